From an optimization exercise on the open Yosys and OpenROAD flow, aimed at small area; shortcuts taken in it are not production practice.
Function was checked by simulation only, so behaviour that the tests miss may differ from the original.
Runs are listed by start time; runs that overlapped did not see each other's results, and the first one shown may already differ from the original design.
Some runs may be left out. An edit can pass the tests and still lose a function that they never use.
Power figures rest on the tool's default switching activity, not on a simulated workload.

==> design/flow/run.sh <==
#!/bin/bash
# synth_recipe.tcl (not shown) runs the flow's synth.tcl, then flattens the netlist and writes it again
# the make line also repeats each setting of config.mk as NAME=value (left out here)
make -C /OpenROAD-flow-scripts/flow DESIGN_CONFIG=/design/flow/config.mk WORK_HOME=/design/flow/orfs CLKGATE_MAP_FILE= SYNTH_SCRIPT=/design/flow/synth_recipe.tcl finish
==> design/flow/config.mk <==
export PLATFORM = sky130hd
export DESIGN_NAME = conv_top
export DESIGN_NICKNAME = conv_top
export VERILOG_FILES = /design/flow/design.v
export SDC_FILE = /design/flow/constraint.sdc
export NUM_CORES = 4
export LEC_CHECK = 0
export CAP_MARGIN = 20
export CORE_MARGIN = 2
export CORE_UTILIZATION = 40
export SLEW_MARGIN = 20
==> design/flow/constraint.sdc <==
create_clock -name core_clock -period 9.0 [get_ports {clk}]
set_input_delay 1.8000 -clock core_clock [delete_from_list [all_inputs] [get_ports {clk}]]
set_output_delay 1.8000 -clock core_clock [all_outputs]
set_load 0.01 [all_outputs]
==> design/flow/design.v <==
module conv_loader (
    input  logic        clk,
    input  logic        reset,
    input  logic [7:0]  in_data,
    input  logic        in_start,
    input  logic [2:0]  in_k,
    input  logic        in_valid,
    output logic        in_ready,
    input  logic [5:0]  rd_pix_base,
    input  logic [3:0]  rd_wgt_base,
    input  logic        frame_done,
    output logic [2:0]  k,
    output logic [7:0]  bias,
    output logic        loaded,
    output logic [31:0] pix_rd,
    output logic [31:0] wgt_rd
);
    localparam int IMG_ROWS = 8;
    localparam int IMG_COLS = 8;
    localparam int MAX_K    = 4;
    localparam int LANES    = MAX_K;
    localparam logic [1:0] LD_WEIGHTS = 2'd0;
    localparam logic [1:0] LD_BIAS    = 2'd1;
    localparam logic [1:0] LD_PIXELS  = 2'd2;
    localparam logic [1:0] LD_FULL    = 2'd3;
    logic [1:0] phase;
    logic [5:0] cnt;
    logic [7:0] pix_mem [0:IMG_ROWS*IMG_COLS-1];
    logic [7:0] wgt_mem [0:MAX_K*MAX_K-1];
    logic       take;
    logic [2:0] k_eff;
    logic [3:0] w_idx;
    logic       w_last;
    assign in_ready = (phase != LD_FULL);
    assign loaded   = (phase == LD_FULL);
    assign take     = in_valid && in_ready;
    always_comb begin
        k_eff  = in_start ? in_k : k;
        w_idx  = in_start ? 4'd0 : cnt[3:0];
        w_last = (w_idx == {1'b0, k_eff} * {1'b0, k_eff} - 4'd1);
    end
    always_ff @(posedge clk) begin
        if (reset) begin
            phase <= LD_WEIGHTS;
            cnt   <= '0;
            k     <= '0;
        end else begin
            case (phase)
                LD_WEIGHTS: if (take) begin
                    if (in_start)
                        k <= in_k;
                    if (w_last) begin
                        cnt   <= '0;
                        phase <= LD_BIAS;
                    end else begin
                        cnt <= {2'b00, w_idx} + 6'd1;
                    end
                end
                LD_BIAS: if (take) begin
                    phase <= LD_PIXELS;
                end
                LD_PIXELS: if (take) begin
                    if (cnt == 6'(IMG_ROWS * IMG_COLS - 1)) begin
                        cnt   <= '0;
                        phase <= LD_FULL;
                    end else begin
                        cnt <= cnt + 6'd1;
                    end
                end
                LD_FULL: if (frame_done) begin
                    phase <= LD_WEIGHTS;
                end
                default: phase <= LD_WEIGHTS;
            endcase
        end
    end
    always_ff @(posedge clk) begin
        if (take && phase == LD_WEIGHTS)
            wgt_mem[w_idx] <= in_data;
        if (take && phase == LD_BIAS)
            bias <= in_data;
        if (take && phase == LD_PIXELS)
            pix_mem[cnt] <= in_data;
    end
    always_ff @(posedge clk) begin
        for (int l = 0; l < LANES; l++) begin
            if ({1'b0, rd_pix_base} + 7'(l) < 7'(IMG_ROWS * IMG_COLS))
                pix_rd[8*l +: 8] <= pix_mem[rd_pix_base + 6'(l)];
            else
                pix_rd[8*l +: 8] <= '0;
            if ({1'b0, rd_wgt_base} + 5'(l) < 5'(MAX_K * MAX_K))
                wgt_rd[8*l +: 8] <= wgt_mem[rd_wgt_base + 4'(l)];
            else
                wgt_rd[8*l +: 8] <= '0;
        end
    end
endmodule
module conv_sequencer (
    input  logic       clk,
    input  logic       reset,
    input  logic [2:0] k,
    input  logic       loaded,
    input  logic       room,
    output logic [5:0] rd_pix_base,
    output logic [3:0] rd_wgt_base,
    output logic       ctrl_valid,
    output logic       ctrl_first,
    output logic [3:0] ctrl_mask,
    output logic       push,
    output logic       frame_done
);
    localparam int IMG_ROWS = 8;
    localparam int IMG_COLS = 8;
    localparam int LANES    = 4;
    localparam int MAC_LAT  = 2;
    localparam logic [1:0] LOAD_WAIT = 2'd0;
    localparam logic [1:0] COMPUTE   = 2'd1;
    localparam logic [1:0] DRAIN     = 2'd2;
    localparam logic [1:0] WRITE     = 2'd3;
    logic [1:0] state;
    logic [5:0] row;
    logic [5:0] col;
    logic [5:0] row_end;
    logic [5:0] col_end;
    logic [2:0] krow;
    logic [2:0] drain;
    logic       last_row;
    logic       last_col;
    assign row_end  = 6'(IMG_ROWS) - {3'b000, k};
    assign col_end  = 6'(IMG_COLS) - {3'b000, k};
    assign last_row = (row == row_end);
    assign last_col = (col == col_end);
    always_ff @(posedge clk) begin
        if (reset) begin
            state <= LOAD_WAIT;
            row   <= '0;
            col   <= '0;
            krow  <= '0;
            drain <= '0;
        end else begin
            case (state)
                LOAD_WAIT: begin
                    row   <= '0;
                    col   <= '0;
                    krow  <= '0;
                    drain <= '0;
                    if (loaded)
                        state <= COMPUTE;
                end
                COMPUTE: begin
                    if (krow == k - 3'd1) begin
                        krow  <= '0;
                        drain <= '0;
                        state <= DRAIN;
                    end else begin
                        krow <= krow + 3'd1;
                    end
                end
                DRAIN: begin
                    if (drain == 3'(MAC_LAT - 1))
                        state <= WRITE;
                    else
                        drain <= drain + 3'd1;
                end
                WRITE: if (room) begin
                    if (last_col) begin
                        col <= '0;
                        row <= row + 6'd1;
                    end else begin
                        col <= col + 6'd1;
                    end
                    state <= (last_row && last_col) ? LOAD_WAIT : COMPUTE;
                end
                default: state <= LOAD_WAIT;
            endcase
        end
    end
    always_comb begin
        rd_pix_base = (row + {3'b000, krow}) * 6'(IMG_COLS) + col;
        rd_wgt_base = {1'b0, krow} * {1'b0, k};
    end
    always_comb begin
        ctrl_valid = (state == COMPUTE);
        ctrl_first = (state == COMPUTE) && (krow == 3'd0);
        for (int l = 0; l < LANES; l++)
            ctrl_mask[l] = ctrl_valid && (3'(l) < k);
    end
    assign push       = (state == WRITE);
    assign frame_done = (state == WRITE) && room && last_row && last_col;
endmodule
module conv_mac (
    input  logic        clk,
    input  logic        reset,
    input  logic [31:0] pix_rd,
    input  logic [31:0] wgt_rd,
    input  logic        ctrl_valid,
    input  logic        ctrl_first,
    input  logic [3:0]  ctrl_mask,
    input  logic [7:0]  bias,
    output logic [20:0] result
);
    localparam int LANES   = 4;
    localparam int MAC_LAT = 2;
    localparam int CTRL_W  = 2 + LANES;
    logic signed [15:0]       prod [0:LANES-1];
    logic [CTRL_W*MAC_LAT-1:0] ctrl_pipe;
    logic                     d_valid;
    logic                     d_first;
    logic [LANES-1:0]         d_mask;
    logic signed [20:0]       lane_sum;
    always_ff @(posedge clk) begin
        for (int l = 0; l < LANES; l++)
            prod[l] <= $signed(pix_rd[8*l +: 8]) * $signed(wgt_rd[8*l +: 8]);
    end
    always_ff @(posedge clk) begin
        if (reset)
            ctrl_pipe <= '0;
        else
            ctrl_pipe <= {ctrl_pipe[CTRL_W*(MAC_LAT-1)-1:0], ctrl_valid, ctrl_first, ctrl_mask};
    end
    assign {d_valid, d_first, d_mask} = ctrl_pipe[CTRL_W*MAC_LAT-1 -: CTRL_W];
    always_comb begin
        lane_sum = '0;
        for (int l = 0; l < LANES; l++) begin
            if (d_mask[l])
                lane_sum = lane_sum + 21'(prod[l]);
        end
    end
    always_ff @(posedge clk) begin
        if (d_first)
            result <= 21'($signed(bias)) + lane_sum;
        else if (d_valid)
            result <= result + lane_sum;
    end
endmodule
module result_fifo (
    input  logic        clk,
    input  logic        reset,
    input  logic [20:0] wr_data,
    input  logic        wr_valid,
    output logic        room,
    output logic [20:0] rd_data,
    output logic        rd_valid,
    input  logic        rd_ready
);
    localparam int FIFO_DEPTH = 8;
    logic [20:0]                     mem [0:FIFO_DEPTH-1];
    logic [$clog2(FIFO_DEPTH)-1:0]   wr_ptr;
    logic [$clog2(FIFO_DEPTH)-1:0]   rd_ptr;
    logic [$clog2(FIFO_DEPTH+1)-1:0] count;
    logic                            do_wr;
    logic                            do_rd;
    assign room     = (count != FIFO_DEPTH);
    assign rd_valid = (count != '0);
    assign rd_data  = mem[rd_ptr];
    assign do_wr    = wr_valid && room;
    assign do_rd    = rd_valid && rd_ready;
    always_ff @(posedge clk) begin
        if (do_wr)
            mem[wr_ptr] <= wr_data;
    end
    always_ff @(posedge clk) begin
        if (reset) begin
            wr_ptr <= '0;
            rd_ptr <= '0;
            count  <= '0;
        end else begin
            if (do_wr)
                wr_ptr <= wr_ptr + 1'b1;
            if (do_rd)
                rd_ptr <= rd_ptr + 1'b1;
            case ({do_wr, do_rd})
                2'b10:   count <= count + 1'b1;
                2'b01:   count <= count - 1'b1;
                default: count <= count;
            endcase
        end
    end
endmodule
module conv_top (
    input  logic        clk,
    input  logic        reset,
    input  logic [7:0]  in_data,
    input  logic [3:0]  in_user,
    input  logic        in_valid,
    output logic        in_ready,
    output logic [20:0] out_data,
    output logic        out_valid,
    input  logic        out_ready
);
    logic [2:0]  k;
    logic [7:0]  bias;
    logic        loaded;
    logic [5:0]  rd_pix_base;
    logic [3:0]  rd_wgt_base;
    logic [31:0] pix_rd;
    logic [31:0] wgt_rd;
    logic        ctrl_valid;
    logic        ctrl_first;
    logic [3:0]  ctrl_mask;
    logic        frame_done;
    logic        push;
    logic        room;
    logic [20:0] result;
    conv_loader u_conv_loader (
        .clk         (clk),
        .reset       (reset),
        .in_data     (in_data),
        .in_start    (in_user[3]),
        .in_k        (in_user[2:0]),
        .in_valid    (in_valid),
        .in_ready    (in_ready),
        .rd_pix_base (rd_pix_base),
        .rd_wgt_base (rd_wgt_base),
        .frame_done  (frame_done),
        .k           (k),
        .bias        (bias),
        .loaded      (loaded),
        .pix_rd      (pix_rd),
        .wgt_rd      (wgt_rd)
    );
    conv_sequencer u_conv_sequencer (
        .clk         (clk),
        .reset       (reset),
        .k           (k),
        .loaded      (loaded),
        .room        (room),
        .rd_pix_base (rd_pix_base),
        .rd_wgt_base (rd_wgt_base),
        .ctrl_valid  (ctrl_valid),
        .ctrl_first  (ctrl_first),
        .ctrl_mask   (ctrl_mask),
        .push        (push),
        .frame_done  (frame_done)
    );
    conv_mac u_conv_mac (
        .clk        (clk),
        .reset      (reset),
        .pix_rd     (pix_rd),
        .wgt_rd     (wgt_rd),
        .ctrl_valid (ctrl_valid),
        .ctrl_first (ctrl_first),
        .ctrl_mask  (ctrl_mask),
        .bias       (bias),
        .result     (result)
    );
    result_fifo u_result_fifo (
        .clk      (clk),
        .reset    (reset),
        .wr_data  (result),
        .wr_valid (push),
        .room     (room),
        .rd_data  (out_data),
        .rd_valid (out_valid),
        .rd_ready (out_ready)
    );
endmodule
==> flow_summary_export.csv, run 1 <==
group,metric,value,unit
critical_path,setup.worst_path.end_class,"flip-flop",
cells_and_area,final_cell_area,75090,um^2
cts,cts_repair_resize_count,0,
floorplan,num_rows,151,
route,routed-via-count,41630,
cts,tritoncts,"done",
sta,worstMarginPinSlew,1.183,ns
cells_and_area,layout_common_cells,"837 x sky130_fd_sc_hd__edfxtp_1, 818 x sky130_fd_sc_hd__mux4_2, 332 x sky130_fd_sc_hd__inv_1",
placed_design,dp_worst_setup_slack,0.7711,ns
cts,postCtsSetupRepairBufs,0,
cells_and_area,final_core_utilization,44.45,%
route,drc,0,
placed_design,post_place_instance_area,71250,um^2
placed_design,post-dp-hpwl,123400,um
floorplan,width_of_the_die,416.0,um
placed_design,gp_routability_congestion,0.8696,
route,avgViaCountPerCell,6.010,
floorplan,die-height,416.0,um
sta,fin_setup_tns,0,ns
cts,clk-insertion-delay-late,0.76,ns
pwr,switching_share,36.58,%
logic_synthesis,dominantRegCellSynth,"sky130_fd_sc_hd__edfxtp_1",
critical_path,path_max_fanout,28,
critical_path,crit_type,"reg -> reg",
logic_synthesis,total_nets_after_synthesis,5074,
sta,final_setup_margin,0.8468,ns
critical_path,timing.critical_path.mode_cell,"sky130_fd_sc_hd__a21o_1",
logic_synthesis,post_synth.cell_area_avg,14.83,um^2
logic_synthesis,post_synth_instance_area,67890,um^2
global_route,first_global_vias,41980,
route,first_pass_iters,5,
route,avgRoutedWirePerCell,26.36,um
cts,cts.sink_count,1021,
cts,clock-root-buffer,"sky130_fd_sc_hd__clkbuf_16",
logic_synthesis,synth-edff-count,837,
global_route,overflow_left_after_global_routing,0,
run,drv.max_cap_violation_count,0,
sta,max_freq,122.7,MHz
sta,post-route-period-util,90.59,%
critical_path,setup.worst_path.start,"u_conv_mac.ctrl_pipe[6]",
pwr,vdd_drop_max,0.4196,mV
route,ant_nets,0,
placed_design,numPortBuffers,38,
critical_path,crit_arrival,8.72,ns
global_route,top_usage_layer,"met2",
cts,clkSlewWorstSetupHoldPaths,0.07,ns
cts,ctsHtreeMaxLevel,3,
sta,report.final.setup_viol,0,
critical_path,worst_r2r_startpoint,"u_conv_mac.ctrl_pipe[6]",
critical_path,crit_path_max_incr_delay,0.47,ns
sta,clock_skew,0.03835,ns
status,run_status,"timing/DRC/antenna clean",
pwr,power_frac_seq,30.0,%
hold_path,hold_path_startpoint,"u_conv_mac.ctrl_pipe[5]",
global_route,grt_util_met3,4.955,%
sta,slew_headroom,20.85,%
route,dr.first_iter.drc_count,4410,
global_route,grt.total_usage,21.12,%
critical_path,critical_path.slowest_cell,"sky130_fd_sc_hd__or4_1",
floorplan,design.core.area,168900,um^2
pwr,comb_power_share,45.2,%
critical_path,timing.critical_path.from_type,"flip-flop",
route,routed_wl,182600,um
logic_synthesis,synth_cell_type_count,80,
cells_and_area,layout-area-overhead-vs-synth,10.61,%
pwr,p_int,0.01225,W
floorplan,floorplan.die_area,173000,um^2
cts,clock_path_buffers,3,
global_route,number_of_antenna_violations_at_the_first_check_in_global_routing,10,
global_route,grt_use_met2,34.32,%
cts,cts_made_buffers,113,
logic_synthesis,async_reset_ff_share,0,%
global_route,grt_first_pass_wirelength,272300,um
logic_synthesis,synth_seq_cells,1021,
global_route,maximum_number_of_pins_on_one_net_before_global_route_repair,137,
floorplan,initial_utilization,40.19,%
sta,post_route_hold_slack,0.4393,ns
cells_and_area,fillerInstances,14930,
sta,final_max_slew_viol_count,0,
sta,post-route-min-period,8.153,ns
cells_and_area,layout_commonest_cell,"sky130_fd_sc_hd__edfxtp_1",
cells_and_area,finish.net_count,5108,
hold_path,worst_hold_path_type,"reg -> reg",
logic_synthesis,yosysSeqAreaShare,42.45,%
pwr,power_frac_clock,24.7,%
cells_and_area,final_layout_size_suffix_gt1_share,27.46,%
sta,unrepaired_setup_endpoints_after_global_routing,"no",
cts,cts_hold_buffers,0,
critical_path,timing.critical_path.required,9.57,ns
pwr,power.density_cell_area,257.3,nW/um^2
pwr,net-switching-power,0.007068,W
logic_synthesis,syn-instance-count,4577,
sta,final-hold-violation-count,0,
floorplan,design.portCount,39,
global_route,met1_usage_in_global_routing,27.30,%
pwr,static-leakage-power,25.63,nW
logic_synthesis,yosysWarnings,5,
## synthesized netlist by cell type, types with 16 or more instances
library cell               number  area share [%]
sky130_fd_sc_hd__a211oi_1      61            0.67
sky130_fd_sc_hd__a21o_1        48            0.53
sky130_fd_sc_hd__a21oi_1      135             1.0
sky130_fd_sc_hd__a221o_1       16            0.24
sky130_fd_sc_hd__and2_1       183             1.7
sky130_fd_sc_hd__buf_1         46            0.25
sky130_fd_sc_hd__buf_2         77            0.57
sky130_fd_sc_hd__clkbuf_1     129            0.71
sky130_fd_sc_hd__dfxtp_1      184             5.4
sky130_fd_sc_hd__edfxtp_1     837              37
sky130_fd_sc_hd__fa_1         229             6.8
sky130_fd_sc_hd__ha_1         252             4.6
sky130_fd_sc_hd__inv_1        333             1.8
sky130_fd_sc_hd__mux2_2        71             1.2
sky130_fd_sc_hd__mux2i_1       48            0.71
sky130_fd_sc_hd__mux4_2       818              27
sky130_fd_sc_hd__nand2_1      227             1.3
sky130_fd_sc_hd__nand2b_1      57            0.53
sky130_fd_sc_hd__nand3_1       29            0.21
sky130_fd_sc_hd__nor2_1       209             1.2
sky130_fd_sc_hd__nor2b_1       72            0.66
sky130_fd_sc_hd__nor3_1        28            0.21
sky130_fd_sc_hd__o21a_1        25            0.28
sky130_fd_sc_hd__o21ai_0       74            0.55
sky130_fd_sc_hd__o22ai_1       23            0.21
sky130_fd_sc_hd__xnor2_1      134             1.7
sky130_fd_sc_hd__xor2_1        68            0.88
## path summary, 6_finish.rpt
kind	end	slack, ns	cells past startpoint
setup reg to reg	u_conv_mac.result[19]	0.85	36
hold reg to reg	u_conv_mac.ctrl_pipe[11]	0.44	1
hold / removal	u_conv_mac.ctrl_pipe[11]	0.44	1
setup / recovery	u_conv_mac.result[19]	0.85	36
## kinds of logic after synthesis
group           after synthesis  synth area share [%]
compound gates              472                 4.646
mux                         938                 29.06
buf+inv                     590                 3.421
flops                      1021                 42.45
xor+xnor                    202                 2.606
fa+ha+maj                   482                 11.41
simple gates                872                 6.408
## power by group through the flow
stage	sequential [W]	clock [W]	combinational, W
floorplan	0.00571	0	0.00667
global placement	0.00590	0	0.00870
detailed placement	0.00590	0	0.00882
CTS	0.00580	0.00488	0.00889
global route	0.00584	0.00505	0.00989
finish	0.00580	0.00478	0.00874
## worst max-delay path: cells and delay by family, from the launching register on
kind            cells  cell delay, ns
simple gates        5            1.27
flops               1            0.32
fa+ha+maj           4            1.30
compound gates     20            3.73
mux                 2            0.57
xor+xnor            3            0.46
buf+inv             2            0.33
## final cells by class
cell class | instances | area, um^2 | area share, %
multi-input combinational | 2966 | 37020 | 49.30
sequential | 1021 | 28830 | 38.40
clock buffer | 136 | 2977 | 3.964
tap | 2218 | 2775 | 3.696
timing repair buffer | 174 | 1406 | 1.873
inverter | 335 | 1260 | 1.678
clock inverter | 76 | 815.8 | 1.086
antenna | 1 | 2.502 | 0.003333
## registers in the layout (all words and copies together), names as in the netlist, 4 cells and up, named ones only
register,count
u_conv_loader.wgt_mem,128
u_result_fifo.count,4
u_conv_loader.pix_mem,512
u_conv_mac.prod,64
u_result_fifo.mem,168
u_conv_sequencer.row,6
u_conv_mac.ctrl_pipe,12
u_conv_loader.bias,8
u_conv_loader.cnt,6
u_conv_mac.result,21
u_conv_loader.pix_rd,32
u_conv_loader.wgt_rd,32
u_conv_sequencer.col,6
## stage by stage
stage	cells	power (W)
global placement	6714	0.01460
detailed placement	6714	0.01473
global route	6927	0.02078
CTS	6926	0.01958
finish	6927	0.01932
floorplan	4577	0.01238
## metal layers
metal  vias up  part of all wire [%]
met5         -                0.0088
met1     21560                    39
met4         2                   4.3
met2      1837                    48
li1      17910                     -
met3       324                   8.6
==> inputs of run 2 (changes only) <==
==> design/flow/design.v (replaced) <==
module conv_top (
    input  logic        clk,
    input  logic        reset,
    input  logic [7:0]  in_data,
    input  logic [3:0]  in_user,
    input  logic        in_valid,
    output logic        in_ready,
    output logic [20:0] out_data,
    output logic        out_valid,
    input  logic        out_ready
);
    localparam logic [2:0] S_IDLE  = 3'd0;
    localparam logic [2:0] S_LOADW = 3'd1;
    localparam logic [2:0] S_BIAS  = 3'd2;
    localparam logic [2:0] S_PIX   = 3'd3;
    localparam logic [2:0] S_SCAN  = 3'd4;
    logic [7:0]  pr [0:26];
    logic [7:0]  wr [0:15];
    logic [4:0]  age;       
    logic [3:0]  wslot;     
    logic [2:0]  st;
    logic        done;      
    logic [1:0]  km1;       
    logic [2:0]  row, col;
    logic [7:0]  bias;
    logic [19:0] acc;
    logic        ov;
    logic [5:0]  sc;        
    logic        take, a27, a1, needwin, start, scanning, ins_p, ins_w;
    logic        ring_match, in_match, match, binj, shift, last_pix;
    logic [7:0]  p_op;
    logic [1:0]  dig;
    logic [2:0]  d3;
    logic [10:0] prod;
    logic [19:0] addend;
    assign a27      = (age == 5'd27);
    assign a1       = (age == 5'd1);
    assign needwin  = (row >= {1'b0, km1}) && (col >= {1'b0, km1});
    assign last_pix = (row == 3'd7) && (col == 3'd7);
    always_comb begin
        case (st)
            S_LOADW: in_ready = (wslot == {row[1:0], col[1:0]});
            S_BIAS:  in_ready = 1'b1;
            S_PIX:   in_ready = a27 && (!needwin || done);
            default: in_ready = 1'b0;
        endcase
    end
    assign take  = in_valid && in_ready;
    assign ins_p = take && (st == S_PIX);
    assign ins_w = take && (st == S_LOADW);
    assign start    = (st == S_PIX) && in_valid && needwin && !done && !ov && a27 && (acc == 20'd0);
    assign scanning = start || (st == S_SCAN);
    assign ring_match = (wslot == {age[4:3], age[1:0]}) && !age[2] &&
                        (age[4:3] <= km1) && (age[1:0] <= km1);
    assign in_match   = (wslot == 4'd0) && a27;
    assign match      = scanning && (ring_match || in_match);
    assign binj       = scanning && (sc[5:4] == 2'd3) && (wslot == 4'd0) && (age == 5'd26);
    assign shift      = scanning ? (a27 && (sc[3:0] == 4'd0) && (sc[5:4] != 2'd0)) : !(ov || done);
    assign p_op = (wslot == 4'd0) ? in_data : pr[26];
    always_comb begin
        case (sc[5:4])
            2'd0: dig = wr[15][7:6];
            2'd1: dig = wr[15][5:4];
            2'd2: dig = wr[15][3:2];
            default: dig = wr[15][1:0];
        endcase
    end
    assign d3   = match ? {(sc[5:4] == 2'd0) & dig[1], dig} : 3'd0;
    assign prod = 11'($signed(p_op) * $signed(d3));
    assign addend = binj ? 20'($signed(bias)) : 20'($signed(prod));
    always_ff @(posedge clk) begin
        pr[0] <= ins_p ? in_data : pr[26];
        for (int i = 1; i < 27; i++) pr[i] <= pr[i-1];
        wr[0] <= ins_w ? in_data : wr[15];
        for (int i = 1; i < 16; i++) wr[i] <= wr[i-1];
    end
    always_ff @(posedge clk) begin
        acc <= (shift ? {acc[17:0], 2'b00} : acc) + addend;
    end
    always_ff @(posedge clk) begin
        if (take && st == S_BIAS) bias <= in_data;
    end
    always_ff @(posedge clk) begin
        if (reset) begin
            st    <= S_IDLE;
            age   <= 5'd27;
            wslot <= 4'd0;
            sc    <= 6'd0;
            done  <= 1'b0;
            ov    <= 1'b0;
        end else begin
            age   <= (a1 || ins_p) ? 5'd27 : age - 5'd1;
            wslot <= wslot + 4'd1;
            if (ov && out_ready) ov <= 1'b0;
            if (scanning && a1) sc <= sc + 6'd1;
            case (st)
                S_IDLE: if (in_valid) begin
                    km1 <= in_user[1:0] - 2'd1;
                    row <= {1'b0, in_user[1:0] - 2'd1};
                    col <= {1'b0, in_user[1:0] - 2'd1};
                    st  <= S_LOADW;
                end
                S_LOADW: if (take) begin
                    if (col[1:0] == 2'd0) begin
                        col <= {1'b0, km1};
                        if (row[1:0] == 2'd0) st <= S_BIAS;
                        else row <= row - 3'd1;
                    end else begin
                        col <= col - 3'd1;
                    end
                end
                S_BIAS: if (take) begin
                    row  <= 3'd0;
                    col  <= 3'd0;
                    done <= 1'b0;
                    st   <= S_PIX;
                end
                S_PIX: begin
                    if (take) begin
                        done <= 1'b0;
                        if (done) ov <= 1'b1;
                        col  <= col + 3'd1;
                        if (col == 3'd7) row <= row + 3'd1;
                        if (last_pix) st <= S_IDLE;
                    end else if (start) begin
                        st <= S_SCAN;
                    end
                end
                S_SCAN: if (a1 && sc == 6'd63) begin
                    st   <= S_PIX;
                    done <= 1'b1;
                end
                default: st <= S_IDLE;
            endcase
        end
    end
    assign out_data  = {acc[19], acc};
    assign out_valid = ov;
endmodule
==> run 2 against run 1 <==
  * Die area decreased by 82%
  * Clock skew shrank 0.019 ns
  * Highest routed layer is now met4
  * Routed wire length decreased by 90%
  * Sequential share of layout area increased by 20 points
  * Worst hold slack worse by 0.13 ns
==> flow_summary_export.csv, run 2 <==
group,metric,value,unit
status,run_status,"timing/DRC/antenna clean",
hold_path,worst_hold_path_type,"reg -> reg",
critical_path,timing.critical_path.required,9.42,ns
logic_synthesis,synth-edff-count,16,
route,drc,0,
cts,clk-insertion-delay-late,0.53,ns
cells_and_area,final_cell_area,14000,um^2
cts,clock-root-buffer,"sky130_fd_sc_hd__clkbuf_16",
sta,post-route-period-util,90.20,%
cells_and_area,regMostFlops,"pr",
global_route,grt.total_usage,12.62,%
logic_synthesis,dominantRegCellSynth,"sky130_fd_sc_hd__dfxtp_1",
route,avgRoutedWirePerCell,13.81,um
cells_and_area,layout_commonest_cell,"sky130_fd_sc_hd__dfxtp_1",
logic_synthesis,syn-instance-count,899,
cts,clock_path_buffers,3,
sta,final_max_slew_viol_count,0,
logic_synthesis,ys_top_cells_by_count,"384 x sky130_fd_sc_hd__dfxtp_1, 62 x sky130_fd_sc_hd__nor2_1, 53 x sky130_fd_sc_hd__ha_1",
route,dr.first_iter.drc_count,237,
sta,final-hold-violation-count,0,
sta,worstMarginPinSlew,0.8504,ns
placed_design,gp_routability_congestion,0.8159,
sta,slew_headroom,42.99,%
cts,postCtsSetupRepairBufs,0,
cells_and_area,layout.cells.non_filler,1387,
cells_and_area,reg.largest.list,"pr x216, wr x128, acc x20",
cells_and_area,fillerInstances,2662,
logic_synthesis,yosysTopAreaCellShare,64.69,%
logic_synthesis,yosysWarnings,3,
critical_path,timing.critical_path.from_type,"input pin",
cells_and_area,finish.net_count,1051,
global_route,maximum_number_of_pins_on_one_net_before_global_route_repair,19,
route,routed-via-count,6247,
route,routed_wl,19160,um
route,ant_nets,0,
sta,max_freq,123.2,MHz
logic_synthesis,total_nets_after_synthesis,980,
logic_synthesis,synth_seq_cells,400,
critical_path,path_max_fanout,3,
floorplan,num_rows,63,
cts,cts.sink_count,400,
logic_synthesis,yosysSeqAreaShare,68.73,%
pwr,static-leakage-power,5.781,nW
floorplan,width_of_the_die,176.4,um
sta,report.final.setup_viol,0,
pwr,vdd_drop_max,0.1722,mV
route,first_pass_iters,4,
floorplan,design.core.area,29480,um^2
placed_design,post_place_instance_area,12770,um^2
pwr,power.density_cell_area,258.1,nW/um^2
cts,clkSlewWorstSetupHoldPaths,0.07,ns
cts,cts_made_buffers,37,
logic_synthesis,synth_top_cells_by_area,"sky130_fd_sc_hd__dfxtp_1 65%, sky130_fd_sc_hd__ha_1 5.6%, sky130_fd_sc_hd__edfxtp_1 4.0%, sky130_fd_sc_hd__mux2_2 3.0%, sky130_fd_sc_hd__xnor2_1 2.4%",
cells_and_area,max_reg_flops,216,
logic_synthesis,post_synth.cell_area_avg,13.22,um^2
logic_synthesis,post_synth_instance_area,11880,um^2
cts,tritoncts,"done",
cts,cts_hold_buffers,0,
sta,post-route-min-period,8.118,ns
sta,clock_skew,0.01962,ns
placed_design,post-dp-hpwl,13030,um
critical_path,crit_arrival,8.54,ns
placed_design,numPortBuffers,36,
sta,fin_setup_tns,0,ns
critical_path,critical_path.slowest_cell,"sky130_fd_sc_hd__fa_1",
global_route,number_of_antenna_violations_at_the_first_check_in_global_routing,0,
critical_path,setup.worst_path.end_class,"flip-flop",
floorplan,die-height,176.4,um
cells_and_area,layout-area-overhead-vs-synth,17.80,%
logic_synthesis,synth_cell_type_count,68,
run,drv.max_cap_violation_count,0,
logic_synthesis,async_reset_ff_share,0,%
global_route,first_global_vias,6073,
placed_design,dp.cells,1321,
sta,unrepaired_setup_endpoints_after_global_routing,"no",
floorplan,initial_utilization,40.31,%
floorplan,design.portCount,39,
critical_path,crit_type,"in -> reg",
cells_and_area,final_layout_size_suffix_gt1_share,12.65,%
floorplan,floorplan.die_area,31100,um^2
cts,cts_repair_resize_count,0,
route,avgViaCountPerCell,4.504,
logic_synthesis,synth_area_leader_cell,"sky130_fd_sc_hd__dfxtp_1",
global_route,grt_first_pass_wirelength,31050,um
logic_synthesis,yosysMostFrequentCell,"sky130_fd_sc_hd__dfxtp_1",
critical_path,crit_path_max_incr_delay,0.54,ns
cells_and_area,layout_common_cells,"384 x sky130_fd_sc_hd__dfxtp_1, 62 x sky130_fd_sc_hd__nor2_1, 53 x sky130_fd_sc_hd__ha_1",
global_route,overflow_left_after_global_routing,0,
cts,ctsHtreeMaxLevel,2,
run 2: changes by cell type in the layout (fill, tap and decap cells not counted), moves of 174 or more:
cell	delta
sky130_fd_sc_hd__dfxtp_1	+206
sky130_fd_sc_hd__mux4_2	-817
sky130_fd_sc_hd__inv_1	-299
sky130_fd_sc_hd__edfxtp_1	-821
sky130_fd_sc_hd__fa_1	-217
sky130_fd_sc_hd__and2_1	-174
sky130_fd_sc_hd__ha_1	-195
sky130_fd_sc_hd__nand2_1	-201
run 2: layer usage:
layer / global-route usage [%] / wire [um] / vias to the layer above
met5: 0 / 0 / -
met2: 19.25 / 8314 / 97
met1: 17.09 / 9409 / 2908
met4: 6.198 / 728 / 0
li1: - / - / 3195
met3: 2.606 / 704 / 47
run 2: where the power goes:
part           internal [W]  switching, W  total, W
logic             0.0000756     0.0000967  0.000172
registers           0.00186     0.0000462   0.00191
clock network      0.000891      0.000641   0.00153
run 2: worst paths after layout:
check	from	endpoint	slack, ns	cells past startpoint
worst min register to register	wr[13][2]	wr[14][2]	0.31	0
worst min-delay path	wr[13][2]	wr[14][2]	0.31	0
worst max register to register	row[0]	acc[16]	1.86	32
worst max-delay path	in_valid	acc[16]	0.88	31
run 2: critical path: cells and delay by family:
kind,cells,cell delay (ns)
buf+inv,3,0.63
fa+ha+maj,5,1.88
xor+xnor,1,0.14
simple gates,11,1.91
compound gates,11,2.14
run 2: layout make-up:
type | count | area (um^2) | area share (%)
well taps | 390 | 488.0 | 3.486
flip-flops and latches | 400 | 8168 | 58.34
inverters | 35 | 131.4 | 0.9384
clock inverters | 8 | 76.32 | 0.5452
multi-input cells | 444 | 3500 | 25.00
clock buffers | 57 | 1154 | 8.240
diodes | 1 | 2.502 | 0.01787
repair buffers | 52 | 480.5 | 3.432
run 2: per-stage QoR:
stage               setup slack, ns  total power [W]  utilization, %  hold slack, ns
CTS                          0.8888         0.003663           47.48          0.3094
global placement             0.3715         0.002117           43.31          0.3098
floorplan                     1.132         0.002065               -          0.3096
detailed placement           0.3454         0.002121           43.31          0.3121
global route                 0.4702         0.003766           47.48          0.3131
finish                       0.8824         0.003614           47.49          0.3055
run 2: logic make-up after synthesis:
logic type	after synthesis	share of synthesized area, %
adders and majority gates	65	7.602
buffers and inverters	55	1.916
muxes	48	4.527
and+or+nand+nor	173	7.433
xor gates and xnor gates	46	3.390
DFF	400	68.73
AOI/OAI and AO/OA	112	6.402
==> inputs of run 3 (changes only) <==
--- a/design/flow/design.v
+++ b/design/flow/design.v
@@ -29,7 +29,5 @@
     logic        take, a27, a1, needwin, start, scanning, ins_p, ins_w;
-    logic        ring_match, in_match, match, binj, shift, last_pix;
-    logic [7:0]  p_op;
-    logic [1:0]  dig;
-    logic [2:0]  d3;
-    logic [10:0] prod;
+    logic        ring_match, in_match, wbit, m, neg, binj, shift, last_pix;
+    logic [7:0]  p_op, w_op;
+    logic [2:0]  pass;
     logic [19:0] addend;
@@ -39,2 +37,3 @@
     assign last_pix = (row == 3'd7) && (col == 3'd7);
+    assign pass     = sc[5:3];
     always_comb begin
@@ -52,20 +51,13 @@
     assign scanning = start || (st == S_SCAN);
-    assign ring_match = (wslot == {age[4:3], age[1:0]}) && !age[2] &&
+    assign ring_match = (wslot[2:0] == {age[3], age[1:0]}) && !age[2] &&
                         (age[4:3] <= km1) && (age[1:0] <= km1);
-    assign in_match   = (wslot == 4'd0) && a27;
-    assign match      = scanning && (ring_match || in_match);
-    assign binj       = scanning && (sc[5:4] == 2'd3) && (wslot == 4'd0) && (age == 5'd26);
-    assign shift      = scanning ? (a27 && (sc[3:0] == 4'd0) && (sc[5:4] != 2'd0)) : !(ov || done);
-    assign p_op = (wslot == 4'd0) ? in_data : pr[26];
-    always_comb begin
-        case (sc[5:4])
-            2'd0: dig = wr[15][7:6];
-            2'd1: dig = wr[15][5:4];
-            2'd2: dig = wr[15][3:2];
-            default: dig = wr[15][1:0];
-        endcase
-    end
-    assign d3   = match ? {(sc[5:4] == 2'd0) & dig[1], dig} : 3'd0;
-    assign prod = 11'($signed(p_op) * $signed(d3));
-    assign addend = binj ? 20'($signed(bias)) : 20'($signed(prod));
+    assign in_match   = (wslot[2:0] == 3'd0) && a1;
+    assign w_op       = (wslot[3] == age[4]) ? wr[15] : wr[7];
+    assign wbit       = w_op[3'd7 - pass];
+    assign m          = scanning && (ring_match || in_match) && wbit;
+    assign neg        = (pass == 3'd0);
+    assign binj       = scanning && (pass == 3'd7) && (wslot[2:0] == 3'd0) && (age == 5'd26);
+    assign shift      = scanning ? (a27 && (sc[2:0] == 3'd0) && (pass != 3'd0)) : !(ov || done);
+    assign p_op   = in_match ? in_data : pr[26];
+    assign addend = m ? 20'($signed(p_op ^ {8{neg}})) : (binj ? 20'($signed(bias)) : 20'd0);
     always_ff @(posedge clk) begin
@@ -77,3 +69,3 @@
     always_ff @(posedge clk) begin
-        acc <= (shift ? {acc[17:0], 2'b00} : acc) + addend;
+        acc <= (shift ? {acc[18:0], 1'b0} : acc) + addend + {19'd0, m && neg};
     end
--- a/design/flow/config.mk
+++ b/design/flow/config.mk
@@ -10,2 +10,5 @@
 export CORE_UTILIZATION = 40
+export CTS_BUF_LIST = sky130_fd_sc_hd__clkbuf_8
+export CTS_CLUSTER_DIAMETER = 60
+export CTS_CLUSTER_SIZE = 24
 export SLEW_MARGIN = 20
==> run 3 against run 2 <==
  * Still clean
  * Clock-buffer cell count shrank 31
  * Maximum frequency grew 35%
  * Register-to-register slack gained 2.1 ns
  * Global-route usage shrank 0.76 points
  * Worst setup slack gained 2.1 ns
  * Routed wire length shrank 13%
  * Die area shrank 5.7%
  * Synthesized area shrank 5.9%
  * Sequential cell count is the same
  * Cell count shrank 10%
  * Clock skew grew 0.015 ns
  * Sequential power is essentially flat
  * Largest cell class unchanged
  * Highest routed layer unchanged
==> flow_summary_export.csv, run 3 <==
group,metric,value,unit
logic_synthesis,synth-edff-count,16,
critical_path,crit_type,"in -> reg",
cells_and_area,regMostFlops,"pr",
route,dr.first_iter.drc_count,314,
logic_synthesis,synth_area_leader_cell,"sky130_fd_sc_hd__dfxtp_1",
global_route,number_of_antenna_violations_at_the_first_check_in_global_routing,1,
pwr,design_power,0.002924,W
global_route,first_global_vias,5282,
cts,postCtsSetupRepairBufs,0,
critical_path,timing.critical_path.required,9.51,ns
pwr,net-switching-power,0.0006785,W
floorplan,design.portCount,39,
pwr,power.density_cell_area,234.2,nW/um^2
route,avgRoutedWirePerCell,13.46,um
sta,post_route_hold_slack,0.3116,ns
logic_synthesis,yosysMostFrequentCell,"sky130_fd_sc_hd__dfxtp_1",
floorplan,num_rows,61,
route,ant_nets,0,
cts,tritoncts,"done",
cts,clkSlewWorstSetupHoldPaths,0.12,ns
run,drv.max_cap_violation_count,0,
critical_path,setup.worst_path.end_class,"flip-flop",
logic_synthesis,synth_seq_cells,400,
critical_path,timing.critical_path.cells,"clkdlybuf4s50_1 > nand4b_1 > or4_1 > or3_1 > o21a_4 > mux2i_2 > buf_4 > mux2_2 > ha_1 > a211oi_1 > nor2_1 > o21ai_0 > o31ai_1 > o211ai_1 > nand3b_1 > a31oi_1 > xor2_1",
sta,fin_setup_tns,0,ns
route,routed_wl,16730,um
sta,final-hold-violation-count,0,
floorplan,design.core.area,27630,um^2
logic_synthesis,total_nets_after_synthesis,855,
critical_path,critical_path_depth,17,
cells_and_area,fillerInstances,2511,
cts,cts_hold_buffers,0,
cells_and_area,finish.net_count,907,
logic_synthesis,syn-instance-count,798,
route,routed-via-count,5426,
hold_path,timing.hold.worst_path_depth,0,
logic_synthesis,post_synth.cell_area_avg,14.02,um^2
cells_and_area,layout-area-overhead-vs-synth,11.60,%
critical_path,ff2ff_setup_slack,3.99,ns
critical_path,crit-reg2reg-capture,"acc[19]",
pwr,p_int,0.002245,W
hold_path,hold_path_startpoint,"wr[6][3]",
logic_synthesis,yosysSeqAreaShare,73.01,%
route,drc,0,
critical_path,critical_path.top_delay_family,"compound AO/OA/AOI/OAI gates",
pwr,static-leakage-power,5.111,nW
cells_and_area,seqCellArea,8168,um^2
sta,unrepaired_setup_endpoints_after_global_routing,"no",
pwr,switching_share,23.20,%
status,run_status,"timing/DRC/antenna clean",
sta,max_freq,166.1,MHz
critical_path,crit_arrival,6.53,ns
placed_design,numPortBuffers,36,
route,first_pass_iters,4,
cells_and_area,layout_common_cells,"384 x sky130_fd_sc_hd__dfxtp_1, 38 x sky130_fd_sc_hd__nor2_1, 38 x sky130_fd_sc_hd__ha_1",
logic_synthesis,synth_cell_type_count,55,
pwr,vdd_drop_max,0.1274,mV
sta,post-route-period-util,66.89,%
hold_path,holdPathEnd,"wr[7][3]",
cts,clock_path_buffers,3,
logic_synthesis,post_synth_instance_area,11190,um^2
critical_path,worst_r2r_path_depth,16,
cts,cts.sink_count,400,
pwr,power_frac_seq,64.8,%
sta,slew_headroom,37.90,%
sta,worstMarginPinSlew,0.9264,ns
sta,clock_skew,0.03488,ns
logic_synthesis,ys_top_cells_by_count,"384 x sky130_fd_sc_hd__dfxtp_1, 38 x sky130_fd_sc_hd__ha_1, 38 x sky130_fd_sc_hd__nor2_1",
sta,post-route-min-period,6.020,ns
floorplan,width_of_the_die,171.2,um
logic_synthesis,yosysWarnings,3,
cells_and_area,reg.largest.list,"pr x216, wr x128, acc x20",
critical_path,timing.critical_path.from_type,"input pin",
cells_and_area,final_layout_size_suffix_gt1_share,10.76,%
global_route,maximum_number_of_pins_on_one_net_before_global_route_repair,25,
cells_and_area,multiInputGateArea,2825,um^2
hold_path,worst_hold_path_type,"reg -> reg",
cts,ctsHtreeMaxLevel,1,
route,avgViaCountPerCell,4.365,
sta,report.final.setup_viol,0,
pwr,power_frac_clock,30.6,%
global_route,grt_first_pass_wirelength,27560,um
critical_path,path_max_fanout,20,
global_route,grt.total_usage,11.86,%
floorplan,initial_utilization,40.49,%
cts,cts_repair_resize_count,0,
floorplan,floorplan.die_area,29320,um^2
global_route,overflow_left_after_global_routing,0,
logic_synthesis,dominantRegCellSynth,"sky130_fd_sc_hd__dfxtp_1",
critical_path,critical_path.slowest_cell,"sky130_fd_sc_hd__clkdlybuf4s50_1",
sta,final_max_slew_viol_count,0,
logic_synthesis,async_reset_ff_share,0,%
logic_synthesis,yosysTopAreaCellShare,68.72,%
cells_and_area,max_reg_flops,216,
logic_synthesis,synth_top_cells_by_area,"sky130_fd_sc_hd__dfxtp_1 69%, sky130_fd_sc_hd__edfxtp_1 4.3%, sky130_fd_sc_hd__ha_1 4.3%, sky130_fd_sc_hd__mux2_2 3.5%, sky130_fd_sc_hd__xor2_1 1.8%",
critical_path,worst_r2r_startpoint,"st[1]",
critical_path,critical_path.n_buffers_inverters,2,
placed_design,gp_routability_congestion,0.8156,
cts,cts_made_buffers,25,
cts,clk-insertion-delay-late,0.57,ns
placed_design,post-dp-hpwl,11350,um
cells_and_area,layout_commonest_cell,"sky130_fd_sc_hd__dfxtp_1",
cts,clock-root-buffer,"sky130_fd_sc_hd__clkbuf_8",
floorplan,die-height,171.2,um
pwr,comb_power_share,4.6,%
critical_path,crit_path_max_incr_delay,0.60,ns
run 3: changes by cell type in the layout (fill, tap and decap cells not counted), moves of 11 or more:
cell / previous run / this run
sky130_fd_sc_hd__nor2_1: 62 / 38
sky130_fd_sc_hd__buf_4: 16 / 4
sky130_fd_sc_hd__clkbuf_8: 11 / 26
sky130_fd_sc_hd__clkbuf_16: 39 / 0
sky130_fd_sc_hd__ha_1: 53 / 38
sky130_fd_sc_hd__a21oi_1: 32 / 21
run 3: area by class of cell:
type	count	share of cell area [%]
inverter	22	0.6615
antenna	1	0.02004
clock inverter	15	1.483
clock buffer	26	2.866
tap	378	3.788
timing repair buffer	40	3.127
multi-input combinational	361	22.63
sequential	400	65.42
run 3: worst max path at each step:
stage	end	start	slack [ns]
after floorplan	acc[16]	in_valid	3.43
after global placement	acc[19]	in_valid	2.40
after detailed placement	acc[19]	in_valid	2.41
after CTS	acc[19]	in_valid	3.01
after global routing	acc[19]	in_valid	2.61
final	acc[19]	in_valid	2.98
run 3: per-stage QoR:
stage                     area, um^2  utilization [%]  setup WS, ns  std cells
final                          12480            45.19         2.980       1243
after floorplan                11190                -         3.432        798
after CTS                      12480            45.18         3.013       1242
after global placement         11940            43.21         2.401       1201
after global routing           12480            45.19         2.613       1243
after detailed placement       11940            43.21         2.413       1201
run 3: kinds of logic after synthesis:
family / synth area share (%)
AO/OA/AOI/OAI: 4.787
XOR/XNOR: 3.523
adder cells (fa/ha/maj): 4.787
buffers and inverters: 1.778
flip-flops: 73.01
multiplexers: 5.413
AND/OR/NAND/NOR: 6.699
run 3: power by group through the flow:
stage | Sequential, W | Combinational, W | Clock (W)
after floorplan | 0.00191 | 0.000115 | 0
after global placement | 0.00193 | 0.000131 | 0
after detailed placement | 0.00194 | 0.000133 | 0
after CTS | 0.00190 | 0.000135 | 0.000930
after global routing | 0.00191 | 0.000154 | 0.000994
final | 0.00190 | 0.000134 | 0.000895
run 3: layer usage:
metal  track usage (%)  vias to the layer above  share of wire (%)
met5                 0                        -                  0
li1                  -                     2784                  -
met3             1.933                       31                3.1
met4             3.832                        0                2.7
met1             16.97                     2554                 52
met2             18.39                       57                 43
==> inputs of run 4 (changes only) <==
--- a/design/flow/config.mk
+++ b/design/flow/config.mk
@@ -10,5 +10,5 @@
 export CORE_UTILIZATION = 40
-export CTS_BUF_LIST = sky130_fd_sc_hd__clkbuf_8
-export CTS_CLUSTER_DIAMETER = 60
-export CTS_CLUSTER_SIZE = 24
+export CTS_BUF_LIST = sky130_fd_sc_hd__clkbuf_4
+export CTS_CLUSTER_DIAMETER = 40
+export CTS_CLUSTER_SIZE = 12
 export SLEW_MARGIN = 20
==> run 4 against run 3 <==
  * Utilization shrank 0.23 points
  * Worst hold slack gained 0.0037 ns
  * Register-to-register slack hardly changed
  * Combinational power about the same
==> flow_summary_export.csv, run 4 <==
group,metric,value,unit
cells_and_area,layout_common_cells,"384 x sky130_fd_sc_hd__dfxtp_1, 54 x sky130_fd_sc_hd__clkbuf_4, 38 x sky130_fd_sc_hd__nor2_1, 38 x sky130_fd_sc_hd__ha_1, 36 x sky130_fd_sc_hd__clkdlybuf4s50_1",
critical_path,crit_arrival,6.54,ns
hold_path,worst_hold_path_type,"reg -> reg",
logic_synthesis,yosysWarnings,3,
logic_synthesis,total_nets_after_synthesis,855,
logic_synthesis,synth_seq_cells,400,
sta,clock_skew,0.03477,ns
logic_synthesis,post_synth_instance_area,11190,um^2
placed_design,numPortBuffers,36,
floorplan,die-height,171.2,um
cts,postCtsSetupRepairBufs,0,
placed_design,post-dp-hpwl,11350,um
sta,worstMarginPinSlew,0.9301,ns
logic_synthesis,yosysMostFrequentCell,"sky130_fd_sc_hd__dfxtp_1",
logic_synthesis,yosysSeqAreaShare,73.01,%
placed_design,gp_routability_congestion,0.8156,
route,first_pass_iters,4,
critical_path,path_max_fanout,20,
sta,final_max_slew_viol_count,0,
floorplan,floorplan.die_area,29320,um^2
cts,ctsHtreeMaxLevel,2,
critical_path,timing.critical_path.required,9.57,ns
cts,clock_path_buffers,3,
cts,cts_made_buffers,46,
route,dr.first_iter.drc_count,309,
cells_and_area,max_reg_flops,216,
logic_synthesis,dominantRegCellSynth,"sky130_fd_sc_hd__dfxtp_1",
floorplan,design.portCount,39,
logic_synthesis,synth_cell_type_count,55,
placed_design,dp_worst_setup_slack,2.413,ns
route,avgViaCountPerCell,4.388,
route,avgRoutedWirePerCell,13.44,um
cts,tritoncts,"done",
global_route,overflow_left_after_global_routing,0,
floorplan,width_of_the_die,171.2,um
sta,slew_headroom,37.66,%
cts,clock-root-buffer,"sky130_fd_sc_hd__clkbuf_4",
cells_and_area,reg.largest.list,"pr x216, wr x128, acc x20",
global_route,grt.total_usage,12.24,%
critical_path,crit_type,"in -> reg",
global_route,maximum_number_of_pins_on_one_net_before_global_route_repair,22,
pwr,static-leakage-power,5.123,nW
logic_synthesis,synth_top_cells_by_area,"sky130_fd_sc_hd__dfxtp_1 69%, sky130_fd_sc_hd__edfxtp_1 4.3%, sky130_fd_sc_hd__ha_1 4.3%, sky130_fd_sc_hd__mux2_2 3.5%, sky130_fd_sc_hd__xor2_1 1.8%",
sta,final_setup_margin,3.026,ns
cts,clkSlewWorstSetupHoldPaths,0.11,ns
cells_and_area,layout-area-overhead-vs-synth,11.04,%
floorplan,initial_utilization,40.49,%
cells_and_area,final_layout_size_suffix_gt1_share,12.94,%
sta,post-route-period-util,66.38,%
cells_and_area,layout_commonest_cell,"sky130_fd_sc_hd__dfxtp_1",
logic_synthesis,yosysTopAreaCellShare,68.72,%
sta,unrepaired_setup_endpoints_after_global_routing,"no",
route,top_signal_layer_used,"met4",
logic_synthesis,post_synth.cell_area_avg,14.02,um^2
logic_synthesis,syn-instance-count,798,
route,drc,0,
floorplan,design.core.area,27630,um^2
cells_and_area,multiInputGateArea,2825,um^2
route,detailroute.wirelength.met3,641,um
pwr,vdd_drop_max,0.1363,mV
status,run_status,"timing/DRC/antenna clean",
critical_path,setup.worst_path.end_class,"flip-flop",
sta,final-hold-violation-count,0,
sta,post-route-min-period,5.974,ns
sta,max_freq,167.4,MHz
sta,report.final.setup_viol,0,
cts,cts.sink_count,400,
route,ant_nets,0,
critical_path,timing.critical_path.from_type,"input pin",
run,drv.max_cap_violation_count,0,
cts,clk-insertion-delay-late,0.66,ns
cells_and_area,regMostFlops,"pr",
floorplan,num_rows,61,
logic_synthesis,async_reset_ff_share,0,%
route,routed_wl,17050,um
global_route,number_of_antenna_violations_at_the_first_check_in_global_routing,2,
route,detail_route.wirelength.met1,8577,um
route,routed-via-count,5568,
global_route,grt_first_pass_wirelength,28130,um
cells_and_area,seqCellArea,8168,um^2
pwr,power.density_cell_area,229.6,nW/um^2
logic_synthesis,synth_area_leader_cell,"sky130_fd_sc_hd__dfxtp_1",
route,met2_length,7288,um
global_route,first_global_vias,5510,
cts,cts_repair_resize_count,0,
logic_synthesis,ys_top_cells_by_count,"384 x sky130_fd_sc_hd__dfxtp_1, 38 x sky130_fd_sc_hd__ha_1, 38 x sky130_fd_sc_hd__nor2_1",
sta,fin_setup_tns,0,ns
logic_synthesis,synth-edff-count,16,
cells_and_area,fillerInstances,2554,
cells_and_area,finish.net_count,928,
cts,cts_hold_buffers,0,
-- run 4: report_power, final --
part / internal, W / switching (W) / total [W] / leakage [nW]
Sequential: 0.00185 / 0.0000415 / 0.00189 / 3.24
Combinational: 0.0000597 / 0.0000744 / 0.000134 / 1.59
Clock: 0.000290 / 0.000534 / 0.000824 / 0.287
-- run 4: cell type report --
class / instances / area share, %
inverter: 22 / 0.6648
timing repair buffer: 40 / 3.143
sequential: 400 / 65.75
clock buffer: 54 / 3.264
clock inverter: 12 / 0.5842
tap: 378 / 3.807
antenna: 2 / 0.04029
multi-input combinational: 361 / 22.74
-- run 4: cells by family (layout without fill, tap and decap cells) --
family,Yosys count,in the layout,synth area share (%)
multiplexers,52,52,5.413
AND/OR/NAND/NOR,140,140,6.699
AO/OA/AOI/OAI,83,83,4.787
other,0,2,0
adder cells (fa/ha/maj),41,41,4.787
buffers and inverters,37,128,1.778
XOR/XNOR,45,45,3.523
flip-flops,400,400,73.01
-- run 4: per-layer routing --
| layer | track usage [%] | up-vias |
|---|---|---|
| li1 | - | 2852 |
| met1 | 16.59 | 2599 |
| met2 | 18.76 | 78 |
| met3 | 2.830 | 39 |
| met4 | 5.380 | 0 |
| met5 | 0 | - |
-- run 4: final timing paths --
kind,from,endpoint,slack [ns],depth (start not counted)
worst max-delay path,in_valid,acc[19],3.03,17
worst min-delay path,wr[1][6],wr[2][6],0.32,0
worst max register to register,st[1],acc[19],4.00,16
worst min register to register,wr[1][6],wr[2][6],0.32,0
-- run 4: worst max-delay path, cell delays in order --
cell	delay [ns]
sky130_fd_sc_hd__clkdlybuf4s50_1	0.60
sky130_fd_sc_hd__nand4b_1	0.19
sky130_fd_sc_hd__or4_1	0.48
sky130_fd_sc_hd__or3_1	0.34
sky130_fd_sc_hd__o21a_4	0.24
sky130_fd_sc_hd__mux2i_2	0.16
sky130_fd_sc_hd__buf_4	0.30
sky130_fd_sc_hd__mux2_2	0.39
sky130_fd_sc_hd__ha_1	0.29
sky130_fd_sc_hd__a211oi_1	0.24
sky130_fd_sc_hd__nor2_1	0.12
sky130_fd_sc_hd__o21ai_0	0.49
sky130_fd_sc_hd__o31ai_1	0.18
sky130_fd_sc_hd__o211ai_1	0.22
sky130_fd_sc_hd__nand3b_1	0.15
sky130_fd_sc_hd__a31oi_1	0.22
sky130_fd_sc_hd__xor2_1	0.15
-- run 4: metrics by stage --
step | total power [W] | instance area (um^2) | cells | hold WS, ns | utilization [%]
floorplan | 0.002027 | 11190 | 798 | 0.3096 | -
global placement | 0.002065 | 11940 | 1201 | 0.3099 | 43.21
detailed placement | 0.002070 | 11940 | 1201 | 0.3121 | 43.21
CTS | 0.002900 | 12420 | 1267 | 0.3098 | 44.94
global route | 0.003000 | 12420 | 1269 | 0.3090 | 44.96
finish | 0.002852 | 12420 | 1269 | 0.3153 | 44.96
==> inputs of run 5 (changes only) <==
--- a/design/flow/config.mk
+++ b/design/flow/config.mk
@@ -9,3 +9,3 @@
 export CORE_MARGIN = 2
-export CORE_UTILIZATION = 40
+export CORE_UTILIZATION = 65
 export CTS_BUF_LIST = sky130_fd_sc_hd__clkbuf_4
==> run 5 against run 4 <==
  * Total power increased by 2.9%
  * Synthesized area unchanged
  * Register-to-register slack got worse by 0.17 ns
  * Clock-buffer cell count decreased by 6
  * Utilization increased by 29 points
  * Die area decreased by 38%
  * Still clean on timing, DRC and antenna
  * Cell count decreased by 13%
  * Routed wire length increased by 6.7%
  * Synthesized cell count unchanged
  * Maximum frequency decreased by 1.2%
  * Sequential share of layout area increased by 0.81 points
==> flow_summary_export.csv, run 5 <==
group,metric,value,unit
status,run_status,"timing/DRC/antenna clean",
critical_path,critical_path.top_delay_family,"simple AND/OR/NAND/NOR gates",
floorplan,initial_utilization,66.98,%
critical_path,worst_r2r_startpoint,"st[1]",
floorplan,design.core.area,16700,um^2
logic_synthesis,async_reset_ff_share,0,%
logic_synthesis,post_synth_instance_area,11190,um^2
logic_synthesis,synth_top_cells_by_area,"sky130_fd_sc_hd__dfxtp_1 69%, sky130_fd_sc_hd__edfxtp_1 4.3%, sky130_fd_sc_hd__ha_1 4.3%, sky130_fd_sc_hd__mux2_2 3.5%, sky130_fd_sc_hd__xor2_1 1.8%",
hold_path,hold_path_startpoint,"pr[8][5]",
global_route,overflow_left_after_global_routing,0,
critical_path,timing.critical_path.required,9.60,ns
pwr,power_frac_seq,64.6,%
placed_design,dp_worst_setup_slack,2.348,ns
cts,clock-root-buffer,"sky130_fd_sc_hd__clkbuf_4",
cells_and_area,max_reg_flops,216,
pwr,vdd_drop_max,0.2019,mV
logic_synthesis,synth_cell_type_count,55,
critical_path,critical_path.n_buffers_inverters,3,
logic_synthesis,dominantRegCellSynth,"sky130_fd_sc_hd__dfxtp_1",
cells_and_area,fillerInstances,1052,
pwr,net-switching-power,0.0006676,W
cts,cts.sink_count,400,
cts,cts_hold_buffers,0,
logic_synthesis,yosysTopAreaCellShare,68.72,%
logic_synthesis,yosysSeqAreaShare,73.01,%
floorplan,num_rows,47,
cells_and_area,layout_commonest_cell,"sky130_fd_sc_hd__dfxtp_1",
cells_and_area,final_cell_area,12270,um^2
critical_path,setup.worst_path.start,"in_valid",
cts,clock_path_buffers,3,
pwr,power_frac_clock,30.8,%
cts,cts_repair_resize_count,0,
critical_path,timing.critical_path.mode_cell,"sky130_fd_sc_hd__fa_1",
global_route,maximum_number_of_pins_on_one_net_before_global_route_repair,22,
logic_synthesis,syn-instance-count,798,
cts,ctsHtreeMaxLevel,2,
sta,fin_setup_tns,0,ns
logic_synthesis,post_synth.cell_area_avg,14.02,um^2
route,avgRoutedWirePerCell,16.48,um
pwr,power.density_cell_area,239.3,nW/um^2
cells_and_area,layout_common_cells,"384 x sky130_fd_sc_hd__dfxtp_1, 48 x sky130_fd_sc_hd__clkbuf_4, 38 x sky130_fd_sc_hd__nor2_1, 38 x sky130_fd_sc_hd__ha_1, 36 x sky130_fd_sc_hd__clkdlybuf4s50_1",
logic_synthesis,synth-edff-count,16,
floorplan,design.portCount,39,
placed_design,post_place_instance_area,11730,um^2
sta,final-hold-violation-count,0,
route,routed_wl,18190,um
cells_and_area,reg.largest.list,"pr x216, wr x128, acc x20",
critical_path,critical_path_depth,19,
hold_path,worst_hold_path_type,"reg -> reg",
placed_design,gp_routability_congestion,0.8364,
logic_synthesis,yosysWarnings,3,
sta,post-route-min-period,6.045,ns
placed_design,post-dp-hpwl,12030,um
cts,clk-insertion-delay-late,0.67,ns
hold_path,holdPathEnd,"pr[9][5]",
critical_path,crit_arrival,6.65,ns
cells_and_area,finish.net_count,925,
cells_and_area,layout-area-overhead-vs-synth,9.686,%
route,ant_nets,0,
route,drc,0,
sta,max_freq,165.4,MHz
pwr,comb_power_share,4.6,%
critical_path,critical_path.slowest_cell,"sky130_fd_sc_hd__clkdlybuf4s50_1",
sta,final_max_slew_viol_count,0,
critical_path,crit_type,"in -> reg",
logic_synthesis,synth_seq_cells,400,
cells_and_area,final_layout_size_suffix_gt1_share,12.68,%
cells_and_area,regMostFlops,"pr",
pwr,static-leakage-power,5.133,nW
pwr,p_int,0.002268,W
sta,clock_skew,0.03594,ns
sta,worstMarginPinSlew,0.7963,ns
route,avgViaCountPerCell,5.163,
critical_path,ff2ff_setup_slack,3.83,ns
critical_path,timing.critical_path.cells,"clkdlybuf4s50_1 > nand4b_1 > or4_1 > or3_1 > o21a_4 > mux2i_2 > buf_4 > and2_1 > fa_1 > inv_1 > fa_1 > nor2b_1 > o21a_1 > o21ai_0 > a211oi_1 > or2_2 > a21o_1 > a21oi_1 > xnor2_1",
route,first_pass_iters,4,
cts,tritoncts,"done",
floorplan,width_of_the_die,135.2,um
sta,final_setup_margin,2.955,ns
logic_synthesis,yosysMostFrequentCell,"sky130_fd_sc_hd__dfxtp_1",
critical_path,worst_r2r_path_depth,18,
sta,report.final.setup_viol,0,
cts,cts_made_buffers,44,
sta,unrepaired_setup_endpoints_after_global_routing,"no",
critical_path,crit_path_max_incr_delay,0.56,ns
sta,slew_headroom,46.53,%
logic_synthesis,synth_area_leader_cell,"sky130_fd_sc_hd__dfxtp_1",
critical_path,setup.worst_path.end_class,"flip-flop",
critical_path,path_max_fanout,20,
critical_path,crit-reg2reg-capture,"acc[16]",
pwr,design_power,0.002936,W
run,drv.max_cap_violation_count,0,
global_route,first_global_vias,6025,
logic_synthesis,total_nets_after_synthesis,855,
cts,clkSlewWorstSetupHoldPaths,0.11,ns
pwr,switching_share,22.74,%
global_route,grt_first_pass_wirelength,29970,um
route,dr.first_iter.drc_count,255,
floorplan,die-height,135.2,um
route,routed-via-count,5700,
cts,postCtsSetupRepairBufs,0,
logic_synthesis,ys_top_cells_by_count,"384 x sky130_fd_sc_hd__dfxtp_1, 38 x sky130_fd_sc_hd__ha_1, 38 x sky130_fd_sc_hd__nor2_1",
floorplan,floorplan.die_area,18280,um^2
placed_design,numPortBuffers,36,
global_route,grt.total_usage,21.16,%
hold_path,timing.hold.worst_path_depth,0,
global_route,number_of_antenna_violations_at_the_first_check_in_global_routing,3,
sta,post-route-period-util,67.16,%
critical_path,timing.critical_path.from_type,"input pin",
## run 5: cell counts after synthesis
Identical to the previous run, type by type.
## run 5: worst max-delay path by stage
stage          endpoint  slack (ns)
2_1_floorplan   acc[16]        3.43
3_3_place_gp    acc[19]        2.43
3_5_place_dp    acc[16]        2.35
4_1_cts         acc[16]        3.05
5_1_grt         acc[16]        2.78
6_report        acc[16]        2.96
## run 5: worst register-to-register path: stages, from the launching register on
cell                       delay, ns
sky130_fd_sc_hd__dfxtp_1        0.74
sky130_fd_sc_hd__nand4b_1       0.30
sky130_fd_sc_hd__or4_1          0.54
sky130_fd_sc_hd__or3_1          0.35
sky130_fd_sc_hd__o21a_4         0.24
sky130_fd_sc_hd__mux2i_2        0.14
sky130_fd_sc_hd__buf_4          0.24
sky130_fd_sc_hd__and2_1         0.21
sky130_fd_sc_hd__fa_1           0.44
sky130_fd_sc_hd__inv_1          0.09
sky130_fd_sc_hd__fa_1           0.21
sky130_fd_sc_hd__nor2b_1        0.06
sky130_fd_sc_hd__o21a_1         0.18
sky130_fd_sc_hd__o21ai_0        0.34
sky130_fd_sc_hd__a211oi_1       0.20
sky130_fd_sc_hd__or2_2          0.35
sky130_fd_sc_hd__a21o_1         0.18
sky130_fd_sc_hd__a21oi_1        0.17
sky130_fd_sc_hd__xnor2_1        0.13
## run 5: per-stage QoR
stage                     util (%)  std cells  hold WS, ns
final                        73.47       1104       0.3225
after global routing         73.47       1104       0.3311
after CTS                    73.44       1103       0.3245
after detailed placement     70.23       1042       0.3121
after global placement       70.23       1042       0.3097
after floorplan                  -        798       0.3096
## run 5: power by group through the flow
| stage | Sequential [W] | Clock (W) | Combinational [W] |
|---|---|---|---|
| finish | 0.00190 | 0.000904 | 0.000135 |
| global route | 0.00191 | 0.00100 | 0.000152 |
| CTS | 0.00190 | 0.000934 | 0.000134 |
| detailed placement | 0.00194 | 0 | 0.000134 |
| global placement | 0.00193 | 0 | 0.000126 |
| floorplan | 0.00191 | 0 | 0.000115 |
## run 5: layout make-up
cell class                      count  area (um^2)  share of cell area, %
Sequential cell                   400         8168                  66.56
Inverter                           22        82.58                 0.6730
Antenna cell                        1        2.502                0.02039
Tap cell                          220        275.3                  2.243
Clock buffer                       48        360.3                  2.937
Timing Repair Buffer               39        382.9                  3.120
Clock inverter                     13        176.4                  1.438
Multi-Input combinational cell    361         2823                  23.00
## run 5: per-layer routing
| metal | global-route usage [%] | routed length [um] |
|---|---|---|
| met2 | 36.04 | 8949 |
| met1 | 26.02 | 7920 |
| met4 | 8.449 | 480 |
| met3 | 5.238 | 815 |
| met5 | 0 | 24 |
## run 5: kinds of logic after synthesis
group	after synthesis	share of synthesized area, %
mux	52	5.413
compound gates	83	4.787
flops	400	73.01
fa+ha+maj	41	4.787
xor+xnor	45	3.523
buf+inv	37	1.778
simple gates	140	6.699
==> inputs of run 6 (changes only) <==
==> design/flow/flow/run.sh (new file) <==
#!/bin/bash
# The standard layout (standard.sh, the standard flow's own ORFS run), with two changes:
#  - port buffers use the smallest buffer cell instead of the flow's default pick
#  - clock tree synthesis does not add dummy loads
# Every tool's full output goes to a log file in the work folder.
set -euo pipefail
export BUFFER_PORTS_ARGS="-inputs -outputs -buffer_cell sky130_fd_sc_hd__buf_1"
export CTS_ARGS="-sink_clustering_enable -repair_clock_nets -dont_use_dummy_load -buf_list sky130_fd_sc_hd__clkbuf_4 -sink_clustering_size 12 -sink_clustering_max_diameter 40"
bash standard.sh finish > flow.log 2>&1
==> design/flow/standard.sh (new file) <==
#!/bin/bash
# synth_recipe.tcl (not shown) runs the flow's synth.tcl, then flattens the netlist and writes it again
# the make line also repeats each setting of config.mk as NAME=value (left out here)
make -C /OpenROAD-flow-scripts/flow DESIGN_CONFIG=/design/flow/config.mk WORK_HOME=/design/flow/orfs CLKGATE_MAP_FILE= SYNTH_SCRIPT=/design/flow/synth_recipe.tcl "${@:-finish}"
--- a/design/flow/config.mk
+++ b/design/flow/config.mk
@@ -9,3 +9,3 @@
 export CORE_MARGIN = 2
-export CORE_UTILIZATION = 65
+export CORE_UTILIZATION = 40
 export CTS_BUF_LIST = sky130_fd_sc_hd__clkbuf_4
removed: design/flow/run.sh
==> run 6 against run 5 <==
  * Still clean
  * Global-route usage shrank 9.1 points
  * Routed wire length is 8.0% lower
  * Maximum frequency rose by 4.6%
  * Sequential cell count did not move
  * Sequential share of layout area is 1.1 points higher
  * Design area decreased by 1.6%
  * Total power shrank 6.1%
  * Critical path type unchanged
  * Highest routed layer is now met4
==> flow_summary_export.csv, run 6 <==
group,metric,value,unit
logic_synthesis,total_nets_after_synthesis,855,
logic_synthesis,yosysSeqAreaShare,73.01,%
critical_path,crit_type,"in -> reg",
cells_and_area,fillerInstances,2596,
critical_path,timing.critical_path.from_type,"input pin",
sta,final_max_slew_viol_count,0,
cells_and_area,finish.net_count,929,
cts,cts.sink_count,400,
cts,clk-insertion-delay-late,0.66,ns
critical_path,crit_arrival,6.31,ns
logic_synthesis,post_synth.cell_area_avg,14.02,um^2
placed_design,dp.cells,1200,
sta,post-route-min-period,5.777,ns
floorplan,design.portCount,39,
route,ant_nets,0,
sta,slew_headroom,31.60,%
sta,post-route-period-util,64.19,%
logic_synthesis,post_synth_instance_area,11190,um^2
route,first_pass_iters,4,
cells_and_area,multiInputGateArea,2825,um^2
sta,max_freq,173.1,MHz
pwr,vdd_drop_max,0.1286,mV
status,run_status,"timing/DRC/antenna clean",
logic_synthesis,synth_top_cells_by_area,"sky130_fd_sc_hd__dfxtp_1 69%, sky130_fd_sc_hd__edfxtp_1 4.3%, sky130_fd_sc_hd__ha_1 4.3%, sky130_fd_sc_hd__mux2_2 3.5%, sky130_fd_sc_hd__xor2_1 1.8%",
cells_and_area,layout.cells.non_filler,1249,
floorplan,initial_utilization,40.49,%
cts,ctsHtreeMaxLevel,2,
cells_and_area,regMostFlops,"pr",
cts,cts_hold_buffers,0,
placed_design,numPortBuffers,36,
route,drc,0,
cells_and_area,max_reg_flops,216,
critical_path,path_max_fanout,20,
global_route,grt.total_usage,12.06,%
logic_synthesis,synth-edff-count,16,
logic_synthesis,dominantRegCellSynth,"sky130_fd_sc_hd__dfxtp_1",
placed_design,gp_routability_congestion,0.8006,
logic_synthesis,synth_seq_cells,400,
run,drv.max_cap_violation_count,0,
logic_synthesis,synth_area_leader_cell,"sky130_fd_sc_hd__dfxtp_1",
cts,clock-root-buffer,"sky130_fd_sc_hd__clkbuf_4",
global_route,maximum_number_of_pins_on_one_net_before_global_route_repair,22,
cells_and_area,seqCellArea,8168,um^2
cts,clkSlewWorstSetupHoldPaths,0.11,ns
route,avgViaCountPerCell,4.455,
logic_synthesis,syn-instance-count,798,
global_route,grt_first_pass_wirelength,27690,um
logic_synthesis,ys_top_cells_by_count,"384 x sky130_fd_sc_hd__dfxtp_1, 38 x sky130_fd_sc_hd__ha_1, 38 x sky130_fd_sc_hd__nor2_1",
cts,cts_made_buffers,48,
critical_path,timing.critical_path.required,9.53,ns
placed_design,post-dp-hpwl,11170,um
floorplan,num_rows,61,
hold_path,worst_hold_path_type,"reg -> reg",
logic_synthesis,yosysMostFrequentCell,"sky130_fd_sc_hd__dfxtp_1",
sta,report.final.setup_viol,0,
cts,postCtsSetupRepairBufs,0,
logic_synthesis,synth_cell_type_count,55,
cts,clock_path_buffers,3,
cts,tritoncts,"done",
sta,final-hold-violation-count,0,
floorplan,die-height,171.2,um
cells_and_area,final_cell_area,12070,um^2
critical_path,setup.worst_path.end_class,"flip-flop",
global_route,number_of_antenna_violations_at_the_first_check_in_global_routing,1,
sta,unrepaired_setup_endpoints_after_global_routing,"no",
route,routed_wl,16740,um
placed_design,post_place_instance_area,11710,um^2
floorplan,floorplan.die_area,29320,um^2
pwr,static-leakage-power,4.965,nW
sta,fin_setup_tns,0,ns
global_route,first_global_vias,5450,
cells_and_area,layout-area-overhead-vs-synth,7.885,%
route,avgRoutedWirePerCell,13.40,um
pwr,power.density_cell_area,228.5,nW/um^2
cells_and_area,reg.largest.list,"pr x216, wr x128, acc x20",
sta,clock_skew,0.08078,ns
logic_synthesis,yosysWarnings,3,
logic_synthesis,async_reset_ff_share,0,%
cells_and_area,final_layout_size_suffix_gt1_share,11.49,%
logic_synthesis,yosysTopAreaCellShare,68.72,%
sta,worstMarginPinSlew,1.026,ns
route,dr.first_iter.drc_count,326,
global_route,overflow_left_after_global_routing,0,
floorplan,width_of_the_die,171.2,um
cts,cts_repair_resize_count,0,
cells_and_area,layout_commonest_cell,"sky130_fd_sc_hd__dfxtp_1",
floorplan,design.core.area,27630,um^2
cells_and_area,layout_common_cells,"384 x sky130_fd_sc_hd__dfxtp_1, 48 x sky130_fd_sc_hd__clkbuf_4, 38 x sky130_fd_sc_hd__nor2_1, 38 x sky130_fd_sc_hd__ha_1, 36 x sky130_fd_sc_hd__buf_1",
route,routed-via-count,5564,
run 6: cell types whose count changed in the layout (fill, tap and decap cells not counted), moves of 2 or more:
| cell | before | now |
|---|---|---|
| sky130_fd_sc_hd__buf_1 | 0 | 36 |
| sky130_fd_sc_hd__bufinv_16 | 3 | 0 |
| sky130_fd_sc_hd__clkdlybuf4s50_1 | 36 | 0 |
| sky130_fd_sc_hd__clkinv_4 | 3 | 0 |
| sky130_fd_sc_hd__inv_6 | 3 | 0 |
| sky130_fd_sc_hd__inv_8 | 2 | 0 |
run 6: layout make-up:
class                           instances  share of cell area, %
Antenna cell                            1                0.02073
Clock buffer                           48                  2.986
Inverter                               22                 0.6842
Multi-Input combinational cell        361                  23.41
Sequential cell                       400                  67.68
Tap cell                              378                  3.919
Timing Repair Buffer                   39                  1.306
run 6: worst paths after layout:
kind                   from        end  slack [ns]  depth (start not counted)
setup / recovery   in_valid    acc[19]        3.22                         17
setup reg to reg      st[1]    acc[19]        3.82                         16
hold / removal    pr[13][0]  pr[14][0]        0.26                          0
hold reg to reg   pr[13][0]  pr[14][0]        0.26                          0
run 6: routing by layer:
metal	share of wire (%)	track usage, %	vias to the layer above
met5	0	0	-
met1	49	16.28	2593
li1	-	-	2836
met4	2.7	4.827	0
met3	4.9	3.267	48
met2	43	18.43	87
run 6: through the flow:
stage          setup slack [ns]  utilization (%)  hold WS [ns]  total power [W]
3_5_place_dp              2.605            42.37        0.3121         0.002063
5_1_grt                   2.822            43.68        0.2498         0.002913
6_report                  3.223            43.68        0.2562         0.002758
3_3_place_gp              2.738            42.37        0.3097         0.002058
4_1_cts                   3.251            43.67        0.2586         0.002810
2_1_floorplan             3.432                -        0.3096         0.002027
run 6: logic make-up (layout without fill, tap and decap cells):
family | after synthesis | in the layout | share of synthesized area [%]
buf+inv | 37 | 109 | 1.778
fa+ha+maj | 41 | 41 | 4.787
simple gates | 140 | 140 | 6.699
mux | 52 | 52 | 5.413
xor+xnor | 45 | 45 | 3.523
other cells | 0 | 1 | 0
compound gates | 83 | 83 | 4.787
flops | 400 | 400 | 73.01
run 6: where the power goes:
group | total [W] | internal (W) | leakage, nW | switching, W
registers | 0.00190 | 0.00185 | 3.24 | 0.0000421
clock network | 0.000736 | 0.000245 | 0.221 | 0.000490
logic | 0.000127 | 0.0000535 | 1.50 | 0.0000731
total | 0.00276 | 0.00215 | 4.96 | 0.000606
run 6: critical path, stage by stage:
cell and delay (ns):
sky130_fd_sc_hd__buf_1 0.21, sky130_fd_sc_hd__nand4b_1 0.19, sky130_fd_sc_hd__or4_1 0.51, sky130_fd_sc_hd__or3_1 0.35, sky130_fd_sc_hd__o21a_4 0.24, sky130_fd_sc_hd__mux2i_2 0.16
sky130_fd_sc_hd__buf_4 0.31, sky130_fd_sc_hd__mux2_2 0.39, sky130_fd_sc_hd__ha_1 0.29, sky130_fd_sc_hd__a211oi_1 0.27, sky130_fd_sc_hd__nor2_1 0.13, sky130_fd_sc_hd__o21ai_0 0.54
sky130_fd_sc_hd__o31ai_1 0.20, sky130_fd_sc_hd__o211ai_1 0.21, sky130_fd_sc_hd__nand3b_1 0.14, sky130_fd_sc_hd__a31oi_1 0.23, sky130_fd_sc_hd__xor2_1 0.15
==> inputs of run 7 (changes only) <==
--- a/design/flow/flow/run.sh
+++ b/design/flow/flow/run.sh
@@ -7,3 +7,3 @@
 export BUFFER_PORTS_ARGS="-inputs -outputs -buffer_cell sky130_fd_sc_hd__buf_1"
-export CTS_ARGS="-sink_clustering_enable -repair_clock_nets -dont_use_dummy_load -buf_list sky130_fd_sc_hd__clkbuf_4 -sink_clustering_size 12 -sink_clustering_max_diameter 40"
+export CTS_ARGS="-sink_clustering_enable -repair_clock_nets -dont_use_dummy_load -buf_list sky130_fd_sc_hd__clkbuf_8 -sink_clustering_size 20 -sink_clustering_max_diameter 50"
 bash standard.sh finish > flow.log 2>&1
==> run 7 against run 6 <==
  * Largest power group unchanged
  * Worst setup slack worse by 0.042 ns
  * First-iteration DRC count fell by 3.7%
  * Still clean on timing, DRC and antenna
  * Routed wire length shrank 1.0%
  * Clock skew increased by 0.0064 ns
  * Design area increased by 0.53%
  * Non-clock buffer count stayed put
  * Die area unchanged
  * Total power rose by 2.2%
  * Utilization grew 0.23 points
==> flow_summary_export.csv, run 7 <==
group,metric,value,unit
status,run_status,"timing/DRC/antenna clean",
critical_path,timing.critical_path.required,9.48,ns
logic_synthesis,post_synth_instance_area,11190,um^2
cells_and_area,antenna_cells_inserted,0,
route,routed_wl,16570,um
sta,fin_setup_tns,0,ns
route,drc,0,
sta,unrepaired_setup_endpoints_after_global_routing,"no",
pwr,power.density_cell_area,232.3,nW/um^2
logic_synthesis,yosysWarnings,3,
placed_design,dp.cells,1200,
cts,cts_made_buffers,31,
cts,postCtsSetupRepairBufs,0,
critical_path,crit_arrival,6.30,ns
logic_synthesis,yosysSeqAreaShare,73.01,%
logic_synthesis,synth_top_cells_by_area,"sky130_fd_sc_hd__dfxtp_1 69%, sky130_fd_sc_hd__edfxtp_1 4.3%, sky130_fd_sc_hd__ha_1 4.3%, sky130_fd_sc_hd__mux2_2 3.5%, sky130_fd_sc_hd__xor2_1 1.8%",
logic_synthesis,ys_top_cells_by_count,"384 x sky130_fd_sc_hd__dfxtp_1, 38 x sky130_fd_sc_hd__ha_1, 38 x sky130_fd_sc_hd__nor2_1",
run,drv.max_cap_violation_count,0,
cts,cts_repair_resize_count,0,
logic_synthesis,synth_cell_type_count,55,
pwr,p_int,0.002212,W
placed_design,numPortBuffers,36,
global_route,grt.total_usage,11.72,%
global_route,grt_first_pass_wirelength,27170,um
cts,cts_hold_buffers,0,
global_route,maximum_number_of_pins_on_one_net_before_global_route_repair,22,
cells_and_area,regMostFlops,"pr",
sta,worstMarginPinSlew,1.025,ns
pwr,comb_power_share,4.5,%
floorplan,design.core.area,27630,um^2
cells_and_area,max_reg_flops,216,
cts,clkSlewWorstSetupHoldPaths,0.10,ns
placed_design,gp_routability_congestion,0.8006,
global_route,overflow_left_after_global_routing,0,
logic_synthesis,synth-edff-count,16,
route,routed-via-count,5398,
cells_and_area,finish.net_count,912,
logic_synthesis,async_reset_ff_share,0,%
sta,final_max_slew_viol_count,0,
global_route,first_global_vias,5241,
floorplan,floorplan.die_area,29320,um^2
logic_synthesis,synth_area_leader_cell,"sky130_fd_sc_hd__dfxtp_1",
sta,final_setup_margin,3.181,ns
pwr,power_frac_seq,67.2,%
logic_synthesis,dominantRegCellSynth,"sky130_fd_sc_hd__dfxtp_1",
cells_and_area,fillerInstances,2563,
sta,post_route_hold_slack,0.2632,ns
cells_and_area,final_core_utilization,43.91,%
critical_path,crit_type,"in -> reg",
logic_synthesis,total_nets_after_synthesis,855,
hold_path,worst_hold_path_type,"reg -> reg",
pwr,power_frac_clock,28.3,%
critical_path,setup.worst_path.end_class,"flip-flop",
sta,max_freq,171.8,MHz
cells_and_area,layout_commonest_cell,"sky130_fd_sc_hd__dfxtp_1",
global_route,number_of_antenna_violations_at_the_first_check_in_global_routing,0,
cells_and_area,reg.largest.list,"pr x216, wr x128, acc x20",
pwr,vdd_drop_max,0.1486,mV
floorplan,num_rows,61,
logic_synthesis,yosysMostFrequentCell,"sky130_fd_sc_hd__dfxtp_1",
route,avgViaCountPerCell,4.385,
placed_design,dp_worst_setup_slack,2.605,ns
cells_and_area,layout_common_cells,"384 x sky130_fd_sc_hd__dfxtp_1, 38 x sky130_fd_sc_hd__nor2_1, 38 x sky130_fd_sc_hd__ha_1",
cells_and_area,layout.cells.non_filler,1231,
sta,slew_headroom,31.65,%
sta,clock_skew,0.08717,ns
floorplan,design.portCount,39,
cts,clk-insertion-delay-late,0.60,ns
sta,final-hold-violation-count,0,
route,first_pass_iters,4,
route,ant_nets,0,
logic_synthesis,syn-instance-count,798,
pwr,net-switching-power,0.0006064,W
cts,cts.sink_count,400,
route,avgRoutedWirePerCell,13.46,um
route,dr.first_iter.drc_count,314,
logic_synthesis,synth_seq_cells,400,
floorplan,die-height,171.2,um
sta,post-route-period-util,64.66,%
logic_synthesis,yosysTopAreaCellShare,68.72,%
sta,report.final.setup_viol,0,
cts,ctsHtreeMaxLevel,1,
critical_path,ff2ff_setup_slack,3.83,ns
pwr,static-leakage-power,4.967,nW
cts,clock-root-buffer,"sky130_fd_sc_hd__clkbuf_8",
cells_and_area,final_layout_size_suffix_gt1_share,9.730,%
pwr,switching_share,21.51,%
floorplan,initial_utilization,40.49,%
sta,post-route-min-period,5.819,ns
cts,clock_path_buffers,3,
floorplan,width_of_the_die,171.2,um
placed_design,post-dp-hpwl,11170,um
critical_path,path_max_fanout,20,
logic_synthesis,post_synth.cell_area_avg,14.02,um^2
critical_path,timing.critical_path.from_type,"input pin",
cts,tritoncts,"done",
cells_and_area,layout-area-overhead-vs-synth,8.456,%
==> run 7: cell counts after synthesis <==
No cell type changed its count.
==> run 7: path summary, 6_finish.rpt <==
path / startpoint / end / cells past startpoint
setup / recovery: in_valid / acc[19] / 17
hold / removal: pr[13][0] / pr[14][0] / 0
setup reg to reg: st[1] / acc[19] / 16
hold reg to reg: pr[13][0] / pr[14][0] / 0
==> run 7: power by group through the flow <==
stage / sequential [W] / clock [W] / combinational [W]
detailed placement: 0.00194 / 0 / 0.000126
CTS: 0.00190 / 0.000838 / 0.000127
floorplan: 0.00191 / 0 / 0.000115
global placement: 0.00193 / 0 / 0.000123
global route: 0.00190 / 0.000910 / 0.000144
finish: 0.00190 / 0.000797 / 0.000126
==> run 7: cell families after synthesis <==
family | Yosys count | synth area share (%)
AOI/OAI and AO/OA | 83 | 4.787
muxes | 52 | 5.413
DFF | 400 | 73.01
and+or+nand+nor | 140 | 6.699
buffers and inverters | 37 | 1.778
xor gates and xnor gates | 45 | 3.523
adders and majority gates | 41 | 4.787
==> run 7: layout make-up <==
type                       count  area [um^2]  share of cell area (%)
sequential                   400         8168                   67.32
inverter                      22        82.58                  0.6806
multi-input combinational    361         2825                   23.29
clock buffer                  31        426.7                   3.517
timing repair buffer          39        157.7                   1.299
tap                          378        473.0                   3.898
==> run 7: layer usage <==
layer | vias to the layer above | GRT usage (%) | part of all wire [%]
met4 | 0 | 3.832 | 2.3
met1 | 2514 | 16.56 | 50
li1 | 2781 | - | -
met3 | 35 | 2.531 | 4.7
met2 | 68 | 17.92 | 43
met5 | - | 0 | 0
==> run 7: critical path, cell delays in order <==
cell and delay, ns:
sky130_fd_sc_hd__buf_1 0.21, sky130_fd_sc_hd__nand4b_1 0.20, sky130_fd_sc_hd__or4_1 0.51, sky130_fd_sc_hd__or3_1 0.35, sky130_fd_sc_hd__o21a_4 0.24, sky130_fd_sc_hd__mux2i_2 0.16
sky130_fd_sc_hd__buf_4 0.30, sky130_fd_sc_hd__mux2_2 0.39, sky130_fd_sc_hd__ha_1 0.29, sky130_fd_sc_hd__a211oi_1 0.27, sky130_fd_sc_hd__nor2_1 0.13, sky130_fd_sc_hd__o21ai_0 0.53
sky130_fd_sc_hd__o31ai_1 0.19, sky130_fd_sc_hd__o211ai_1 0.21, sky130_fd_sc_hd__nand3b_1 0.14, sky130_fd_sc_hd__a31oi_1 0.23, sky130_fd_sc_hd__xor2_1 0.15
==> run 7: stage by stage <==
step / area (um^2) / power, W
after global placement: 11710 / 0.002058
after CTS: 12130 / 0.002862
after floorplan: 11190 / 0.002027
after global routing: 12130 / 0.002958
after detailed placement: 11710 / 0.002063
final: 12130 / 0.002819
==> inputs of run 8 (changes only) <==
--- a/design/flow/design.v
+++ b/design/flow/design.v
@@ -29,6 +29,9 @@
     logic        take, a27, a1, needwin, start, scanning, ins_p, ins_w;
-    logic        ring_match, in_match, wbit, m, neg, binj, shift, last_pix;
+    logic        sin, ring_match, in_match, wbit, m, neg, binj, shift, last_pix;
     logic [7:0]  p_op, w_op;
     logic [2:0]  pass;
-    logic [19:0] addend;
+    logic [19:0] addend, acc_s;
+    logic [8:0]  lo9;
+    logic [11:0] hi_next;
+    logic        a_inc, a_dec;
     assign a27      = (age == 5'd27);
@@ -59,5 +62,11 @@
     assign binj       = scanning && (pass == 3'd7) && (wslot[2:0] == 3'd0) && (age == 5'd26);
-    assign shift      = scanning ? (a27 && (sc[2:0] == 3'd0) && (pass != 3'd0)) : !(ov || done);
+    assign shift      = scanning ? (a27 && (sc[2:0] == 3'd0)) : !(ov || done);
+    assign sin        = scanning && bias[3'd7 - pass];
     assign p_op   = in_match ? in_data : pr[26];
-    assign addend = m ? 20'($signed(p_op ^ {8{neg}})) : (binj ? 20'($signed(bias)) : 20'd0);
+    assign addend = m ? 20'($signed(p_op ^ {8{neg}})) : {binj && bias[7], 19'd0};
+    assign acc_s   = shift ? {acc[18:0], sin} : acc;
+    assign lo9     = {1'b0, acc_s[7:0]} + {1'b0, addend[7:0]} + {8'd0, m && neg};
+    assign a_dec   = addend[19] & ~lo9[8];
+    assign a_inc   = lo9[8] & ~addend[19];
+    assign hi_next = acc_s[19:8] + {{11{a_dec}}, a_inc | a_dec};
     always_ff @(posedge clk) begin
@@ -69,3 +78,3 @@
     always_ff @(posedge clk) begin
-        acc <= (shift ? {acc[18:0], 1'b0} : acc) + addend + {19'd0, m && neg};
+        acc <= {hi_next, lo9[7:0]};
     end
--- a/design/flow/flow/run.sh
+++ b/design/flow/flow/run.sh
@@ -7,3 +7,3 @@
 export BUFFER_PORTS_ARGS="-inputs -outputs -buffer_cell sky130_fd_sc_hd__buf_1"
-export CTS_ARGS="-sink_clustering_enable -repair_clock_nets -dont_use_dummy_load -buf_list sky130_fd_sc_hd__clkbuf_8 -sink_clustering_size 20 -sink_clustering_max_diameter 50"
+export CTS_ARGS="-sink_clustering_enable -repair_clock_nets -dont_use_dummy_load -buf_list sky130_fd_sc_hd__clkbuf_2 -sink_clustering_size 6 -sink_clustering_max_diameter 25"
 bash standard.sh finish > flow.log 2>&1
==> run 8 against run 7 <==
  * Worst setup slack got worse by 1.4 ns
  * Sequential share of layout area rose by 0.22 points
  * Design area fell by 0.32%
  * Maximum frequency fell by 20%
  * Register-to-register slack got worse by 2.1 ns
  * Total power fell by 2.6%
==> flow_summary_export.csv, run 8 <==
group,metric,value,unit
status,run_status,"timing/DRC/antenna clean",
cts,postCtsSetupRepairBufs,0,
sta,post-route-min-period,7.255,ns
pwr,power.density_cell_area,227.1,nW/um^2
run,drv.max_cap_violation_count,0,
cells_and_area,regMostFlops,"pr",
cells_and_area,final_layout_size_suffix_gt1_share,15.44,%
logic_synthesis,synth_cell_type_count,58,
global_route,overflow_left_after_global_routing,0,
sta,slew_headroom,45.18,%
route,dr.first_iter.drc_count,308,
cells_and_area,multiInputGateArea,2749,um^2
floorplan,width_of_the_die,170.5,um
critical_path,critical_path.top_delay_family,"compound AO/OA/AOI/OAI gates",
floorplan,die-height,170.5,um
placed_design,dp_worst_setup_slack,1.273,ns
critical_path,crit_arrival,7.88,ns
cells_and_area,finish.net_count,955,
route,routed_wl,17000,um
cts,cts_hold_buffers,0,
sta,post-route-period-util,80.61,%
sta,final_setup_margin,1.745,ns
global_route,number_of_antenna_violations_at_the_first_check_in_global_routing,1,
sta,unrepaired_setup_endpoints_after_global_routing,"no",
cts,tritoncts,"done",
logic_synthesis,post_synth.cell_area_avg,14.18,um^2
route,drc,0,
critical_path,critical_path.n_buffers_inverters,1,
cells_and_area,fillerInstances,2527,
logic_synthesis,yosysTopAreaCellShare,69.31,%
floorplan,design.portCount,39,
critical_path,setup.worst_path.end_class,"flip-flop",
critical_path,timing.critical_path.required,9.63,ns
sta,max_freq,137.8,MHz
logic_synthesis,ys_top_cells_by_count,"384 x sky130_fd_sc_hd__dfxtp_1, 39 x sky130_fd_sc_hd__ha_1, 33 x sky130_fd_sc_hd__nor2_1",
route,routed-via-count,5667,
sta,fin_setup_tns,0,ns
logic_synthesis,yosysSeqAreaShare,73.64,%
cells_and_area,max_reg_flops,216,
critical_path,critical_path.slowest_cell,"sky130_fd_sc_hd__a31oi_1",
cts,clock_path_buffers,3,
logic_synthesis,async_reset_ff_share,0,%
sta,clock_skew,0.1575,ns
sta,worstMarginPinSlew,0.8195,ns
global_route,grt.total_usage,12.36,%
cts,cts_made_buffers,88,
global_route,maximum_number_of_pins_on_one_net_before_global_route_repair,21,
logic_synthesis,synth_seq_cells,400,
sta,final-hold-violation-count,0,
hold_path,worst_hold_path_type,"reg -> reg",
cts,clkSlewWorstSetupHoldPaths,0.10,ns
cts,clock-root-buffer,"sky130_fd_sc_hd__clkbuf_2",
cells_and_area,reg.largest.list,"pr x216, wr x128, acc x20",
critical_path,ff2ff_setup_slack,1.74,ns
cells_and_area,layout-area-overhead-vs-synth,9.036,%
critical_path,crit_path_max_incr_delay,0.60,ns
cts,cts_repair_resize_count,0,
route,first_pass_iters,4,
cells_and_area,seqCellArea,8168,um^2
critical_path,path_max_fanout,14,
logic_synthesis,synth-edff-count,16,
cts,clk-insertion-delay-late,0.85,ns
cells_and_area,final_cell_area,12090,um^2
global_route,first_global_vias,5873,
logic_synthesis,synth_area_leader_cell,"sky130_fd_sc_hd__dfxtp_1",
route,ant_nets,0,
floorplan,floorplan.die_area,29080,um^2
placed_design,numPortBuffers,36,
critical_path,timing.critical_path.from_type,"flip-flop",
global_route,grt_first_pass_wirelength,27880,um
cells_and_area,layout_commonest_cell,"sky130_fd_sc_hd__dfxtp_1",
logic_synthesis,syn-instance-count,782,
logic_synthesis,yosysWarnings,3,
cells_and_area,final_core_utilization,44.63,%
pwr,static-leakage-power,5.050,nW
floorplan,initial_utilization,40.93,%
placed_design,gp_routability_congestion,0.8528,
critical_path,timing.critical_path.mode_cell,"sky130_fd_sc_hd__a21oi_1",
logic_synthesis,yosysMostFrequentCell,"sky130_fd_sc_hd__dfxtp_1",
sta,report.final.setup_viol,0,
floorplan,num_rows,60,
floorplan,design.core.area,27100,um^2
cells_and_area,layout_common_cells,"384 x sky130_fd_sc_hd__dfxtp_1, 88 x sky130_fd_sc_hd__clkbuf_2, 39 x sky130_fd_sc_hd__ha_1",
placed_design,post_place_instance_area,11650,um^2
logic_synthesis,post_synth_instance_area,11090,um^2
pwr,vdd_drop_max,0.1112,mV
sta,final_max_slew_viol_count,0,
cts,cts.sink_count,400,
pwr,design_power,0.002747,W
logic_synthesis,total_nets_after_synthesis,841,
placed_design,post-dp-hpwl,11080,um
logic_synthesis,synth_top_cells_by_area,"sky130_fd_sc_hd__dfxtp_1 69%, sky130_fd_sc_hd__ha_1 4.4%, sky130_fd_sc_hd__edfxtp_1 4.3%, sky130_fd_sc_hd__mux2_2 3.1%, sky130_fd_sc_hd__xnor2_1 1.7%",
cts,ctsHtreeMaxLevel,3,
route,avgRoutedWirePerCell,13.41,um
critical_path,crit_type,"reg -> reg",
logic_synthesis,dominantRegCellSynth,"sky130_fd_sc_hd__dfxtp_1",
route,avgViaCountPerCell,4.469,
[run 8: changes by cell type after synthesis, moves of 5 or more]
cell,previous run,this run
sky130_fd_sc_hd__inv_1,22,27
sky130_fd_sc_hd__buf_6,6,1
sky130_fd_sc_hd__a21o_1,14,7
sky130_fd_sc_hd__a211oi_1,8,2
sky130_fd_sc_hd__nor2_1,38,33
sky130_fd_sc_hd__o21ai_0,21,16
sky130_fd_sc_hd__nand2_1,30,25
[run 8: layout make-up]
class                           instances  area share (%)
Clock buffer                           88           3.642
Sequential cell                       400           67.54
Multi-Input combinational cell        339           22.73
Tap cell                              372           3.849
Antenna cell                            2         0.04138
Timing Repair Buffer                   40           1.366
Inverter                               27          0.8380
[run 8: metal layers]
| layer | up-vias | GRT usage (%) | wire length (um) |
|---|---|---|---|
| li1 | 2873 | - | - |
| met1 | 2638 | 15.42 | 8227 |
| met2 | 118 | 18.99 | 7583 |
| met3 | 38 | 3.909 | 764 |
| met4 | 0 | 6.949 | 425 |
| met5 | - | 0 | 0 |
[run 8: cell families (layout without fill, tap and decap cells)]
group / count (synthesis) / in the layout / share of synthesized area [%]
flops: 400 / 400 / 73.64
compound gates: 77 / 77 / 4.467
fa+ha+maj: 43 / 43 / 5.121
simple gates: 122 / 122 / 5.764
buf+inv: 43 / 155 / 1.579
mux: 53 / 53 / 5.956
other cells: 0 / 2 / 0
xor+xnor: 44 / 44 / 3.474
[run 8: stage by stage]
step,hold WS (ns),instances
3_3_place_gp,0.3095,1178
5_1_grt,0.2090,1267
3_5_place_dp,0.3121,1178
2_1_floorplan,0.3096,782
6_report,0.2128,1268
4_1_cts,0.2017,1266
[run 8: final timing paths]
check	startpoint	to	cells after the start
min	wr[9][4]	wr[10][4]	0
max	row[0]	acc[18]	26
min reg2reg	wr[9][4]	wr[10][4]	0
max reg2reg	row[0]	acc[18]	26
[run 8: power by group]
part	switching, W	leakage, nW	internal, W
sequential	0.0000265	3.24	0.00182
clock	0.000545	0.366	0.000253
combinational	0.0000610	1.44	0.0000444
==> inputs of run 9 (changes only) <==
--- a/design/flow/flow/run.sh
+++ b/design/flow/flow/run.sh
@@ -7,3 +7,3 @@
 export BUFFER_PORTS_ARGS="-inputs -outputs -buffer_cell sky130_fd_sc_hd__buf_1"
-export CTS_ARGS="-sink_clustering_enable -repair_clock_nets -dont_use_dummy_load -buf_list sky130_fd_sc_hd__clkbuf_2 -sink_clustering_size 6 -sink_clustering_max_diameter 25"
+export CTS_ARGS="-sink_clustering_enable -repair_clock_nets -dont_use_dummy_load -buf_list sky130_fd_sc_hd__clkbuf_4 -sink_clustering_size 12 -sink_clustering_max_diameter 40"
 bash standard.sh finish > flow.log 2>&1
==> run 9 against run 8 <==
  * Total power decreased by 2.9%
  * Cell count decreased by 3.4%
  * Non-clock buffer count unchanged
  * Sequential power about the same
  * Synthesized area unchanged
  * Combinational power about the same
  * Critical path type is now in -> reg
  * Critical endpoint is now acc[19]
==> flow_summary_export.csv, run 9 <==
group,metric,value,unit
status,run_status,"timing/DRC/antenna clean",
placed_design,dp.cells,1178,
route,dr.first_iter.drc_count,362,
critical_path,critical_path.endpoint,"acc[19]",
floorplan,die-height,170.5,um
cts,clkSlewWorstSetupHoldPaths,0.11,ns
critical_path,worst_r2r_startpoint,"row[0]",
sta,fin_setup_tns,0,ns
critical_path,crit_path_max_incr_delay,0.55,ns
floorplan,width_of_the_die,170.5,um
logic_synthesis,synth_cell_type_count,58,
critical_path,timing.critical_path.from_type,"input pin",
floorplan,num_rows,60,
sta,final_max_slew_viol_count,0,
cts,clock_path_buffers,3,
logic_synthesis,synth_seq_cells,400,
cts,postCtsSetupRepairBufs,0,
global_route,top_usage_layer,"met2",
cts,tritoncts,"done",
pwr,p_int,0.002093,W
pwr,switching_share,21.52,%
hold_path,worst_hold_path_type,"reg -> reg",
logic_synthesis,async_reset_ff_share,0,%
cts,cts_made_buffers,45,
logic_synthesis,synth_area_leader_cell,"sky130_fd_sc_hd__dfxtp_1",
cts,clk-insertion-delay-late,0.64,ns
cts,clock-root-buffer,"sky130_fd_sc_hd__clkbuf_4",
critical_path,timing.critical_path.mode_cell,"sky130_fd_sc_hd__a21oi_1",
logic_synthesis,total_nets_after_synthesis,841,
global_route,grt.total_usage,11.70,%
cells_and_area,final_core_utilization,44.25,%
route,drc,0,
sta,post-route-min-period,7.100,ns
pwr,power.density_cell_area,222.3,nW/um^2
critical_path,crit_arrival,7.60,ns
pwr,net-switching-power,0.0005737,W
cts,ctsHtreeMaxLevel,2,
cts,cts_hold_buffers,0,
global_route,met1_usage_in_global_routing,15.60,%
pwr,vdd_drop_max,0.1314,mV
global_route,grt_first_pass_wirelength,26580,um
placed_design,gp_routability_congestion,0.8528,
route,ant_nets,0,
logic_synthesis,post_synth.cell_area_avg,14.18,um^2
cells_and_area,layout-area-overhead-vs-synth,8.111,%
critical_path,crit_type,"in -> reg",
global_route,maximum_number_of_pins_on_one_net_before_global_route_repair,21,
critical_path,worst_r2r_path_depth,27,
critical_path,timing.critical_path.required,9.49,ns
logic_synthesis,yosysMostFrequentCell,"sky130_fd_sc_hd__dfxtp_1",
sta,worstMarginPinSlew,0.7787,ns
critical_path,critical_path.slowest_cell,"sky130_fd_sc_hd__ha_1",
logic_synthesis,yosysSeqAreaShare,73.64,%
sta,unrepaired_setup_endpoints_after_global_routing,"no",
sta,max_freq,140.8,MHz
sta,clock_skew,0.08962,ns
logic_synthesis,ys_top_cells_by_count,"384 x sky130_fd_sc_hd__dfxtp_1, 39 x sky130_fd_sc_hd__ha_1, 33 x sky130_fd_sc_hd__nor2_1",
critical_path,crit-reg2reg-capture,"acc[19]",
cells_and_area,max_reg_flops,216,
route,avgViaCountPerCell,4.442,
logic_synthesis,syn-instance-count,782,
cells_and_area,regMostFlops,"pr",
pwr,power_frac_clock,26.9,%
sta,slew_headroom,47.61,%
cts,cts.sink_count,400,
route,avgRoutedWirePerCell,13.45,um
cells_and_area,layout_common_cells,"384 x sky130_fd_sc_hd__dfxtp_1, 45 x sky130_fd_sc_hd__clkbuf_4, 39 x sky130_fd_sc_hd__ha_1",
logic_synthesis,yosysWarnings,3,
cells_and_area,layout_commonest_cell,"sky130_fd_sc_hd__dfxtp_1",
logic_synthesis,synth-edff-count,16,
floorplan,initial_utilization,40.93,%
floorplan,design.portCount,39,
logic_synthesis,synth_top_cells_by_area,"sky130_fd_sc_hd__dfxtp_1 69%, sky130_fd_sc_hd__ha_1 4.4%, sky130_fd_sc_hd__edfxtp_1 4.3%, sky130_fd_sc_hd__mux2_2 3.1%, sky130_fd_sc_hd__xnor2_1 1.7%",
route,routed-via-count,5442,
cells_and_area,final_layout_size_suffix_gt1_share,11.16,%
cts,cts_repair_resize_count,0,
sta,report.final.setup_viol,0,
critical_path,path_max_fanout,14,
sta,final-hold-violation-count,0,
pwr,static-leakage-power,4.892,nW
global_route,grt_util_met3,2.799,%
critical_path,setup.worst_path.start,"in_valid",
logic_synthesis,dominantRegCellSynth,"sky130_fd_sc_hd__dfxtp_1",
cells_and_area,finish.net_count,912,
placed_design,post-dp-hpwl,11080,um
pwr,comb_power_share,4.0,%
floorplan,floorplan.die_area,29080,um^2
global_route,first_global_vias,5400,
logic_synthesis,yosysTopAreaCellShare,69.31,%
critical_path,critical_path.top_delay_family,"compound AO/OA/AOI/OAI gates",
route,routed_wl,16470,um
critical_path,ff2ff_setup_slack,1.94,ns
route,first_pass_iters,4,
sta,post_route_hold_slack,0.2722,ns
critical_path,critical_path.n_buffers_inverters,1,
global_route,number_of_antenna_violations_at_the_first_check_in_global_routing,1,
critical_path,setup.worst_path.end_class,"flip-flop",
critical_path,critical_path_depth,26,
cells_and_area,reg.largest.list,"pr x216, wr x128, acc x20",
global_route,grt_use_met2,18.22,%
sta,post-route-period-util,78.89,%
global_route,overflow_left_after_global_routing,0,
floorplan,design.core.area,27100,um^2
pwr,power_frac_seq,69.2,%
logic_synthesis,post_synth_instance_area,11090,um^2
cells_and_area,layout.cells.non_filler,1225,
run,drv.max_cap_violation_count,0,
placed_design,numPortBuffers,36,
run 9: worst register-to-register path: cells and delay by family (launching register included):
kind | cells | cell delay (ns)
XOR/XNOR | 1 | 0.09
AND/OR/NAND/NOR | 6 | 0.96
buffers and inverters | 1 | 0.09
AO/OA/AOI/OAI | 14 | 3.26
adder cells (fa/ha/maj) | 5 | 2.04
flip-flops | 1 | 0.49
run 9: final cells by class:
cell class	instances	area [um^2]
tap	372	465.4
clock buffer	45	337.8
fill	2499	15110
timing repair buffer	40	165.2
multi-input combinational	339	2749
inverter	27	101.3
antenna	2	5.005
sequential	400	8168
run 9: cells by family (layout without fill, tap and decap cells):
kind of cell,count (synthesis),after routing,synth area share (%)
buf+inv,43,112,1.579
other cells,0,2,0
flops,400,400,73.64
xor+xnor,44,44,3.474
fa+ha+maj,43,43,5.121
mux,53,53,5.956
simple gates,122,122,5.764
compound gates,77,77,4.467
run 9: power by group through the flow:
stage	sequential, W	clock, W	combinational (W)
final	0.00184	0.000717	0.000105
after global routing	0.00185	0.000823	0.000120
after CTS	0.00184	0.000759	0.000106
after detailed placement	0.00188	0	0.000105
after global placement	0.00188	0	0.000104
after floorplan	0.00187	0	0.0000866
run 9: per-stage QoR:
| stage | cell area (um^2) | worst slack (ns) | total power, W |
|---|---|---|---|
| after global placement | 11650 | 1.306 | 0.001988 |
| after floorplan | 11090 | 1.938 | 0.001956 |
| final | 11990 | 1.900 | 0.002666 |
| after detailed placement | 11650 | 1.273 | 0.001990 |
| after global routing | 11990 | 1.329 | 0.002793 |
| after CTS | 11990 | 1.863 | 0.002709 |
run 9: worst min-delay path by stage:
| stage | slack (ns) | to | cells past startpoint | from |
|---|---|---|---|---|
| 2_1_floorplan | 0.31 | pr[10][0] | 0 | pr[9][0] |
| 3_3_place_gp | 0.31 | wr[3][7] | 0 | wr[2][7] |
| 3_5_place_dp | 0.31 | pr[20][2] | 0 | pr[19][2] |
| 4_1_cts | 0.26 | pr[20][7] | 0 | pr[19][7] |
| 5_1_grt | 0.26 | pr[20][7] | 0 | pr[19][7] |
| 6_report | 0.27 | pr[20][7] | 0 | pr[19][7] |
run 9: layer usage:
metal	routed length, um	vias up
met5	0	-
met4	448	0
met3	749	38
met2	7089	97
met1	8187	2520
li1	-	2787
==> inputs of run 10 (changes only) <==
--- a/design/flow/design.v
+++ b/design/flow/design.v
@@ -18,3 +18,3 @@
     logic [7:0]  wr [0:15];
-    logic [4:0]  age;       
+    logic [4:0]  pos;       
     logic [3:0]  wslot;     
@@ -22,3 +22,3 @@
     logic        done;      
-    logic [1:0]  km1;       
+    logic [1:0]  kc;        
     logic [2:0]  row, col;
@@ -29,12 +29,13 @@
     logic        take, a27, a1, needwin, start, scanning, ins_p, ins_w;
-    logic        sin, ring_match, in_match, wbit, m, neg, binj, shift, last_pix;
+    logic        ring_match, in_match, wbit, m, neg, binj, shift, last_pix;
     logic [7:0]  p_op, w_op;
     logic [2:0]  pass;
-    logic [19:0] addend, acc_s;
+    logic [7:0]  addend;
+    logic [19:0] acc_s;
     logic [8:0]  lo9;
-    logic [11:0] hi_next;
+    logic [4:0]  hi_next;
     logic        a_inc, a_dec;
-    assign a27      = (age == 5'd27);
-    assign a1       = (age == 5'd1);
-    assign needwin  = (row >= {1'b0, km1}) && (col >= {1'b0, km1});
+    assign a27      = (pos == 5'd0);
+    assign a1       = (pos == 5'd26);
+    assign needwin  = (row >= {1'b0, ~kc}) && (col >= {1'b0, ~kc});
     assign last_pix = (row == 3'd7) && (col == 3'd7);
@@ -54,19 +55,18 @@
     assign scanning = start || (st == S_SCAN);
-    assign ring_match = (wslot[2:0] == {age[3], age[1:0]}) && !age[2] &&
-                        (age[4:3] <= km1) && (age[1:0] <= km1);
-    assign in_match   = (wslot[2:0] == 3'd0) && a1;
-    assign w_op       = (wslot[3] == age[4]) ? wr[15] : wr[7];
-    assign wbit       = w_op[3'd7 - pass];
+    assign ring_match = (wslot[2:0] == {pos[3], pos[1:0]}) && !pos[2] &&
+                        (pos[4:3] >= kc) && (pos[1:0] >= kc);
+    assign in_match   = (wslot[2:0] == 3'd7) && a1;
+    assign w_op       = (wslot[3] == (pos[4] | in_match)) ? wr[15] : wr[7];
+    assign wbit       = w_op[pass];
     assign m          = scanning && (ring_match || in_match) && wbit;
-    assign neg        = (pass == 3'd0);
-    assign binj       = scanning && (pass == 3'd7) && (wslot[2:0] == 3'd0) && (age == 5'd26);
-    assign shift      = scanning ? (a27 && (sc[2:0] == 3'd0)) : !(ov || done);
-    assign sin        = scanning && bias[3'd7 - pass];
+    assign neg        = (pass == 3'd7);
+    assign binj       = scanning && (pass == 3'd0) && (wslot[2:0] == 3'd0) && (pos == 5'd1);
+    assign shift      = scanning ? (a27 && (sc[2:0] == 3'd0) && (pass != 3'd0)) : !(ov || done);
     assign p_op   = in_match ? in_data : pr[26];
-    assign addend = m ? 20'($signed(p_op ^ {8{neg}})) : {binj && bias[7], 19'd0};
-    assign acc_s   = shift ? {acc[18:0], sin} : acc;
-    assign lo9     = {1'b0, acc_s[7:0]} + {1'b0, addend[7:0]} + {8'd0, m && neg};
-    assign a_dec   = addend[19] & ~lo9[8];
-    assign a_inc   = lo9[8] & ~addend[19];
-    assign hi_next = acc_s[19:8] + {{11{a_dec}}, a_inc | a_dec};
+    assign addend = m ? (p_op ^ {8{neg}}) : (binj ? bias : 8'd0);
+    assign acc_s   = shift ? {scanning && acc[19], acc[19:1]} : acc;
+    assign lo9     = {1'b0, acc_s[14:7]} + {1'b0, addend} + {8'd0, m && neg};
+    assign a_dec   = addend[7] & ~lo9[8];
+    assign a_inc   = lo9[8] & ~addend[7];
+    assign hi_next = acc_s[19:15] + {{4{a_dec}}, a_inc | a_dec};
     always_ff @(posedge clk) begin
@@ -78,3 +78,3 @@
     always_ff @(posedge clk) begin
-        acc <= {hi_next, lo9[7:0]};
+        acc <= {hi_next, lo9[7:0], acc_s[6:0]};
     end
@@ -86,3 +86,3 @@
             st    <= S_IDLE;
-            age   <= 5'd27;
+            pos   <= 5'd0;
             wslot <= 4'd0;
@@ -92,3 +92,3 @@
         end else begin
-            age   <= (a1 || ins_p) ? 5'd27 : age - 5'd1;
+            pos   <= (a1 || ins_p) ? 5'd0 : pos + 5'd1;
             wslot <= wslot + 4'd1;
@@ -98,5 +98,5 @@
                 S_IDLE: if (in_valid) begin
-                    km1 <= in_user[1:0] - 2'd1;
-                    row <= {1'b0, in_user[1:0] - 2'd1};
-                    col <= {1'b0, in_user[1:0] - 2'd1};
+                    kc  <= 2'd0 - in_user[1:0];
+                    row <= {1'b0, 2'd0 - in_user[1:0]};
+                    col <= {1'b0, 2'd0 - in_user[1:0]};
                     st  <= S_LOADW;
@@ -104,8 +104,12 @@
                 S_LOADW: if (take) begin
-                    if (col[1:0] == 2'd0) begin
-                        col <= {1'b0, km1};
-                        if (row[1:0] == 2'd0) st <= S_BIAS;
-                        else row <= row - 3'd1;
+                    if (col[1:0] == 2'd3) begin
+                        col <= {1'b0, kc};
+                        row <= row + 3'd1;
+                        if (row[1:0] == 2'd3) begin
+                            row <= 3'd0;
+                            col <= 3'd0;
+                            st  <= S_BIAS;
+                        end
                     end else begin
-                        col <= col - 3'd1;
+                        col <= col + 3'd1;
                     end
@@ -113,4 +117,2 @@
                 S_BIAS: if (take) begin
-                    row  <= 3'd0;
-                    col  <= 3'd0;
                     done <= 1'b0;
==> run 10 against run 9 <==
  * Maximum frequency is 4.8% higher
  * Total power down 0.18%
  * Clock power down 1%
  * Utilization decreased by 0.47 points
  * Critical path type unchanged
==> flow_summary_export.csv, run 10 <==
group,metric,value,unit
pwr,vdd_drop_max,0.1033,mV
sta,post_route_hold_slack,0.2457,ns
sta,unrepaired_setup_endpoints_after_global_routing,"no",
cts,clock-root-buffer,"sky130_fd_sc_hd__clkbuf_4",
placed_design,dp_worst_setup_slack,1.647,ns
cells_and_area,finish.net_count,872,
run,drv.max_cap_violation_count,0,
cells_and_area,fillerInstances,2467,
sta,slew_headroom,35.53,%
sta,clock_skew,0.1187,ns
cells_and_area,layout_common_cells,"377 x sky130_fd_sc_hd__dfxtp_1, 44 x sky130_fd_sc_hd__clkbuf_4, 36 x sky130_fd_sc_hd__buf_1",
cells_and_area,antenna_cells_inserted,0,
cts,cts_repair_resize_count,0,
logic_synthesis,synth-edff-count,23,
sta,max_freq,147.6,MHz
logic_synthesis,syn-instance-count,747,
logic_synthesis,synth_seq_cells,400,
route,top_signal_layer_used,"met4",
pwr,static-leakage-power,4.735,nW
route,ant_nets,0,
sta,worstMarginPinSlew,0.9635,ns
global_route,first_global_vias,5141,
cells_and_area,layout_commonest_cell,"sky130_fd_sc_hd__dfxtp_1",
critical_path,timing.critical_path.from_type,"input pin",
placed_design,gp_routability_congestion,0.8223,
status,run_status,"timing/DRC/antenna clean",
cells_and_area,layout.cells.non_filler,1157,
cells_and_area,reg.largest.list,"pr x216, wr x128, acc x20",
placed_design,numPortBuffers,36,
critical_path,timing.critical_path.required,9.46,ns
global_route,maximum_number_of_pins_on_one_net_before_global_route_repair,21,
floorplan,die-height,169.2,um
logic_synthesis,post_synth_instance_area,10920,um^2
floorplan,design.core.area,26880,um^2
cells_and_area,layout-area-overhead-vs-synth,7.770,%
critical_path,crit_arrival,7.23,ns
logic_synthesis,yosysTopAreaCellShare,69.13,%
critical_path,setup.worst_path.end_class,"flip-flop",
cts,clock_path_buffers,3,
sta,post-route-period-util,75.26,%
logic_synthesis,yosysSeqAreaShare,75.46,%
global_route,overflow_left_after_global_routing,0,
placed_design,dp.cells,1113,
cts,cts_made_buffers,44,
cts,ctsHtreeMaxLevel,2,
cts,cts.sink_count,400,
critical_path,path_max_fanout,20,
global_route,grt.total_usage,11.67,%
sta,final_max_slew_viol_count,0,
route,routed-via-count,5288,
cts,clk-insertion-delay-late,0.67,ns
route,avgRoutedWirePerCell,13.99,um
sta,final_setup_margin,2.226,ns
route,first_pass_iters,4,
cts,clkSlewWorstSetupHoldPaths,0.11,ns
cts,tritoncts,"done",
route,detailroute.wirelength.met3,699,um
cells_and_area,final_layout_size_suffix_gt1_share,11.40,%
route,met2_length,7185,um
sta,post-route-min-period,6.774,ns
hold_path,worst_hold_path_type,"reg -> reg",
floorplan,design.portCount,39,
logic_synthesis,post_synth.cell_area_avg,14.61,um^2
logic_synthesis,synth_top_cells_by_area,"sky130_fd_sc_hd__dfxtp_1 69%, sky130_fd_sc_hd__edfxtp_1 6.3%, sky130_fd_sc_hd__ha_1 4.0%, sky130_fd_sc_hd__mux2_2 2.9%, sky130_fd_sc_hd__xnor2_1 1.5%",
logic_synthesis,dominantRegCellSynth,"sky130_fd_sc_hd__dfxtp_1",
route,dr.first_iter.drc_count,293,
cells_and_area,regMostFlops,"pr",
floorplan,num_rows,60,
logic_synthesis,yosysMostFrequentCell,"sky130_fd_sc_hd__dfxtp_1",
route,detail_route.wirelength.met1,7970,um
logic_synthesis,synth_area_leader_cell,"sky130_fd_sc_hd__dfxtp_1",
placed_design,post-dp-hpwl,10770,um
logic_synthesis,yosysWarnings,3,
route,drc,0,
floorplan,width_of_the_die,169.2,um
sta,final-hold-violation-count,0,
floorplan,floorplan.die_area,28630,um^2
sta,fin_setup_tns,0,ns
logic_synthesis,total_nets_after_synthesis,801,
global_route,grt_first_pass_wirelength,26560,um
cells_and_area,max_reg_flops,216,
sta,report.final.setup_viol,0,
route,routed_wl,16190,um
floorplan,initial_utilization,40.62,%
route,avgViaCountPerCell,4.570,
logic_synthesis,async_reset_ff_share,0,%
global_route,number_of_antenna_violations_at_the_first_check_in_global_routing,0,
cts,postCtsSetupRepairBufs,0,
cts,cts_hold_buffers,0,
critical_path,crit_type,"in -> reg",
pwr,power.density_cell_area,226.2,nW/um^2
logic_synthesis,synth_cell_type_count,62,
logic_synthesis,ys_top_cells_by_count,"377 x sky130_fd_sc_hd__dfxtp_1, 35 x sky130_fd_sc_hd__ha_1, 29 x sky130_fd_sc_hd__nor2_1",
-- run 10: critical path: stages --
cell and delay (ns):
sky130_fd_sc_hd__buf_1 0.16, sky130_fd_sc_hd__and4b_1 0.27, sky130_fd_sc_hd__nand4_2 0.11, sky130_fd_sc_hd__or4_4 0.49
sky130_fd_sc_hd__and2_4 0.26, sky130_fd_sc_hd__o21ai_1 0.16, sky130_fd_sc_hd__buf_4 0.27, sky130_fd_sc_hd__mux2_2 0.38
sky130_fd_sc_hd__fa_1 0.43, sky130_fd_sc_hd__fa_1 0.41, sky130_fd_sc_hd__a21o_1 0.17, sky130_fd_sc_hd__a21oi_1 0.22
sky130_fd_sc_hd__o21bai_1 0.09, sky130_fd_sc_hd__a21oi_1 0.24, sky130_fd_sc_hd__nor2_1 0.08, sky130_fd_sc_hd__a211oi_1 0.29
sky130_fd_sc_hd__ha_1 0.18, sky130_fd_sc_hd__inv_1 0.04, sky130_fd_sc_hd__ha_1 0.20, sky130_fd_sc_hd__fa_1 0.44
sky130_fd_sc_hd__nor2b_1 0.17, sky130_fd_sc_hd__o221ai_1 0.18, sky130_fd_sc_hd__nand2_1 0.09, sky130_fd_sc_hd__xnor2_1 0.12
-- run 10: metrics by stage --
step	power, W	area [um^2]	util, %
2_1_floorplan	0.001960	10920	-
3_3_place_gp	0.001994	11430	42.55
3_5_place_dp	0.001996	11430	42.55
4_1_cts	0.002711	11770	43.78
5_1_grt	0.002809	11770	43.78
6_report	0.002662	11770	43.78
-- run 10: layer usage --
layer,GRT usage [%],up-vias
met2,18.01,89
met3,2.822,32
met5,0,-
li1,-,2674
met1,16.13,2493
met4,4.013,0
-- run 10: cell families (layout without fill, tap and decap cells) --
| logic type | Yosys count | after routing | synth area share (%) |
|---|---|---|---|
| xor gates and xnor gates | 32 | 32 | 2.567 |
| DFF | 400 | 400 | 75.46 |
| muxes | 42 | 42 | 4.745 |
| AOI/OAI and AO/OA | 73 | 73 | 4.596 |
| adders and majority gates | 38 | 38 | 4.562 |
| and+or+nand+nor | 124 | 124 | 6.602 |
| buffers and inverters | 38 | 107 | 1.467 |
-- run 10: worst paths after layout --
| kind | startpoint | cells after the start | endpoint | slack, ns |
|---|---|---|---|---|
| worst max-delay path | in_valid | 24 | acc[19] | 2.23 |
| worst min-delay path | pr[25][2] | 0 | pr[26][2] | 0.25 |
| worst max register to register | pos[4] | 22 | acc[19] | 2.53 |
| worst min register to register | pr[25][2] | 0 | pr[26][2] | 0.25 |
-- run 10: power breakdown --
group / switching, W / internal (W)
sequential: 0.0000270 / 0.00182
clock: 0.000481 / 0.000226
combinational: 0.0000616 / 0.0000434
total: 0.000570 / 0.00209
-- run 10: final cells by class --
cell class	instances	area [um^2]	share of cell area, %
clock buffers	44	330.3	2.808
flip-flops and latches	400	8238	70.02
repair buffers	40	165.2	1.404
multi-input cells	309	2519	21.41
well taps	341	426.7	3.627
inverters	23	86.33	0.7338
==> inputs of run 11 (changes only) <==
--- a/design/flow/design.v
+++ b/design/flow/design.v
@@ -11,7 +11,6 @@
 );
-    localparam logic [2:0] S_IDLE  = 3'd0;
-    localparam logic [2:0] S_LOADW = 3'd1;
-    localparam logic [2:0] S_BIAS  = 3'd2;
-    localparam logic [2:0] S_PIX   = 3'd3;
-    localparam logic [2:0] S_SCAN  = 3'd4;
+    localparam logic [1:0] S_IDLE  = 2'd0;
+    localparam logic [1:0] S_LOADW = 2'd1;    
+    localparam logic [1:0] S_PIX   = 2'd2;
+    localparam logic [1:0] S_SCAN  = 2'd3;
     logic [7:0]  pr [0:26];
@@ -20,3 +19,3 @@
     logic [3:0]  wslot;     
-    logic [2:0]  st;
+    logic [1:0]  st;
     logic        done;      
@@ -44,4 +43,3 @@
         case (st)
-            S_LOADW: in_ready = (wslot == {row[1:0], col[1:0]});
-            S_BIAS:  in_ready = 1'b1;
+            S_LOADW: in_ready = row[2] || (wslot == {row[1:0], col[1:0]});
             S_PIX:   in_ready = a27 && (!needwin || done);
@@ -52,3 +50,3 @@
     assign ins_p = take && (st == S_PIX);
-    assign ins_w = take && (st == S_LOADW);
+    assign ins_w = take && (st == S_LOADW) && !row[2];
     assign start    = (st == S_PIX) && in_valid && needwin && !done && !ov && a27 && (acc == 20'd0);
@@ -81,3 +79,3 @@
     always_ff @(posedge clk) begin
-        if (take && st == S_BIAS) bias <= in_data;
+        if (take && st == S_LOADW && row[2]) bias <= in_data;
     end
@@ -104,10 +102,9 @@
                 S_LOADW: if (take) begin
-                    if (col[1:0] == 2'd3) begin
-                        col <= {1'b0, kc};
+                    if (row[2]) begin
+                        row  <= 3'd0;
+                        done <= 1'b0;
+                        st   <= S_PIX;
+                    end else if (col[1:0] == 2'd3) begin
+                        col <= (row[1:0] == 2'd3) ? 3'd0 : {1'b0, kc};
                         row <= row + 3'd1;
-                        if (row[1:0] == 2'd3) begin
-                            row <= 3'd0;
-                            col <= 3'd0;
-                            st  <= S_BIAS;
-                        end
                     end else begin
@@ -115,6 +112,2 @@
                     end
-                end
-                S_BIAS: if (take) begin
-                    done <= 1'b0;
-                    st   <= S_PIX;
                 end
==> run 11 against run 10 <==
  * Sequential cell count down 1
  * Largest cell class unchanged
  * Worst setup slack improved by 0.22 ns
  * Clock power hardly changed
  * Design area fell by 0.71%
  * Combinational power rose by about 90%
  * Critical path depth grew 1
  * Highest routed layer is now met5
  * Synthesized cell count is 1.6% higher
  * Global-route usage grew 0.092 points
==> flow_summary_export.csv, run 11 <==
group,metric,value,unit
global_route,maximum_number_of_pins_on_one_net_before_global_route_repair,21,
placed_design,gp_routability_congestion,0.7832,
logic_synthesis,syn-instance-count,759,
cts,ctsHtreeMaxLevel,2,
pwr,design_power,0.002776,W
sta,report.final.setup_viol,0,
sta,post-route-period-util,72.84,%
cts,clkSlewWorstSetupHoldPaths,0.12,ns
critical_path,crit_arrival,7.03,ns
critical_path,path_max_fanout,20,
floorplan,die-height,168.6,um
global_route,first_global_vias,5189,
cts,cts_made_buffers,43,
critical_path,timing.critical_path.required,9.47,ns
logic_synthesis,async_reset_ff_share,0,%
sta,max_freq,152.5,MHz
pwr,static-leakage-power,4.755,nW
logic_synthesis,post_synth.cell_area_avg,14.27,um^2
route,routed-via-count,5235,
logic_synthesis,ys_top_cells_by_count,"376 x sky130_fd_sc_hd__dfxtp_1, 48 x sky130_fd_sc_hd__nand2_1, 38 x sky130_fd_sc_hd__ha_1",
logic_synthesis,synthXorXnorAreaFrac,2.587,%
floorplan,width_of_the_die,168.6,um
logic_synthesis,yosysSeqAreaShare,75.85,%
sta,final-hold-violation-count,0,
floorplan,design.portCount,39,
global_route,grt.total_usage,11.77,%
global_route,number_of_antenna_violations_at_the_first_check_in_global_routing,2,
sta,unrepaired_setup_endpoints_after_global_routing,"no",
route,first_pass_iters,4,
critical_path,crit_type,"in -> reg",
logic_synthesis,synth-edff-count,23,
cells_and_area,final_layout_size_suffix_gt1_share,9.311,%
cts,tritoncts,"done",
cts,clk-insertion-delay-late,0.64,ns
logic_synthesis,synth_top_cells_by_area,"sky130_fd_sc_hd__dfxtp_1 69%, sky130_fd_sc_hd__edfxtp_1 6.4%, sky130_fd_sc_hd__ha_1 4.4%, sky130_fd_sc_hd__mux2i_1 2.4%, sky130_fd_sc_hd__mux2_2 2.2%",
cells_and_area,layout_commonest_cell,"sky130_fd_sc_hd__dfxtp_1",
logic_synthesis,synthesized_area_fraction_occupied_by_and_or_nand_nor_cells,6.352,%
logic_synthesis,synth_cell_type_count,61,
cts,clock_path_buffers,3,
global_route,overflow_left_after_global_routing,0,
placed_design,post-dp-hpwl,11050,um
logic_synthesis,post_synth_instance_area,10830,um^2
hold_path,worst_hold_path_type,"reg -> reg",
logic_synthesis,yosysTopAreaCellShare,69.48,%
cells_and_area,layout-area-overhead-vs-synth,7.818,%
route,dr.first_iter.drc_count,294,
route,routed_wl,16470,um
logic_synthesis,yosysMostFrequentCell,"sky130_fd_sc_hd__dfxtp_1",
sta,slew_headroom,57.62,%
cts,cts_repair_resize_count,0,
cts,postCtsSetupRepairBufs,0,
sta,clock_skew,0.06651,ns
cts,cts_hold_buffers,0,
pwr,power.density_cell_area,237.7,nW/um^2
route,avgViaCountPerCell,4.478,
global_route,grt_first_pass_wirelength,26330,um
cells_and_area,fillerInstances,2457,
logic_synthesis,yosysWarnings,3,
logic_synthesis,synth.area.mux_share,4.862,%
route,ant_nets,0,
logic_synthesis,total_nets_after_synthesis,816,
sta,worstMarginPinSlew,0.6357,ns
critical_path,timing.critical_path.from_type,"input pin",
cells_and_area,max_reg_flops,216,
cells_and_area,reg.largest.list,"pr x216, wr x128, acc x20",
logic_synthesis,dominantRegCellSynth,"sky130_fd_sc_hd__dfxtp_1",
logic_synthesis,synth_area_leader_cell,"sky130_fd_sc_hd__dfxtp_1",
critical_path,setup.worst_path.end_class,"flip-flop",
status,run_status,"timing/DRC/antenna clean",
floorplan,num_rows,60,
floorplan,floorplan.die_area,28420,um^2
logic_synthesis,synth_seq_cells,399,
floorplan,design.core.area,26800,um^2
route,avgRoutedWirePerCell,14.08,um
cells_and_area,layout_common_cells,"376 x sky130_fd_sc_hd__dfxtp_1, 48 x sky130_fd_sc_hd__nand2_1, 43 x sky130_fd_sc_hd__clkbuf_4",
sta,fin_setup_tns,0,ns
run,drv.max_cap_violation_count,0,
cells_and_area,regMostFlops,"pr",
cts,cts.sink_count,399,
placed_design,numPortBuffers,36,
cells_and_area,finish.net_count,886,
sta,final_max_slew_viol_count,0,
logic_synthesis,synth_adder_area_share,4.943,%
route,drc,0,
pwr,vdd_drop_max,0.1328,mV
sta,post-route-min-period,6.555,ns
cts,clock-root-buffer,"sky130_fd_sc_hd__clkbuf_4",
logic_synthesis,combinational_family_with_the_most_area_after_synthesis,"simple AND/OR/NAND/NOR gates",
logic_synthesis,synth_compound_gate_area_share,3.753,%
floorplan,initial_utilization,40.42,%
sta,post_route_hold_slack,0.2843,ns
[run 11: routing by layer]
layer  vias to the layer above  share of wire (%)  GRT usage, %
met3                        43                4.1         3.040
met1                      2455                 50         16.09
met5                         -              0.085             0
met2                        80                 43         17.86
li1                       2655                  -             -
met4                         2                2.5         4.798
[run 11: cells by family after synthesis]
kind of cell               Yosys count
xor gates and xnor gates            32
DFF                                399
and+or+nand+nor                    135
buffers and inverters               43
AOI/OAI and AO/OA                   60
adders and majority gates           41
muxes                               49
[run 11: final cells by class]
| cell class | instances | area, um^2 | share of cell area [%] |
|---|---|---|---|
| Sequential cell | 399 | 8218 | 70.35 |
| Multi-Input combinational cell | 317 | 2441 | 20.90 |
| Tap cell | 341 | 426.7 | 3.653 |
| Clock buffer | 43 | 322.8 | 2.764 |
| Timing Repair Buffer | 40 | 165.2 | 1.414 |
| Inverter | 28 | 105.1 | 0.8997 |
| Antenna cell | 1 | 2.502 | 0.02142 |
[run 11: per-stage QoR]
step / utilization, % / cells / setup WS (ns) / area (um^2)
finish: 43.59 / 1169 / 2.445 / 11680
global route: 43.59 / 1169 / 2.105 / 11680
CTS: 43.56 / 1168 / 2.455 / 11670
detailed placement: 42.36 / 1125 / 1.805 / 11350
global placement: 42.36 / 1125 / 1.867 / 11350
floorplan: - / 759 / 2.556 / 10830
[run 11: final timing paths]
path / from / endpoint / slack (ns) / depth (start not counted)
worst max-delay path: in_valid / acc[19] / 2.44 / 25
worst min-delay path: pr[10][5] / pr[11][5] / 0.28 / 0
worst max register to register: kc[0] / acc[19] / 2.99 / 26
worst min register to register: pr[10][5] / pr[11][5] / 0.28 / 0
[run 11: report_power, final]
group / internal, W / switching [W]
registers: 0.00183 / 0.0000349
clock network: 0.000221 / 0.000488
logic: 0.0000825 / 0.000118
[run 11: worst max-delay path: stages]
cell                       delay, ns
sky130_fd_sc_hd__buf_1          0.29
sky130_fd_sc_hd__nor4b_1        0.25
sky130_fd_sc_hd__and4_1         0.27
sky130_fd_sc_hd__and4_1         0.26
sky130_fd_sc_hd__nor2_1         0.10
sky130_fd_sc_hd__mux2_4         0.40
sky130_fd_sc_hd__mux2_2         0.39
sky130_fd_sc_hd__fa_1           0.43
sky130_fd_sc_hd__fa_1           0.43
sky130_fd_sc_hd__a21o_1         0.18
sky130_fd_sc_hd__a21oi_1        0.21
sky130_fd_sc_hd__o21bai_1       0.10
sky130_fd_sc_hd__a21oi_1        0.23
sky130_fd_sc_hd__nor2_1         0.08
sky130_fd_sc_hd__a211oi_1       0.18
sky130_fd_sc_hd__ha_1           0.26
sky130_fd_sc_hd__inv_1          0.05
sky130_fd_sc_hd__ha_1           0.15
sky130_fd_sc_hd__inv_1          0.06
sky130_fd_sc_hd__fa_1           0.40
sky130_fd_sc_hd__inv_1          0.07
sky130_fd_sc_hd__a21o_1         0.11
sky130_fd_sc_hd__a21oi_1        0.07
sky130_fd_sc_hd__xnor2_1        0.14
sky130_fd_sc_hd__xnor2_1        0.12
==> inputs of run 12 (changes only) <==
--- a/design/flow/design.v
+++ b/design/flow/design.v
@@ -28,3 +28,3 @@
     logic        take, a27, a1, needwin, start, scanning, ins_p, ins_w;
-    logic        ring_match, in_match, wbit, m, neg, binj, shift, last_pix;
+    logic        ring_match, in_match, wbit, m, neg, shift, last_pix;
     logic [7:0]  p_op, w_op;
@@ -38,3 +38,6 @@
     assign a1       = (pos == 5'd26);
-    assign needwin  = (row >= {1'b0, ~kc}) && (col >= {1'b0, ~kc});
+    function automatic logic ge2(input logic [1:0] x, input logic [1:0] y);
+        ge2 = (x[1] & ~y[1]) | (~(x[1] ^ y[1]) & (x[0] | ~y[0]));
+    endfunction
+    assign needwin  = (row[2] || ge2(row[1:0], ~kc)) && (col[2] || ge2(col[1:0], ~kc));
     assign last_pix = (row == 3'd7) && (col == 3'd7);
@@ -51,6 +54,6 @@
     assign ins_w = take && (st == S_LOADW) && !row[2];
-    assign start    = (st == S_PIX) && in_valid && needwin && !done && !ov && a27 && (acc == 20'd0);
+    assign start    = (st == S_PIX) && in_valid && needwin && !done && !ov && a27;
     assign scanning = start || (st == S_SCAN);
     assign ring_match = (wslot[2:0] == {pos[3], pos[1:0]}) && !pos[2] &&
-                        (pos[4:3] >= kc) && (pos[1:0] >= kc);
+                        ge2(pos[4:3], kc) && ge2(pos[1:0], kc);
     assign in_match   = (wslot[2:0] == 3'd7) && a1;
@@ -60,8 +63,19 @@
     assign neg        = (pass == 3'd7);
-    assign binj       = scanning && (pass == 3'd0) && (wslot[2:0] == 3'd0) && (pos == 5'd1);
-    assign shift      = scanning ? (a27 && (sc[2:0] == 3'd0) && (pass != 3'd0)) : !(ov || done);
+    assign shift      = (st == S_SCAN) && a27 && (sc[2:0] == 3'd0) && (pass != 3'd0);
     assign p_op   = in_match ? in_data : pr[26];
-    assign addend = m ? (p_op ^ {8{neg}}) : (binj ? bias : 8'd0);
-    assign acc_s   = shift ? {scanning && acc[19], acc[19:1]} : acc;
-    assign lo9     = {1'b0, acc_s[14:7]} + {1'b0, addend} + {8'd0, m && neg};
+    assign addend = m ? (p_op ^ {8{neg}}) : 8'd0;
+    always_comb begin
+        if (start)      acc_s = {{5{bias[7]}}, bias, acc[6:0]};
+        else if (shift) acc_s = {acc[19], acc[19:1]};
+        else            acc_s = acc;
+    end
+    always_comb begin
+        logic c;
+        c = m && neg;
+        for (int i = 0; i < 8; i++) begin
+            lo9[i] = acc_s[7+i] ^ addend[i] ^ c;
+            c      = (acc_s[7+i] & addend[i]) | (c & (acc_s[7+i] ^ addend[i]));
+        end
+        lo9[8] = c;
+    end
     assign a_dec   = addend[7] & ~lo9[8];
==> run 12 against run 11 <==
  * Still clean
  * Register-to-register slack got worse by 0.97 ns
  * Largest power group unchanged
  * Utilization rose by 0.33 points
  * Sequential share of layout area is 1.9 points higher
  * Worst hold slack got worse by 0.018 ns
  * Combinational power is essentially flat
  * Sequential power about the same
  * Clock skew grew 0.020 ns
  * Critical path type is now reg -> reg
  * Clock power grew 2%
  * Synthesized area decreased by 3.0%
  * Maximum frequency shrank 6.0%
==> flow_summary_export.csv, run 12 <==
group,metric,value,unit
cts,cts.sink_count,399,
floorplan,die-height,166.1,um
sta,worstMarginPinSlew,0.8903,ns
pwr,vdd_drop_max,0.1309,mV
cells_and_area,layout_common_cells,"376 x sky130_fd_sc_hd__dfxtp_1, 46 x sky130_fd_sc_hd__nor2_1, 45 x sky130_fd_sc_hd__clkbuf_4",
pwr,power.density_cell_area,244.3,nW/um^2
critical_path,crit_arrival,7.47,ns
sta,fin_setup_tns,0,ns
global_route,maximum_number_of_pins_on_one_net_before_global_route_repair,24,
cts,clk-insertion-delay-late,0.65,ns
cells_and_area,max_reg_flops,216,
placed_design,post-dp-hpwl,9705,um
hold_path,worst_hold_path_type,"reg -> reg",
placed_design,gp_routability_congestion,0.7763,
sta,slew_headroom,40.25,%
logic_synthesis,synth_cell_type_count,57,
route,ant_nets,0,
route,avgViaCountPerCell,4.360,
global_route,overflow_left_after_global_routing,0,
logic_synthesis,synth_top_cells_by_area,"sky130_fd_sc_hd__dfxtp_1 72%, sky130_fd_sc_hd__edfxtp_1 6.6%, sky130_fd_sc_hd__ha_1 3.0%, sky130_fd_sc_hd__mux2i_1 2.2%, sky130_fd_sc_hd__xnor2_1 1.9%",
route,first_pass_iters,4,
logic_synthesis,yosysSeqAreaShare,78.24,%
sta,post-route-period-util,77.51,%
cells_and_area,final_core_utilization,43.92,%
cts,ctsHtreeMaxLevel,2,
sta,final_max_slew_viol_count,0,
floorplan,num_rows,59,
sta,final-hold-violation-count,0,
critical_path,timing.critical_path.required,9.49,ns
cells_and_area,layout-area-overhead-vs-synth,8.339,%
floorplan,width_of_the_die,166.1,um
logic_synthesis,yosysTopAreaCellShare,71.66,%
cts,clkSlewWorstSetupHoldPaths,0.11,ns
cells_and_area,reg.largest.list,"pr x216, wr x128, acc x20",
logic_synthesis,synth-edff-count,23,
cts,clock_path_buffers,3,
route,avgRoutedWirePerCell,13.46,um
sta,unrepaired_setup_endpoints_after_global_routing,"no",
floorplan,design.portCount,39,
placed_design,numPortBuffers,36,
logic_synthesis,post_synth.cell_area_avg,14.94,um^2
route,dr.first_iter.drc_count,203,
logic_synthesis,synth_area_leader_cell,"sky130_fd_sc_hd__dfxtp_1",
global_route,grt.total_usage,11.23,%
route,drc,0,
critical_path,setup.worst_path.end_class,"flip-flop",
cts,cts_repair_resize_count,0,
pwr,static-leakage-power,4.466,nW
sta,post_route_hold_slack,0.2664,ns
logic_synthesis,post_synth_instance_area,10500,um^2
status,run_status,"timing/DRC/antenna clean",
sta,clock_skew,0.08678,ns
cells_and_area,regMostFlops,"pr",
logic_synthesis,dominantRegCellSynth,"sky130_fd_sc_hd__dfxtp_1",
sta,post-route-min-period,6.976,ns
critical_path,path_max_fanout,10,
logic_synthesis,async_reset_ff_share,0,%
logic_synthesis,total_nets_after_synthesis,753,
logic_synthesis,yosysMostFrequentCell,"sky130_fd_sc_hd__dfxtp_1",
global_route,first_global_vias,4897,
cts,postCtsSetupRepairBufs,0,
route,routed_wl,14970,um
floorplan,floorplan.die_area,27570,um^2
floorplan,initial_utilization,40.54,%
logic_synthesis,yosysWarnings,3,
run,drv.max_cap_violation_count,0,
logic_synthesis,syn-instance-count,703,
sta,max_freq,143.4,MHz
route,routed-via-count,4848,
critical_path,crit_type,"reg -> reg",
cells_and_area,layout_commonest_cell,"sky130_fd_sc_hd__dfxtp_1",
sta,report.final.setup_viol,0,
cts,clock-root-buffer,"sky130_fd_sc_hd__clkbuf_4",
global_route,number_of_antenna_violations_at_the_first_check_in_global_routing,1,
critical_path,timing.critical_path.from_type,"flip-flop",
logic_synthesis,synth_seq_cells,399,
floorplan,design.core.area,25910,um^2
cells_and_area,final_layout_size_suffix_gt1_share,9.923,%
cells_and_area,finish.net_count,828,
global_route,grt_first_pass_wirelength,25050,um
cts,tritoncts,"done",
logic_synthesis,ys_top_cells_by_count,"376 x sky130_fd_sc_hd__dfxtp_1, 46 x sky130_fd_sc_hd__nor2_1, 28 x sky130_fd_sc_hd__inv_1",
cts,cts_hold_buffers,0,
cts,cts_made_buffers,45,
## run 12: final timing paths
check / startpoint / cells past startpoint / to / slack (ns)
worst max-delay path: pos[4] / 23 / acc[19] / 2.02
worst min-delay path: pr[22][6] / 0 / pr[23][6] / 0.27
worst max register to register: pos[4] / 23 / acc[19] / 2.02
worst min register to register: pr[22][6] / 0 / pr[23][6] / 0.27
## run 12: stage by stage
step	power, W	cell area [um^2]	worst slack [ns]	instances
after detailed placement	0.002100	11040	1.405	1066
after global placement	0.002097	11040	1.437	1066
after global routing	0.002933	11380	1.536	1112
after floorplan	0.002039	10500	2.002	703
after CTS	0.002827	11380	1.906	1111
final	0.002780	11380	2.024	1112
## run 12: logic make-up after synthesis
logic type	synth area share, %
DFF	78.24
muxes	4.765
AOI/OAI and AO/OA	3.752
and+or+nand+nor	4.706
xor gates and xnor gates	2.335
buffers and inverters	1.513
adders and majority gates	4.693
## run 12: routing by layer
layer / track usage [%] / up-vias / part of all wire, %
li1: - / 2472 / -
met1: 15.87 / 2237 / 51
met2: 16.15 / 96 / 41
met3: 3.360 / 43 / 5.4
met4: 4.537 / 0 / 2.7
met5: 0 / - / 0
## run 12: area by class of cell
| class | instances | area (um^2) |
|---|---|---|
| fill | 2347 | 14530 |
| tap | 335 | 419.2 |
| sequential | 399 | 8218 |
| multi-input combinational | 264 | 2132 |
| antenna | 1 | 2.502 |
| clock buffer | 45 | 337.8 |
| timing repair buffer | 40 | 165.2 |
| inverter | 28 | 105.1 |
## run 12: worst max-delay path, cell delays in order, from the launching register on
cell	delay, ns
sky130_fd_sc_hd__dfxtp_1	0.45
sky130_fd_sc_hd__xor2_1	0.59
sky130_fd_sc_hd__mux4_2	0.61
sky130_fd_sc_hd__o311ai_2	0.61
sky130_fd_sc_hd__nor2_1	0.15
sky130_fd_sc_hd__fa_1	0.44
sky130_fd_sc_hd__fa_1	0.39
sky130_fd_sc_hd__fa_1	0.39
sky130_fd_sc_hd__fa_1	0.42
sky130_fd_sc_hd__fa_1	0.40
sky130_fd_sc_hd__fa_1	0.39
sky130_fd_sc_hd__fa_1	0.37
sky130_fd_sc_hd__inv_1	0.08
sky130_fd_sc_hd__fa_1	0.16
sky130_fd_sc_hd__ha_1	0.23
sky130_fd_sc_hd__inv_1	0.06
sky130_fd_sc_hd__ha_1	0.15
sky130_fd_sc_hd__inv_1	0.05
sky130_fd_sc_hd__fa_1	0.40
sky130_fd_sc_hd__inv_1	0.07
sky130_fd_sc_hd__a21o_1	0.11
sky130_fd_sc_hd__a21oi_1	0.07
sky130_fd_sc_hd__xnor2_1	0.13
sky130_fd_sc_hd__xnor2_1	0.13
## run 12: power breakdown
part | internal [W] | leakage [nW] | switching, W | total [W]
clock | 0.000231 | 0.207 | 0.000491 | 0.000722
sequential | 0.00183 | 3.24 | 0.0000325 | 0.00186
combinational | 0.0000805 | 1.02 | 0.000120 | 0.000200
total | 0.00214 | 4.47 | 0.000643 | 0.00278
==> inputs of run 13 (changes only) <==
--- a/design/flow/design.v
+++ b/design/flow/design.v
@@ -59,3 +59,3 @@
     assign in_match   = (wslot[2:0] == 3'd7) && a1;
-    assign w_op       = (wslot[3] == (pos[4] | in_match)) ? wr[15] : wr[7];
+    assign w_op       = (wslot[3] == pos[4]) ? wr[15] : wr[7];    
     assign wbit       = w_op[pass];
==> run 13 against run 12 <==
  * Synthesized cell count fell by 0.85%
  * Total power rose by 2.4%
  * Still clean on timing, DRC and antenna
  * Register-to-register slack improved by 0.13 ns
==> flow_summary_export.csv, run 13 <==
group,metric,value,unit
sta,unrepaired_setup_endpoints_after_global_routing,"no",
logic_synthesis,syn-instance-count,697,
route,avgViaCountPerCell,4.338,
sta,clock_skew,0.08268,ns
logic_synthesis,synth_area_leader_cell,"sky130_fd_sc_hd__dfxtp_1",
logic_synthesis,post_synth_instance_area,10520,um^2
cells_and_area,layout_commonest_cell,"sky130_fd_sc_hd__dfxtp_1",
hold_path,worst_hold_path_type,"reg -> reg",
cells_and_area,reg.largest.list,"pr x216, wr x128, acc x20",
logic_synthesis,total_nets_after_synthesis,747,
global_route,grt_first_pass_wirelength,24850,um
floorplan,design.core.area,25910,um^2
critical_path,timing.critical_path.required,9.49,ns
global_route,maximum_number_of_pins_on_one_net_before_global_route_repair,23,
sta,worstMarginPinSlew,0.7111,ns
critical_path,crit_type,"in -> reg",
logic_synthesis,yosysWarnings,3,
floorplan,die-height,166.1,um
cts,ctsHtreeMaxLevel,2,
cts,clkSlewWorstSetupHoldPaths,0.11,ns
global_route,grt.total_usage,11.16,%
critical_path,worst_r2r_path_depth,23,
sta,final_max_slew_viol_count,0,
route,first_pass_iters,4,
cells_and_area,max_reg_flops,216,
pwr,design_power,0.002846,W
status,run_status,"timing/DRC/antenna clean",
logic_synthesis,synth_seq_cells,399,
cells_and_area,final_layout_size_suffix_gt1_share,10.53,%
sta,max_freq,144.1,MHz
pwr,static-leakage-power,4.450,nW
route,routed-via-count,4793,
logic_synthesis,post_synth.cell_area_avg,15.09,um^2
critical_path,setup.worst_path.end_class,"flip-flop",
floorplan,num_rows,59,
route,dr.first_iter.drc_count,185,
route,ant_nets,0,
critical_path,crit_arrival,7.43,ns
route,drc,0,
route,avgRoutedWirePerCell,13.53,um
critical_path,setup.worst_path.start,"in_valid",
cts,clock_path_buffers,3,
run,drv.max_cap_violation_count,0,
logic_synthesis,synth_cell_type_count,56,
pwr,vdd_drop_max,0.1214,mV
floorplan,floorplan.die_area,27600,um^2
cts,tritoncts,"done",
logic_synthesis,yosysSeqAreaShare,78.14,%
cells_and_area,finish.net_count,821,
critical_path,path_max_fanout,22,
cts,postCtsSetupRepairBufs,0,
logic_synthesis,async_reset_ff_share,0,%
floorplan,design.portCount,39,
cells_and_area,layout_common_cells,"376 x sky130_fd_sc_hd__dfxtp_1, 43 x sky130_fd_sc_hd__clkbuf_4, 42 x sky130_fd_sc_hd__nor2_1",
critical_path,ff2ff_setup_slack,2.15,ns
cells_and_area,fillerInstances,2337,
cts,cts_hold_buffers,0,
global_route,first_global_vias,4712,
logic_synthesis,yosysTopAreaCellShare,71.58,%
placed_design,gp_routability_congestion,0.7982,
route,routed_wl,14960,um
sta,final-hold-violation-count,0,
placed_design,post-dp-hpwl,9808,um
cts,cts_repair_resize_count,0,
critical_path,crit-reg2reg-capture,"acc[19]",
logic_synthesis,synth_top_cells_by_area,"sky130_fd_sc_hd__dfxtp_1 72%, sky130_fd_sc_hd__edfxtp_1 6.6%, sky130_fd_sc_hd__ha_1 3.0%, sky130_fd_sc_hd__mux2i_1 2.2%, sky130_fd_sc_hd__xnor2_1 1.9%",
critical_path,worst_r2r_startpoint,"pos[4]",
cells_and_area,regMostFlops,"pr",
cells_and_area,layout-area-overhead-vs-synth,8.150,%
floorplan,initial_utilization,40.59,%
sta,slew_headroom,52.42,%
logic_synthesis,dominantRegCellSynth,"sky130_fd_sc_hd__dfxtp_1",
logic_synthesis,ys_top_cells_by_count,"376 x sky130_fd_sc_hd__dfxtp_1, 42 x sky130_fd_sc_hd__nor2_1, 28 x sky130_fd_sc_hd__inv_1",
logic_synthesis,synth-edff-count,23,
logic_synthesis,yosysMostFrequentCell,"sky130_fd_sc_hd__dfxtp_1",
cts,cts.sink_count,399,
placed_design,numPortBuffers,36,
sta,report.final.setup_viol,0,
sta,post-route-period-util,77.10,%
pwr,power.density_cell_area,250.2,nW/um^2
global_route,overflow_left_after_global_routing,0,
sta,post-route-min-period,6.939,ns
sta,fin_setup_tns,0,ns
cts,cts_made_buffers,43,
cts,clk-insertion-delay-late,0.64,ns
global_route,number_of_antenna_violations_at_the_first_check_in_global_routing,1,
critical_path,timing.critical_path.from_type,"input pin",
cts,clock-root-buffer,"sky130_fd_sc_hd__clkbuf_4",
floorplan,width_of_the_die,166.1,um
critical_path,critical_path.endpoint,"acc[19]",
==> run 13: worst min-delay path by stage <==
stage               from         to  slack (ns)  depth (start not counted)
2_1_floorplan   pr[9][0]  pr[10][0]        0.31                          0
3_3_place_gp   wr[14][4]  wr[15][4]        0.31                          0
3_5_place_dp   pr[20][0]  pr[21][0]        0.31                          0
4_1_cts        pr[14][7]  pr[15][7]        0.29                          0
5_1_grt        pr[12][7]  pr[13][7]        0.27                          0
6_report       pr[14][7]  pr[15][7]        0.29                          0
==> run 13: layout make-up <==
class                      instances  area [um^2]  area share (%)
multi-input combinational        259         2141           18.82
clock buffer                      43        322.8           2.838
antenna                            1        2.502         0.02200
tap                              335        419.2           3.685
timing repair buffer              40        165.2           1.452
inverter                          28        105.1          0.9241
sequential                       399         8218           72.26
==> run 13: through the flow <==
stage	utilization (%)	instances	instance area (um^2)	setup WS [ns]	hold WS [ns]
2_1_floorplan	-	697	10520	2.029	0.3096
3_3_place_gp	42.64	1061	11050	1.502	0.3096
3_5_place_dp	42.64	1061	11050	1.500	0.3121
4_1_cts	43.88	1104	11370	2.066	0.2875
5_1_grt	43.89	1105	11370	1.742	0.2735
6_report	43.89	1105	11370	2.061	0.2887
==> run 13: worst max-delay path, stage by stage <==
cell	delay, ns
sky130_fd_sc_hd__buf_1	0.23
sky130_fd_sc_hd__nor4b_2	0.40
sky130_fd_sc_hd__nand2_1	0.10
sky130_fd_sc_hd__buf_4	0.24
sky130_fd_sc_hd__nor2_1	0.12
sky130_fd_sc_hd__a21oi_1	0.07
sky130_fd_sc_hd__fa_1	0.45
sky130_fd_sc_hd__fa_1	0.40
sky130_fd_sc_hd__fa_1	0.39
sky130_fd_sc_hd__fa_1	0.38
sky130_fd_sc_hd__fa_1	0.40
sky130_fd_sc_hd__fa_1	0.39
sky130_fd_sc_hd__fa_1	0.40
sky130_fd_sc_hd__inv_1	0.09
sky130_fd_sc_hd__fa_1	0.17
sky130_fd_sc_hd__ha_1	0.22
sky130_fd_sc_hd__inv_1	0.06
sky130_fd_sc_hd__ha_1	0.16
sky130_fd_sc_hd__inv_1	0.05
sky130_fd_sc_hd__fa_1	0.39
sky130_fd_sc_hd__inv_1	0.07
sky130_fd_sc_hd__a21o_1	0.11
sky130_fd_sc_hd__a21oi_1	0.07
sky130_fd_sc_hd__xnor2_1	0.13
sky130_fd_sc_hd__xnor2_1	0.13
==> run 13: report_power, final <==
group / leakage (nW) / switching, W / total (W) / internal (W)
combinational: 1.01 / 0.000153 / 0.000252 / 0.0000985
sequential: 3.24 / 0.0000438 / 0.00189 / 0.00184
clock: 0.198 / 0.000485 / 0.000706 / 0.000221
==> run 13: kinds of logic (layout without fill, tap and decap cells) <==
group	after synthesis	in the layout	share of synthesized area [%]
multiplexers	43	43	4.759
flip-flops	399	399	78.14
XOR/XNOR	28	28	2.332
AO/OA/AOI/OAI	56	56	3.796
buffers and inverters	39	111	1.499
other	0	1	0
adder cells (fa/ha/maj)	34	34	4.688
AND/OR/NAND/NOR	98	98	4.783
==> run 13: routing by layer <==
| layer | up-vias | GRT usage, % | part of all wire, % |
|---|---|---|---|
| li1 | 2444 | - | - |
| met1 | 2236 | 16.47 | 53 |
| met2 | 84 | 15.70 | 40 |
| met3 | 29 | 2.955 | 4.3 |
| met4 | 0 | 4.159 | 2.3 |
| met5 | - | 0 | 0 |
==> inputs of run 14 (changes only) <==
--- a/design/flow/flow/run.sh
+++ b/design/flow/flow/run.sh
@@ -7,3 +7,3 @@
 export BUFFER_PORTS_ARGS="-inputs -outputs -buffer_cell sky130_fd_sc_hd__buf_1"
-export CTS_ARGS="-sink_clustering_enable -repair_clock_nets -dont_use_dummy_load -buf_list sky130_fd_sc_hd__clkbuf_4 -sink_clustering_size 12 -sink_clustering_max_diameter 40"
+export CTS_ARGS="-sink_clustering_enable -repair_clock_nets -dont_use_dummy_load -buf_list \"sky130_fd_sc_hd__clkbuf_4 sky130_fd_sc_hd__clkbuf_8\" -sink_clustering_buffer sky130_fd_sc_hd__clkbuf_8 -sink_clustering_size 20 -sink_clustering_max_diameter 40"
 bash standard.sh finish > flow.log 2>&1
==> run 14 against run 13 <==
  * Critical endpoint unchanged
  * Synthesized cell count unchanged
  * Sequential power about the same
  * Still clean on timing, DRC and antenna
  * Via count decreased by 1.4%
==> flow_summary_export.csv, run 14 <==
group,metric,value,unit
status,run_status,"timing/DRC/antenna clean",
sta,final-hold-violation-count,0,
route,detail_route.wirelength.met1,7920,um
floorplan,design.core.area,25910,um^2
logic_synthesis,yosysWarnings,3,
cells_and_area,final_layout_size_suffix_gt1_share,9.711,%
pwr,power_frac_seq,63.1,%
sta,unrepaired_setup_endpoints_after_global_routing,"no",
cts,cts_made_buffers,36,
floorplan,initial_utilization,40.59,%
route,met2_length,5991,um
sta,report.final.setup_viol,0,
floorplan,floorplan.die_area,27600,um^2
route,routed_wl,14920,um
pwr,vdd_drop_max,0.1259,mV
logic_synthesis,syn-instance-count,697,
pwr,p_int,0.002301,W
cts,clkSlewWorstSetupHoldPaths,0.10,ns
route,routed-via-count,4727,
global_route,grt_first_pass_wirelength,24700,um
placed_design,post-dp-hpwl,9808,um
logic_synthesis,synth_cell_type_count,56,
floorplan,num_rows,59,
cts,ctsHtreeMaxLevel,2,
pwr,design_power,0.002995,W
sta,post_route_hold_slack,0.2570,ns
hold_path,worst_hold_path_type,"reg -> reg",
pwr,power_frac_clock,28.5,%
global_route,first_global_vias,4668,
global_route,overflow_left_after_global_routing,0,
sta,max_freq,142.4,MHz
sta,worstMarginPinSlew,0.7069,ns
logic_synthesis,total_nets_after_synthesis,747,
cells_and_area,multiInputGateArea,2141,um^2
route,first_pass_iters,4,
critical_path,timing.critical_path.required,9.39,ns
cells_and_area,layout_commonest_cell,"sky130_fd_sc_hd__dfxtp_1",
critical_path,path_max_fanout,22,
cts,clk-insertion-delay-late,0.54,ns
cells_and_area,antenna_cells_inserted,0,
logic_synthesis,dominantRegCellSynth,"sky130_fd_sc_hd__dfxtp_1",
logic_synthesis,yosysMostFrequentCell,"sky130_fd_sc_hd__dfxtp_1",
cells_and_area,regMostFlops,"pr",
pwr,static-leakage-power,4.511,nW
cells_and_area,max_reg_flops,216,
cts,clock_path_buffers,3,
route,avgRoutedWirePerCell,13.60,um
logic_synthesis,synth_seq_cells,399,
sta,final_max_slew_viol_count,0,
cts,cts.sink_count,399,
cells_and_area,layout-area-overhead-vs-synth,9.768,%
floorplan,width_of_the_die,166.1,um
global_route,maximum_number_of_pins_on_one_net_before_global_route_repair,23,
cells_and_area,fillerInstances,2315,
logic_synthesis,ys_top_cells_by_count,"376 x sky130_fd_sc_hd__dfxtp_1, 42 x sky130_fd_sc_hd__nor2_1, 28 x sky130_fd_sc_hd__inv_1",
sta,fin_setup_tns,0,ns
floorplan,die-height,166.1,um
sta,post-route-period-util,78.03,%
cts,cts_hold_buffers,0,
route,dr.first_iter.drc_count,197,
route,top_signal_layer_used,"met4",
route,avgViaCountPerCell,4.309,
logic_synthesis,synth_top_cells_by_area,"sky130_fd_sc_hd__dfxtp_1 72%, sky130_fd_sc_hd__edfxtp_1 6.6%, sky130_fd_sc_hd__ha_1 3.0%, sky130_fd_sc_hd__mux2i_1 2.2%, sky130_fd_sc_hd__xnor2_1 1.9%",
cts,tritoncts,"done",
pwr,net-switching-power,0.0006936,W
placed_design,numPortBuffers,36,
sta,clock_skew,0.06021,ns
cts,cts_repair_resize_count,0,
critical_path,crit_arrival,7.41,ns
placed_design,gp_routability_congestion,0.7982,
pwr,comb_power_share,8.4,%
critical_path,timing.critical_path.from_type,"input pin",
sta,post-route-min-period,7.022,ns
cells_and_area,layout_common_cells,"376 x sky130_fd_sc_hd__dfxtp_1, 42 x sky130_fd_sc_hd__nor2_1, 36 x sky130_fd_sc_hd__clkbuf_8, 36 x sky130_fd_sc_hd__buf_1, 28 x sky130_fd_sc_hd__inv_1",
critical_path,crit_type,"in -> reg",
logic_synthesis,yosysTopAreaCellShare,71.58,%
cts,clock-root-buffer,"sky130_fd_sc_hd__clkbuf_8",
route,drc,0,
logic_synthesis,yosysSeqAreaShare,78.14,%
global_route,grt.total_usage,11.14,%
run,drv.max_cap_violation_count,0,
logic_synthesis,post_synth.cell_area_avg,15.09,um^2
cells_and_area,final_cell_area,11540,um^2
sta,slew_headroom,52.70,%
cells_and_area,finish.net_count,814,
floorplan,design.portCount,39,
placed_design,post_place_instance_area,11050,um^2
pwr,switching_share,23.16,%
global_route,number_of_antenna_violations_at_the_first_check_in_global_routing,0,
cells_and_area,reg.largest.list,"pr x216, wr x128, acc x20",
critical_path,setup.worst_path.end_class,"flip-flop",
logic_synthesis,synth_area_leader_cell,"sky130_fd_sc_hd__dfxtp_1",
route,ant_nets,0,
pwr,power.density_cell_area,259.5,nW/um^2
logic_synthesis,post_synth_instance_area,10520,um^2
cts,postCtsSetupRepairBufs,0,
route,detailroute.wirelength.met3,662,um
logic_synthesis,async_reset_ff_share,0,%
logic_synthesis,synth-edff-count,23,
cells_and_area,seqCellArea,8218,um^2
cells_and_area,final_core_utilization,44.55,%
## run 14: cell count changes in the layout (fill, tap and decap cells not counted), sizes merged
cell,previous run,this run
clkbuf,43,36
diode,1,0
## run 14: critical path, cell delays in order
cell,delay [ns]
sky130_fd_sc_hd__buf_1,0.23
sky130_fd_sc_hd__nor4b_2,0.39
sky130_fd_sc_hd__nand2_1,0.10
sky130_fd_sc_hd__buf_4,0.24
sky130_fd_sc_hd__nor2_1,0.11
sky130_fd_sc_hd__a21oi_1,0.06
sky130_fd_sc_hd__fa_1,0.44
sky130_fd_sc_hd__fa_1,0.40
sky130_fd_sc_hd__fa_1,0.39
sky130_fd_sc_hd__fa_1,0.38
sky130_fd_sc_hd__fa_1,0.40
sky130_fd_sc_hd__fa_1,0.39
sky130_fd_sc_hd__fa_1,0.40
sky130_fd_sc_hd__inv_1,0.09
sky130_fd_sc_hd__fa_1,0.17
sky130_fd_sc_hd__ha_1,0.22
sky130_fd_sc_hd__inv_1,0.06
sky130_fd_sc_hd__ha_1,0.16
sky130_fd_sc_hd__inv_1,0.05
sky130_fd_sc_hd__fa_1,0.39
sky130_fd_sc_hd__inv_1,0.07
sky130_fd_sc_hd__a21o_1,0.11
sky130_fd_sc_hd__a21oi_1,0.07
sky130_fd_sc_hd__xnor2_1,0.13
sky130_fd_sc_hd__xnor2_1,0.13
## run 14: area by class of cell
class	count	area share, %
Inverter	28	0.9105
Clock buffer	36	4.292
Timing Repair Buffer	40	1.431
Sequential cell	399	71.19
Tap cell	335	3.631
Multi-Input combinational cell	259	18.55
## run 14: per-layer routing
layer	vias to the layer above	GRT usage (%)
met5	-	0
met4	0	4.159
met3	32	2.908
met2	71	15.68
met1	2213	16.45
li1	2411	-
## run 14: logic make-up (layout without fill, tap and decap cells)
logic type / after synthesis / after routing / share of synthesized area [%]
mux: 43 / 43 / 4.759
simple gates: 98 / 98 / 4.783
fa+ha+maj: 34 / 34 / 4.688
xor+xnor: 28 / 28 / 2.332
buf+inv: 39 / 104 / 1.499
compound gates: 56 / 56 / 3.796
flops: 399 / 399 / 78.14
## run 14: final timing paths
kind,startpoint,to,slack (ns),cells after the start
worst max-delay path,in_valid,acc[19],1.98,25
worst min register to register,pr[5][5],pr[6][5],0.26,0
worst max register to register,pos[4],acc[19],2.15,23
worst min-delay path,pr[5][5],pr[6][5],0.26,0
## run 14: metrics by stage
step                std cells  worst slack [ns]
floorplan                 697             2.029
global placement         1061             1.502
detailed placement       1061             1.500
CTS                      1097             2.007
global route             1097             1.669
finish                   1097             1.978
## run 14: power groups by stage
stage                     clock network, W  registers, W  logic [W]
final                             0.000855       0.00189   0.000252
after global routing              0.000966       0.00190   0.000289
after CTS                         0.000897       0.00189   0.000253
after detailed placement                 0       0.00193   0.000252
after global placement                   0       0.00193   0.000250
after floorplan                          0       0.00193   0.000175
==> inputs of run 15 (changes only) <==
==> design/flow/flow/run.sh (replaced) <==
#!/bin/bash
# The standard layout (standard.sh, the standard flow's own ORFS run), with two changes:
#  - port buffers use the smallest buffer cell instead of the flow's default pick
#  - clock tree synthesis does not add dummy loads
# Every tool's full output goes to a log file in the work folder.
set -euo pipefail
export BUFFER_PORTS_ARGS="-inputs -outputs -buffer_cell sky130_fd_sc_hd__buf_1"
export CTS_ARGS="-sink_clustering_enable -repair_clock_nets -dont_use_dummy_load -buf_list sky130_fd_sc_hd__clkbuf_4 -sink_clustering_size 12 -sink_clustering_max_diameter 40 -root_buf sky130_fd_sc_hd__clkbuf_8"
bash standard.sh finish > flow.log 2>&1
==> run 15 against run 14 <==
  * Critical path depth is the same
  * Register-to-register slack is essentially flat
  * Via count grew 1.3%
  * Worst hold slack gained 0.032 ns
  * Clock-buffer cell count grew 7
  * Sequential cell count is the same
  * Critical path type unchanged
  * Largest power group unchanged
==> flow_summary_export.csv, run 15 <==
group,metric,value,unit
route,ant_nets,0,
floorplan,die-height,166.1,um
logic_synthesis,yosysMostFrequentCell,"sky130_fd_sc_hd__dfxtp_1",
global_route,maximum_number_of_pins_on_one_net_before_global_route_repair,23,
global_route,grt_first_pass_wirelength,24850,um
cells_and_area,reg.largest.list,"pr x216, wr x128, acc x20",
cells_and_area,layout_common_cells,"376 x sky130_fd_sc_hd__dfxtp_1, 42 x sky130_fd_sc_hd__nor2_1, 38 x sky130_fd_sc_hd__clkbuf_4",
cells_and_area,max_reg_flops,216,
route,first_pass_iters,4,
logic_synthesis,post_synth.cell_area_avg,15.09,um^2
route,avgRoutedWirePerCell,13.53,um
cts,postCtsSetupRepairBufs,0,
critical_path,critical_path.slowest_cell,"sky130_fd_sc_hd__fa_1",
route,routed-via-count,4787,
sta,post-route-period-util,78.08,%
sta,fin_setup_tns,0,ns
logic_synthesis,yosysWarnings,3,
logic_synthesis,total_nets_after_synthesis,747,
cts,clock-root-buffer,"sky130_fd_sc_hd__clkbuf_8",
floorplan,initial_utilization,40.59,%
sta,slew_headroom,52.13,%
sta,final_setup_margin,1.973,ns
logic_synthesis,synth_cell_type_count,56,
pwr,static-leakage-power,4.463,nW
sta,final_max_slew_viol_count,0,
sta,clock_skew,0.06748,ns
cts,clk-insertion-delay-late,0.53,ns
logic_synthesis,yosysTopAreaCellShare,71.58,%
critical_path,crit_path_max_incr_delay,0.45,ns
critical_path,ff2ff_setup_slack,2.15,ns
logic_synthesis,synth_seq_cells,399,
cts,clkSlewWorstSetupHoldPaths,0.11,ns
critical_path,timing.critical_path.mode_cell,"sky130_fd_sc_hd__fa_1",
placed_design,gp_routability_congestion,0.7982,
logic_synthesis,synth_top_cells_by_area,"sky130_fd_sc_hd__dfxtp_1 72%, sky130_fd_sc_hd__edfxtp_1 6.6%, sky130_fd_sc_hd__ha_1 3.0%, sky130_fd_sc_hd__mux2i_1 2.2%, sky130_fd_sc_hd__xnor2_1 1.9%",
cells_and_area,layout-area-overhead-vs-synth,8.424,%
critical_path,timing.critical_path.required,9.40,ns
critical_path,crit_arrival,7.42,ns
critical_path,critical_path.n_buffers_inverters,6,
cells_and_area,finish.net_count,821,
cells_and_area,fillerInstances,2333,
cts,ctsHtreeMaxLevel,2,
cells_and_area,layout_commonest_cell,"sky130_fd_sc_hd__dfxtp_1",
logic_synthesis,dominantRegCellSynth,"sky130_fd_sc_hd__dfxtp_1",
route,routed_wl,14940,um
sta,max_freq,142.3,MHz
cells_and_area,antenna_cells_inserted,0,
route,dr.first_iter.drc_count,199,
cts,cts.sink_count,399,
hold_path,worst_hold_path_type,"reg -> reg",
floorplan,design.core.area,25910,um^2
floorplan,floorplan.die_area,27600,um^2
cts,cts_hold_buffers,0,
critical_path,critical_path.top_delay_family,"adder cells",
run,drv.max_cap_violation_count,0,
sta,post-route-min-period,7.027,ns
logic_synthesis,post_synth_instance_area,10520,um^2
logic_synthesis,yosysSeqAreaShare,78.14,%
logic_synthesis,async_reset_ff_share,0,%
global_route,number_of_antenna_violations_at_the_first_check_in_global_routing,0,
placed_design,post-dp-hpwl,9808,um
logic_synthesis,syn-instance-count,697,
cts,cts_repair_resize_count,0,
cells_and_area,regMostFlops,"pr",
critical_path,path_max_fanout,22,
critical_path,crit_type,"in -> reg",
pwr,vdd_drop_max,0.1216,mV
sta,worstMarginPinSlew,0.7154,ns
floorplan,width_of_the_die,166.1,um
cts,tritoncts,"done",
logic_synthesis,ys_top_cells_by_count,"376 x sky130_fd_sc_hd__dfxtp_1, 42 x sky130_fd_sc_hd__nor2_1, 28 x sky130_fd_sc_hd__inv_1",
floorplan,design.portCount,39,
placed_design,numPortBuffers,36,
cts,clock_path_buffers,3,
floorplan,num_rows,59,
status,run_status,"timing/DRC/antenna clean",
sta,final-hold-violation-count,0,
route,drc,0,
route,avgViaCountPerCell,4.336,
placed_design,dp_worst_setup_slack,1.500,ns
critical_path,setup.worst_path.end_class,"flip-flop",
cts,cts_made_buffers,43,
critical_path,timing.critical_path.from_type,"input pin",
global_route,first_global_vias,4715,
logic_synthesis,synth-edff-count,23,
cells_and_area,final_layout_size_suffix_gt1_share,10.53,%
sta,unrepaired_setup_endpoints_after_global_routing,"no",
pwr,power.density_cell_area,252.2,nW/um^2
global_route,grt.total_usage,11.14,%
logic_synthesis,synth_area_leader_cell,"sky130_fd_sc_hd__dfxtp_1",
sta,report.final.setup_viol,0,
global_route,overflow_left_after_global_routing,0,
-- run 15: cell count changes in the layout (fill, tap and decap cells not counted) --
| cell | delta |
|---|---|
| sky130_fd_sc_hd__clkbuf_4 | +38 |
| sky130_fd_sc_hd__clkbuf_8 | -31 |
-- run 15: layout make-up --
cell class              count  area (um^2)  area share (%)
flip-flops and latches    399         8218           72.07
multi-input cells         259         2141           18.78
well taps                 335        419.2           3.676
clock buffers              43        354.1           3.105
repair buffers             40        165.2           1.448
inverters                  28        105.1          0.9218
-- run 15: cell families (layout without fill, tap and decap cells) --
| family | after synthesis | in the layout | share of synthesized area [%] |
|---|---|---|---|
| buf+inv | 39 | 111 | 1.499 |
| xor+xnor | 28 | 28 | 2.332 |
| mux | 43 | 43 | 4.759 |
| compound gates | 56 | 56 | 3.796 |
| simple gates | 98 | 98 | 4.783 |
| flops | 399 | 399 | 78.14 |
| fa+ha+maj | 34 | 34 | 4.688 |
-- run 15: per-layer routing --
metal / global-route usage (%) / up-vias / share of wire [%]
li1: - / 2445 / -
met1: 16.47 / 2233 / 53
met2: 15.70 / 80 / 40
met3: 2.955 / 29 / 4.3
met4: 4.045 / 0 / 2.2
met5: 0 / - / 0
-- run 15: path summary, 6_finish.rpt --
kind              startpoint        end  cells past startpoint
setup reg to reg      pos[4]    acc[19]                     23
hold / removal     pr[14][7]  pr[15][7]                      0
hold reg to reg    pr[14][7]  pr[15][7]                      0
setup / recovery    in_valid    acc[19]                     25
-- run 15: power by group --
| group | leakage [nW] | total, W | internal, W | switching (W) |
|---|---|---|---|---|
| registers | 3.24 | 0.00189 | 0.00184 | 0.0000437 |
| clock network | 0.211 | 0.000735 | 0.000248 | 0.000488 |
| logic | 1.01 | 0.000252 | 0.0000987 | 0.000154 |
| total | 4.46 | 0.00288 | 0.00219 | 0.000685 |
-- run 15: stage by stage --
| stage | hold slack [ns] | total power, W | std cells | utilization [%] | cell area [um^2] |
|---|---|---|---|---|---|
| global placement | 0.3096 | 0.002177 | 1061 | 42.64 | 11050 |
| detailed placement | 0.3121 | 0.002181 | 1061 | 42.64 | 11050 |
| floorplan | 0.3096 | 0.002101 | 697 | - | 10520 |
| finish | 0.2886 | 0.002876 | 1104 | 44.01 | 11400 |
| CTS | 0.2872 | 0.002920 | 1104 | 44.01 | 11400 |
| global route | 0.2733 | 0.003031 | 1104 | 44.01 | 11400 |
==> inputs of run 16 (changes only) <==
--- a/design/flow/flow/run.sh
+++ b/design/flow/flow/run.sh
@@ -7,3 +7,3 @@
 export BUFFER_PORTS_ARGS="-inputs -outputs -buffer_cell sky130_fd_sc_hd__buf_1"
-export CTS_ARGS="-sink_clustering_enable -repair_clock_nets -dont_use_dummy_load -buf_list sky130_fd_sc_hd__clkbuf_4 -sink_clustering_size 12 -sink_clustering_max_diameter 40 -root_buf sky130_fd_sc_hd__clkbuf_8"
+export CTS_ARGS="-sink_clustering_enable -repair_clock_nets -dont_use_dummy_load -buf_list sky130_fd_sc_hd__clkbuf_4 -sink_clustering_size 12 -sink_clustering_max_diameter 40"
 bash standard.sh finish > flow.log 2>&1
--- a/design/flow/config.mk
+++ b/design/flow/config.mk
@@ -9,6 +9,4 @@
 export CORE_MARGIN = 2
-export CORE_UTILIZATION = 40
-export CTS_BUF_LIST = sky130_fd_sc_hd__clkbuf_4
-export CTS_CLUSTER_DIAMETER = 40
-export CTS_CLUSTER_SIZE = 12
+export CORE_UTILIZATION = 50
+export PLACE_DENSITY = 0.9
 export SLEW_MARGIN = 20
==> run 16 against run 15 <==
  * Still clean
  * Global-route usage is 2.8 points higher
  * Sequential cell count stayed put
  * Cell count is 5.6% lower
  * Worst setup slack better by 0.17 ns
  * First-iteration DRC count is 6.5% higher
  * Critical path type unchanged
  * Largest cell class unchanged
  * Highest routed layer unchanged
==> flow_summary_export.csv, run 16 <==
group,metric,value,unit
status,run_status,"timing/DRC/antenna clean",
cts,cts_repair_resize_count,0,
critical_path,crit_path_max_incr_delay,0.45,ns
sta,clock_skew,0.1116,ns
cells_and_area,final_layout_size_suffix_gt1_share,10.43,%
logic_synthesis,synth_area_leader_cell,"sky130_fd_sc_hd__dfxtp_1",
pwr,switching_share,23.74,%
cts,clkSlewWorstSetupHoldPaths,0.10,ns
logic_synthesis,yosysTopAreaCellShare,71.58,%
logic_synthesis,synth_seq_cells,399,
cells_and_area,layout_common_cells,"376 x sky130_fd_sc_hd__dfxtp_1, 43 x sky130_fd_sc_hd__clkbuf_4, 42 x sky130_fd_sc_hd__nor2_1",
critical_path,setup.worst_path.end_class,"flip-flop",
cts,cts_made_buffers,43,
route,ant_nets,0,
global_route,overflow_left_after_global_routing,0,
critical_path,crit_arrival,7.35,ns
cells_and_area,antenna_cells_inserted,0,
sta,final-hold-violation-count,0,
cells_and_area,regMostFlops,"pr",
logic_synthesis,ys_top_cells_by_count,"376 x sky130_fd_sc_hd__dfxtp_1, 42 x sky130_fd_sc_hd__nor2_1, 28 x sky130_fd_sc_hd__inv_1",
logic_synthesis,yosysSeqAreaShare,78.14,%
route,routed-via-count,4857,
cts,ctsHtreeMaxLevel,2,
cells_and_area,layout_commonest_cell,"sky130_fd_sc_hd__dfxtp_1",
cts,clock_path_buffers,3,
logic_synthesis,synth_top_cells_by_area,"sky130_fd_sc_hd__dfxtp_1 72%, sky130_fd_sc_hd__edfxtp_1 6.6%, sky130_fd_sc_hd__ha_1 3.0%, sky130_fd_sc_hd__mux2i_1 2.2%, sky130_fd_sc_hd__xnor2_1 1.9%",
pwr,static-leakage-power,4.441,nW
pwr,power_frac_seq,66.5,%
cts,clk-insertion-delay-late,0.66,ns
hold_path,worst_hold_path_type,"reg -> reg",
cts,cts.sink_count,399,
critical_path,critical_path.slowest_cell,"sky130_fd_sc_hd__fa_1",
global_route,first_global_vias,5023,
pwr,power.density_cell_area,251.5,nW/um^2
sta,unrepaired_setup_endpoints_after_global_routing,"no",
sta,slew_headroom,47.08,%
global_route,grt_first_pass_wirelength,24430,um
logic_synthesis,synth_cell_type_count,56,
pwr,design_power,0.002838,W
sta,final_max_slew_viol_count,0,
floorplan,design.core.area,20820,um^2
sta,worstMarginPinSlew,0.7937,ns
route,dr.first_iter.drc_count,212,
logic_synthesis,synth-edff-count,23,
cells_and_area,max_reg_flops,216,
floorplan,floorplan.die_area,22210,um^2
route,avgViaCountPerCell,4.661,
critical_path,timing.critical_path.mode_cell,"sky130_fd_sc_hd__fa_1",
route,drc,0,
route,first_pass_iters,4,
sta,fin_setup_tns,0,ns
logic_synthesis,syn-instance-count,697,
cts,clock-root-buffer,"sky130_fd_sc_hd__clkbuf_4",
critical_path,timing.critical_path.from_type,"input pin",
pwr,p_int,0.002164,W
pwr,vdd_drop_max,0.07821,mV
placed_design,gp_routability_congestion,0.8730,
logic_synthesis,async_reset_ff_share,0,%
run,drv.max_cap_violation_count,0,
global_route,grt.total_usage,13.93,%
cts,postCtsSetupRepairBufs,0,
logic_synthesis,yosysMostFrequentCell,"sky130_fd_sc_hd__dfxtp_1",
floorplan,width_of_the_die,149.0,um
cts,cts_hold_buffers,0,
cts,tritoncts,"done",
sta,max_freq,145.8,MHz
placed_design,post-dp-hpwl,9819,um
route,avgRoutedWirePerCell,14.06,um
logic_synthesis,dominantRegCellSynth,"sky130_fd_sc_hd__dfxtp_1",
sta,report.final.setup_viol,0,
sta,post-route-min-period,6.861,ns
cells_and_area,finish.net_count,819,
pwr,power_frac_clock,24.6,%
cells_and_area,layout-area-overhead-vs-synth,7.305,%
global_route,number_of_antenna_violations_at_the_first_check_in_global_routing,0,
pwr,net-switching-power,0.0006736,W
sta,post-route-period-util,76.23,%
critical_path,timing.critical_path.required,9.49,ns
placed_design,numPortBuffers,36,
critical_path,crit_type,"in -> reg",
critical_path,path_max_fanout,22,
global_route,maximum_number_of_pins_on_one_net_before_global_route_repair,23,
cells_and_area,reg.largest.list,"pr x216, wr x128, acc x20",
pwr,comb_power_share,8.9,%
floorplan,die-height,149.0,um
route,routed_wl,14650,um
floorplan,num_rows,53,
floorplan,initial_utilization,50.50,%
logic_synthesis,total_nets_after_synthesis,747,
logic_synthesis,yosysWarnings,3,
logic_synthesis,post_synth_instance_area,10520,um^2
logic_synthesis,post_synth.cell_area_avg,15.09,um^2
floorplan,design.portCount,39,
run 16: cell count changes in the layout (fill, tap and decap cells not counted), sizes merged:
cell / change
buf: -2
run 16: critical path, delay by kind of cell:
family          cells  cell delay (ns)
compound gates      3             0.24
xor+xnor            2             0.26
simple gates        3             0.62
fa+ha+maj          11             3.73
buf+inv             6             0.69
run 16: layout make-up:
cell class / count / area [um^2]
Multi-Input combinational cell: 259 / 2145
Fill cell: 1670 / 9538
Clock buffer: 43 / 322.8
Inverter: 28 / 105.1
Sequential cell: 399 / 8218
Timing Repair Buffer: 38 / 150.1
Tap cell: 275 / 344.1
run 16: through the flow:
stage          worst slack (ns)  std cells  hold WS (ns)  util, %  area, um^2
6_report                  2.139       1042        0.2707    54.19       11280
5_1_grt                   1.793       1042        0.2719    54.19       11280
4_1_cts                   2.184       1042        0.2726    54.19       11280
3_5_place_dp              1.556        999        0.3121    52.64       10960
3_3_place_gp              1.585        999        0.3097    52.63       10960
2_1_floorplan             2.029        697        0.3096        -       10520
run 16: power by group through the flow:
stage / clock network (W) / logic, W / registers, W
3_3_place_gp: 0 / 0.000240 / 0.00192
5_1_grt: 0.000796 / 0.000282 / 0.00189
2_1_floorplan: 0 / 0.000175 / 0.00193
3_5_place_dp: 0 / 0.000250 / 0.00193
6_report: 0.000699 / 0.000252 / 0.00189
4_1_cts: 0.000728 / 0.000251 / 0.00189
run 16: worst paths after layout:
path / start / endpoint / slack [ns] / depth (start not counted)
worst min register to register: pr[1][5] / pr[2][5] / 0.27 / 0
worst max-delay path: in_valid / acc[19] / 2.14 / 25
worst max register to register: wslot[3] / acc[19] / 2.21 / 23
worst min-delay path: pr[1][5] / pr[2][5] / 0.27 / 0
run 16: routing by layer:
metal	vias to the layer above	share of wire (%)	GRT usage (%)	routed length, um
met5	-	0	0	0
met4	0	2.6	5.714	386
met3	33	4.6	3.456	677
met2	115	45	22.26	6544
met1	2271	48	18.27	7040
li1	2438	-	-	-
run 16: cell families after synthesis:
family | Yosys count | synth area share, %
AOI/OAI and AO/OA | 56 | 3.796
xor gates and xnor gates | 28 | 2.332
adders and majority gates | 34 | 4.688
buffers and inverters | 39 | 1.499
DFF | 399 | 78.14
muxes | 43 | 4.759
and+or+nand+nor | 98 | 4.783
==> inputs of run 17 (changes only) <==
--- a/design/flow/config.mk
+++ b/design/flow/config.mk
@@ -9,4 +9,4 @@
 export CORE_MARGIN = 2
-export CORE_UTILIZATION = 50
-export PLACE_DENSITY = 0.9
+export CORE_UTILIZATION = 40
+export PLACE_DENSITY = 0.8
 export SLEW_MARGIN = 20
==> run 17 against run 16 <==
  * Die area increased by 24%
  * Register-to-register slack got worse by 0.11 ns
  * Cell count increased by 5.9%
  * Still clean
  * Clock skew decreased by 0.014 ns
==> flow_summary_export.csv, run 17 <==
group,metric,value,unit
logic_synthesis,synth_compound_gate_area_share,3.795,%
critical_path,crit_arrival,7.43,ns
logic_synthesis,post_synth_instance_area,10520,um^2
critical_path,setup.worst_path.end_class,"flip-flop",
route,avgViaCountPerCell,4.423,
critical_path,path_max_fanout,22,
floorplan,design.portCount,39,
pwr,static-leakage-power,4.441,nW
logic_synthesis,synth_seq_cells,399,
route,ant_nets,0,
logic_synthesis,syn-instance-count,697,
cts,cts.sink_count,399,
run,drv.max_cap_violation_count,0,
pwr,vdd_drop_max,0.1012,mV
sta,clock_skew,0.09759,ns
critical_path,ff2ff_setup_slack,2.10,ns
logic_synthesis,total_nets_after_synthesis,747,
cts,postCtsSetupRepairBufs,0,
cts,clk-insertion-delay-late,0.68,ns
floorplan,num_rows,59,
logic_synthesis,synth_top_cells_by_area,"sky130_fd_sc_hd__dfxtp_1 72%, sky130_fd_sc_hd__edfxtp_1 6.6%, sky130_fd_sc_hd__ha_1 3.0%, sky130_fd_sc_hd__mux2i_1 2.2%, sky130_fd_sc_hd__xnor2_1 1.9%",
cells_and_area,layout-area-overhead-vs-synth,8.042,%
logic_synthesis,yosysTopAreaCellShare,71.58,%
logic_synthesis,yosysMostFrequentCell,"sky130_fd_sc_hd__dfxtp_1",
critical_path,worst_r2r_path_depth,23,
cts,cts_made_buffers,43,
route,first_pass_iters,4,
sta,fin_setup_tns,0,ns
status,run_status,"timing/DRC/antenna clean",
hold_path,hold_path_startpoint,"pr[11][1]",
critical_path,timing.critical_path.mode_cell,"sky130_fd_sc_hd__fa_1",
global_route,number_of_antenna_violations_at_the_first_check_in_global_routing,2,
pwr,power.density_cell_area,250.5,nW/um^2
route,detailroute.wirelength.met3,758,um
route,drc,0,
global_route,overflow_left_after_global_routing,0,
placed_design,gp_routability_congestion,0.8225,
sta,post-route-min-period,6.955,ns
hold_path,worst_hold_path_type,"reg -> reg",
logic_synthesis,combinational_family_with_the_most_area_after_synthesis,"simple AND/OR/NAND/NOR gates",
route,routed-via-count,4879,
critical_path,worst_r2r_startpoint,"pos[4]",
cells_and_area,reg.largest.list,"pr x216, wr x128, acc x20",
critical_path,critical_path.slowest_cell,"sky130_fd_sc_hd__fa_1",
critical_path,setup.worst_path.start,"in_valid",
cells_and_area,finish.net_count,819,
critical_path,critical_path.top_delay_family,"adder cells",
hold_path,holdPathEnd,"pr[12][1]",
floorplan,initial_utilization,40.59,%
cells_and_area,regMostFlops,"pr",
hold_path,timing.hold.worst_path_depth,0,
floorplan,floorplan.die_area,27600,um^2
cells_and_area,layout_commonest_cell,"sky130_fd_sc_hd__dfxtp_1",
cells_and_area,final_layout_size_suffix_gt1_share,10.43,%
logic_synthesis,synthesized_area_fraction_occupied_by_and_or_nand_nor_cells,4.783,%
cts,clkSlewWorstSetupHoldPaths,0.12,ns
critical_path,timing.critical_path.from_type,"input pin",
cells_and_area,layout_common_cells,"376 x sky130_fd_sc_hd__dfxtp_1, 43 x sky130_fd_sc_hd__clkbuf_4, 42 x sky130_fd_sc_hd__nor2_1",
sta,post_route_hold_slack,0.2657,ns
logic_synthesis,ys_top_cells_by_count,"376 x sky130_fd_sc_hd__dfxtp_1, 42 x sky130_fd_sc_hd__nor2_1, 28 x sky130_fd_sc_hd__inv_1",
placed_design,dp_worst_setup_slack,1.418,ns
sta,final-hold-violation-count,0,
sta,final_max_slew_viol_count,0,
global_route,first_global_vias,5096,
logic_synthesis,synthXorXnorAreaFrac,2.332,%
route,detail_route.wirelength.met1,6977,um
logic_synthesis,async_reset_ff_share,0,%
global_route,grt.total_usage,11.11,%
route,avgRoutedWirePerCell,13.51,um
route,top_signal_layer_used,"met5",
cts,clock-root-buffer,"sky130_fd_sc_hd__clkbuf_4",
critical_path,crit-reg2reg-capture,"acc[19]",
cts,tritoncts,"done",
critical_path,crit_path_max_incr_delay,0.45,ns
floorplan,die-height,166.1,um
logic_synthesis,yosysWarnings,3,
logic_synthesis,dominantRegCellSynth,"sky130_fd_sc_hd__dfxtp_1",
sta,max_freq,143.8,MHz
critical_path,timing.critical_path.required,9.48,ns
floorplan,design.core.area,25910,um^2
logic_synthesis,synth_adder_area_share,4.688,%
global_route,maximum_number_of_pins_on_one_net_before_global_route_repair,23,
logic_synthesis,synth_area_leader_cell,"sky130_fd_sc_hd__dfxtp_1",
sta,slew_headroom,43.97,%
placed_design,post-dp-hpwl,9988,um
logic_synthesis,synth-edff-count,23,
cts,cts_repair_resize_count,0,
critical_path,crit_type,"in -> reg",
global_route,grt_first_pass_wirelength,24850,um
cells_and_area,max_reg_flops,216,
sta,final_setup_margin,2.045,ns
sta,worstMarginPinSlew,0.8373,ns
cts,cts_hold_buffers,0,
route,met2_length,6626,um
sta,report.final.setup_viol,0,
placed_design,numPortBuffers,36,
sta,unrepaired_setup_endpoints_after_global_routing,"no",
route,routed_wl,14900,um
logic_synthesis,synth.area.mux_share,4.759,%
cts,clock_path_buffers,3,
critical_path,critical_path.n_buffers_inverters,6,
logic_synthesis,synth_cell_type_count,56,
floorplan,width_of_the_die,166.1,um
logic_synthesis,yosysSeqAreaShare,78.14,%
cts,ctsHtreeMaxLevel,2,
route,dr.first_iter.drc_count,267,
sta,post-route-period-util,77.28,%
logic_synthesis,post_synth.cell_area_avg,15.09,um^2
[run 17: cell counts after synthesis]
Identical to the previous run, type by type.
[run 17: final cells by class]
type	count	area (um^2)
timing repair buffer	38	150.1
clock buffer	43	322.8
fill	2272	14550
sequential	399	8218
tap	335	419.2
inverter	28	105.1
multi-input combinational	259	2145
antenna	1	2.502
[run 17: cell families (layout without fill, tap and decap cells)]
logic type | Yosys count | count (layout)
flops | 399 | 399
xor+xnor | 28 | 28
simple gates | 98 | 98
other cells | 0 | 1
mux | 43 | 43
buf+inv | 39 | 109
fa+ha+maj | 34 | 34
compound gates | 56 | 56
[run 17: worst max path at each step]
stage                         end  cells after the start
after floorplan           acc[19]                     24
after global placement    acc[19]                     25
after detailed placement  acc[19]                     25
after CTS                 acc[19]                     23
after global routing      acc[19]                     23
final                     acc[19]                     25
[run 17: routing by layer]
metal  vias to the layer above  global-route usage [%]
li1                       2441                       -
met1                      2284                   14.07
met2                        96                   17.61
met3                        56                   3.384
met4                         2                   4.915
met5                         -                       0
[run 17: report_power, final]
part | total (W) | leakage, nW | internal, W | switching (W)
Combinational | 0.000254 | 1.00 | 0.0000983 | 0.000155
Sequential | 0.00189 | 3.24 | 0.00184 | 0.0000433
Clock | 0.000705 | 0.198 | 0.000221 | 0.000484
Total | 0.00285 | 4.44 | 0.00216 | 0.000683
[run 17: worst reg2reg max path, delay by kind of cell (launching register included)]
family	cells	cell delay (ns)
mux	1	0.62
buf+inv	4	0.26
fa+ha+maj	11	3.76
flops	1	0.48
simple gates	1	0.14
xor+xnor	3	0.86
compound gates	3	0.64
[run 17: metrics by stage]
step	std cells	utilization (%)	power (W)	instance area, um^2
after floorplan	697	-	0.002101	10520
after global placement	1059	42.58	0.002168	11030
after detailed placement	1059	42.60	0.002183	11040
after CTS	1102	43.84	0.002887	11360
after global routing	1103	43.85	0.002992	11360
final	1103	43.85	0.002847	11360

==> static timing again, ports no longer ideal <==
How much do the figures lean on ideal ports? The routed layouts below were timed once more, with nothing changed but the port constraints.
Step 1: set_driving_cell puts a clkbuf_16 on clk and a buf_2 on each other input, an assumption about the parent block.
Step 2 times the ports against the registers' clock, not the clock port: input delays grow and output delays shrink by t, the midpoint of the rising clock arrivals with the driver on.
Three values: ideal, step 1, step 2; two values: the first two.
run | t (ns) | setup slack, ns | latest minus earliest clock arrival (ns) | slew at the worst register clock pin (ns) | pins driven straight from the clock port
run 1 | 0.821 | 0.847 / 0.847 / 0.847 | 0.041 / 0.041 | 0.07 / 0.07 | 1
run 2 | 0.570 | 0.882 / 0.896 / 0.326 | 0.022 / 0.022 | 0.07 / 0.07 | 1
run 3 | 0.603 | 2.980 / 2.998 / 2.396 | 0.037 / 0.037 | 0.13 / 0.13 | 1
run 4 | 0.690 | 3.026 / 3.045 / 2.356 | 0.041 / 0.041 | 0.12 / 0.12 | 1
run 5 | 0.690 | 2.955 / 2.969 / 2.279 | 0.036 / 0.036 | 0.12 / 0.12 | 1
run 6 | 0.658 | 3.223 / 3.241 / 2.583 | 0.098 / 0.097 | 0.11 / 0.11 | 1
run 7 | 0.602 | 3.181 / 3.192 / 2.591 | 0.092 / 0.091 | 0.11 / 0.11 | 1
run 8 | 0.820 | 1.745 / 1.745 / 1.141 | 0.166 / 0.165 | 0.11 / 0.11 | 1
run 9 | 0.647 | 1.900 / 1.910 / 1.262 | 0.107 / 0.107 | 0.12 / 0.12 | 1
run 10 | 0.648 | 2.226 / 2.235 / 1.587 | 0.122 / 0.122 | 0.12 / 0.12 | 1
run 11 | 0.651 | 2.445 / 2.461 / 1.810 | 0.071 / 0.071 | 0.12 / 0.12 | 1
run 12 | 0.650 | 2.024 / 2.024 / 1.393 | 0.098 / 0.098 | 0.12 / 0.12 | 1
run 13 | 0.644 | 2.061 / 2.079 / 1.435 | 0.086 / 0.086 | 0.12 / 0.12 | 1
run 14 | 0.551 | 1.978 / 1.994 / 1.443 | 0.084 / 0.084 | 0.10 / 0.10 | 1
run 15 | 0.538 | 1.973 / 1.988 / 1.450 | 0.071 / 0.071 | 0.11 / 0.11 | 1
run 16 | 0.641 | 2.139 / 2.151 / 1.510 | 0.112 / 0.111 | 0.11 / 0.11 | 1
run 17 | 0.672 | 2.045 / 2.063 / 1.391 | 0.103 / 0.104 | 0.12 / 0.12 | 1
After both steps every run listed still meets setup and hold. For run 5, which loses most, drivers alone change the setup slack by +0.014 ns; drivers and shift together by -0.676 ns.
